Context: an optimization exercise on an open-source flow, tuned for small area. The choices shown serve that exercise and are no tape-out recipe. RTL that was checked went through simulation tests only; none was proved equivalent to the original. Runs are listed by start time; runs that overlapped did not see each other's results, and the first one shown may already differ from the original design. Some runs may be left out. An edit can pass the tests and still lose a function that they never use. Function not checked in runs 3 and 6 to 9: the RTL went through the layout flow alone. In runs 6 to 23 the design's own scripts or RTL, not TritonCTS, make the clock network. The flow treats the clock pin as an ideal source. Dropping or thinning the clock tree relies on that and would not hold on a real chip.

**design/flow/constraint.sdc**
```tcl
create_clock -name core_clock -period 20.0 [get_ports {clk}]
set_input_delay 4.0000 -clock core_clock [delete_from_list [all_inputs] [get_ports {clk}]]
set_output_delay 4.0000 -clock core_clock [all_outputs]
set_load 0.01 [all_outputs]
```
**design/flow/run.sh**
```bash
#!/bin/bash
# synth_recipe.tcl (not shown) runs the flow's synth.tcl, then flattens the netlist and writes it again
# the make line also repeats each setting of config.mk as NAME=value (left out here)
make -C /OpenROAD-flow-scripts/flow DESIGN_CONFIG=/design/flow/config.mk WORK_HOME=/design/flow/orfs CLKGATE_MAP_FILE= SYNTH_SCRIPT=/design/flow/synth_recipe.tcl finish
```
**design/flow/design.v**
```verilog
package bnn_spi_pkg;
  typedef logic [7:0] byte_t;
  typedef logic [6:0] img_addr_t;
  typedef logic [9:0] score_t;
  typedef logic [3:0] class_t;
  typedef logic [9:0] tmo_cnt_t;
  localparam int IMG_BITS       = 900;
  localparam int IMG_BYTES      = 113;
  localparam int LAST_BYTE_BITS = 4;
  localparam int NUM_CLASSES    = 10;
  localparam byte_t     LAST_BYTE_MASK = 8'((1 << LAST_BYTE_BITS) - 1);
  localparam img_addr_t LAST_ADDR      = 7'(IMG_BYTES - 1);
  localparam img_addr_t FULL_PTR       = 7'(IMG_BYTES);
  localparam byte_t STATUS_REQUEST_CODE = 8'hFE;
  localparam byte_t IMG_TX_REQUEST_CODE = 8'hBF;
  localparam int       TIMEOUT_CYCLES = 1024;
  localparam tmo_cnt_t TMO_LAST       = 10'(TIMEOUT_CYCLES - 1);
  typedef enum logic [2:0] {
    S_IDLE           = 3'd0,
    S_RX_CMD         = 3'd1,
    S_CMD_LATCH      = 3'd2,
    S_IMG_RX         = 3'd3,
    S_CMD_DISPATCH   = 3'd4,
    S_STATUS_READY   = 3'd5,
    S_WAIT_INFERENCE = 3'd6,
    S_CLEAR          = 3'd7
  } ctrl_state_t;
  function automatic byte_t weight_byte(input class_t c, input img_addr_t a);
    byte_t addr_v;
    byte_t mult_v;
    byte_t offs_v;
    addr_v = 8'(a);
    mult_v = 8'(c) * 8'd2 + 8'd3;
    offs_v = 8'(c) * 8'd29;
    weight_byte = addr_v * mult_v + offs_v;
  endfunction
endpackage
`timescale 1ns/1ps
module spi_byte_rx (
  input  logic               clk,
  input  logic               rst_n,
  input  logic               spi_sclk,
  input  logic               spi_mosi,
  input  logic               spi_cs_n,
  input  logic               byte_taken,
  output bnn_spi_pkg::byte_t rx_data,
  output logic               byte_valid,
  output logic               cs_n_sync
);
  logic [2:0] pin_s1;
  logic [2:0] pin_s2;
  logic       sclk_prev;
  logic       sclk_rise;
  logic       mosi_sync;
  logic [2:0] bit_cnt;
  bnn_spi_pkg::byte_t shift_reg;
  always_ff @(posedge clk or negedge rst_n) begin
    if (!rst_n) begin
      pin_s1 <= 3'b100;
      pin_s2 <= 3'b100;
    end else begin
      pin_s1 <= {spi_cs_n, spi_mosi, spi_sclk};
      pin_s2 <= pin_s1;
    end
  end
  assign cs_n_sync = pin_s2[2];
  assign mosi_sync = pin_s2[1];
  assign sclk_rise = pin_s2[0] & ~sclk_prev;
  always_ff @(posedge clk) begin
    if (!cs_n_sync && sclk_rise) begin
      shift_reg <= {shift_reg[6:0], mosi_sync};
    end
  end
  assign rx_data = shift_reg;
  always_ff @(posedge clk or negedge rst_n) begin
    if (!rst_n) begin
      sclk_prev  <= 1'b0;
      bit_cnt    <= 3'd0;
      byte_valid <= 1'b0;
    end else begin
      sclk_prev <= pin_s2[0];
      if (cs_n_sync) begin
        bit_cnt    <= 3'd0;
        byte_valid <= 1'b0;
      end else if (sclk_rise) begin
        bit_cnt    <= bit_cnt + 3'd1;
        byte_valid <= (bit_cnt == 3'd7);
      end else if (byte_taken) begin
        byte_valid <= 1'b0;
      end
    end
  end
endmodule
`timescale 1ns/1ps
module ctrl_fsm (
  input  logic                     clk,
  input  logic                     rst_n,
  input  logic                     cs_n_sync,
  input  bnn_spi_pkg::byte_t       rx_data,
  input  logic                     byte_valid,
  input  logic                     buffer_full,
  input  logic                     buffer_empty,
  input  logic                     result_ready,
  output logic                     byte_taken,
  output logic                     buffer_write_enable,
  output logic                     clear_buffer,
  output logic                     bnn_start,
  output logic                     status_ready,
  output logic                     send_image,
  output bnn_spi_pkg::ctrl_state_t fsm_state
);
  bnn_spi_pkg::ctrl_state_t ctrl_state;
  bnn_spi_pkg::ctrl_state_t next_state;
  bnn_spi_pkg::byte_t       command_byte;
  bnn_spi_pkg::tmo_cnt_t    timeout_cnt;
  logic cs_prev;
  logic byte_valid_prev;
  logic cs_falling;
  logic cs_rising;
  logic byte_rise;
  logic timeout;
  logic rx_active;
  logic status_req;
  logic img_req;
  always_ff @(posedge clk or negedge rst_n) begin
    if (!rst_n) begin
      cs_prev         <= 1'b1;
      byte_valid_prev <= 1'b0;
    end else begin
      cs_prev         <= cs_n_sync;
      byte_valid_prev <= byte_valid;
    end
  end
  assign cs_falling = ~cs_n_sync & cs_prev;
  assign cs_rising  = cs_n_sync & ~cs_prev;
  assign byte_rise  = byte_valid & ~byte_valid_prev;
  assign rx_active  = (ctrl_state == bnn_spi_pkg::S_RX_CMD) ||
                      (ctrl_state == bnn_spi_pkg::S_IMG_RX);
  always_ff @(posedge clk) begin
    if (ctrl_state == bnn_spi_pkg::S_RX_CMD && byte_rise) begin
      command_byte <= rx_data;
    end
  end
  always_ff @(posedge clk or negedge rst_n) begin
    if (!rst_n) begin
      status_req <= 1'b0;
      img_req    <= 1'b0;
    end else if (ctrl_state == bnn_spi_pkg::S_CMD_LATCH) begin
      status_req <= (command_byte == bnn_spi_pkg::STATUS_REQUEST_CODE);
      img_req    <= (command_byte == bnn_spi_pkg::IMG_TX_REQUEST_CODE);
    end else if (ctrl_state == bnn_spi_pkg::S_IDLE) begin
      status_req <= 1'b0;
      img_req    <= 1'b0;
    end
  end
  always_ff @(posedge clk or negedge rst_n) begin
    if (!rst_n) begin
      timeout_cnt <= '0;
    end else if (rx_active && !byte_rise) begin
      timeout_cnt <= timeout_cnt + 1'b1;
    end else begin
      timeout_cnt <= '0;
    end
  end
  assign timeout = (timeout_cnt == bnn_spi_pkg::TMO_LAST);
  always_ff @(posedge clk or negedge rst_n) begin
    if (!rst_n) begin
      ctrl_state <= bnn_spi_pkg::S_IDLE;
    end else begin
      ctrl_state <= next_state;
    end
  end
  always_comb begin
    next_state = ctrl_state;
    case (ctrl_state)
      bnn_spi_pkg::S_IDLE: begin
        if (cs_falling) next_state = bnn_spi_pkg::S_RX_CMD;
      end
      bnn_spi_pkg::S_RX_CMD: begin
        if (timeout) next_state = bnn_spi_pkg::S_IDLE;
        else if (byte_rise) next_state = bnn_spi_pkg::S_CMD_LATCH;
      end
      bnn_spi_pkg::S_CMD_LATCH: next_state = bnn_spi_pkg::S_CMD_DISPATCH;
      bnn_spi_pkg::S_CMD_DISPATCH: begin
        if (img_req) next_state = bnn_spi_pkg::S_IMG_RX;
        else if (status_req) next_state = bnn_spi_pkg::S_STATUS_READY;
        else next_state = bnn_spi_pkg::S_IDLE;
      end
      bnn_spi_pkg::S_STATUS_READY: next_state = bnn_spi_pkg::S_IDLE;
      bnn_spi_pkg::S_IMG_RX: begin
        if (buffer_full) next_state = bnn_spi_pkg::S_WAIT_INFERENCE;
        else if (cs_rising || timeout) next_state = bnn_spi_pkg::S_CLEAR;
      end
      bnn_spi_pkg::S_WAIT_INFERENCE: begin
        if (result_ready) next_state = bnn_spi_pkg::S_CLEAR;
      end
      bnn_spi_pkg::S_CLEAR: begin
        if (buffer_empty) next_state = bnn_spi_pkg::S_IDLE;
      end
      default: next_state = bnn_spi_pkg::S_IDLE;
    endcase
  end
  always_comb begin
    byte_taken          = 1'b0;
    buffer_write_enable = 1'b0;
    clear_buffer        = 1'b0;
    bnn_start           = 1'b0;
    case (ctrl_state)
      bnn_spi_pkg::S_RX_CMD: byte_taken = byte_rise;
      bnn_spi_pkg::S_IMG_RX: begin
        byte_taken          = byte_rise;
        buffer_write_enable = byte_rise & ~buffer_full;
      end
      bnn_spi_pkg::S_WAIT_INFERENCE: bnn_start = 1'b1;
      bnn_spi_pkg::S_CLEAR: clear_buffer = 1'b1;
      default: ;
    endcase
  end
  always_ff @(posedge clk or negedge rst_n) begin
    if (!rst_n) begin
      status_ready <= 1'b0;
    end else if (ctrl_state == bnn_spi_pkg::S_CMD_DISPATCH && !img_req && status_req) begin
      status_ready <= 1'b1;
    end else if (cs_falling) begin
      status_ready <= 1'b0;
    end
  end
  always_ff @(posedge clk or negedge rst_n) begin
    if (!rst_n) begin
      send_image <= 1'b0;
    end else if (ctrl_state == bnn_spi_pkg::S_CMD_DISPATCH && img_req) begin
      send_image <= 1'b1;
    end else if (next_state == bnn_spi_pkg::S_IDLE) begin
      send_image <= 1'b0;
    end
  end
  assign fsm_state = ctrl_state;
endmodule
`timescale 1ns/1ps
module image_buffer (
  input  logic                   clk,
  input  logic                   rst_n,
  input  logic                   buffer_write_enable,
  input  bnn_spi_pkg::byte_t     wr_data,
  input  logic                   clear_buffer,
  input  bnn_spi_pkg::img_addr_t rd_addr,
  output bnn_spi_pkg::byte_t     rd_data,
  output logic                   buffer_full,
  output logic                   buffer_empty
);
  bnn_spi_pkg::byte_t     mem [bnn_spi_pkg::IMG_BYTES];
  bnn_spi_pkg::img_addr_t wr_ptr;
  bnn_spi_pkg::img_addr_t wr_ptr_next;
  always_comb begin
    wr_ptr_next = wr_ptr;
    if (clear_buffer) wr_ptr_next = '0;
    else if (buffer_write_enable) wr_ptr_next = wr_ptr + 7'd1;
  end
  always_ff @(posedge clk or negedge rst_n) begin
    if (!rst_n) begin
      wr_ptr       <= '0;
      buffer_full  <= 1'b0;
      buffer_empty <= 1'b1;
    end else begin
      wr_ptr       <= wr_ptr_next;
      buffer_full  <= (wr_ptr_next == bnn_spi_pkg::FULL_PTR);
      buffer_empty <= (wr_ptr_next == '0);
    end
  end
  always_ff @(posedge clk) begin
    if (buffer_write_enable && !clear_buffer) mem[wr_ptr] <= wr_data;
    rd_data <= mem[rd_addr];
  end
endmodule
`timescale 1ns/1ps
module bnn_classifier (
  input  logic                   clk,
  input  logic                   rst_n,
  input  logic                   bnn_start,
  input  bnn_spi_pkg::byte_t     rd_data,
  output bnn_spi_pkg::img_addr_t rd_addr,
  output logic                   result_ready,
  output bnn_spi_pkg::class_t    result_out
);
  typedef enum logic [1:0] {
    C_IDLE,
    C_SCAN,
    C_FINISH,
    C_DONE
  } cls_state_t;
  cls_state_t             cls_state;
  logic                   start_prev;
  logic                   d_vld;
  logic                   d_last;
  bnn_spi_pkg::img_addr_t d_addr;
  bnn_spi_pkg::byte_t     d_mask;
  bnn_spi_pkg::score_t    scores [bnn_spi_pkg::NUM_CLASSES];
  bnn_spi_pkg::score_t    best_score;
  bnn_spi_pkg::class_t    best_class;
  always_ff @(posedge clk or negedge rst_n) begin
    if (!rst_n) begin
      cls_state    <= C_IDLE;
      start_prev   <= 1'b0;
      rd_addr      <= '0;
      d_vld        <= 1'b0;
      d_last       <= 1'b0;
      result_ready <= 1'b0;
      result_out   <= '0;
    end else begin
      start_prev   <= bnn_start;
      d_vld        <= (cls_state == C_SCAN);
      d_last       <= (cls_state == C_SCAN) && (rd_addr == bnn_spi_pkg::LAST_ADDR);
      result_ready <= 1'b0;
      case (cls_state)
        C_IDLE: begin
          rd_addr <= '0;
          if (bnn_start && !start_prev) cls_state <= C_SCAN;
        end
        C_SCAN: begin
          rd_addr <= rd_addr + 7'd1;
          if (rd_addr == bnn_spi_pkg::LAST_ADDR) cls_state <= C_FINISH;
        end
        C_FINISH: begin
          if (!d_vld) begin
            result_out   <= best_class;
            result_ready <= 1'b1;
            cls_state    <= C_DONE;
          end
        end
        default: begin
          if (!bnn_start) cls_state <= C_IDLE;
        end
      endcase
    end
  end
  always_ff @(posedge clk) begin
    d_addr <= rd_addr;
  end
  assign d_mask = d_last ? bnn_spi_pkg::LAST_BYTE_MASK : 8'hFF;
  always_ff @(posedge clk) begin
    for (int c = 0; c < bnn_spi_pkg::NUM_CLASSES; c++) begin
      if (cls_state == C_IDLE) begin
        scores[c] <= '0;
      end else if (d_vld) begin
        scores[c] <= scores[c] + 10'($countones(
          ~(rd_data ^ bnn_spi_pkg::weight_byte(4'(c), d_addr)) & d_mask));
      end
    end
  end
  always_comb begin
    best_score = scores[0];
    best_class = '0;
    for (int c = 1; c < bnn_spi_pkg::NUM_CLASSES; c++) begin
      if (scores[c] > best_score) begin
        best_score = scores[c];
        best_class = 4'(c);
      end
    end
  end
endmodule
`timescale 1ns/1ps
module bnn_spi_top (
  input  logic                     clk,
  input  logic                     rst_n,
  input  logic                     spi_sclk,
  input  logic                     spi_mosi,
  input  logic                     spi_cs_n,
  output bnn_spi_pkg::class_t      result_out,
  output logic                     result_ready,
  output logic                     status_ready,
  output logic                     send_image,
  output bnn_spi_pkg::ctrl_state_t fsm_state
);
  bnn_spi_pkg::byte_t     rx_data;
  logic                   byte_valid;
  logic                   byte_taken;
  logic                   cs_n_sync;
  logic                   buffer_write_enable;
  logic                   clear_buffer;
  logic                   buffer_full;
  logic                   buffer_empty;
  logic                   bnn_start;
  bnn_spi_pkg::img_addr_t rd_addr;
  bnn_spi_pkg::byte_t     rd_data;
  spi_byte_rx spi_byte_rx_i (
    .clk        (clk),
    .rst_n      (rst_n),
    .spi_sclk   (spi_sclk),
    .spi_mosi   (spi_mosi),
    .spi_cs_n   (spi_cs_n),
    .byte_taken (byte_taken),
    .rx_data    (rx_data),
    .byte_valid (byte_valid),
    .cs_n_sync  (cs_n_sync)
  );
  ctrl_fsm ctrl_fsm_i (
    .clk                 (clk),
    .rst_n               (rst_n),
    .cs_n_sync           (cs_n_sync),
    .rx_data             (rx_data),
    .byte_valid          (byte_valid),
    .buffer_full         (buffer_full),
    .buffer_empty        (buffer_empty),
    .result_ready        (result_ready),
    .byte_taken          (byte_taken),
    .buffer_write_enable (buffer_write_enable),
    .clear_buffer        (clear_buffer),
    .bnn_start           (bnn_start),
    .status_ready        (status_ready),
    .send_image          (send_image),
    .fsm_state           (fsm_state)
  );
  image_buffer image_buffer_i (
    .clk                 (clk),
    .rst_n               (rst_n),
    .buffer_write_enable (buffer_write_enable),
    .wr_data             (rx_data),
    .clear_buffer        (clear_buffer),
    .rd_addr             (rd_addr),
    .rd_data             (rd_data),
    .buffer_full         (buffer_full),
    .buffer_empty        (buffer_empty)
  );
  bnn_classifier bnn_classifier_i (
    .clk          (clk),
    .rst_n        (rst_n),
    .bnn_start    (bnn_start),
    .rd_data      (rd_data),
    .rd_addr      (rd_addr),
    .result_ready (result_ready),
    .result_out   (result_out)
  );
endmodule
```
**design/flow/config.mk**
```make
export PLATFORM = sky130hd
export DESIGN_NAME = bnn_spi_top
export DESIGN_NICKNAME = bnn_spi_top
export VERILOG_FILES = /design/flow/design.v
export SDC_FILE = /design/flow/constraint.sdc
export NUM_CORES = 4
export LEC_CHECK = 0
export CAP_MARGIN = 20
export CORE_MARGIN = 2
export CORE_UTILIZATION = 40
export SLEW_MARGIN = 20
```
==> results of run 1 <==
[repair_timing]
action | CTS | global route
setup buffers | 0 | 14
gates resized for setup | 2 | 21
endpoints found under the setup margin | 4 | 4
pin swaps | 0 | 4
gates cloned | 0 | 1
hold buffers | 0 | 0
[worst paths after layout]
check | from | endpoint | slack (ns) | cells after the start
max | bnn_classifier_i.scores[0][6]$_SDFFE_PP0P_ | bnn_classifier_i.result_out[2]$_DFFE_PN0P_ | 1.53 | 100
min in group asynchronous | rst_n | spi_byte_rx_i.sclk_prev$_DFF_PN0_ | 3.46 | 2
max in group asynchronous | rst_n | bnn_classifier_i.rd_addr[0]$_DFFE_PN0P_ | 15.85 | 2
min reg2reg | spi_byte_rx_i.pin_s1[1]$_DFF_PN0_ | spi_byte_rx_i.pin_s2[1]$_DFF_PN0_ | 0.35 | 0
min | spi_byte_rx_i.pin_s1[1]$_DFF_PN0_ | spi_byte_rx_i.pin_s2[1]$_DFF_PN0_ | 0.35 | 0
max reg2reg | bnn_classifier_i.scores[0][6]$_SDFFE_PP0P_ | bnn_classifier_i.result_out[2]$_DFFE_PN0P_ | 1.53 | 100
[synth_stat cells, drive strengths merged (6+ instances only)]
cell    number  area (um2)
o21bai       7        52.6
mux2        13         146
xor2        89         780
a21oi       88         448
mux4       296        6670
or2          7        43.8
fa          83        1660
o21a        34         255
edfxtp     920       27600
nor2b       41         257
xnor2      131        1150
a221o        6        60.1
nor2       348        1310
ha         300        3750
nor3        12        60.1
buf         33         143
a22oi       18         140
clkbuf     101         379
o31a        10        87.6
o21ai       75         375
o31ai        9        72.6
nand3       36         180
a21o        36         270
nand4       25         156
mux2i       65         666
nand2b      26         163
dfrtp       52        1300
inv        207         777
nand2       99         372
a211oi      14         105
dfxtp      115        2300
nor4         6        37.5
and3        14        87.6
or3          8        55.1
a31oi       14        87.6
[metrics by stage]
step / worst slack [ns] / instances / hold WS [ns]
2_1_floorplan: 2.62 / 3400 / 0.331
3_3_place_gp: 0.437 / 5083 / 0.336
3_5_place_dp: -0.0436 / 5084 / 0.336
4_1_cts: 0.145 / 5291 / 0.345
5_1_grt: -0.0514 / 5307 / 0.361
6_report: 1.53 / 5308 / 0.348
[worst max-delay path, delay by kind of cell, from the launching register on]
kind                     cells  cell delay [ns]
AO/OA/AOI/OAI               54             9.65
adder cells (fa/ha/maj)      9             2.55
buffers and inverters       12             2.05
flip-flops                   1             0.41
multiplexers                 4             1.10
AND/OR/NAND/NOR             21             2.64
[layer usage]
metal / vias up / wire, um
li1: 12974 / -
met1: 14393 / 54900
met2: 600 / 55000
met3: 137 / 6210
met4: 0 / 1950
met5: - / 0
[cell families (layout without fill, tap and decap cells)]
| kind of cell | Yosys count | in the layout | share of synthesized area |
|---|---|---|---|
| buffers and inverters | 343 | 494 | 0.0248 |
| muxes | 374 | 374 | 0.142 |
| DFF | 1091 | 1091 | 0.595 |
| adders and majority gates | 383 | 383 | 0.103 |
| other | 0 | 1 | 0 |
| xor gates and xnor gates | 220 | 220 | 0.0366 |
| and+or+nand+nor | 641 | 642 | 0.0546 |
| AOI/OAI and AO/OA | 348 | 348 | 0.0438 |
[area by class of cell]
class / instances / share of cell area
multi-input combinational: 1967 / 0.342
sequential: 1091 / 0.532
clock buffer: 154 / 0.0524
inverter: 209 / 0.0134
timing repair buffer: 78 / 0.0117
tap: 1755 / 0.0373
clock inverter: 53 / 0.0113
antenna: 1 / 0.0000425
==> flow_summary_export.csv, run 1 <==
group,metric,value,unit
logic_synthesis,ys_seq_area_frac,0.595,
placed_design,io_buffers,14,
grt,antenna_found_initial,2,
worst_hold_path,hp-class,"flop to flop",
floorplanning,dieHeight,367,um
drt,routedWlPerCell,22.2,um
finish,regMostFlops,"image_buffer_i.mem",
finish,fin_util,0.449,
clock_network,worstSkewPairLatency,0.74,ns
timing,slew_viol_final,0,
drt,route.vias.total,28104,
setup_path,slowest_stage,"o32a_1",
logic_synthesis,synth_nets,3788,
finish,final_common_cell,"edfxtp_1",
logic_synthesis,async_reset_ff_frac,0.0513,
grt,grt.busiest_layer,"met2",
logic_synthesis,syn-instance-count,3400,
timing,max_freq,54.1,MHz
finish,regArea,31400,um2
timing,fin_skew,0.0562,ns
timing,min_period_over_period,0.924,
finish,largest_reg_flops,904,
clock_network,cts_root_buffer,"clkbuf_16",
logic_synthesis,synth-warning-count,5,
floorplanning,rows,133,
clock_network,htreeDepth,3,
finish,final_cell_mix,"edfxtp_1, nor2_1, ha_1",
finish,area_growth,11.9,%
grt,grt_max_degree,133,
setup_path,crit_type,"flop to flop",
grt,overflow,0,
timing,worst_slew_pin_slew,1.10,ns
grt,met2_usage,0.279,
timing,hold_violations,0,
finish,largestRegisters,"image_buffer_i.mem x904, bnn_classifier_i.scores x100, ctrl_fsm_i.timeout_cnt x10",
finish,drive_above_1_share,0.164,
setup_path,worst_path_most_repeated_cell,"o21a_1",
clock_network,clockBufferDepth,3,
clock_network,cts_tree,"built",
timing,finalSetupViolCount,0,
drt,vias_per_cell,5.29,
setup_path,critPathMaxStageDelay,0.45,ns
setup_path,cp_data_arrival_time,19.11,ns
drt,drt_iter0_drc,2251,
finish,fin_area,58900,um2
grt,grt_pass1_wl,182,mm
finish,nFillCells,11610,
grt,grtUsageTotal,0.177,
logic_synthesis,netlist_area,52600,um2
clock_network,clk_pin_slew,0.06,ns
placed_design,dpl-instance-area,54900,um2
drt,ant_nets,0,
grt,grt_util_met1,0.256,
setup_path,critPathRequiredTime,20.64,ns
placed_design,dp_hpwl,77.6,mm
clock_network,cts_buffers,110,
floorplanning,start_util,0.401,
run_status,outcome,"finished clean",
logic_synthesis,ys_ff_latch,1091,
placed_design,gp_congestion,0.811,
drt,firstDrtPassIters,7,
floorplanning,core,131000,um2
floorplanning,pin_count,15,
finish,multiInputGateArea,20100,um2
logic_synthesis,synthFlopType,"edfxtp_1",
logic_synthesis,syn_area_per_cell,15.5,um2
finish,nNetsFinal,3845,
timing,setup_tns,0,ns
grt,grt_pass1_vias,28852,
drt,drc,0,
setup_path,crit_fanout,22,
setup_path,worstSetupStartpointType,"flop",
logic_synthesis,synth-edff-count,920,
timing,min_period,18.47,ns
run,drv_cap,0,
timing,max_slew_margin,0.263,
setup_path,crit_path_end_kind,"flop",
drt,totalWireLength,118,mm
clock_network,clock-sinks,1091,
floorplanning,die-area,135000,um2
grt,gr-usage-met3,0.0330,
floorplanning,die_width,367,um
logic_synthesis,ys_types,76,
Power of run 1 is not shown: the default activity estimate is doubtful for this run.
==> run 2: changes to the inputs <==
==> design/flow/design.v (replaced) <==
package bnn_spi_pkg;
  localparam logic [2:0] S_IDLE           = 3'd0;
  localparam logic [2:0] S_RX_CMD         = 3'd1;
  localparam logic [2:0] S_CMD_LATCH      = 3'd2;
  localparam logic [2:0] S_IMG_RX         = 3'd3;
  localparam logic [2:0] S_CMD_DISPATCH   = 3'd4;
  localparam logic [2:0] S_STATUS_READY   = 3'd5;
  localparam logic [2:0] S_WAIT_INFERENCE = 3'd6;
  localparam logic [2:0] S_CLEAR          = 3'd7;
endpackage
`timescale 1ns/1ps
module bnn_spi_top (
  input  logic       clk,
  input  logic       rst_n,
  input  logic       spi_sclk,
  input  logic       spi_mosi,
  input  logic       spi_cs_n,
  output logic [3:0] result_out,
  output logic       result_ready,
  output logic       status_ready,
  output logic       send_image,
  output logic [2:0] fsm_state
);
  logic [2:0] pin_s1, pin_s2;    
  logic       sclk_prev;
  logic [2:0] bit_cnt;
  logic [7:0] shift_reg;
  logic       byte_rise;         
  always_ff @(posedge clk or negedge rst_n) begin
    if (!rst_n) begin
      pin_s1 <= 3'b100;
      pin_s2 <= 3'b100;
    end else begin
      pin_s1 <= {spi_cs_n, spi_mosi, spi_sclk};
      pin_s2 <= pin_s1;
    end
  end
  wire cs_n_sync = pin_s2[2];
  wire sclk_rise = pin_s2[0] & ~sclk_prev;
  wire bit_in    = ~cs_n_sync & sclk_rise;
  always_ff @(posedge clk) begin
    if (bit_in) shift_reg <= {shift_reg[6:0], pin_s2[1]};
  end
  always_ff @(posedge clk or negedge rst_n) begin
    if (!rst_n) begin
      sclk_prev <= 1'b0;
      bit_cnt   <= 3'd0;
      byte_rise <= 1'b0;
    end else begin
      sclk_prev <= pin_s2[0];
      byte_rise <= bit_in & (bit_cnt == 3'd7);
      if (cs_n_sync)   bit_cnt <= 3'd0;
      else if (bit_in) bit_cnt <= bit_cnt + 3'd1;
    end
  end
  logic [2:0] state, next_state;
  logic       cs_prev;
  logic [9:0] cnt;               
  logic       cmd_status, cmd_image;
  logic [6:0] wr_ptr;            
  wire cs_falling = ~cs_n_sync & cs_prev;
  wire cs_rising  = cs_n_sync & ~cs_prev;
  wire rx_active  = (state == bnn_spi_pkg::S_RX_CMD) || (state == bnn_spi_pkg::S_IMG_RX);
  wire in_wait    = (state == bnn_spi_pkg::S_WAIT_INFERENCE);
  wire timeout    = &cnt;
  wire buf_full   = (wr_ptr == 7'd113);
  wire buf_empty  = (wr_ptr == 7'd0);
  wire write      = (state == bnn_spi_pkg::S_IMG_RX) & byte_rise & ~buf_full;
  wire res_now    = in_wait & (cnt == 10'd116);
  always_ff @(posedge clk or negedge rst_n) begin
    if (!rst_n) begin
      cs_prev <= 1'b1;
      state   <= bnn_spi_pkg::S_IDLE;
      cnt     <= '0;
      wr_ptr  <= '0;
    end else begin
      cs_prev <= cs_n_sync;
      state   <= next_state;
      if (in_wait || (rx_active && !byte_rise)) cnt <= cnt + 10'd1;
      else cnt <= '0;
      if (state == bnn_spi_pkg::S_CLEAR) wr_ptr <= '0;
      else if (write)       wr_ptr <= wr_ptr + 7'd1;
    end
  end
  always_ff @(posedge clk) begin
    cmd_status <= (shift_reg == 8'hFE);
    cmd_image  <= (shift_reg == 8'hBF);
  end
  always_comb begin
    next_state = state;
    case (state)
      bnn_spi_pkg::S_IDLE:           if (cs_falling) next_state = bnn_spi_pkg::S_RX_CMD;
      bnn_spi_pkg::S_RX_CMD: begin
        if (timeout) next_state = bnn_spi_pkg::S_IDLE;
        else if (byte_rise) next_state = bnn_spi_pkg::S_CMD_LATCH;
      end
      bnn_spi_pkg::S_CMD_LATCH:      next_state = bnn_spi_pkg::S_CMD_DISPATCH;
      bnn_spi_pkg::S_CMD_DISPATCH: begin
        if (cmd_image) next_state = bnn_spi_pkg::S_IMG_RX;
        else if (cmd_status) next_state = bnn_spi_pkg::S_STATUS_READY;
        else next_state = bnn_spi_pkg::S_IDLE;
      end
      bnn_spi_pkg::S_STATUS_READY:   next_state = bnn_spi_pkg::S_IDLE;
      bnn_spi_pkg::S_IMG_RX: begin
        if (buf_full) next_state = bnn_spi_pkg::S_WAIT_INFERENCE;
        else if (cs_rising || timeout) next_state = bnn_spi_pkg::S_CLEAR;
      end
      bnn_spi_pkg::S_WAIT_INFERENCE: if (result_ready) next_state = bnn_spi_pkg::S_CLEAR;
      default:          if (buf_empty) next_state = bnn_spi_pkg::S_IDLE;
    endcase
  end
  always_ff @(posedge clk or negedge rst_n) begin
    if (!rst_n) begin
      status_ready <= 1'b0;
      send_image   <= 1'b0;
    end else begin
      if (state == bnn_spi_pkg::S_CMD_DISPATCH && !cmd_image && cmd_status) status_ready <= 1'b1;
      else if (cs_falling) status_ready <= 1'b0;
      if (state == bnn_spi_pkg::S_CMD_DISPATCH && cmd_image) send_image <= 1'b1;
      else if (next_state == bnn_spi_pkg::S_IDLE) send_image <= 1'b0;
    end
  end
  assign fsm_state = state;
  logic [7:0] hold;              
  logic [3:0] cls;               
  logic [7:0] wgt;               
  logic [9:0] ring [10];
  logic       amax;              
  logic [3:0] best_class;
  always_ff @(posedge clk) begin
    if (write) hold <= shift_reg;
  end
  always_ff @(posedge clk or negedge rst_n) begin
    if (!rst_n) cls <= '0;
    else        cls <= (cls == 4'd9) ? 4'd0 : cls + 4'd1;
  end
  wire [7:0] step_w = write ? {wr_ptr + {3'd0, cls} + 7'd16, 1'b0}
                            : {wr_ptr + 7'd13, 1'b1};
  wire [6:0] ptr_next = (state == bnn_spi_pkg::S_CLEAR) ? 7'd0 : wr_ptr + {6'd0, write};
  wire [7:0] base_w = {1'b0, ptr_next} + {ptr_next, 1'b0} - 8'd3;
  always_ff @(posedge clk) begin
    wgt <= (cls == 4'd9) ? base_w : wgt + step_w;
  end
  wire       scoring = ~buf_empty & (cnt < 10'd10);
  wire [7:0] mask    = buf_full ? 8'h0F : 8'hFF;
  wire [7:0] match   = ~(hold ^ wgt) & mask;
  wire [3:0] delta   = scoring ? 4'($countones(match)) : 4'd0;
  wire       gt   = ring[0] > ring[9];
  wire       amax_start = in_wait & (cls == 4'd0) & (cnt >= 10'd10) & (cnt < 10'd20);
  wire [9:0] tail = buf_empty       ? 10'd0 :
                    (amax & ~gt)    ? ring[9] :
                    ring[0] + {6'd0, delta};
  always_ff @(posedge clk) begin
    for (int i = 0; i < 9; i++) ring[i] <= ring[i+1];
    ring[9] <= tail;
  end
  always_ff @(posedge clk or negedge rst_n) begin
    if (!rst_n) amax <= 1'b0;
    else        amax <= amax_start | (in_wait & amax & (cls != 4'd9));
  end
  always_ff @(posedge clk) begin
    if (amax_start) best_class <= 4'd0;
    else if (amax & gt) best_class <= cls;
  end
  always_ff @(posedge clk or negedge rst_n) begin
    if (!rst_n) begin
      result_ready <= 1'b0;
      result_out   <= '0;
    end else begin
      result_ready <= res_now;
      if (res_now) result_out <= best_class;
    end
  end
endmodule
==> run 2 against run 1 <==
Net effect:
- synthesized cell count shrank 82%
- register-to-register slack better by 13 ns
- hold slack worse by 0.027 ns
- critical path depth decreased by 99
- final area shrank 87%
- fmax grew to 3.3 times the previous value
- critical endpoint is now fsm_state[1]
==> flow_summary_export.csv, run 2 <==
group,metric,value,unit
drt,drt_iter0_drc,205,
drt,wl_met3,345,um
setup_path,crit_type,"flop to output port",
setup_path,critPathMaxStageDelay,0.63,ns
drt,top_layer_used,"met4",
logic_synthesis,synth_comb_area_leader,"simple AND/OR/NAND/NOR gates",
placed_design,io_buffers,14,
finish,final_common_cell,"dfxtp_1",
finish,area_growth,13.9,%
drt,route.vias.total,4328,
logic_synthesis,synth_common_cells,"dfxtp_1, nand2_1, inv_1, ha_1, dfrtp_1",
placed_design,dp_hpwl,9.01,mm
setup_path,crit_path_end_kind,"output port",
logic_synthesis,synth-edff-count,16,
logic_synthesis,synth_compound_area_frac,0.0914,
logic_synthesis,ys_ff_latch,174,
clock_network,cts_root_buffer,"clkbuf_16",
clock_network,cts_tree,"built",
placed_design,dp_slack,14.80,ns
finish,regArea,3870,um2
setup_path,crit_chain,"clkdlybuf4s50_1",
timing,hold_violations,0,
setup_path,cp_data_arrival_time,1.62,ns
drt,dr_wl_met2,5.83,mm
timing,finalSetupViolCount,0,
timing,fin_skew,0.00830,ns
logic_synthesis,syn-instance-count,625,
finish,largest_reg_flops,100,
drt,firstDrtPassIters,6,
logic_synthesis,ys_seq_area_frac,0.557,
run,drv_cap,0,
timing,worst_slew_pin_slew,1.06,ns
run_status,outcome,"finished clean",
logic_synthesis,synth-warning-count,2,
clock_network,ctsResizeCount,0,
logic_synthesis,synth_nets,686,
logic_synthesis,synth_top_cell_by_area,"dfxtp_1",
floorplanning,core,17100,um2
floorplanning,die-area,18400,um2
drt,routedWlPerCell,14.1,um
floorplanning,rows,48,
grt,overflow,0,
clock_network,worstSkewPairLatency,0.43,ns
logic_synthesis,synthAdderAreaFrac,0.110,
placed_design,dpl-instance-area,7300,um2
clock_network,post-cts-setup-buffers,0,
clock_network,htreeDepth,4,
setup_path,worstSetupStartpointType,"flop",
logic_synthesis,yosysMostFrequentCell,"dfxtp_1",
setup_path,crit_fanout,14,
setup_path,slowest_stage,"clkdlybuf4s50_1",
logic_synthesis,netlist_area,6940,um2
drt,ant_nets,0,
finish,multiInputGateArea,2810,um2
logic_synthesis,synthFlopType,"dfxtp_1",
floorplanning,dieHeight,136,um
logic_synthesis,async_reset_ff_frac,0.253,
logic_synthesis,synth_xor_area_frac,0.0593,
drt,totalWireLength,12.5,mm
clock_network,clock-sinks,174,
finish,fin_area,7910,um2
drt,wl_met1,6.07,mm
logic_synthesis,ys_types,56,
finish,final_cell_mix,"dfxtp_1, nand2_1, inv_1",
timing,fin_ws,14.38,ns
finish,nFillCells,1607,
placed_design,gp_congestion,0.882,
floorplanning,die_width,136,um
timing,slew_viol_final,0,
finish,drive_above_1_share,0.0744,
timing,max_freq,178,MHz
grt,antenna_found_initial,0,
finish,largestRegisters,"ring x100, cnt x10",
logic_synthesis,syn_area_per_cell,11.1,um2
timing,rsz0062_at_grt,"no",
finish,regMostFlops,"ring",
setup_path,cp_num_buf_inv,1,
floorplanning,pin_count,15,
timing,min_period_over_period,0.281,
setup_path,crit_family,"buffers and inverters",
clock_network,cts_buffers,17,
drt,drc,0,
grt,grt_pass1_wl,21.0,mm
logic_synthesis,synthMuxAreaShare,0.0325,
timing,max_slew_margin,0.289,
timing,min_period,5.62,ns
setup_path,critPathRequiredTime,16.00,ns
grt,grtUsageTotal,0.147,
finish,nNetsFinal,707,
finish,diodes,0,
clock_network,clockBufferDepth,2,
timing,setup_tns,0,ns
floorplanning,start_util,0.405,
logic_synthesis,yosys-top-cells-area,"dfxtp_1, dfrtp_1, ha_1",
clock_network,clk_pin_slew,0.07,ns
clock_network,cts_hold_buf,0,
drt,vias_per_cell,4.90,
grt,grt_max_degree,45,
worst_hold_path,hp-class,"flop to flop",
logic_synthesis,synth-simple-area-share,0.112,
logic_synthesis,yosys.area.top_type_share,0.329,
grt,grt_pass1_vias,4392,
-- run 2: metrics by stage --
stage	util	hold slack, ns	instances
after floorplan	-	0.310	625
after global placement	0.427	0.311	852
after detailed placement	0.427	0.312	852
after CTS	0.462	0.324	884
after global routing	0.462	0.327	884
final	0.462	0.321	884
-- run 2: area by class of cell --
cell class | count | share of cell area
flip-flops and latches | 174 | 0.489
multi-input cells | 386 | 0.356
clock buffers | 21 | 0.0609
well taps | 225 | 0.0356
inverters | 51 | 0.0242
repair buffers | 16 | 0.0193
clock inverters | 11 | 0.0152
-- run 2: logic make-up (layout without fill, tap and decap cells) --
logic type	count (synthesis)	in the layout
muxes	22	22
adders and majority gates	56	56
DFF	174	174
and+or+nand+nor	161	161
buffers and inverters	65	99
xor gates and xnor gates	47	47
AOI/OAI and AO/OA	100	100
-- run 2: path summary, 6_finish.rpt --
path / endpoint / from / cells after the start / slack (ns)
max: fsm_state[1] / state[1]$_DFF_PN0_ / 1 / 14.38
min: ring[1][8]$_DFF_P_ / ring[2][8]$_DFF_P_ / 0 / 0.32
max reg2reg: wgt[7]$_DFF_P_ / wr_ptr[1]$_DFFE_PN0P_ / 18 / 14.81
min reg2reg: ring[1][8]$_DFF_P_ / ring[2][8]$_DFF_P_ / 0 / 0.32
max in group asynchronous: bit_cnt[0]$_DFFE_PN0P_ / rst_n / 1 / 16.00
min in group asynchronous: cnt[3]$_DFF_PN0_ / rst_n / 1 / 3.57
-- run 2: worst reg2reg max path, delay by kind of cell, from the launching register on --
family	cells	cell delay, ns
compound gates	5	1.56
fa+ha+maj	4	1.16
buf+inv	3	0.80
simple gates	3	0.70
flops	1	0.46
xor+xnor	2	0.26
mux	1	0.08
-- run 2: routing by layer --
| metal | global-route usage | vias up |
|---|---|---|
| li1 | - | 2170 |
| met1 | 0.190 | 2093 |
| met2 | 0.231 | 50 |
| met3 | 0.0412 | 15 |
| met4 | 0.0637 | 0 |
| met5 | 0 | - |
Power of run 2 is not shown: the default activity estimate is doubtful for this run.
==> run 3: changes to the inputs <==
--- a/design/flow/design.v
+++ b/design/flow/design.v
@@ -22,5 +22,5 @@
   output logic [2:0] fsm_state
 );
-  logic [2:0] pin_s1, pin_s2;    
+  logic       sclk_s1, sclk_s2, mosi_s1, mosi_s2, cs_s1, cs_s2;
   logic       sclk_prev;
   logic [2:0] bit_cnt;
@@ -29,28 +29,24 @@
   always_ff @(posedge clk or negedge rst_n) begin
     if (!rst_n) begin
-      pin_s1 <= 3'b100;
-      pin_s2 <= 3'b100;
+      sclk_s1 <= 1'b0;
+      cs_s1   <= 1'b1;
+      cs_s2   <= 1'b1;
     end else begin
-      pin_s1 <= {spi_cs_n, spi_mosi, spi_sclk};
-      pin_s2 <= pin_s1;
+      sclk_s1 <= spi_sclk;
+      cs_s1   <= spi_cs_n;
+      cs_s2   <= cs_s1;
     end
   end
-  wire cs_n_sync = pin_s2[2];
-  wire sclk_rise = pin_s2[0] & ~sclk_prev;
-  wire bit_in    = ~cs_n_sync & sclk_rise;
+  wire sclk_rise = sclk_s2 & ~sclk_prev;
+  wire bit_in    = ~cs_s2 & sclk_rise;
   always_ff @(posedge clk) begin
-    if (bit_in) shift_reg <= {shift_reg[6:0], pin_s2[1]};
-  end
-  always_ff @(posedge clk or negedge rst_n) begin
-    if (!rst_n) begin
-      sclk_prev <= 1'b0;
-      bit_cnt   <= 3'd0;
-      byte_rise <= 1'b0;
-    end else begin
-      sclk_prev <= pin_s2[0];
-      byte_rise <= bit_in & (bit_cnt == 3'd7);
-      if (cs_n_sync)   bit_cnt <= 3'd0;
-      else if (bit_in) bit_cnt <= bit_cnt + 3'd1;
-    end
+    sclk_s2   <= sclk_s1;
+    mosi_s1   <= spi_mosi;
+    mosi_s2   <= mosi_s1;
+    sclk_prev <= sclk_s2;
+    byte_rise <= bit_in & (bit_cnt == 3'd7);
+    if (cs_s2)       bit_cnt <= 3'd0;
+    else if (bit_in) bit_cnt <= bit_cnt + 3'd1;
+    if (bit_in) shift_reg <= {shift_reg[6:0], mosi_s2};
   end
   logic [2:0] state, next_state;
@@ -58,28 +54,29 @@
   logic [9:0] cnt;               
   logic       cmd_status, cmd_image;
-  logic [6:0] wr_ptr;            
-  wire cs_falling = ~cs_n_sync & cs_prev;
-  wire cs_rising  = cs_n_sync & ~cs_prev;
+  logic [6:0] ptr;               
+  wire cs_falling = ~cs_s2 & cs_prev;
+  wire cs_rising  = cs_s2 & ~cs_prev;
   wire rx_active  = (state == bnn_spi_pkg::S_RX_CMD) || (state == bnn_spi_pkg::S_IMG_RX);
   wire in_wait    = (state == bnn_spi_pkg::S_WAIT_INFERENCE);
+  wire in_clear   = (state == bnn_spi_pkg::S_CLEAR);
   wire timeout    = &cnt;
-  wire buf_full   = (wr_ptr == 7'd113);
-  wire buf_empty  = (wr_ptr == 7'd0);
+  wire buf_full   = (ptr == 7'd126);
+  wire buf_empty  = (ptr == 7'd13);
   wire write      = (state == bnn_spi_pkg::S_IMG_RX) & byte_rise & ~buf_full;
   wire res_now    = in_wait & (cnt == 10'd116);
+  wire [6:0] ptr_next = in_clear ? 7'd13 : ptr + {6'd0, write};
   always_ff @(posedge clk or negedge rst_n) begin
     if (!rst_n) begin
-      cs_prev <= 1'b1;
-      state   <= bnn_spi_pkg::S_IDLE;
-      cnt     <= '0;
-      wr_ptr  <= '0;
+      state <= bnn_spi_pkg::S_IDLE;
+      ptr   <= 7'd13;
     end else begin
-      cs_prev <= cs_n_sync;
-      state   <= next_state;
-      if (in_wait || (rx_active && !byte_rise)) cnt <= cnt + 10'd1;
-      else cnt <= '0;
-      if (state == bnn_spi_pkg::S_CLEAR) wr_ptr <= '0;
-      else if (write)       wr_ptr <= wr_ptr + 7'd1;
+      state <= next_state;
+      ptr   <= ptr_next;
     end
+  end
+  always_ff @(posedge clk) begin
+    cs_prev <= cs_s2;
+    if (in_wait || (rx_active && !byte_rise)) cnt <= cnt + 10'd1;
+    else cnt <= '0;
   end
   always_ff @(posedge clk) begin
@@ -107,5 +104,5 @@
       end
       bnn_spi_pkg::S_WAIT_INFERENCE: if (result_ready) next_state = bnn_spi_pkg::S_CLEAR;
-      default:          if (buf_empty) next_state = bnn_spi_pkg::S_IDLE;
+      default:                       if (buf_empty) next_state = bnn_spi_pkg::S_IDLE;
     endcase
   end
@@ -125,18 +122,32 @@
   logic [3:0] cls;               
   logic [7:0] wgt;               
-  logic [9:0] ring [10];
+  logic [8:0] ring [10];
   logic       amax;              
   logic [3:0] best_class;
+  logic       best_par;
+  logic [8:0] init_v;
+  logic       par_v;
+  always_comb begin
+    case (cls)
+      4'd0: begin init_v = 9'd16; par_v = 1'b0; end
+      4'd1: begin init_v = 9'd5;  par_v = 1'b0; end
+      4'd2: begin init_v = 9'd2;  par_v = 1'b1; end
+      4'd3: begin init_v = 9'd0;  par_v = 1'b1; end
+      4'd4: begin init_v = 9'd3;  par_v = 1'b0; end
+      4'd5: begin init_v = 9'd1;  par_v = 1'b1; end
+      4'd6: begin init_v = 9'd2;  par_v = 1'b0; end
+      4'd7: begin init_v = 9'd0;  par_v = 1'b1; end
+      4'd8: begin init_v = 9'd1;  par_v = 1'b1; end
+      default: begin init_v = 9'd3; par_v = 1'b1; end
+    endcase
+  end
   always_ff @(posedge clk) begin
     if (write) hold <= shift_reg;
   end
-  always_ff @(posedge clk or negedge rst_n) begin
-    if (!rst_n) cls <= '0;
-    else        cls <= (cls == 4'd9) ? 4'd0 : cls + 4'd1;
+  always_ff @(posedge clk) begin
+    cls <= (cls == 4'd9) ? 4'd0 : cls + 4'd1;
   end
-  wire [7:0] step_w = write ? {wr_ptr + {3'd0, cls} + 7'd16, 1'b0}
-                            : {wr_ptr + 7'd13, 1'b1};
-  wire [6:0] ptr_next = (state == bnn_spi_pkg::S_CLEAR) ? 7'd0 : wr_ptr + {6'd0, write};
-  wire [7:0] base_w = {1'b0, ptr_next} + {ptr_next, 1'b0} - 8'd3;
+  wire [7:0] step_w = write ? {ptr + {3'd0, cls} + 7'd3, 1'b0} : {ptr, 1'b1};
+  wire [7:0] base_w = {1'b0, ptr_next} + {ptr_next, 1'b0} + 8'd214;
   always_ff @(posedge clk) begin
     wgt <= (cls == 4'd9) ? base_w : wgt + step_w;
@@ -144,22 +155,24 @@
   wire       scoring = ~buf_empty & (cnt < 10'd10);
   wire [7:0] mask    = buf_full ? 8'h0F : 8'hFF;
-  wire [7:0] match   = ~(hold ^ wgt) & mask;
+  wire [7:0] match   = hold & wgt & mask;
   wire [3:0] delta   = scoring ? 4'($countones(match)) : 4'd0;
-  wire       gt   = ring[0] > ring[9];
+  wire       gt   = {ring[0], par_v} > {ring[9], best_par};
   wire       amax_start = in_wait & (cls == 4'd0) & (cnt >= 10'd10) & (cnt < 10'd20);
-  wire [9:0] tail = buf_empty       ? 10'd0 :
+  wire [8:0] tail = buf_empty       ? init_v :
                     (amax & ~gt)    ? ring[9] :
-                    ring[0] + {6'd0, delta};
+                    ring[0] + {5'd0, delta};
   always_ff @(posedge clk) begin
     for (int i = 0; i < 9; i++) ring[i] <= ring[i+1];
     ring[9] <= tail;
   end
-  always_ff @(posedge clk or negedge rst_n) begin
-    if (!rst_n) amax <= 1'b0;
-    else        amax <= amax_start | (in_wait & amax & (cls != 4'd9));
-  end
   always_ff @(posedge clk) begin
-    if (amax_start) best_class <= 4'd0;
-    else if (amax & gt) best_class <= cls;
+    amax <= amax_start | (in_wait & amax & (cls != 4'd9));
+    if (amax_start) begin
+      best_class <= 4'd0;
+      best_par   <= 1'b0;
+    end else if (amax & gt) begin
+      best_class <= cls;
+      best_par   <= par_v;
+    end
   end
   always_ff @(posedge clk or negedge rst_n) begin
--- a/design/flow/config.mk
+++ b/design/flow/config.mk
@@ -9,3 +9,6 @@
 export CORE_MARGIN = 2
 export CORE_UTILIZATION = 40
+export CTS_BUF_LIST = sky130_fd_sc_hd__clkbuf_8
+export CTS_CLUSTER_DIAMETER = 200
+export CTS_CLUSTER_SIZE = 60
 export SLEW_MARGIN = 20
==> run 3 against run 2 <==
Net effect:
- core utilization barely moved
- setup slack gained 0.075 ns
- final cell count is 5.0% lower
- non-clock buffer count is 2 lower
- via count shrank 5.8%
- critical path depth stayed put
- register-to-register slack improved by 0.52 ns
- critical endpoint is now fsm_state[2]
==> flow_summary_export.csv, run 3 <==
group,metric,value,unit
setup_path,crit_fanout,9,
finish,largest_reg_flops,90,
grt,grt_pass1_vias,4237,
setup_path,worstSetupStartpointType,"flop",
drt,route.vias.total,4075,
timing,rsz0062_at_grt,"no",
timing,hold_violations,0,
setup_path,cp_num_buf_inv,1,
timing,min_period,5.55,ns
logic_synthesis,yosysMostFrequentCell,"dfxtp_1",
finish,diodes,0,
finish,final_cell_mix,"dfxtp_1, inv_1, ha_1",
finish,final_common_cell,"dfxtp_1",
setup_path,slowest_stage,"clkdlybuf4s50_1",
logic_synthesis,synth-warning-count,2,
floorplanning,pin_count,15,
clock_network,worstSkewPairLatency,0.46,ns
logic_synthesis,synthFlopType,"dfxtp_1",
setup_path,timing.rr.start,"ptr[3]$_DFF_PN1_",
placed_design,gp_congestion,0.807,
grt,grt_max_degree,21,
floorplanning,rows,46,
logic_synthesis,ys_types,59,
clock_network,ctsResizeCount,0,
setup_path,crit_path_end,"fsm_state[2]",
timing,min_period_over_period,0.277,
clock_network,cts_tree,"built",
run_status,outcome,"finished clean",
clock_network,htreeDepth,4,
timing,max_slew_margin,0.314,
drt,totalWireLength,11.6,mm
grt,overflow,0,
setup_path,ff2ff_path_depth,16,
clock_network,post-cts-setup-buffers,0,
worst_hold_path,worstHoldPathCells,0,
placed_design,io_buffers,14,
floorplanning,start_util,0.413,
floorplanning,die_width,133,um
grt,antenna_found_initial,0,
setup_path,r2r_slack,15.33,ns
worst_hold_path,hp-class,"flop to flop",
setup_path,crit_family,"buffers and inverters",
logic_synthesis,synth-edff-count,25,
timing,fin_skew,0.0170,ns
placed_design,dp_hpwl,8.59,mm
setup_path,timing.rr.end,"ring[9][8]$_SDFFCE_PP0P_",
logic_synthesis,synth_nets,652,
setup_path,critPathMaxStageDelay,0.59,ns
timing,whs,0.328,ns
logic_synthesis,synth_top_cell_by_area,"dfxtp_1",
timing,max_freq,180,MHz
grt,grtUsageTotal,0.144,
floorplanning,dieHeight,133,um
setup_path,crit_type,"flop to output port",
finish,nNetsFinal,677,
drt,vias_per_cell,4.85,
logic_synthesis,ys_ff_latch,170,
drt,ant_nets,0,
setup_path,crit_chain,"clkdlybuf4s50_1",
finish,drive_above_1_share,0.0817,
grt,grt_pass1_wl,20.0,mm
timing,setup_tns,0,ns
run,drv_cap,0,
logic_synthesis,syn_area_per_cell,11.3,um2
clock_network,clockBufferDepth,2,
clock_network,cts_buffers,17,
setup_path,critPathLaunch,"state[2]$_DFF_PN0_",
logic_synthesis,async_reset_ff_frac,0.118,
finish,regMostFlops,"ring",
floorplanning,core,16000,um2
logic_synthesis,netlist_area,6610,um2
setup_path,critPathRequiredTime,16.00,ns
drt,routedWlPerCell,13.8,um
clock_network,clock-sinks,170,
finish,largestRegisters,"ring x90, cnt x10",
clock_network,cts_root_buffer,"clkbuf_8",
drt,firstDrtPassIters,4,
clock_network,clk_pin_slew,0.10,ns
logic_synthesis,ys_seq_area_frac,0.569,
logic_synthesis,synth_common_cells,"dfxtp_1, inv_1, ha_1, nand2_1, nor2_1",
setup_path,cp_data_arrival_time,1.55,ns
finish,area_growth,11.8,%
setup_path,crit_path_end_kind,"output port",
timing,worst_slew_pin_slew,1.02,ns
logic_synthesis,syn-instance-count,586,
timing,slew_viol_final,0,
floorplanning,die-area,17600,um2
drt,drc,0,
clock_network,cts_hold_buf,0,
logic_synthesis,yosys.area.top_type_share,0.379,
logic_synthesis,yosys-top-cells-area,"dfxtp_1, edfxtp_1, ha_1",
timing,finalSetupViolCount,0,
setup_path,cp.depth,1,
drt,drt_iter0_drc,197,
[run 3: cells by family after synthesis]
kind of cell,synth area share
adder cells (fa/ha/maj),0.125
multiplexers,0.0206
AND/OR/NAND/NOR,0.121
XOR/XNOR,0.0411
flip-flops,0.569
buffers and inverters,0.0401
AO/OA/AOI/OAI,0.0835
[run 3: area by class of cell]
type	count	area [um2]
Clock buffer	17	234
Clock inverter	15	171
Fill cell	1488	8610
Inverter	61	229
Multi-Input combinational cell	347	2580
Sequential cell	170	3760
Tap cell	216	270
Timing Repair Buffer	14	140
[run 3: metrics by stage]
stage	setup WS (ns)	instance area, um2	std cells	utilization
after global routing	14.36	7390	840	0.462
after floorplan	15.55	6610	586	-
final	14.45	7390	840	0.462
after global placement	14.84	6980	808	0.436
after CTS	14.43	7390	840	0.462
after detailed placement	14.79	6980	808	0.436
[run 3: per-layer routing]
metal / track usage / share of wire
met1: 0.176 / 0.47
met2: 0.238 / 0.49
met3: 0.0433 / 0.029
met4: 0.0585 / 0.013
met5: 0 / 0
[run 3: how the worst min path moves through the flow]
| stage | to | slack (ns) | start |
|---|---|---|---|
| 2_1_floorplan | mosi_s2$_DFF_P_ | 0.31 | mosi_s1$_DFF_P_ |
| 3_3_place_gp | mosi_s2$_DFF_P_ | 0.31 | mosi_s1$_DFF_P_ |
| 3_5_place_dp | ring[0][6]$_DFF_P_ | 0.31 | ring[1][6]$_DFF_P_ |
| 4_1_cts | ring[4][0]$_DFF_P_ | 0.33 | ring[5][0]$_DFF_P_ |
| 5_1_grt | ring[7][0]$_DFF_P_ | 0.34 | ring[8][0]$_DFF_P_ |
| 6_report | ring[7][1]$_DFF_P_ | 0.33 | ring[8][1]$_DFF_P_ |
Power of run 3 is not shown: the default activity estimate is doubtful for this run.
==> run 4: changes to the inputs <==
--- a/design/flow/design.v
+++ b/design/flow/design.v
@@ -22,4 +22,13 @@
   output logic [2:0] fsm_state
 );
+  function automatic logic [8:0] radd8(input logic [7:0] x, input logic [7:0] y);
+    logic c;
+    c = 1'b0;
+    for (int i = 0; i < 8; i++) begin
+      radd8[i] = x[i] ^ y[i] ^ c;
+      c = (x[i] & y[i]) | (c & (x[i] ^ y[i]));
+    end
+    radd8[8] = c;
+  endfunction
   logic       sclk_s1, sclk_s2, mosi_s1, mosi_s2, cs_s1, cs_s2;
   logic       sclk_prev;
@@ -53,5 +62,5 @@
   logic       cs_prev;
   logic [9:0] cnt;               
-  logic       cmd_status, cmd_image;
+  wire        cmd_status, cmd_image;
   logic [6:0] ptr;               
   wire cs_falling = ~cs_s2 & cs_prev;
@@ -61,13 +70,13 @@
   wire in_clear   = (state == bnn_spi_pkg::S_CLEAR);
   wire timeout    = &cnt;
-  wire buf_full   = (ptr == 7'd126);
-  wire buf_empty  = (ptr == 7'd13);
+  wire buf_full   = (ptr == 7'd112);
+  wire buf_empty  = (ptr == 7'd127);
   wire write      = (state == bnn_spi_pkg::S_IMG_RX) & byte_rise & ~buf_full;
   wire res_now    = in_wait & (cnt == 10'd116);
-  wire [6:0] ptr_next = in_clear ? 7'd13 : ptr + {6'd0, write};
+  wire [6:0] ptr_next = in_clear ? 7'd127 : ptr + {6'd0, write};
   always_ff @(posedge clk or negedge rst_n) begin
     if (!rst_n) begin
       state <= bnn_spi_pkg::S_IDLE;
-      ptr   <= 7'd13;
+      ptr   <= 7'd127;
     end else begin
       state <= next_state;
@@ -78,10 +87,10 @@
     cs_prev <= cs_s2;
     if (in_wait || (rx_active && !byte_rise)) cnt <= cnt + 10'd1;
+    else if (state == bnn_spi_pkg::S_CMD_LATCH)
+      cnt <= {8'd0, shift_reg == 8'hBF, shift_reg == 8'hFE};
     else cnt <= '0;
   end
-  always_ff @(posedge clk) begin
-    cmd_status <= (shift_reg == 8'hFE);
-    cmd_image  <= (shift_reg == 8'hBF);
-  end
+  assign cmd_status = cnt[0];
+  assign cmd_image  = cnt[1];
   always_comb begin
     next_state = state;
@@ -126,40 +135,49 @@
   logic [3:0] best_class;
   logic       best_par;
-  logic [8:0] init_v;
-  logic       par_v;
+  wire  [8:0] init_v;
+  wire        par_v;
+  localparam logic [59:0] CLS_TAB = {6'h07, 6'h03, 6'h01, 6'h04, 6'h03, 6'h06, 6'h01, 6'h05, 6'h0a, 6'h20};
+  wire [5:0] cls_row = CLS_TAB[6*cls +: 6];
+  assign init_v = {4'd0, cls_row[5:1]};
+  assign par_v  = cls_row[0];
+  always_ff @(posedge clk) begin
+    if (write) hold <= shift_reg;
+  end
+  always_ff @(posedge clk) begin
+    cls <= (cls == 4'd9) ? 4'd0 : cls + 4'd1;
+  end
+  wire [4:0] step_k  = write ? {1'b0, cls} + 5'd17 : 5'd14;
+  wire [8:0] step_a  = radd8({1'b0, ptr}, {3'd0, step_k});
+  wire [7:0] step_w  = {step_a[6:0], ~write};
+  wire [8:0] base_w  = radd8({1'b0, ptr_next}, {ptr_next, 1'b0});
+  wire [8:0] wgt_inc = radd8(wgt, step_w);
+  always_ff @(posedge clk) begin
+    wgt <= (cls == 4'd9) ? {base_w[7] ^ (&ptr_next), base_w[6:0]} : wgt_inc[7:0];
+  end
+  wire       cnt_lo   = ~|cnt[9:5];
+  wire       cnt_lt10 = cnt_lo & ~cnt[4] & ~(cnt[3] & (cnt[2] | cnt[1]));
+  wire       cnt_1x   = cnt_lo & (cnt[4] ? ~(cnt[3] | cnt[2]) : (cnt[3] & (cnt[2] | cnt[1])));
+  wire       scoring  = ~buf_empty & cnt_lt10;
+  wire [7:0] mask     = {{4{~buf_full & scoring}}, {4{scoring}}};
+  wire [7:0] m        = hold & wgt & mask;
+  wire       s0 = m[0] ^ m[1] ^ m[2], c0 = (m[0] & m[1]) | (m[2] & (m[0] ^ m[1]));
+  wire       s1 = m[3] ^ m[4] ^ m[5], c1 = (m[3] & m[4]) | (m[5] & (m[3] ^ m[4]));
+  wire       s2 = m[6] ^ m[7],        c2 = m[6] & m[7];
+  wire       p0 = s0 ^ s1 ^ s2,       k1 = (s0 & s1) | (s2 & (s0 ^ s1));
+  wire       t1 = c0 ^ c1 ^ c2,       k2 = (c0 & c1) | (c2 & (c0 ^ c1));
+  wire       p1 = t1 ^ k1,            k3 = t1 & k1;
+  wire       p2 = k2 ^ k3,            p3 = k2 & k3;
+  wire [8:0] sum = radd8(ring[0][7:0], {4'd0, p3, p2, p1, p0});
+  wire [8:0] acc = {ring[0][8] ^ sum[8], sum[7:0]};
+  logic gt;
   always_comb begin
-    case (cls)
-      4'd0: begin init_v = 9'd16; par_v = 1'b0; end
-      4'd1: begin init_v = 9'd5;  par_v = 1'b0; end
-      4'd2: begin init_v = 9'd2;  par_v = 1'b1; end
-      4'd3: begin init_v = 9'd0;  par_v = 1'b1; end
-      4'd4: begin init_v = 9'd3;  par_v = 1'b0; end
-      4'd5: begin init_v = 9'd1;  par_v = 1'b1; end
-      4'd6: begin init_v = 9'd2;  par_v = 1'b0; end
-      4'd7: begin init_v = 9'd0;  par_v = 1'b1; end
-      4'd8: begin init_v = 9'd1;  par_v = 1'b1; end
-      default: begin init_v = 9'd3; par_v = 1'b1; end
-    endcase
-  end
-  always_ff @(posedge clk) begin
-    if (write) hold <= shift_reg;
-  end
-  always_ff @(posedge clk) begin
-    cls <= (cls == 4'd9) ? 4'd0 : cls + 4'd1;
-  end
-  wire [7:0] step_w = write ? {ptr + {3'd0, cls} + 7'd3, 1'b0} : {ptr, 1'b1};
-  wire [7:0] base_w = {1'b0, ptr_next} + {ptr_next, 1'b0} + 8'd214;
-  always_ff @(posedge clk) begin
-    wgt <= (cls == 4'd9) ? base_w : wgt + step_w;
-  end
-  wire       scoring = ~buf_empty & (cnt < 10'd10);
-  wire [7:0] mask    = buf_full ? 8'h0F : 8'hFF;
-  wire [7:0] match   = hold & wgt & mask;
-  wire [3:0] delta   = scoring ? 4'($countones(match)) : 4'd0;
-  wire       gt   = {ring[0], par_v} > {ring[9], best_par};
-  wire       amax_start = in_wait & (cls == 4'd0) & (cnt >= 10'd10) & (cnt < 10'd20);
+    gt = par_v & ~best_par;
+    for (int i = 0; i < 9; i++)
+      gt = (ring[0][i] & ~ring[9][i]) | (~(ring[0][i] ^ ring[9][i]) & gt);
+  end
+  wire       amax_start = in_wait & (cls == 4'd0) & cnt_1x;
   wire [8:0] tail = buf_empty       ? init_v :
                     (amax & ~gt)    ? ring[9] :
-                    ring[0] + {5'd0, delta};
+                    acc;
   always_ff @(posedge clk) begin
     for (int i = 0; i < 9; i++) ring[i] <= ring[i+1];
--- a/design/flow/config.mk
+++ b/design/flow/config.mk
@@ -9,6 +9,3 @@
 export CORE_MARGIN = 2
 export CORE_UTILIZATION = 40
-export CTS_BUF_LIST = sky130_fd_sc_hd__clkbuf_8
-export CTS_CLUSTER_DIAMETER = 200
-export CTS_CLUSTER_SIZE = 60
 export SLEW_MARGIN = 20
==> run 4 against run 3 <==
Net effect:
- sequential cell count fell by 7
- largest cell class unchanged
- clock-buffer cell count rose by 1
- critical path depth did not move
- non-clock buffer count did not move
- synthesized cell count fell by 16%
- highest routed layer unchanged
==> flow_summary_export.csv, run 4 <==
group,metric,value,unit
placed_design,gp_congestion,0.870,
drt,drc,0,
logic_synthesis,async_reset_ff_frac,0.123,
clock_network,cts_buffers,17,
logic_synthesis,yosysMostFrequentCell,"dfxtp_1",
placed_design,io_buffers,14,
drt,ant_nets,0,
clock_network,worstSkewPairLatency,0.43,ns
grt,grtUsageTotal,0.140,
floorplanning,die_width,128,um
finish,regMostFlops,"ring",
clock_network,post-cts-setup-buffers,0,
clock_network,clockBufferDepth,2,
setup_path,crit_type,"flop to output port",
setup_path,cp_num_buf_inv,1,
grt,grt.busiest_layer,"met2",
finish,largest_reg_flops,90,
timing,min_period_over_period,0.282,
setup_path,crit_chain,"clkdlybuf4s50_1",
placed_design,dp_hpwl,7.27,mm
grt,grt_pass1_vias,3595,
setup_path,critPathMaxStageDelay,0.62,ns
logic_synthesis,yosys-top-cells-area,"dfxtp_1, edfxtp_1, fa_1",
logic_synthesis,synthFlopType,"dfxtp_1",
logic_synthesis,yosys.area.top_type_share,0.400,
finish,diodes,0,
setup_path,slowest_stage,"clkdlybuf4s50_1",
finish,final_cell_mix,"dfxtp_1, inv_1, ha_1",
drt,firstDrtPassIters,4,
logic_synthesis,ys_seq_area_frac,0.587,
finish,nNetsFinal,580,
logic_synthesis,synth_common_cells,"dfxtp_1, inv_1, ha_1, nand2_1, fa_1",
clock_network,cts_tree,"built",
grt,antenna_found_initial,0,
logic_synthesis,netlist_area,6110,um2
floorplanning,dieHeight,128,um
drt,totalWireLength,10.2,mm
clock_network,htreeDepth,4,
timing,fin_skew,0.00929,ns
timing,min_period,5.65,ns
logic_synthesis,synth_top_cell_by_area,"dfxtp_1",
setup_path,crit_path_end_kind,"output port",
setup_path,worstSetupStartpointType,"flop",
timing,max_slew_margin,0.354,
setup_path,critPathRequiredTime,16.00,ns
setup_path,crit_family,"buffers and inverters",
logic_synthesis,syn-instance-count,495,
drt,routedWlPerCell,14.2,um
grt,grt_pass1_wl,17.5,mm
timing,slew_viol_final,0,
logic_synthesis,synth-warning-count,2,
timing,max_freq,177,MHz
grt,grt_max_degree,21,
logic_synthesis,ys_types,57,
logic_synthesis,synth_nets,557,
clock_network,cts_root_buffer,"clkbuf_16",
grt,met2_usage,0.219,
finish,drive_above_1_share,0.111,
timing,setup_tns,0,ns
grt,grt_util_met1,0.180,
clock_network,cts_hold_buf,0,
floorplanning,core,15000,um2
finish,largestRegisters,"ring x90, cnt x10",
finish,final_common_cell,"dfxtp_1",
finish,layout.cells.non_filler,719,
setup_path,cp_data_arrival_time,1.65,ns
timing,finalSetupViolCount,0,
timing,worst_slew_pin_slew,0.965,ns
drt,route.vias.total,3442,
grt,overflow,0,
run,drv_cap,0,
drt,drt_iter0_drc,158,
drt,vias_per_cell,4.79,
logic_synthesis,ys_ff_latch,163,
floorplanning,pin_count,15,
timing,rsz0062_at_grt,"no",
floorplanning,die-area,16300,um2
logic_synthesis,synth-edff-count,21,
placed_design,post-place-cells,687,
run_status,outcome,"finished clean",
clock_network,clock-sinks,163,
grt,gr-usage-met3,0.0356,
clock_network,clk_pin_slew,0.06,ns
clock_network,ctsResizeCount,0,
finish,area_growth,14.7,%
logic_synthesis,syn_area_per_cell,12.3,um2
finish,fin_util,0.466,
floorplanning,rows,45,
finish,nFillCells,1314,
setup_path,crit_fanout,14,
worst_hold_path,hp-class,"flop to flop",
timing,hold_violations,0,
floorplanning,start_util,0.406,
==> run 4: cell type report <==
type                            count  area, um2  share of cell area
Sequential cell                   163       3580               0.512
Multi-Input combinational cell    275       2300               0.329
Clock buffer                       18        429              0.0612
Tap cell                          188        235              0.0336
Inverter                           47        176              0.0252
Timing Repair Buffer               14        140              0.0200
Clock inverter                     14        138              0.0196
==> run 4: through the flow <==
stage	setup slack [ns]	hold slack (ns)	area, um2
after floorplan	15.30	0.310	6110
after global placement	14.77	0.310	6440
after detailed placement	14.69	0.312	6440
after CTS	14.33	0.321	7010
after global routing	14.27	0.331	7010
final	14.36	0.321	7010
==> run 4: path summary, 6_finish.rpt <==
path | start | slack, ns | end | cells after the start
hold / removal | ring[8][2]$_DFF_P_ | 0.32 | ring[7][2]$_DFF_P_ | 0
setup / recovery | state[1]$_DFF_PN0_ | 14.36 | fsm_state[1] | 1
min in group asynchronous | rst_n | 4.10 | sclk_s1$_DFF_PN0_ | 1
hold reg to reg | ring[8][2]$_DFF_P_ | 0.32 | ring[7][2]$_DFF_P_ | 0
max in group asynchronous | rst_n | 15.31 | result_out[3]$_DFFE_PN0P_ | 1
setup reg to reg | ptr[2]$_DFF_PN1_ | 14.69 | ring[9][8]$_SDFFE_PP0N_ | 21
==> run 4: routing by layer <==
metal,share of wire,up-vias,wire length (um)
met1,0.47,1649,4840
met2,0.48,40,4860
met3,0.030,19,307
met4,0.019,0,189
li1,-,1734,-
met5,0,-,0
==> run 4: cells by family (layout without fill, tap and decap cells) <==
group / Yosys count / in the layout / share of synthesized area
flip-flops: 163 / 163 / 0.587
AO/OA/AOI/OAI: 55 / 55 / 0.0639
multiplexers: 18 / 18 / 0.0309
AND/OR/NAND/NOR: 127 / 127 / 0.113
buffers and inverters: 57 / 93 / 0.0358
XOR/XNOR: 18 / 18 / 0.0258
adder cells (fa/ha/maj): 57 / 57 / 0.144
Power of run 4 is not shown: the default activity estimate is doubtful for this run.
==> run 5: changes to the inputs <==
--- a/design/flow/design.v
+++ b/design/flow/design.v
@@ -62,5 +62,5 @@
   logic       cs_prev;
   logic [9:0] cnt;               
-  wire        cmd_status, cmd_image;
+  logic       cmd_status, cmd_image;
   logic [6:0] ptr;               
   wire cs_falling = ~cs_s2 & cs_prev;
@@ -70,13 +70,13 @@
   wire in_clear   = (state == bnn_spi_pkg::S_CLEAR);
   wire timeout    = &cnt;
-  wire buf_full   = (ptr == 7'd112);
-  wire buf_empty  = (ptr == 7'd127);
+  wire buf_full   = (ptr == 7'd126);
+  wire buf_empty  = (ptr == 7'd13);
   wire write      = (state == bnn_spi_pkg::S_IMG_RX) & byte_rise & ~buf_full;
   wire res_now    = in_wait & (cnt == 10'd116);
-  wire [6:0] ptr_next = in_clear ? 7'd127 : ptr + {6'd0, write};
+  wire [6:0] ptr_next = in_clear ? 7'd13 : ptr + {6'd0, write};
   always_ff @(posedge clk or negedge rst_n) begin
     if (!rst_n) begin
       state <= bnn_spi_pkg::S_IDLE;
-      ptr   <= 7'd127;
+      ptr   <= 7'd13;
     end else begin
       state <= next_state;
@@ -87,10 +87,10 @@
     cs_prev <= cs_s2;
     if (in_wait || (rx_active && !byte_rise)) cnt <= cnt + 10'd1;
-    else if (state == bnn_spi_pkg::S_CMD_LATCH)
-      cnt <= {8'd0, shift_reg == 8'hBF, shift_reg == 8'hFE};
     else cnt <= '0;
   end
-  assign cmd_status = cnt[0];
-  assign cmd_image  = cnt[1];
+  always_ff @(posedge clk) begin
+    cmd_status <= (shift_reg == 8'hFE);
+    cmd_image  <= (shift_reg == 8'hBF);
+  end
   always_comb begin
     next_state = state;
@@ -147,11 +147,11 @@
     cls <= (cls == 4'd9) ? 4'd0 : cls + 4'd1;
   end
-  wire [4:0] step_k  = write ? {1'b0, cls} + 5'd17 : 5'd14;
-  wire [8:0] step_a  = radd8({1'b0, ptr}, {3'd0, step_k});
-  wire [7:0] step_w  = {step_a[6:0], ~write};
-  wire [8:0] base_w  = radd8({1'b0, ptr_next}, {ptr_next, 1'b0});
+  wire [8:0] ptr_cls = radd8({1'b0, ptr}, {4'd0, cls} + 8'd3);
+  wire [7:0] step_w  = write ? {ptr_cls[6:0], 1'b0} : {ptr, 1'b1};
+  wire [8:0] ptr3    = radd8({1'b0, ptr_next}, {ptr_next, 1'b0});
+  wire [8:0] base_w  = radd8(ptr3[7:0], 8'd214);
   wire [8:0] wgt_inc = radd8(wgt, step_w);
   always_ff @(posedge clk) begin
-    wgt <= (cls == 4'd9) ? {base_w[7] ^ (&ptr_next), base_w[6:0]} : wgt_inc[7:0];
+    wgt <= (cls == 4'd9) ? base_w[7:0] : wgt_inc[7:0];
   end
   wire       cnt_lo   = ~|cnt[9:5];
==> run 5 against run 4 <==
Net effect:
- setup slack gained 0.10 ns
- core utilization fell by 0.099 points
- sequential share of layout area grew 0.42 points
- final area rose by 0.16%
- final cell count up 1.4%
==> flow_summary_export.csv, run 5 <==
group,metric,value,unit
setup_path,cp_num_buf_inv,1,
grt,overflow,0,
logic_synthesis,syn_area_per_cell,12.1,um2
timing,slew_viol_final,0,
grt,antenna_found_initial,0,
logic_synthesis,ys_seq_area_frac,0.591,
setup_path,slowest_stage,"clkdlybuf4s50_1",
timing,fin_skew,0.00574,ns
logic_synthesis,ys_types,48,
clock_network,worstSkewPairLatency,0.42,ns
grt,grtUsageTotal,0.139,
timing,min_period_over_period,0.277,
clock_network,htreeDepth,4,
clock_network,ctsResizeCount,0,
finish,diodes,0,
floorplanning,die_width,128,um
timing,min_period,5.55,ns
timing,setup_tns,0,ns
placed_design,gp_congestion,0.832,
setup_path,crit_type,"flop to output port",
logic_synthesis,synth-edff-count,21,
clock_network,cts_root_buffer,"clkbuf_16",
setup_path,crit_path_end_kind,"output port",
drt,drc,0,
floorplanning,start_util,0.406,
setup_path,cp_data_arrival_time,1.54,ns
finish,area_growth,14.7,%
logic_synthesis,syn-instance-count,507,
floorplanning,dieHeight,128,um
logic_synthesis,yosys-top-cells-area,"dfxtp_1, edfxtp_1, ha_1",
setup_path,worstSetupStartpointType,"flop",
finish,largestRegisters,"ring x90, cnt x10",
clock_network,clk_pin_slew,0.06,ns
grt,grt_pass1_vias,3596,
setup_path,crit_fanout,11,
logic_synthesis,synth-warning-count,2,
setup_path,crit_chain,"clkdlybuf4s50_1",
logic_synthesis,yosys.area.top_type_share,0.406,
clock_network,clock-sinks,165,
setup_path,critPathRequiredTime,16.00,ns
timing,hold_violations,0,
run,drv_cap,0,
placed_design,io_buffers,14,
placed_design,dp_hpwl,7.18,mm
setup_path,crit_family,"buffers and inverters",
drt,totalWireLength,10.0,mm
timing,rsz0062_at_grt,"no",
finish,final_cell_mix,"dfxtp_1, inv_1, nor2_1",
timing,max_slew_margin,0.404,
grt,grt_pass1_wl,17.5,mm
clock_network,cts_hold_buf,0,
finish,drive_above_1_share,0.0869,
drt,routedWlPerCell,13.8,um
finish,final_common_cell,"dfxtp_1",
timing,whs,0.325,ns
finish,nFillCells,1354,
finish,regMostFlops,"ring",
timing,max_freq,180,MHz
setup_path,critPathMaxStageDelay,0.60,ns
logic_synthesis,synth_common_cells,"dfxtp_1, inv_1, nor2_1, ha_1, nand2_1",
drt,vias_per_cell,4.81,
logic_synthesis,synthFlopType,"dfxtp_1",
logic_synthesis,async_reset_ff_frac,0.121,
run_status,outcome,"finished clean",
finish,largest_reg_flops,90,
clock_network,clockBufferDepth,2,
logic_synthesis,yosysMostFrequentCell,"dfxtp_1",
timing,finalSetupViolCount,0,
clock_network,post-cts-setup-buffers,0,
logic_synthesis,ys_ff_latch,165,
drt,drt_iter0_drc,130,
clock_network,cts_tree,"built",
drt,ant_nets,0,
floorplanning,die-area,16300,um2
worst_hold_path,hp-class,"flop to flop",
logic_synthesis,synth_top_cell_by_area,"dfxtp_1",
clock_network,cts_buffers,17,
floorplanning,core,15100,um2
timing,worst_slew_pin_slew,0.886,ns
drt,firstDrtPassIters,4,
floorplanning,rows,45,
drt,route.vias.total,3508,
finish,multiInputGateArea,2270,um2
finish,regArea,3620,um2
finish,nNetsFinal,593,
floorplanning,pin_count,15,
logic_synthesis,netlist_area,6120,um2
logic_synthesis,synth_nets,571,
grt,grt_max_degree,21,
run 5: cell types whose count changed in the layout (fill, tap and decap cells not counted), sizes merged, moves of 4 or more:
cell	change
dfrtp	+4
a21oi	-8
nor2	+18
dfstp	-4
nor3	+4
xnor2	+6
and4	-4
nand3	-4
nand2	-6
run 5: worst paths after layout:
check                              startpoint                      end  slack, ns  depth (start not counted)
setup / recovery           state[0]$_DFF_PN0_             fsm_state[0]      14.46                          1
hold / removal             ring[8][6]$_DFF_P_       ring[7][6]$_DFF_P_       0.32                          0
setup reg to reg            cnt[7]$_SDFF_PN0_  ring[9][8]$_SDFFE_PP0N_      14.47                         20
hold reg to reg            ring[8][6]$_DFF_P_       ring[7][6]$_DFF_P_       0.32                          0
max in group asynchronous               rst_n         ptr[2]$_DFF_PN1_      16.10                          1
min in group asynchronous               rst_n   result_ready$_DFF_PN0_       3.54                          1
run 5: cell families after synthesis:
group           Yosys count  share of synthesized area
fa+ha+maj                59                      0.148
xor+xnor                 24                     0.0343
compound gates           43                     0.0456
flops                   165                      0.591
buf+inv                  62                     0.0382
mux                      18                     0.0305
simple gates            136                      0.112
run 5: cell type report:
type	instances	area share
clock buffers	21	0.0688
well taps	188	0.0335
flip-flops and latches	165	0.516
inverters	50	0.0267
multi-input cells	280	0.323
repair buffers	15	0.0203
clock inverters	10	0.0121
run 5: routing by layer:
layer  wire length [um]  track usage  vias to the layer above
met5                  0            0                        -
met2               4650        0.219                       50
li1                   -            -                     1747
met3                331       0.0442                       17
met4                177       0.0569                        0
met1               4870        0.179                     1694
run 5: metrics by stage:
step	worst slack [ns]	cell area (um2)	util	instances
CTS	14.42	7020	0.466	729
global placement	14.48	6460	0.428	698
detailed placement	14.46	6460	0.428	698
global route	14.02	7020	0.465	729
finish	14.46	7020	0.465	729
floorplan	14.68	6120	-	507
Power of run 5 is not shown: the default activity estimate is doubtful for this run.
==> run 6: changes to the inputs <==
--- a/design/flow/design.v
+++ b/design/flow/design.v
@@ -62,5 +62,5 @@
   logic       cs_prev;
   logic [9:0] cnt;               
-  logic       cmd_status, cmd_image;
+  wire        cmd_status, cmd_image;
   logic [6:0] ptr;               
   wire cs_falling = ~cs_s2 & cs_prev;
@@ -70,13 +70,13 @@
   wire in_clear   = (state == bnn_spi_pkg::S_CLEAR);
   wire timeout    = &cnt;
-  wire buf_full   = (ptr == 7'd126);
-  wire buf_empty  = (ptr == 7'd13);
+  wire buf_full   = (ptr == 7'd112);
+  wire buf_empty  = (ptr == 7'd127);
   wire write      = (state == bnn_spi_pkg::S_IMG_RX) & byte_rise & ~buf_full;
   wire res_now    = in_wait & (cnt == 10'd116);
-  wire [6:0] ptr_next = in_clear ? 7'd13 : ptr + {6'd0, write};
+  wire [6:0] ptr_next = in_clear ? 7'd127 : ptr + {6'd0, write};
   always_ff @(posedge clk or negedge rst_n) begin
     if (!rst_n) begin
       state <= bnn_spi_pkg::S_IDLE;
-      ptr   <= 7'd13;
+      ptr   <= 7'd127;
     end else begin
       state <= next_state;
@@ -87,10 +87,10 @@
     cs_prev <= cs_s2;
     if (in_wait || (rx_active && !byte_rise)) cnt <= cnt + 10'd1;
+    else if (state == bnn_spi_pkg::S_CMD_LATCH)
+      cnt <= {8'd0, shift_reg == 8'hBF, shift_reg == 8'hFE};
     else cnt <= '0;
   end
-  always_ff @(posedge clk) begin
-    cmd_status <= (shift_reg == 8'hFE);
-    cmd_image  <= (shift_reg == 8'hBF);
-  end
+  assign cmd_status = cnt[0];
+  assign cmd_image  = cnt[1];
   always_comb begin
     next_state = state;
@@ -119,12 +119,10 @@
     if (!rst_n) begin
       status_ready <= 1'b0;
-      send_image   <= 1'b0;
     end else begin
       if (state == bnn_spi_pkg::S_CMD_DISPATCH && !cmd_image && cmd_status) status_ready <= 1'b1;
       else if (cs_falling) status_ready <= 1'b0;
-      if (state == bnn_spi_pkg::S_CMD_DISPATCH && cmd_image) send_image <= 1'b1;
-      else if (next_state == bnn_spi_pkg::S_IDLE) send_image <= 1'b0;
     end
   end
+  assign send_image = state[1] & (state[0] | state[2]);
   assign fsm_state = state;
   logic [7:0] hold;              
@@ -147,11 +145,11 @@
     cls <= (cls == 4'd9) ? 4'd0 : cls + 4'd1;
   end
-  wire [8:0] ptr_cls = radd8({1'b0, ptr}, {4'd0, cls} + 8'd3);
-  wire [7:0] step_w  = write ? {ptr_cls[6:0], 1'b0} : {ptr, 1'b1};
-  wire [8:0] ptr3    = radd8({1'b0, ptr_next}, {ptr_next, 1'b0});
-  wire [8:0] base_w  = radd8(ptr3[7:0], 8'd214);
+  wire [4:0] step_k  = write ? {1'b0, cls} + 5'd17 : 5'd14;
+  wire [8:0] step_a  = radd8({1'b0, ptr}, {3'd0, step_k});
+  wire [7:0] step_w  = {step_a[6:0], ~write};
+  wire [8:0] base_w  = radd8({1'b0, ptr_next}, {ptr_next, 1'b0});
   wire [8:0] wgt_inc = radd8(wgt, step_w);
   always_ff @(posedge clk) begin
-    wgt <= (cls == 4'd9) ? base_w[7:0] : wgt_inc[7:0];
+    wgt <= (cls == 4'd9) ? {base_w[7] ^ (&ptr_next), base_w[6:0]} : wgt_inc[7:0];
   end
   wire       cnt_lo   = ~|cnt[9:5];
@@ -195,11 +193,7 @@
   end
   always_ff @(posedge clk or negedge rst_n) begin
-    if (!rst_n) begin
-      result_ready <= 1'b0;
-      result_out   <= '0;
-    end else begin
-      result_ready <= res_now;
-      if (res_now) result_out <= best_class;
-    end
+    if (!rst_n) result_out <= '0;
+    else if (res_now) result_out <= best_class;
   end
+  assign result_ready = in_wait & (cnt == 10'd117);
 endmodule
==> design/flow/flow/run.sh (new file) <==
#!/bin/bash
# Standard layout, except that the clock tree is a few clustered buffers
# built by flow/cts_manual.tcl in place of TritonCTS's H-tree.
set -euo pipefail
here=$(pwd)
export PRE_CTS_TCL=$here/flow/cts_manual.tcl
bash standard.sh > standard.log 2>&1
==> design/flow/flow/cts_manual.tcl (new file) <==
# Clock tree built here in place of TritonCTS's H-tree: the clock port
# drives one root buffer, which drives NLEAF leaf buffers, each driving one
# cluster of register clock pins (k-means on pin location with a cap on the
# cluster size). ORFS's cts.tcl sources this hook and then calls
# clock_tree_synthesis, redefined below to only propagate the clock; the
# rest of cts.tcl (placement legalisation, timing repair) runs as usual.
set nleaf 6
set leaf_cell sky130_fd_sc_hd__clkbuf_16
set root_cell sky130_fd_sc_hd__clkbuf_16
set block [ord::get_db_block]
set clk_net [$block findNet clk]
set sinks {}
foreach it [$clk_net getITerms] {
  set bb [[$it getInst] getBBox]
  lappend sinks [list $it [expr {([$bb xMin] + [$bb xMax]) / 2.0}] [expr {([$bb yMin] + [$bb yMax]) / 2.0}]]
}
set n [llength $sinks]
set cap [expr {int(ceil(double($n) / $nleaf))}]
puts "manual cts: $n sinks, $nleaf leaf buffers of at most $cap sinks"
set sorted [lsort -real -index 1 $sinks]
set cx {}; set cy {}
for {set k 0} {$k < $nleaf} {incr k} {
  set s [lindex $sorted [expr {int(($k + 0.5) * $n / $nleaf)}]]
  lappend cx [lindex $s 1]; lappend cy [lindex $s 2]
}
for {set iter 0} {$iter < 40} {incr iter} {
  # order sinks by how much they lose if not given their nearest centre
  set order {}
  set idx 0
  foreach s $sinks {
    set ds {}
    for {set k 0} {$k < $nleaf} {incr k} {
      lappend ds [list $k [expr {abs([lindex $s 1] - [lindex $cx $k]) + abs([lindex $s 2] - [lindex $cy $k])}]]
    }
    set ds [lsort -real -index 1 $ds]
    set regret [expr {[lindex $ds 1 1] - [lindex $ds 0 1]}]
    lappend order [list $idx $regret $ds]
    incr idx
  }
  set order [lsort -real -decreasing -index 1 $order]
  for {set k 0} {$k < $nleaf} {incr k} { set cnt($k) 0; set sx($k) 0.0; set sy($k) 0.0 }
  foreach o $order {
    set i [lindex $o 0]
    foreach kd [lindex $o 2] {
      set k [lindex $kd 0]
      if {$cnt($k) < $cap} { break }
    }
    set asg($i) $k
    incr cnt($k)
    set s [lindex $sinks $i]
    set sx($k) [expr {$sx($k) + [lindex $s 1]}]
    set sy($k) [expr {$sy($k) + [lindex $s 2]}]
  }
  set cx {}; set cy {}
  for {set k 0} {$k < $nleaf} {incr k} {
    lappend cx [expr {$sx($k) / max($cnt($k), 1)}]
    lappend cy [expr {$sy($k) / max($cnt($k), 1)}]
  }
}
set db [ord::get_db]
set root [odb::dbInst_create $block [$db findMaster $root_cell] "clkbuf_manual_root"]
set rx 0.0; set ry 0.0
for {set k 0} {$k < $nleaf} {incr k} { set rx [expr {$rx + [lindex $cx $k]}]; set ry [expr {$ry + [lindex $cy $k]}] }
$root setLocation [expr {int($rx / $nleaf)}] [expr {int($ry / $nleaf)}]
$root setPlacementStatus PLACED
set root_net [odb::dbNet_create $block "clknet_manual_root"]
$root_net setSigType CLOCK
[$root findITerm A] connect $clk_net
[$root findITerm X] connect $root_net
for {set k 0} {$k < $nleaf} {incr k} {
  set inst [odb::dbInst_create $block [$db findMaster $leaf_cell] "clkbuf_manual_$k"]
  $inst setLocation [expr {int([lindex $cx $k])}] [expr {int([lindex $cy $k])}]
  $inst setPlacementStatus PLACED
  set net [odb::dbNet_create $block "clknet_manual_$k"]
  $net setSigType CLOCK
  [$inst findITerm A] connect $root_net
  [$inst findITerm X] connect $net
  set leafnet($k) $net
  puts "manual cts: leaf $k at [lindex $cx $k] [lindex $cy $k], $cnt($k) sinks"
}
set i 0
foreach s $sinks {
  set it [lindex $s 0]
  $it disconnect
  $it connect $leafnet($asg($i))
  incr i
}
$clk_net setSigType CLOCK
proc clock_tree_synthesis {args} {
  puts "manual cts: clock_tree_synthesis $args replaced by the tree above"
  set_propagated_clock [all_clocks]
}
==> design/flow/standard.sh (new file) <==
#!/bin/bash
# synth_recipe.tcl (not shown) runs the flow's synth.tcl, then flattens the netlist and writes it again
# the make line also repeats each setting of config.mk as NAME=value (left out here)
make -C /OpenROAD-flow-scripts/flow DESIGN_CONFIG=/design/flow/config.mk WORK_HOME=/design/flow/orfs CLKGATE_MAP_FILE= SYNTH_SCRIPT=/design/flow/synth_recipe.tcl "${@:-finish}"
removed: design/flow/run.sh
==> run 6 against run 5 <==
Net effect:
- still clean
- area after synthesis down 1.2%
- final area is 6.6% lower
- die area decreased by 1.2%
- clock skew is 0.0051 ns higher
- global-route usage is 1.6 points lower
- sequential share of layout area increased by 2.4 points
- critical endpoint is now result_ready
- largest cell class unchanged
==> flow_summary_export.csv, run 6 <==
group,metric,value,unit
run_status,outcome,"finished clean",
drt,ant_nets,0,
worst_hold_path,hp-class,"flop to flop",
placed_design,dp_hpwl,7.25,mm
setup_path,crit_path_end_kind,"output port",
grt,grt_pass1_wl,16.7,mm
setup_path,worstSetupStartpointType,"flop",
grt,grt_pass1_vias,3472,
drt,vias_per_cell,4.82,
setup_path,crit_type,"flop to output port",
clock_network,worstSkewPairLatency,0.36,ns
logic_synthesis,ys_ff_latch,161,
timing,rsz0062_at_grt,"no",
grt,grt_max_degree,28,
floorplanning,core,14600,um2
timing,slew_viol_final,0,
floorplanning,start_util,0.413,
floorplanning,die_width,127,um
finish,regMostFlops,"ring",
drt,routedWlPerCell,13.8,um
setup_path,crit_fanout,5,
grt,grtUsageTotal,0.123,
setup_path,crit_chain,"or3_4 -> nor4_2 -> and3_1 -> clkdlybuf4s50_1",
finish,final_cell_mix,"dfxtp_1, inv_1, nand2_1",
drt,drc,0,
setup_path,cp_data_arrival_time,2.15,ns
setup_path,critPathRequiredTime,16.00,ns
logic_synthesis,synth-edff-count,21,
clock_network,ctsResizeCount,0,
finish,area_growth,8.40,%
timing,hold_violations,0,
run,drv_cap,0,
grt,overflow,0,
logic_synthesis,synth_top_cell_by_area,"dfxtp_1",
floorplanning,pin_count,15,
setup_path,slowest_stage,"clkdlybuf4s50_1",
timing,worst_slew_pin_slew,0.932,ns
timing,min_period,6.15,ns
finish,final_common_cell,"dfxtp_1",
timing,fin_skew,0.0108,ns
logic_synthesis,ys_types,55,
drt,route.vias.total,3359,
clock_network,cts_hold_buf,0,
finish,diodes,0,
logic_synthesis,yosys-top-cells-area,"dfxtp_1, edfxtp_1, fa_1",
logic_synthesis,synth-warning-count,2,
logic_synthesis,ys_seq_area_frac,0.585,
grt,antenna_found_initial,0,
logic_synthesis,yosys.area.top_type_share,0.404,
floorplanning,die-area,16100,um2
finish,nFillCells,1359,
logic_synthesis,yosysMostFrequentCell,"dfxtp_1",
finish,drive_above_1_share,0.0526,
finish,largestRegisters,"ring x90, cnt x10",
timing,finalSetupViolCount,0,
drt,drt_iter0_drc,139,
timing,max_freq,163,MHz
timing,setup_tns,0,ns
clock_network,post-cts-setup-buffers,0,
logic_synthesis,synth_nets,564,
placed_design,gp_congestion,0.893,
placed_design,io_buffers,14,
timing,max_slew_margin,0.377,
floorplanning,dieHeight,127,um
setup_path,critPathMaxStageDelay,0.53,ns
clock_network,clk_pin_slew,0.10,ns
floorplanning,rows,44,
drt,firstDrtPassIters,4,
logic_synthesis,synthFlopType,"dfxtp_1",
logic_synthesis,syn-instance-count,502,
finish,nNetsFinal,577,
logic_synthesis,netlist_area,6050,um2
logic_synthesis,synth_common_cells,"dfxtp_1, inv_1, nand2_1, ha_1, nor2_1",
finish,largest_reg_flops,90,
drt,totalWireLength,9.65,mm
timing,min_period_over_period,0.308,
logic_synthesis,syn_area_per_cell,12.0,um2
logic_synthesis,async_reset_ff_frac,0.112,
## run 6: cell families (layout without fill, tap and decap cells)
kind of cell,Yosys count,count (layout),share of synthesized area
AOI/OAI and AO/OA,51,51,0.0555
DFF,161,161,0.585
buffers and inverters,55,66,0.0341
adders and majority gates,57,57,0.145
muxes,18,18,0.0310
and+or+nand+nor,142,142,0.123
xor gates and xnor gates,18,18,0.0261
## run 6: final cells by class
type | count | area [um2] | share of cell area
Buffer | 7 | 175 | 0.0267
Inverter | 45 | 169 | 0.0258
Multi-Input combinational cell | 286 | 2300 | 0.352
Sequential cell | 161 | 3530 | 0.539
Tap cell | 184 | 230 | 0.0351
Timing Repair Buffer | 14 | 140 | 0.0214
## run 6: layer usage
layer	part of all wire	vias up	global-route usage	wire, um
li1	-	1703	-	-
met1	0.48	1610	0.173	4640
met2	0.47	36	0.211	4520
met3	0.038	10	0.0160	364
met4	0.012	0	0.0110	119
met5	0	-	0	0
## run 6: worst paths after layout
kind | start | cells after the start | slack [ns] | end
worst max-delay path | cnt[7]$_SDFF_PN0_ | 4 | 13.85 | result_ready
worst min-delay path | ring[3][1]$_DFF_P_ | 0 | 0.33 | ring[2][1]$_DFF_P_
max in group asynchronous | rst_n | 1 | 15.28 | result_out[1]$_DFFE_PN0P_
worst min register to register | ring[3][1]$_DFF_P_ | 0 | 0.33 | ring[2][1]$_DFF_P_
min in group asynchronous | rst_n | 1 | 4.16 | sclk_s1$_DFF_PN0_
worst max register to register | ptr[4]$_DFF_PN1_ | 21 | 14.65 | ring[9][8]$_SDFFE_PP0N_
## run 6: worst max-delay path, delay by kind of cell, from the launching register on
family                 cells  cell delay (ns)
AND/OR/NAND/NOR            3             0.92
buffers and inverters      1             0.53
flip-flops                 1             0.35
## run 6: metrics by stage
stage,area [um2],setup slack (ns),utilization,std cells,hold slack [ns]
CTS,6550,13.81,0.448,697,0.335
global route,6550,13.68,0.448,697,0.340
floorplan,6050,14.76,-,502,0.310
global placement,6380,14.24,0.436,690,0.310
detailed placement,6380,14.22,0.436,690,0.312
finish,6550,13.85,0.448,697,0.334
Power of run 6 is not shown: the default activity estimate is doubtful for this run.
==> run 7: changes to the inputs <==
==> design/flow/flow/run.sh (replaced) <==
#!/bin/bash
# Standard layout, except: the clock tree is a root buffer and a few
# clustered leaf buffers built by flow/cts_manual.tcl in place of TritonCTS's
# H-tree, and ports are buffered with buf_1.
set -euo pipefail
here=$(pwd)
export PRE_CTS_TCL=$here/flow/cts_manual.tcl
export CTS_NLEAF=6
export CTS_LEAF_CELL=sky130_fd_sc_hd__clkbuf_16
export CTS_ROOT_CELL=sky130_fd_sc_hd__clkbuf_8
export BUFFER_PORTS_ARGS="-buffer_cell sky130_fd_sc_hd__buf_1"
bash standard.sh > standard.log 2>&1
--- a/design/flow/flow/cts_manual.tcl
+++ b/design/flow/flow/cts_manual.tcl
@@ -5,7 +5,7 @@
 # clock_tree_synthesis, redefined below to only propagate the clock; the
 # rest of cts.tcl (placement legalisation, timing repair) runs as usual.
-set nleaf 6
-set leaf_cell sky130_fd_sc_hd__clkbuf_16
-set root_cell sky130_fd_sc_hd__clkbuf_16
+set nleaf [expr {[info exists ::env(CTS_NLEAF)] ? $::env(CTS_NLEAF) : 6}]
+set leaf_cell [expr {[info exists ::env(CTS_LEAF_CELL)] ? $::env(CTS_LEAF_CELL) : "sky130_fd_sc_hd__clkbuf_16"}]
+set root_cell [expr {[info exists ::env(CTS_ROOT_CELL)] ? $::env(CTS_ROOT_CELL) : "sky130_fd_sc_hd__clkbuf_16"}]
 set block [ord::get_db_block]
 set clk_net [$block findNet clk]
==> run 7 against run 6 <==
Net effect:
- still clean
- fmax is 4.8% higher
- wire length grew 4.3%
- via count is essentially flat
- setup slack better by 0.28 ns
- clock skew up 0.0086 ns
- die area unchanged
- area after synthesis is the same
- sequential share of layout area is 0.82 points higher
- critical endpoint unchanged
==> flow_summary_export.csv, run 7 <==
group,metric,value,unit
finish,fin_area,6460,um2
drt,ant_nets,0,
floorplanning,start_util,0.413,
logic_synthesis,synth_xor_area_frac,0.0261,
drt,route.vias.total,3361,
run_status,outcome,"finished clean",
finish,largest_reg_flops,90,
timing,slew_viol_final,0,
finish,diodes,0,
drt,routedWlPerCell,14.4,um
clock_network,worstSkewPairLatency,0.42,ns
logic_synthesis,synthAdderAreaFrac,0.145,
logic_synthesis,async_reset_ff_frac,0.112,
timing,max_freq,170,MHz
finish,nFillCells,1355,
drt,drc,0,
setup_path,crit_type,"flop to output port",
floorplanning,dieHeight,127,um
floorplanning,rows,44,
logic_synthesis,synth_compound_area_frac,0.0555,
clock_network,post-cts-setup-buffers,0,
worst_hold_path,hp-class,"flop to flop",
grt,grt_max_degree,28,
logic_synthesis,synthMuxAreaShare,0.0310,
setup_path,cp_data_arrival_time,1.87,ns
timing,min_period_over_period,0.293,
floorplanning,die-area,16100,um2
finish,regArea,3530,um2
finish,drive_above_1_share,0.0546,
clock_network,clk_pin_slew,0.11,ns
setup_path,worstSetupStartpointType,"flop",
logic_synthesis,yosysMostFrequentCell,"dfxtp_1",
finish,final_common_cell,"dfxtp_1",
timing,hold_violations,0,
timing,finalSetupViolCount,0,
drt,firstDrtPassIters,4,
grt,grt_pass1_vias,3519,
grt,antenna_found_initial,0,
grt,grt_pass1_wl,17.4,mm
grt,grtUsageTotal,0.129,
logic_synthesis,yosys-top-cells-area,"dfxtp_1, edfxtp_1, fa_1",
placed_design,gp_congestion,0.823,
drt,totalWireLength,10.1,mm
logic_synthesis,synth_top_cell_by_area,"dfxtp_1",
placed_design,dp_hpwl,7.36,mm
drt,drt_iter0_drc,208,
finish,final_cell_mix,"dfxtp_1, inv_1, nand2_1",
logic_synthesis,synthFlopType,"dfxtp_1",
setup_path,crit_path_end_kind,"output port",
run,drv_cap,0,
clock_network,cts_hold_buf,0,
finish,largestRegisters,"ring x90, cnt x10",
placed_design,dp_slack,14.59,ns
setup_path,critPathRequiredTime,16.00,ns
finish,regMostFlops,"ring",
placed_design,io_buffers,14,
floorplanning,die_width,127,um
grt,overflow,0,
logic_synthesis,synth-warning-count,2,
logic_synthesis,syn_area_per_cell,12.0,um2
floorplanning,pin_count,15,
timing,fin_skew,0.0194,ns
drt,vias_per_cell,4.82,
logic_synthesis,synth-edff-count,21,
logic_synthesis,netlist_area,6050,um2
floorplanning,core,14600,um2
logic_synthesis,ys_ff_latch,161,
logic_synthesis,synth-simple-area-share,0.123,
timing,worst_slew_pin_slew,0.811,ns
finish,area_growth,6.79,%
timing,min_period,5.87,ns
finish,nNetsFinal,577,
logic_synthesis,ys_seq_area_frac,0.585,
logic_synthesis,synth_comb_area_leader,"adder cells",
timing,max_slew_margin,0.454,
placed_design,dpl-instance-area,6290,um2
logic_synthesis,synth_common_cells,"dfxtp_1, inv_1, nand2_1, ha_1, nor2_1",
finish,multiInputGateArea,2300,um2
setup_path,crit_fanout,5,
logic_synthesis,synth_nets,564,
timing,fin_ws,14.13,ns
logic_synthesis,syn-instance-count,502,
timing,rsz0062_at_grt,"no",
timing,setup_tns,0,ns
logic_synthesis,ys_types,55,
clock_network,ctsResizeCount,0,
logic_synthesis,yosys.area.top_type_share,0.404,
[run 7: area by class of cell]
type                       count  share of cell area
multi-input combinational    286               0.357
buffer                         7              0.0254
sequential                   161               0.547
inverter                      45              0.0262
tap                          184              0.0357
timing repair buffer          14             0.00833
[run 7: final timing paths]
path	start	slack (ns)	to	cells after the start
max in group asynchronous	rst_n	16.10	ptr[4]$_DFF_PN1_	1
setup reg to reg	cnt[7]$_SDFF_PN0_	14.73	ring[9][8]$_SDFFE_PP0N_	21
setup / recovery	cnt[7]$_SDFF_PN0_	14.13	result_ready	4
min in group asynchronous	rst_n	3.52	status_ready$_DFFE_PN0P_	1
hold / removal	ring[1][1]$_DFF_P_	0.32	ring[0][1]$_DFF_P_	0
hold reg to reg	ring[1][1]$_DFF_P_	0.32	ring[0][1]$_DFF_P_	0
[run 7: critical path, stage by stage, from the launching register on]
cell and delay [ns]:
dfxtp_1 0.37, or3_4 0.40, nor4_2 0.33, and3_1 0.20, buf_1 0.15
[run 7: logic make-up after synthesis]
| family | after synthesis |
|---|---|
| AOI/OAI and AO/OA | 51 |
| buffers and inverters | 55 |
| muxes | 18 |
| DFF | 161 |
| xor gates and xnor gates | 18 |
| and+or+nand+nor | 142 |
| adders and majority gates | 57 |
[run 7: per-layer routing]
metal  vias up  global-route usage  share of wire
met3        13              0.0101          0.028
met4         0              0.0239          0.022
met5         -                   0              0
met1      1620               0.180           0.48
li1       1686                   -              -
met2        42               0.225           0.47
[run 7: metrics by stage]
stage                     hold slack, ns  utilization  std cells
after global placement             0.311        0.430        690
final                              0.318        0.441        697
after CTS                          0.323        0.441        697
after detailed placement           0.312        0.430        690
after floorplan                    0.310            -        502
after global routing               0.325        0.441        697
Power of run 7 is not shown: the default activity estimate is doubtful for this run.
==> run 8: changes to the inputs <==
--- a/design/flow/flow/run.sh
+++ b/design/flow/flow/run.sh
@@ -6,6 +6,6 @@
 here=$(pwd)
 export PRE_CTS_TCL=$here/flow/cts_manual.tcl
-export CTS_NLEAF=6
-export CTS_LEAF_CELL=sky130_fd_sc_hd__clkbuf_16
+export CTS_NLEAF=8
+export CTS_LEAF_CELL=sky130_fd_sc_hd__clkbuf_8
 export CTS_ROOT_CELL=sky130_fd_sc_hd__clkbuf_8
 export BUFFER_PORTS_ARGS="-buffer_cell sky130_fd_sc_hd__buf_1"
==> run 8 against run 7 <==
Net effect:
- area after synthesis did not move
- clock skew fell by 0.0037 ns
- first-iteration DRC count fell by 20%
- register-to-register slack barely moved
- sequential share of layout area rose by 0.34 points
- sequential cell count did not move
- global-route usage barely moved
- core utilization fell by 0.27 points
- highest routed layer unchanged
- fmax rose by 0.35%
- final cell count rose by 0.29%
- final area fell by 0.62%
- hold slack improved by 0.0068 ns
==> flow_summary_export.csv, run 8 <==
group,metric,value,unit
run_status,outcome,"finished clean",
floorplanning,dieHeight,127,um
logic_synthesis,synth-warning-count,2,
logic_synthesis,synth-edff-count,21,
finish,multiInputGateArea,2300,um2
floorplanning,core,14600,um2
logic_synthesis,ys_ff_latch,161,
setup_path,worstSetupStartpointType,"flop",
logic_synthesis,netlist_area,6050,um2
clock_network,clk_pin_slew,0.12,ns
grt,grt_max_degree,22,
timing,rsz0062_at_grt,"no",
clock_network,worstSkewPairLatency,0.41,ns
clock_network,ctsResizeCount,0,
grt,grt_pass1_vias,3544,
drt,routedWlPerCell,14.4,um
logic_synthesis,ys_seq_area_frac,0.585,
timing,finalSetupViolCount,0,
placed_design,gp_congestion,0.823,
drt,totalWireLength,10.1,mm
setup_path,cp_num_buf_inv,1,
setup_path,crit_fanout,5,
finish,final_cell_mix,"dfxtp_1, inv_1, nand2_1",
finish,area_growth,6.13,%
finish,regArea,3530,um2
drt,drt_iter0_drc,167,
finish,nNetsFinal,579,
logic_synthesis,synth_top_cell_by_area,"dfxtp_1",
logic_synthesis,synth_common_cells,"dfxtp_1, inv_1, nand2_1, ha_1, nor2_1",
timing,slew_viol_final,0,
clock_network,cts_hold_buf,0,
placed_design,io_buffers,14,
timing,min_period,5.85,ns
setup_path,critPathMaxStageDelay,0.40,ns
timing,min_period_over_period,0.292,
grt,antenna_found_initial,0,
timing,whs,0.325,ns
drt,firstDrtPassIters,7,
finish,nFillCells,1359,
logic_synthesis,yosys-top-cells-area,"dfxtp_1, edfxtp_1, fa_1",
floorplanning,die_width,127,um
finish,largest_reg_flops,90,
drt,drc,0,
logic_synthesis,ys_types,55,
logic_synthesis,syn_area_per_cell,12.0,um2
run,drv_cap,0,
setup_path,slowest_stage,"or3_4",
timing,worst_slew_pin_slew,0.824,ns
timing,max_slew_margin,0.446,
timing,hold_violations,0,
finish,drive_above_1_share,0.0583,
drt,route.vias.total,3375,
logic_synthesis,synthFlopType,"dfxtp_1",
finish,final_common_cell,"dfxtp_1",
grt,grt_pass1_wl,17.5,mm
setup_path,r2r_slack,14.73,ns
floorplanning,rows,44,
logic_synthesis,yosysMostFrequentCell,"dfxtp_1",
setup_path,cp_data_arrival_time,1.85,ns
worst_hold_path,hp-class,"flop to flop",
clock_network,post-cts-setup-buffers,0,
floorplanning,pin_count,15,
finish,fin_util,0.438,
finish,regMostFlops,"ring",
logic_synthesis,syn-instance-count,502,
floorplanning,die-area,16100,um2
grt,grtUsageTotal,0.130,
floorplanning,start_util,0.413,
placed_design,dp_hpwl,7.36,mm
finish,largestRegisters,"ring x90, cnt x10",
logic_synthesis,yosys.area.top_type_share,0.404,
setup_path,crit_path_end_kind,"output port",
drt,vias_per_cell,4.83,
timing,fin_skew,0.0157,ns
timing,max_freq,171,MHz
setup_path,crit_type,"flop to output port",
timing,setup_tns,0,ns
drt,ant_nets,0,
finish,diodes,0,
logic_synthesis,synth_nets,564,
logic_synthesis,async_reset_ff_frac,0.112,
setup_path,critPathRequiredTime,16.00,ns
grt,overflow,0,
setup_path,crit_family,"simple AND/OR/NAND/NOR gates",
setup_path,crit_chain,"or3_4 -> nor4_2 -> and3_1 -> buf_1",
## run 8: cell count changes in the layout (fill, tap and decap cells not counted), sizes merged
cell	delta
clkbuf	+2
## run 8: worst register-to-register path: stages (launching register included)
cell and delay, ns:
dfstp_2 0.61, nand4_1 0.12, nor2_1 0.53, nor3_4 0.12
and3_1 0.24, fa_1 0.54, inv_1 0.05, fa_1 0.41
inv_1 0.06, ha_1 0.22, inv_1 0.08, fa_1 0.17
inv_1 0.05, fa_1 0.37, fa_1 0.38, ha_1 0.19
ha_1 0.18, ha_1 0.19, ha_1 0.19, xnor2_1 0.12
and3_1 0.18, a211oi_1 0.19
## run 8: kinds of logic (layout without fill, tap and decap cells)
| kind of cell | count (synthesis) | in the layout | synth area share |
|---|---|---|---|
| muxes | 18 | 18 | 0.0310 |
| buffers and inverters | 55 | 68 | 0.0341 |
| and+or+nand+nor | 142 | 142 | 0.123 |
| DFF | 161 | 161 | 0.585 |
| xor gates and xnor gates | 18 | 18 | 0.0261 |
| AOI/OAI and AO/OA | 51 | 51 | 0.0555 |
| adders and majority gates | 57 | 57 | 0.145 |
## run 8: final timing paths
| path | start | endpoint | cells after the start |
|---|---|---|---|
| max | cnt[7]$_SDFF_PN0_ | result_ready | 4 |
| min | ring[1][1]$_DFF_P_ | ring[0][1]$_DFF_P_ | 0 |
| max reg2reg | ptr[3]$_DFF_PN1_ | ring[9][8]$_SDFFE_PP0N_ | 21 |
| min reg2reg | ring[1][1]$_DFF_P_ | ring[0][1]$_DFF_P_ | 0 |
| max in group asynchronous | rst_n | ptr[0]$_DFF_PN1_ | 1 |
| min in group asynchronous | rst_n | sclk_s1$_DFF_PN0_ | 1 |
## run 8: area by class of cell
cell class,instances,share of cell area
sequential,161,0.551
multi-input combinational,286,0.359
tap,184,0.0359
inverter,45,0.0263
buffer,9,0.0193
timing repair buffer,14,0.00839
## run 8: per-stage QoR
step | instances | area [um2] | worst slack (ns)
after global placement | 690 | 6290 | 14.63
after floorplan | 502 | 6050 | 14.76
after global routing | 699 | 6420 | 14.05
after CTS | 699 | 6410 | 14.12
final | 699 | 6420 | 14.15
after detailed placement | 690 | 6290 | 14.59
## run 8: metal layers
layer | global-route usage | routed length [um]
met5 | 0 | 0
met4 | 0.0246 | 210
met3 | 0.0114 | 313
met2 | 0.227 | 4660
met1 | 0.178 | 4870
Power of run 8 is not shown: the default activity estimate is doubtful for this run.
==> run 9: changes to the inputs <==
--- a/design/flow/design.v
+++ b/design/flow/design.v
@@ -132,9 +132,11 @@
   logic       amax;              
   logic [3:0] best_class;
-  logic       best_par;
+  wire        best_par;
   wire  [8:0] init_v;
   wire        par_v;
   localparam logic [59:0] CLS_TAB = {6'h07, 6'h03, 6'h01, 6'h04, 6'h03, 6'h06, 6'h01, 6'h05, 6'h0a, 6'h20};
   wire [5:0] cls_row = CLS_TAB[6*cls +: 6];
+  wire [5:0] best_row = CLS_TAB[6*best_class +: 6];
+  assign best_par = best_row[0];
   assign init_v = {4'd0, cls_row[5:1]};
   assign par_v  = cls_row[0];
@@ -147,9 +149,10 @@
   wire [4:0] step_k  = write ? {1'b0, cls} + 5'd17 : 5'd14;
   wire [8:0] step_a  = radd8({1'b0, ptr}, {3'd0, step_k});
-  wire [7:0] step_w  = {step_a[6:0], ~write};
-  wire [8:0] base_w  = radd8({1'b0, ptr_next}, {ptr_next, 1'b0});
-  wire [8:0] wgt_inc = radd8(wgt, step_w);
+  wire       wrap    = (cls == 4'd9);
+  wire [7:0] add_x   = wrap ? {&ptr_next, ptr_next} : wgt;
+  wire [7:0] add_y   = wrap ? {ptr_next, 1'b0} : {step_a[6:0], ~write};
+  wire [8:0] wgt_nx  = radd8(add_x, add_y);
   always_ff @(posedge clk) begin
-    wgt <= (cls == 4'd9) ? {base_w[7] ^ (&ptr_next), base_w[6:0]} : wgt_inc[7:0];
+    wgt <= wgt_nx[7:0];
   end
   wire       cnt_lo   = ~|cnt[9:5];
@@ -184,11 +187,6 @@
   always_ff @(posedge clk) begin
     amax <= amax_start | (in_wait & amax & (cls != 4'd9));
-    if (amax_start) begin
-      best_class <= 4'd0;
-      best_par   <= 1'b0;
-    end else if (amax & gt) begin
-      best_class <= cls;
-      best_par   <= par_v;
-    end
+    if (amax_start) best_class <= 4'd0;
+    else if (amax & gt) best_class <= cls;
   end
   always_ff @(posedge clk or negedge rst_n) begin
--- a/design/flow/flow/run.sh
+++ b/design/flow/flow/run.sh
@@ -6,7 +6,7 @@
 here=$(pwd)
 export PRE_CTS_TCL=$here/flow/cts_manual.tcl
-export CTS_NLEAF=8
-export CTS_LEAF_CELL=sky130_fd_sc_hd__clkbuf_8
-export CTS_ROOT_CELL=sky130_fd_sc_hd__clkbuf_8
+export CTS_NLEAF=6
+export CTS_LEAF_CELL=sky130_fd_sc_hd__clkbuf_16
+export CTS_ROOT_CELL=sky130_fd_sc_hd__clkbuf_16
 export BUFFER_PORTS_ARGS="-buffer_cell sky130_fd_sc_hd__buf_1"
 bash standard.sh > standard.log 2>&1
==> run 9 against run 8 <==
Net effect:
- core utilization down 0.15 points
- critical path depth up 1
- first-iteration DRC count shrank 13%
- synthesized cell count stayed put
- final cell count fell by 0.72%
- area after synthesis decreased by 2.3%
- wire length is 1.7% higher
- fmax down 2.7%
- sequential cell count down 1
- critical path type unchanged
==> flow_summary_export.csv, run 9 <==
group,metric,value,unit
worst_hold_path,worstHoldPathCells,0,
drt,firstDrtPassIters,5,
logic_synthesis,synthMuxAreaShare,0.0299,
floorplanning,rows,44,
grt,overflow,0,
setup_path,ff2ff_path_depth,21,
setup_path,timing.rr.start,"cnt[8]$_SDFF_PN0_",
finish,layout.cells.non_filler,694,
logic_synthesis,synth_nets,556,
floorplanning,pin_count,15,
floorplanning,start_util,0.408,
drt,route.vias.total,3457,
placed_design,dp_hpwl,7.63,mm
timing,finalSetupViolCount,0,
logic_synthesis,synth_compound_area_frac,0.0625,
timing,min_period_over_period,0.300,
logic_synthesis,ys_ff_latch,160,
finish,nNetsFinal,566,
logic_synthesis,ys_types,54,
logic_synthesis,synthAdderAreaFrac,0.125,
logic_synthesis,synth-simple-area-share,0.123,
run,drv_cap,0,
drt,ant_nets,0,
logic_synthesis,syn_area_per_cell,11.8,um2
clock_network,worstSkewPairLatency,0.36,ns
finish,nFillCells,1338,
logic_synthesis,netlist_area,5910,um2
timing,max_slew_margin,0.488,
drt,vias_per_cell,4.98,
finish,final_cell_mix,"dfxtp_1, inv_1, nand2_1",
floorplanning,die_width,126,um
run_status,outcome,"finished clean",
drt,totalWireLength,10.2,mm
clock_network,cts_hold_buf,0,
grt,grtUsageTotal,0.132,
timing,max_freq,166,MHz
setup_path,r2r_slack,14.55,ns
grt,grt_pass1_wl,17.5,mm
grt,grt_max_degree,28,
placed_design,io_buffers,14,
setup_path,cp_data_arrival_time,2.01,ns
worst_hold_path,hp-class,"flop to flop",
clock_network,post-cts-setup-buffers,0,
setup_path,crit_type,"flop to output port",
logic_synthesis,yosys-top-cells-area,"dfxtp_1, edfxtp_1, ha_1",
logic_synthesis,synth-warning-count,2,
finish,largestRegisters,"ring x90, cnt x10",
logic_synthesis,syn-instance-count,502,
logic_synthesis,yosys.area.top_type_share,0.410,
timing,worst_slew_pin_slew,0.766,ns
drt,drc,0,
finish,largest_reg_flops,90,
finish,regMostFlops,"ring",
finish,diodes,0,
logic_synthesis,async_reset_ff_frac,0.113,
finish,drive_above_1_share,0.0569,
grt,antenna_found_initial,0,
clock_network,clk_pin_slew,0.10,ns
placed_design,post-place-cells,687,
grt,grt_pass1_vias,3491,
logic_synthesis,synth_xor_area_frac,0.0282,
timing,hold_violations,0,
logic_synthesis,synth-edff-count,21,
logic_synthesis,synthFlopType,"dfxtp_1",
clock_network,ctsResizeCount,0,
timing,min_period,6.01,ns
logic_synthesis,ys_seq_area_frac,0.595,
worst_hold_path,hold_end,"ring[7][6]$_DFF_P_",
placed_design,gp_congestion,0.820,
logic_synthesis,synth_top_cell_by_area,"dfxtp_1",
setup_path,crit_fanout,5,
timing,setup_tns,0,ns
floorplanning,core,14500,um2
worst_hold_path,hold_path.startpoint,"ring[8][6]$_DFF_P_",
floorplanning,die-area,15800,um2
setup_path,critPathRequiredTime,16.00,ns
setup_path,crit_path_end_kind,"output port",
timing,whs,0.324,ns
timing,rsz0062_at_grt,"no",
logic_synthesis,yosysMostFrequentCell,"dfxtp_1",
logic_synthesis,synth_comb_area_leader,"adder cells",
drt,drt_iter0_drc,145,
timing,slew_viol_final,0,
timing,fin_skew,0.0141,ns
finish,area_growth,7.06,%
finish,final_common_cell,"dfxtp_1",
logic_synthesis,synth_common_cells,"dfxtp_1, inv_1, nand2_1, nor2_1, ha_1",
floorplanning,dieHeight,126,um
setup_path,timing.rr.end,"ring[9][8]$_SDFFE_PP0N_",
placed_design,dp_slack,14.41,ns
setup_path,worstSetupStartpointType,"flop",
timing,fin_ws,13.99,ns
drt,routedWlPerCell,14.7,um
==> run 9: area by class of cell <==
type	instances	area, um2	area share
buffer	7	175	0.0277
inverter	41	154	0.0243
multi-input combinational	286	2180	0.345
sequential	160	3510	0.556
tap	184	230	0.0364
timing repair buffer	16	68.8	0.0109
==> run 9: worst max path at each step <==
stage | from | end | slack, ns
2_1_floorplan | cnt[8]$_SDFF_PN0_ | result_ready | 14.65
6_report | cnt[8]$_SDFF_PN0_ | result_ready | 13.99
3_5_place_dp | cnt[8]$_SDFF_PN0_ | result_ready | 14.41
5_1_grt | cnt[8]$_SDFF_PN0_ | result_ready | 13.81
4_1_cts | cnt[8]$_SDFF_PN0_ | result_ready | 13.98
3_3_place_gp | cnt[8]$_SDFF_PN0_ | result_ready | 14.40
==> run 9: metrics by stage <==
step	cell area [um2]	utilization
after global placement	6150	0.424
final	6320	0.437
after CTS	6320	0.437
after floorplan	5910	-
after global routing	6320	0.437
after detailed placement	6150	0.424
==> run 9: critical path, cell delays in order (launching register included) <==
cell	delay [ns]
dfxtp_1	0.37
or3_1	0.38
nor4b_1	0.39
nor2b_1	0.21
and2_1	0.16
buf_1	0.15
==> run 9: routing by layer <==
layer  routed length [um]  GRT usage  vias to the layer above  share of wire
met2                 4960      0.226                       51           0.49
met4                  180     0.0255                        0          0.018
met3                  387     0.0124                       10          0.038
met5                    0          0                        -              0
li1                     -          -                     1705              -
met1                 4700      0.185                     1691           0.46
==> run 9: logic make-up (layout without fill, tap and decap cells) <==
family | Yosys count | in the layout
AOI/OAI and AO/OA | 55 | 55
xor gates and xnor gates | 19 | 19
adders and majority gates | 49 | 49
buffers and inverters | 56 | 64
DFF | 160 | 160
muxes | 17 | 17
and+or+nand+nor | 146 | 146
Power of run 9 is not shown: the default activity estimate is doubtful for this run.
==> run 10: changes to the inputs <==
--- a/design/flow/design.v
+++ b/design/flow/design.v
@@ -144,6 +144,7 @@
     if (write) hold <= shift_reg;
   end
-  always_ff @(posedge clk) begin
-    cls <= (cls == 4'd9) ? 4'd0 : cls + 4'd1;
+  always_ff @(posedge clk or negedge rst_n) begin
+    if (!rst_n) cls <= 4'd0;
+    else        cls <= (cls == 4'd9) ? 4'd0 : cls + 4'd1;
   end
   wire [4:0] step_k  = write ? {1'b0, cls} + 5'd17 : 5'd14;
==> run 10 against run 9 <==
Net effect:
- clock skew grew 0.0018 ns
- first-iteration DRC count grew 17%
- setup slack lost 0.28 ns
- critical endpoint unchanged
- largest cell class unchanged
- highest routed layer unchanged
==> flow_summary_export.csv, run 10 <==
group,metric,value,unit
setup_path,ff2ff_path_depth,21,
finish,area_growth,6.92,%
logic_synthesis,syn_area_per_cell,11.7,um2
timing,fin_skew,0.0159,ns
setup_path,critPathMaxStageDelay,0.63,ns
drt,drc,0,
drt,ant_nets,0,
timing,hold_violations,0,
grt,grt_util_met1,0.179,
grt,grt.busiest_layer,"met2",
placed_design,io_buffers,14,
finish,final_common_cell,"dfxtp_1",
logic_synthesis,yosysMostFrequentCell,"dfxtp_1",
timing,fin_ws,13.71,ns
clock_network,cts_hold_buf,0,
placed_design,dpl-instance-area,6170,um2
timing,min_period_over_period,0.314,
floorplanning,die-area,15800,um2
finish,largest_reg_flops,90,
grt,gr-usage-met3,0.0140,
grt,met2_usage,0.208,
timing,max_slew_margin,0.336,
clock_network,worstSkewPairLatency,0.36,ns
logic_synthesis,ys_ff_latch,160,
logic_synthesis,synthFlopType,"dfxtp_1",
logic_synthesis,syn-instance-count,506,
grt,antenna_found_initial,0,
floorplanning,rows,44,
timing,slew_viol_final,0,
grt,grt_max_degree,28,
grt,grt_pass1_vias,3372,
timing,finalSetupViolCount,0,
logic_synthesis,ys_seq_area_frac,0.596,
finish,fin_area,6340,um2
logic_synthesis,ys_types,52,
floorplanning,core,14500,um2
setup_path,cp_data_arrival_time,2.29,ns
drt,vias_per_cell,4.87,
logic_synthesis,synth_common_cells,"dfxtp_1, inv_1, nor2_1, nand2_1, ha_1",
finish,final_cell_mix,"dfxtp_1, inv_1, nor2_1",
floorplanning,dieHeight,126,um
logic_synthesis,yosys.area.top_type_share,0.395,
timing,setup_tns,0,ns
worst_hold_path,hp-class,"flop to flop",
floorplanning,pin_count,15,
finish,layout.cells.non_filler,698,
finish,drive_above_1_share,0.0584,
finish,nNetsFinal,570,
placed_design,gp_congestion,0.860,
clock_network,clk_pin_slew,0.10,ns
timing,min_period,6.29,ns
setup_path,slowest_stage,"dfrtp_1",
logic_synthesis,synth-warning-count,2,
timing,worst_slew_pin_slew,0.992,ns
finish,diodes,0,
setup_path,crit_chain,"nand2_1 -> or2_0 -> or4_1 -> nor3_1 -> buf_1",
grt,grtUsageTotal,0.125,
setup_path,crit_path_end_kind,"output port",
logic_synthesis,netlist_area,5930,um2
clock_network,post-cts-setup-buffers,0,
placed_design,dp_slack,14.12,ns
grt,overflow,0,
worst_hold_path,worstHoldPathCells,0,
placed_design,dp_hpwl,7.20,mm
setup_path,crit_fanout,16,
placed_design,post-place-cells,691,
setup_path,critPathRequiredTime,16.00,ns
logic_synthesis,synth_top_cell_by_area,"dfxtp_1",
setup_path,worstSetupStartpointType,"flop",
drt,firstDrtPassIters,7,
run_status,outcome,"finished clean",
logic_synthesis,synth_nets,560,
drt,totalWireLength,9.92,mm
finish,regMostFlops,"ring",
timing,max_freq,159,MHz
setup_path,crit_type,"flop to output port",
finish,nFillCells,1380,
drt,drt_iter0_drc,170,
finish,largestRegisters,"ring x90, cnt x10",
clock_network,ctsResizeCount,0,
run,drv_cap,0,
logic_synthesis,yosys-top-cells-area,"dfxtp_1, edfxtp_1, ha_1",
drt,routedWlPerCell,14.2,um
floorplanning,start_util,0.408,
grt,grt_pass1_wl,16.7,mm
floorplanning,die_width,126,um
logic_synthesis,async_reset_ff_frac,0.138,
drt,route.vias.total,3401,
timing,rsz0062_at_grt,"no",
logic_synthesis,synth-edff-count,21,
-- run 10: layer usage --
layer	part of all wire	vias up	wire, um
li1	-	1722	-
met1	0.49	1626	4810
met2	0.46	33	4560
met3	0.028	20	282
met4	0.026	0	258
met5	0	-	0
-- run 10: final cells by class --
type	count	area (um2)	area share
plain buffers	7	175	0.0276
inverters	42	158	0.0249
multi-input cells	289	2180	0.343
flip-flops and latches	160	3530	0.557
well taps	184	230	0.0363
repair buffers	16	67.6	0.0107
-- run 10: metrics by stage --
step / util / hold slack, ns
detailed placement: 0.424 / 0.312
global placement: 0.424 / 0.310
CTS: 0.436 / 0.323
floorplan: - / 0.310
finish: 0.436 / 0.323
global route: 0.436 / 0.331
-- run 10: cell families after synthesis --
group           Yosys count  synth area share
simple gates            146             0.121
buf+inv                  57            0.0371
mux                      17            0.0297
xor+xnor                 17            0.0251
fa+ha+maj                49             0.125
compound gates           60            0.0666
flops                   160             0.596
-- run 10: final timing paths --
check,from,endpoint,slack (ns)
hold reg to reg,ring[4][4]$_DFF_P_,ring[3][4]$_DFF_P_,0.32
max in group asynchronous,rst_n,ptr[6]$_DFF_PN1_,16.09
setup reg to reg,ptr[4]$_DFF_PN1_,ring[9][8]$_SDFFE_PP0N_,14.77
hold / removal,ring[4][4]$_DFF_P_,ring[3][4]$_DFF_P_,0.32
setup / recovery,state[2]$_DFFE_PN0P_,result_ready,13.71
min in group asynchronous,rst_n,state[1]$_DFFE_PN0P_,3.61
-- run 10: worst max-delay path, delay by kind of cell, from the launching register on --
kind / cells / cell delay, ns
and+or+nand+nor: 4 / 1.11
DFF: 1 / 0.63
buffers and inverters: 1 / 0.18
Power of run 10 is not shown: the default activity estimate is doubtful for this run.
==> run 11: changes to the inputs <==
--- a/design/flow/flow/run.sh
+++ b/design/flow/flow/run.sh
@@ -6,5 +6,5 @@
 here=$(pwd)
 export PRE_CTS_TCL=$here/flow/cts_manual.tcl
-export CTS_NLEAF=6
+export CTS_NLEAF=5
 export CTS_LEAF_CELL=sky130_fd_sc_hd__clkbuf_16
 export CTS_ROOT_CELL=sky130_fd_sc_hd__clkbuf_16
--- a/design/flow/flow/cts_manual.tcl
+++ b/design/flow/flow/cts_manual.tcl
@@ -59,13 +59,17 @@
 }
 set db [ord::get_db]
-set root [odb::dbInst_create $block [$db findMaster $root_cell] "clkbuf_manual_root"]
-set rx 0.0; set ry 0.0
-for {set k 0} {$k < $nleaf} {incr k} { set rx [expr {$rx + [lindex $cx $k]}]; set ry [expr {$ry + [lindex $cy $k]}] }
-$root setLocation [expr {int($rx / $nleaf)}] [expr {int($ry / $nleaf)}]
-$root setPlacementStatus PLACED
-set root_net [odb::dbNet_create $block "clknet_manual_root"]
-$root_net setSigType CLOCK
-[$root findITerm A] connect $clk_net
-[$root findITerm X] connect $root_net
+if {$root_cell eq "none"} {
+  set root_net $clk_net
+} else {
+  set root [odb::dbInst_create $block [$db findMaster $root_cell] "clkbuf_manual_root"]
+  set rx 0.0; set ry 0.0
+  for {set k 0} {$k < $nleaf} {incr k} { set rx [expr {$rx + [lindex $cx $k]}]; set ry [expr {$ry + [lindex $cy $k]}] }
+  $root setLocation [expr {int($rx / $nleaf)}] [expr {int($ry / $nleaf)}]
+  $root setPlacementStatus PLACED
+  set root_net [odb::dbNet_create $block "clknet_manual_root"]
+  $root_net setSigType CLOCK
+  [$root findITerm A] connect $clk_net
+  [$root findITerm X] connect $root_net
+}
 for {set k 0} {$k < $nleaf} {incr k} {
   set inst [odb::dbInst_create $block [$db findMaster $leaf_cell] "clkbuf_manual_$k"]
--- a/design/flow/config.mk
+++ b/design/flow/config.mk
@@ -8,4 +8,4 @@
 export CAP_MARGIN = 20
 export CORE_MARGIN = 2
-export CORE_UTILIZATION = 40
+export CORE_UTILIZATION = 70
 export SLEW_MARGIN = 20
==> run 11 against run 10 <==
Net effect:
- register-to-register slack got worse by 0.04 ns
- via count increased by 0.97%
- final cell count decreased by 11%
- sequential cell count unchanged
==> flow_summary_export.csv, run 11 <==
group,metric,value,unit
finish,regMostFlops,"ring",
grt,grt_pass1_vias,3358,
clock_network,worstSkewPairLatency,0.36,ns
clock_network,cts_hold_buf,0,
floorplanning,core,8220,um2
logic_synthesis,ys_seq_area_frac,0.596,
setup_path,crit_type,"flop to output port",
drt,firstDrtPassIters,4,
grt,grt_util_met1,0.293,
timing,hold_violations,0,
timing,worst_slew_pin_slew,1.01,ns
floorplanning,rows,33,
clock_network,post-cts-setup-buffers,0,
logic_synthesis,synth_nets,560,
logic_synthesis,synth-warning-count,2,
finish,largestRegisters,"ring x90, cnt x10",
setup_path,crit_chain,"nand2_1 -> or2_0 -> or4_1 -> nor3_1 -> buf_1",
grt,gr-usage-met3,0.0157,
placed_design,io_buffers,14,
timing,slew_viol_final,0,
timing,max_slew_margin,0.321,
clock_network,ctsResizeCount,0,
floorplanning,die_width,96.1,um
timing,min_period_over_period,0.314,
timing,fin_skew,0.0191,ns
finish,final_cell_mix,"dfxtp_1, inv_1, nor2_1",
floorplanning,die-area,9230,um2
logic_synthesis,ys_ff_latch,160,
worst_hold_path,hp-class,"flop to flop",
finish,diodes,0,
setup_path,slowest_stage,"dfrtp_1",
logic_synthesis,synth_common_cells,"dfxtp_1, inv_1, nor2_1, nand2_1, ha_1",
grt,antenna_found_initial,0,
placed_design,gp_congestion,0.863,
logic_synthesis,yosys-top-cells-area,"dfxtp_1, edfxtp_1, ha_1",
logic_synthesis,syn-instance-count,506,
drt,ant_nets,0,
floorplanning,pin_count,15,
clock_network,clk_pin_slew,0.12,ns
logic_synthesis,syn_area_per_cell,11.7,um2
logic_synthesis,synthFlopType,"dfxtp_1",
drt,drt_iter0_drc,133,
grt,grt_pass1_wl,15.8,mm
run,drv_cap,0,
setup_path,critPathMaxStageDelay,0.61,ns
logic_synthesis,synth-edff-count,21,
grt,overflow,0,
grt,grt_max_degree,33,
timing,min_period,6.28,ns
run_status,outcome,"finished clean",
grt,grt.busiest_layer,"met2",
floorplanning,dieHeight,96.1,um
setup_path,cp_data_arrival_time,2.28,ns
logic_synthesis,yosys.area.top_type_share,0.395,
finish,nNetsFinal,569,
finish,final_common_cell,"dfxtp_1",
drt,routedWlPerCell,15.7,um
setup_path,crit_fanout,16,
grt,met2_usage,0.391,
logic_synthesis,ys_types,52,
logic_synthesis,synth_top_cell_by_area,"dfxtp_1",
logic_synthesis,netlist_area,5930,um2
setup_path,crit_path_end_kind,"output port",
finish,largest_reg_flops,90,
finish,drive_above_1_share,0.0565,
logic_synthesis,async_reset_ff_frac,0.138,
drt,drc,0,
drt,totalWireLength,9.72,mm
setup_path,critPathRequiredTime,16.00,ns
timing,finalSetupViolCount,0,
finish,area_growth,4.83,%
floorplanning,start_util,0.722,
timing,rsz0062_at_grt,"no",
timing,max_freq,159,MHz
timing,setup_tns,0,ns
drt,route.vias.total,3434,
placed_design,dp_hpwl,7.05,mm
grt,grtUsageTotal,0.218,
setup_path,worstSetupStartpointType,"flop",
logic_synthesis,yosysMostFrequentCell,"dfxtp_1",
drt,vias_per_cell,5.56,
## run 11: cell counts after synthesis
Identical to the previous run, type by type.
## run 11: layout make-up
type	instances	area [um2]
Buffer	6	150
Multi-Input combinational cell	289	2180
Tap cell	105	131
Timing Repair Buffer	16	67.6
Sequential cell	160	3530
Inverter	42	158
Fill cell	564	2000
## run 11: worst max-delay path: cells and delay by family, from the launching register on
family / cells / cell delay, ns
AND/OR/NAND/NOR: 4 / 1.13
flip-flops: 1 / 0.61
buffers and inverters: 1 / 0.18
## run 11: kinds of logic after synthesis
group                      synth area share
adders and majority gates             0.125
and+or+nand+nor                       0.121
AOI/OAI and AO/OA                    0.0666
muxes                                0.0297
DFF                                   0.596
xor gates and xnor gates             0.0251
buffers and inverters                0.0371
## run 11: metrics by stage
step / util / setup slack, ns / instance area (um2) / hold WS [ns] / instances
2_1_floorplan: - / 14.45 / 5930 / 0.310 / 506
3_3_place_gp: 0.739 / 14.18 / 6070 / 0.311 / 612
3_5_place_dp: 0.739 / 14.11 / 6070 / 0.312 / 612
4_1_cts: 0.757 / 13.71 / 6220 / 0.323 / 618
5_1_grt: 0.757 / 13.53 / 6220 / 0.331 / 618
6_report: 0.757 / 13.72 / 6220 / 0.325 / 618
## run 11: final timing paths
kind	start	endpoint	slack [ns]	cells after the start
setup / recovery	state[2]$_DFFE_PN0P_	result_ready	13.72	5
setup reg to reg	ptr[4]$_DFF_PN1_	ring[9][8]$_SDFFE_PP0N_	14.73	21
min in group asynchronous	rst_n	sclk_s1$_DFF_PN0_	3.59	2
hold reg to reg	ring[1][6]$_DFF_P_	ring[0][6]$_DFF_P_	0.32	0
hold / removal	ring[1][6]$_DFF_P_	ring[0][6]$_DFF_P_	0.32	0
max in group asynchronous	rst_n	ptr[0]$_DFF_PN1_	16.09	2
## run 11: per-layer routing
metal,share of wire,up-vias
met5,0,-
met4,0.022,0
met3,0.028,17
met2,0.49,60
met1,0.46,1640
li1,-,1717
Power of run 11 is not shown: the default activity estimate is doubtful for this run.
==> run 12: changes to the inputs <==
--- a/design/flow/design.v
+++ b/design/flow/design.v
@@ -74,13 +74,12 @@
   wire write      = (state == bnn_spi_pkg::S_IMG_RX) & byte_rise & ~buf_full;
   wire res_now    = in_wait & (cnt == 10'd116);
-  wire [6:0] ptr_next = in_clear ? 7'd127 : ptr + {6'd0, write};
+  wire       in_idle  = (state == bnn_spi_pkg::S_IDLE);
+  wire [6:0] ptr_next = (in_clear | in_idle) ? 7'd127 : ptr + {6'd0, write};
   always_ff @(posedge clk or negedge rst_n) begin
-    if (!rst_n) begin
-      state <= bnn_spi_pkg::S_IDLE;
-      ptr   <= 7'd127;
-    end else begin
-      state <= next_state;
-      ptr   <= ptr_next;
-    end
+    if (!rst_n) state <= bnn_spi_pkg::S_IDLE;
+    else        state <= next_state;
+  end
+  always_ff @(posedge clk) begin
+    ptr <= ptr_next;
   end
   always_ff @(posedge clk) begin
--- a/design/flow/flow/run.sh
+++ b/design/flow/flow/run.sh
@@ -6,7 +6,7 @@
 here=$(pwd)
 export PRE_CTS_TCL=$here/flow/cts_manual.tcl
-export CTS_NLEAF=5
+export CTS_NLEAF=6
 export CTS_LEAF_CELL=sky130_fd_sc_hd__clkbuf_16
-export CTS_ROOT_CELL=sky130_fd_sc_hd__clkbuf_16
+export CTS_ROOT_CELL=sky130_fd_sc_hd__clkbuf_8
 export BUFFER_PORTS_ARGS="-buffer_cell sky130_fd_sc_hd__buf_1"
 bash standard.sh > standard.log 2>&1
--- a/design/flow/config.mk
+++ b/design/flow/config.mk
@@ -8,4 +8,4 @@
 export CAP_MARGIN = 20
 export CORE_MARGIN = 2
-export CORE_UTILIZATION = 70
+export CORE_UTILIZATION = 40
 export SLEW_MARGIN = 20
==> run 12 against run 11 <==
Net effect:
- global-route usage is 9.1 points lower
- core utilization down 32 points
- clock skew decreased by 0.0065 ns
- setup slack better by 0.43 ns
- synthesized cell count down 2.0%
- die area is 69% higher
- sequential share of layout area down 0.98 points
- sequential cell count unchanged
- fmax rose by 7.4%
- wire length grew 2.4%
- critical path depth fell by 1
- final cell count increased by 12%
- highest routed layer unchanged
==> flow_summary_export.csv, run 12 <==
group,metric,value,unit
run_status,outcome,"finished clean",
finish,fin_util,0.433,
timing,fin_ws,14.15,ns
clock_network,worstSkewPairLatency,0.42,ns
logic_synthesis,synth-warning-count,2,
setup_path,slowest_stage,"dfrtp_1",
setup_path,cp_num_buf_inv,1,
clock_network,post-cts-setup-buffers,0,
logic_synthesis,syn-instance-count,496,
timing,hold_violations,0,
timing,slew_viol_final,0,
timing,worst_slew_pin_slew,0.881,ns
setup_path,crit_family,"simple AND/OR/NAND/NOR gates",
setup_path,crit_fanout,16,
drt,route.vias.total,3392,
placed_design,dp_hpwl,7.35,mm
grt,grt_max_degree,28,
logic_synthesis,ys_types,51,
setup_path,critPathMaxStageDelay,0.62,ns
floorplanning,rows,44,
floorplanning,die_width,125,um
logic_synthesis,ys_ff_latch,160,
drt,ant_nets,0,
logic_synthesis,ys_seq_area_frac,0.597,
drt,routedWlPerCell,14.4,um
finish,area_growth,6.91,%
clock_network,ctsResizeCount,0,
finish,final_cell_mix,"dfxtp_1, nor2_1, inv_1",
finish,final_common_cell,"dfxtp_1",
logic_synthesis,async_reset_ff_frac,0.0938,
timing,max_freq,171,MHz
setup_path,crit_path_end_kind,"output port",
worst_hold_path,hp-class,"flop to flop",
logic_synthesis,yosysMostFrequentCell,"dfxtp_1",
drt,drt_iter0_drc,152,
logic_synthesis,yosys.area.top_type_share,0.425,
drt,drc,0,
run,drv_cap,0,
placed_design,dp_slack,14.54,ns
placed_design,gp_congestion,0.832,
floorplanning,die-area,15600,um2
grt,grt_pass1_wl,16.7,mm
timing,setup_tns,0,ns
floorplanning,core,14400,um2
finish,drive_above_1_share,0.0296,
drt,totalWireLength,9.95,mm
finish,regMostFlops,"ring",
drt,firstDrtPassIters,4,
logic_synthesis,synth_nets,550,
finish,largest_reg_flops,90,
logic_synthesis,synth-edff-count,21,
setup_path,crit_chain,"nand2_1 -> nor2_1 -> and3_1 -> buf_1",
clock_network,clk_pin_slew,0.10,ns
logic_synthesis,synth_top_cell_by_area,"dfxtp_1",
grt,antenna_found_initial,0,
timing,rsz0062_at_grt,"no",
floorplanning,pin_count,15,
setup_path,cp_data_arrival_time,1.85,ns
drt,vias_per_cell,4.91,
logic_synthesis,synthFlopType,"dfxtp_1",
logic_synthesis,yosys-top-cells-area,"dfxtp_1, edfxtp_1, ha_1",
timing,min_period_over_period,0.292,
setup_path,worstSetupStartpointType,"flop",
grt,overflow,0,
grt,grt_pass1_vias,3375,
timing,finalSetupViolCount,0,
setup_path,crit_type,"flop to output port",
logic_synthesis,syn_area_per_cell,11.8,um2
logic_synthesis,synth_common_cells,"dfxtp_1, nor2_1, inv_1, ha_1, nand3_1",
grt,grtUsageTotal,0.126,
logic_synthesis,netlist_area,5850,um2
finish,largestRegisters,"ring x90, cnt x10",
timing,min_period,5.85,ns
finish,nNetsFinal,563,
timing,max_slew_margin,0.413,
clock_network,cts_hold_buf,0,
timing,fin_skew,0.0126,ns
floorplanning,start_util,0.405,
setup_path,critPathRequiredTime,16.00,ns
floorplanning,dieHeight,125,um
finish,diodes,0,
placed_design,io_buffers,14,
-- run 12: layer usage --
metal  share of wire  wire [um]  GRT usage  vias to the layer above
li1                -          -          -                     1687
met2            0.46       4530      0.211                       65
met3           0.043        428     0.0193                       23
met1            0.47       4710      0.171                     1617
met4           0.028        282     0.0379                        0
met5               0          0          0                        -
-- run 12: worst paths after layout --
| check | startpoint | endpoint | slack [ns] | cells after the start |
|---|---|---|---|---|
| setup / recovery | state[2]$_DFFE_PN0P_ | result_ready | 14.15 | 4 |
| hold / removal | ring[7][8]$_DFF_P_ | ring[6][8]$_DFF_P_ | 0.33 | 0 |
| setup reg to reg | ptr[2]$_DFF_P_ | ring[9][8]$_SDFFE_PP0N_ | 14.51 | 20 |
| hold reg to reg | ring[7][8]$_DFF_P_ | ring[6][8]$_DFF_P_ | 0.33 | 0 |
| max in group asynchronous | rst_n | state[0]$_DFFE_PN0P_ | 15.79 | 1 |
| min in group asynchronous | rst_n | sclk_s1$_DFF_PN0_ | 3.66 | 1 |
-- run 12: final cells by class --
| cell class | count | area [um2] |
|---|---|---|
| flip-flops and latches | 160 | 3490 |
| fillers | 1361 | 8170 |
| multi-input cells | 286 | 2160 |
| repair buffers | 15 | 60.1 |
| plain buffers | 7 | 164 |
| well taps | 184 | 230 |
| inverters | 39 | 146 |
-- run 12: through the flow --
| stage | hold WS (ns) | cells | cell area [um2] |
|---|---|---|---|
| after global placement | 0.311 | 684 | 6090 |
| after detailed placement | 0.312 | 684 | 6090 |
| after floorplan | 0.310 | 496 | 5850 |
| after CTS | 0.327 | 691 | 6250 |
| final | 0.330 | 691 | 6250 |
| after global routing | 0.335 | 691 | 6250 |
-- run 12: logic make-up (layout without fill, tap and decap cells) --
family	Yosys count	after routing	synth area share
xor+xnor	18	18	0.0270
simple gates	152	152	0.129
fa+ha+maj	49	49	0.127
compound gates	51	51	0.0580
mux	16	16	0.0285
flops	160	160	0.597
buf+inv	50	61	0.0336
Power of run 12 is not shown: the default activity estimate is doubtful for this run.
==> run 13: changes to the inputs <==
==> design/flow/flow/run.sh (replaced) <==
#!/bin/bash
# Standard layout, except:
#  - after the floorplan, the combinational logic is re-mapped for area by
#    OpenROAD's restructure (flow/restructure.tcl);
#  - the clock tree is a root buffer and a few clustered leaf buffers built
#    by flow/cts_manual.tcl in place of TritonCTS's H-tree;
#  - ports are buffered with buf_1.
# Each tool's output goes to the ORFS logs under orfs/logs, and make's own
# output to standard.log.
set -euo pipefail
here=$(pwd)
export POST_FLOORPLAN_TCL=$here/flow/restructure.tcl
export PRE_CTS_TCL=$here/flow/cts_manual.tcl
export CTS_NLEAF=6
export CTS_LEAF_CELL=sky130_fd_sc_hd__clkbuf_16
export CTS_ROOT_CELL=sky130_fd_sc_hd__clkbuf_8
export BUFFER_PORTS_ARGS="-buffer_cell sky130_fd_sc_hd__buf_1"
bash standard.sh > standard.log 2>&1
==> design/flow/flow/lib_filter.py (new file) <==
#!/usr/bin/env python3
"""Copy a liberty file without the cells whose names match the given glob
patterns (the platform's don't-use list), so that a tool that reads the
file itself cannot pick them."""
import fnmatch
import sys

src, dst = sys.argv[1], sys.argv[2]
patterns = sys.argv[3:]
text = open(src).read()
out = []
i = 0
n = len(text)
dropped = 0
while True:
    j = text.find('cell (', i)
    k = text.find('cell(', i)
    if j < 0 or (0 <= k < j):
        j = k
    if j < 0:
        out.append(text[i:])
        break
    # name between the parentheses
    p0 = text.index('(', j)
    p1 = text.index(')', p0)
    name = text[p0 + 1:p1].strip().strip('"')
    b = text.index('{', p1)
    depth = 0
    e = b
    while True:
        c = text[e]
        if c == '{':
            depth += 1
        elif c == '}':
            depth -= 1
            if depth == 0:
                break
        e += 1
    if any(fnmatch.fnmatch(name, pat) for pat in patterns):
        out.append(text[i:j])
        dropped += 1
    else:
        out.append(text[i:e + 1])
    i = e + 1
open(dst, 'w').write(''.join(out))
print(f"lib_filter: dropped {dropped} cells")
==> design/flow/flow/restructure.tcl (new file) <==
# Area recovery on the synthesised netlist: OpenROAD's restructure re-maps
# the combinational logic between registers with ABC for area. Registers,
# ports and the floorplan made by ORFS are left as they are. restructure
# reads the liberty file itself, so it gets a copy without the platform's
# don't-use cells.
set rmp_dir $::env(RESULTS_DIR)/rmp
file mkdir $rmp_dir
set flow_dir [file dirname [info script]]
set lib_ok $rmp_dir/lib_no_dont_use.lib
set patterns [concat $::env(DONT_USE_CELLS) {sky130_fd_sc_hd__lpflow_* sky130_fd_sc_hd__probe*}]
puts [exec python3 $flow_dir/lib_filter.py [lindex $::env(LIB_FILES) 0] $lib_ok {*}$patterns]
puts "restructure: design area before"
report_design_area
restructure -target area \
  -liberty_file $lib_ok \
  -tielo_port sky130_fd_sc_hd__conb_1/LO \
  -tiehi_port sky130_fd_sc_hd__conb_1/HI \
  -work_dir $rmp_dir
puts "restructure: design area after"
report_design_area
==> run 13 against run 12 <==
Net effect:
- sequential cell count unchanged
- register-to-register slack improved by 0.46 ns
- critical endpoint unchanged
- core utilization is 2.1 points lower
- critical path depth is 1 higher
- via count increased by 12%
- first-iteration DRC count increased by 34%
- hold slack improved by 0.0029 ns
==> flow_summary_export.csv, run 13 <==
group,metric,value,unit
logic_synthesis,yosys-top-cells-area,"dfxtp_1, edfxtp_1, ha_1",
drt,routedWlPerCell,13.5,um
floorplanning,die_width,125,um
finish,multiInputGateArea,1730,um2
finish,largest_reg_flops,90,
setup_path,crit_fanout,10,
finish,largestRegisters,"ring x90, cnt x10",
grt,grt_pass1_vias,3482,
logic_synthesis,synth-edff-count,21,
finish,nFillCells,1433,
setup_path,worstSetupStartpointType,"flop",
drt,top_layer_used,"met4",
finish,nNetsFinal,569,
finish,drive_above_1_share,0.0214,
clock_network,worstSkewPairLatency,0.42,ns
grt,antenna_found_initial,0,
finish,area_growth,1.75,%
logic_synthesis,synthFlopType,"dfxtp_1",
logic_synthesis,synth_nets,550,
floorplanning,rows,44,
timing,whs,0.333,ns
clock_network,clk_pin_slew,0.10,ns
placed_design,dpl-instance-area,5790,um2
clock_network,post-cts-setup-buffers,0,
timing,min_period,6.00,ns
timing,slew_viol_final,0,
drt,route.vias.total,3806,
finish,regMostFlops,"ring",
logic_synthesis,ys_types,51,
finish,diodes,0,
grt,overflow,0,
floorplanning,pin_count,15,
placed_design,gp_congestion,0.867,
drt,firstDrtPassIters,5,
grt,grt_pass1_wl,16.6,mm
logic_synthesis,synth_top_cell_by_area,"dfxtp_1",
finish,fin_area,5950,um2
setup_path,cp_data_arrival_time,2.00,ns
timing,finalSetupViolCount,0,
grt,grtUsageTotal,0.123,
logic_synthesis,ys_seq_area_frac,0.597,
logic_synthesis,synth_common_cells,"dfxtp_1, nor2_1, inv_1, ha_1, nand3_1",
logic_synthesis,yosysMostFrequentCell,"dfxtp_1",
drt,wl_met1,5.01,mm
timing,min_period_over_period,0.300,
drt,ant_nets,0,
timing,max_slew_margin,0.314,
timing,rsz0062_at_grt,"no",
floorplanning,start_util,0.405,
logic_synthesis,async_reset_ff_frac,0.0938,
drt,totalWireLength,10.0,mm
drt,drt_iter0_drc,203,
floorplanning,dieHeight,125,um
finish,final_cell_mix,"dfxtp_1, clkinv_1, nor2_1",
drt,wl_met3,426,um
clock_network,cts_hold_buf,0,
setup_path,crit_type,"flop to output port",
timing,worst_slew_pin_slew,1.02,ns
timing,max_freq,167,MHz
drt,vias_per_cell,5.10,
finish,final_common_cell,"dfxtp_1",
logic_synthesis,yosys.area.top_type_share,0.425,
timing,fin_skew,0.0150,ns
finish,regArea,3490,um2
floorplanning,die-area,15600,um2
worst_hold_path,hp-class,"flop to flop",
logic_synthesis,netlist_area,5850,um2
timing,hold_violations,0,
logic_synthesis,syn-instance-count,496,
grt,grt_max_degree,28,
run,drv_cap,0,
clock_network,ctsResizeCount,0,
logic_synthesis,synth-warning-count,2,
placed_design,io_buffers,14,
setup_path,critPathRequiredTime,16.00,ns
drt,dr_wl_met2,4.45,mm
placed_design,dp_hpwl,7.29,mm
logic_synthesis,syn_area_per_cell,11.8,um2
drt,drc,0,
timing,setup_tns,0,ns
run_status,outcome,"finished clean",
setup_path,crit_path_end_kind,"output port",
floorplanning,core,14400,um2
logic_synthesis,ys_ff_latch,160,
run 13: metrics by stage:
step	util	instances	setup WS, ns
after floorplan	-	496	14.86
after global placement	0.401	739	14.56
after detailed placement	0.401	739	14.49
after CTS	0.412	746	14.00
after global routing	0.412	746	13.87
final	0.412	746	14.00
run 13: worst max-delay path: stages, from the launching register on:
cell and delay [ns]:
dfrtp_1 0.52, nand2_1 0.15, nor2_1 0.28, clkinv_1 0.14, nor4_1 0.30, buf_1 0.19
run 13: kinds of logic after synthesis:
kind of cell / after synthesis / synth area share
AO/OA/AOI/OAI: 51 / 0.0580
XOR/XNOR: 18 / 0.0270
adder cells (fa/ha/maj): 49 / 0.127
buffers and inverters: 50 / 0.0336
flip-flops: 160 / 0.597
multiplexers: 16 / 0.0285
AND/OR/NAND/NOR: 152 / 0.129
run 13: path summary, 6_finish.rpt:
check	start	to	slack, ns	depth (start not counted)
min in group asynchronous	rst_n	state[2]$_DFFE_PN0P_	3.67	1
max reg2reg	state[0]$_DFFE_PN0P_	wgt[7]$_DFF_P_	14.97	26
max in group asynchronous	rst_n	sclk_s1$_DFF_PN0_	15.78	1
min	ring[2][2]$_DFF_P_	ring[1][2]$_DFF_P_	0.33	0
min reg2reg	ring[2][2]$_DFF_P_	ring[1][2]$_DFF_P_	0.33	0
max	state[2]$_DFFE_PN0P_	result_ready	14.00	5
run 13: layout make-up:
type                       count  share of cell area
timing repair buffer          17              0.0126
multi-input combinational    310               0.291
tap                          184              0.0387
inverter                      68              0.0429
buffer                         7              0.0275
sequential                   160               0.587
run 13: layer usage:
metal  GRT usage  vias up
li1            -     1943
met1       0.177     1780
met2       0.207       69
met3      0.0142       14
met4      0.0183        0
met5           0        -
Power of run 13 is not shown: the default activity estimate is doubtful for this run.
==> run 14: changes to the inputs <==
--- a/design/flow/design.v
+++ b/design/flow/design.v
@@ -147,17 +147,23 @@
     else        cls <= (cls == 4'd9) ? 4'd0 : cls + 4'd1;
   end
-  wire [4:0] step_k  = write ? {1'b0, cls} + 5'd17 : 5'd14;
-  wire [8:0] step_a  = radd8({1'b0, ptr}, {3'd0, step_k});
+  logic      lag;
+  wire [6:0] a14     = ptr + 7'd14;
   wire       wrap    = (cls == 4'd9);
   wire [7:0] add_x   = wrap ? {&ptr_next, ptr_next} : wgt;
-  wire [7:0] add_y   = wrap ? {ptr_next, 1'b0} : {step_a[6:0], ~write};
+  wire [7:0] add_y   = wrap  ? {ptr_next, 1'b0} :
+                       write ? {3'd0, cls + 4'd1, 1'b1} :
+                       lag   ? {a14[5:0], 2'b10} :
+                               {a14, 1'b1};
   wire [8:0] wgt_nx  = radd8(add_x, add_y);
   always_ff @(posedge clk) begin
+    lag <= write & ~wrap;
+  end
+  always_ff @(posedge clk) begin
     wgt <= wgt_nx[7:0];
   end
   wire       cnt_lo   = ~|cnt[9:5];
-  wire       cnt_lt10 = cnt_lo & ~cnt[4] & ~(cnt[3] & (cnt[2] | cnt[1]));
-  wire       cnt_1x   = cnt_lo & (cnt[4] ? ~(cnt[3] | cnt[2]) : (cnt[3] & (cnt[2] | cnt[1])));
-  wire       scoring  = ~buf_empty & cnt_lt10;
+  wire       cnt_win  = cnt_lo & ~cnt[4] & (|cnt[3:0]) & ~(cnt[3] & (cnt[2] | (cnt[1] & cnt[0])));
+  wire       cnt_1x   = cnt_lo & cnt[4] & (cnt[3] | (cnt[2] & cnt[1]));
+  wire       scoring  = ~buf_empty & cnt_win;
   wire [7:0] mask     = {{4{~buf_full & scoring}}, {4{scoring}}};
   wire [7:0] m        = hold & wgt & mask;
==> run 14 against run 13 <==
Net effect:
- via count down 1.8%
- setup slack worse by 0.46 ns
- sequential share of layout area up 0.64 points
- global-route usage up 0.21 points
- die area up 1.4%
- still clean on timing, DRC and antenna
- synthesized cell count up 5.0%
- register-to-register slack worse by 0.32 ns
- hold slack worse by 0.0070 ns
- area after synthesis up 1.5%
- sequential cell count up 1
- core utilization down 0.52 points
==> flow_summary_export.csv, run 14 <==
group,metric,value,unit
timing,finalSetupViolCount,0,
setup_path,worst_path_most_repeated_cell,"clkinv_1",
timing,max_slew_margin,0.328,
worst_hold_path,hp-class,"flop to flop",
floorplanning,dieHeight,126,um
setup_path,cp_data_arrival_time,2.46,ns
setup_path,ff2ff_path_depth,25,
finish,area_growth,-0.232,%
grt,grtUsageTotal,0.125,
logic_synthesis,synth-warning-count,2,
timing,min_period_over_period,0.323,
drt,vias_per_cell,5.07,
setup_path,slowest_stage,"dfrtp_1",
timing,fin_skew,0.00978,ns
logic_synthesis,synth-edff-count,21,
setup_path,critPathMaxStageDelay,0.50,ns
logic_synthesis,synth_common_cells,"dfxtp_1, nand2_1, inv_1, nor2_1, ha_1",
drt,routedWlPerCell,13.4,um
finish,regMostFlops,"ring",
finish,nFillCells,1428,
setup_path,crit_fanout,7,
grt,grt_max_degree,28,
timing,setup_tns,0,ns
drt,drt_iter0_drc,203,
grt,overflow,0,
placed_design,gp_congestion,0.932,
run_status,outcome,"finished clean",
setup_path,crit_type,"flop to output port",
finish,final_cell_mix,"dfxtp_1, clkinv_1, nor2_1",
logic_synthesis,syn_area_per_cell,11.4,um2
placed_design,io_buffers,14,
logic_synthesis,synth_nets,571,
timing,rsz0062_at_grt,"no",
clock_network,ctsResizeCount,0,
logic_synthesis,synthFlopType,"dfxtp_1",
logic_synthesis,async_reset_ff_frac,0.0932,
logic_synthesis,syn-instance-count,521,
logic_synthesis,ys_types,52,
setup_path,crit_path_end_kind,"output port",
logic_synthesis,yosys.area.top_type_share,0.422,
logic_synthesis,ys_ff_latch,161,
drt,drc,0,
finish,multiInputGateArea,1680,um2
clock_network,worstSkewPairLatency,0.40,ns
grt,grt_pass1_wl,17.1,mm
clock_network,post-cts-setup-buffers,0,
setup_path,worstSetupStartpointType,"flop",
finish,nNetsFinal,561,
placed_design,dpl-instance-area,5760,um2
logic_synthesis,netlist_area,5930,um2
floorplanning,rows,44,
clock_network,cts_hold_buf,0,
finish,diodes,0,
finish,largestRegisters,"ring x90, cnt x10",
floorplanning,pin_count,15,
floorplanning,die-area,15800,um2
timing,worst_slew_pin_slew,1.00,ns
placed_design,dp_hpwl,7.28,mm
floorplanning,die_width,126,um
finish,regArea,3510,um2
finish,fin_area,5920,um2
finish,final_common_cell,"dfxtp_1",
setup_path,crit_chain,"clkinv_1 -> nor2_1 -> clkinv_1 -> or3_1 -> nor4_1 -> buf_1",
worst_hold_path,worstHoldPathCells,0,
floorplanning,core,14500,um2
drt,ant_nets,0,
timing,hold_violations,0,
logic_synthesis,synth_top_cell_by_area,"dfxtp_1",
timing,slew_viol_final,0,
grt,grt_pass1_vias,3657,
finish,largest_reg_flops,90,
timing,max_freq,155,MHz
logic_synthesis,yosys-top-cells-area,"dfxtp_1, edfxtp_1, ha_1",
drt,totalWireLength,9.90,mm
drt,firstDrtPassIters,4,
run,drv_cap,0,
grt,antenna_found_initial,0,
clock_network,clk_pin_slew,0.10,ns
timing,min_period,6.46,ns
finish,drive_above_1_share,0.0199,
setup_path,critPathRequiredTime,16.00,ns
logic_synthesis,yosysMostFrequentCell,"dfxtp_1",
drt,route.vias.total,3739,
logic_synthesis,ys_seq_area_frac,0.592,
floorplanning,start_util,0.408,
run 14: cell count changes in the layout (fill, tap and decap cells not counted), sizes merged, moves of 3 or more:
cell / delta
nor2b: -15
a21oi: +9
o21bai: -6
o22ai: -5
o22a: +4
o32ai: +4
nor2: -3
run 14: layout make-up:
class / instances / area share
sequential: 161 / 0.593
multi-input combinational: 300 / 0.285
inverter: 70 / 0.0444
tap: 184 / 0.0389
timing repair buffer: 16 / 0.0114
buffer: 7 / 0.0277
run 14: per-layer routing:
| layer | wire [um] | track usage | up-vias |
|---|---|---|---|
| li1 | - | - | 1932 |
| met1 | 4790 | 0.177 | 1726 |
| met2 | 4570 | 0.216 | 69 |
| met3 | 416 | 0.0136 | 12 |
| met4 | 125 | 0.0162 | 0 |
| met5 | 0 | 0 | - |
run 14: cell families (layout without fill, tap and decap cells):
group	Yosys count	in the layout	share of synthesized area
buffers and inverters	50	93	0.0340
multiplexers	12	0	0.0215
flip-flops	161	161	0.592
AO/OA/AOI/OAI	72	147	0.0785
adder cells (fa/ha/maj)	45	0	0.111
XOR/XNOR	17	5	0.0251
AND/OR/NAND/NOR	164	148	0.138
run 14: through the flow:
stage,setup WS [ns],util,instances,hold WS (ns)
after floorplan,14.56,-,521,0.310
after global routing,13.38,0.407,738,0.338
after CTS,13.53,0.407,738,0.330
final,13.54,0.407,738,0.326
after global placement,14.17,0.396,731,0.310
after detailed placement,14.00,0.396,731,0.312
run 14: critical path: cells and delay by family, from the launching register on:
family	cells	cell delay, ns
and+or+nand+nor	3	1.02
buffers and inverters	3	0.55
DFF	1	0.50
run 14: path summary, 6_finish.rpt:
path	to	from	slack [ns]
setup reg to reg	wgt[7]$_DFF_P_	ptr[1]$_DFF_P_	14.65
max in group asynchronous	result_out[1]$_DFFE_PN0P_	rst_n	15.80
min in group asynchronous	state[0]$_DFFE_PN0P_	rst_n	3.67
hold reg to reg	ring[0][7]$_DFF_P_	ring[1][7]$_DFF_P_	0.33
hold / removal	ring[0][7]$_DFF_P_	ring[1][7]$_DFF_P_	0.33
setup / recovery	result_ready	state[1]$_DFFE_PN0P_	13.54
Power of run 14 is not shown: the default activity estimate is doubtful for this run.
==> run 15: changes to the inputs <==
--- a/design/flow/flow/run.sh
+++ b/design/flow/flow/run.sh
@@ -13,6 +13,6 @@
 export PRE_CTS_TCL=$here/flow/cts_manual.tcl
 export CTS_NLEAF=6
-export CTS_LEAF_CELL=sky130_fd_sc_hd__clkbuf_16
-export CTS_ROOT_CELL=sky130_fd_sc_hd__clkbuf_8
+export CTS_LEAF_CELL=sky130_fd_sc_hd__inv_16
+export CTS_ROOT_CELL=sky130_fd_sc_hd__inv_8
 export BUFFER_PORTS_ARGS="-buffer_cell sky130_fd_sc_hd__buf_1"
 bash standard.sh > standard.log 2>&1
--- a/design/flow/flow/cts_manual.tcl
+++ b/design/flow/flow/cts_manual.tcl
@@ -1,4 +1,5 @@
 # Clock tree built here in place of TritonCTS's H-tree: the clock port
-# drives one root buffer, which drives NLEAF leaf buffers, each driving one
+# drives one root buffer (or inverter), which drives NLEAF leaf buffers (or
+# inverters), each driving one
 # cluster of register clock pins (k-means on pin location with a cap on the
 # cluster size). ORFS's cts.tcl sources this hook and then calls
@@ -59,4 +60,11 @@
 }
 set db [ord::get_db]
+# Buffers drive X, inverters Y; with inverters both levels invert, so the
+# registers still see the clock's own polarity.
+proc out_iterm {inst} {
+  set it [$inst findITerm X]
+  if {$it eq "NULL" || $it eq ""} { set it [$inst findITerm Y] }
+  return $it
+}
 if {$root_cell eq "none"} {
   set root_net $clk_net
@@ -70,5 +78,5 @@
   $root_net setSigType CLOCK
   [$root findITerm A] connect $clk_net
-  [$root findITerm X] connect $root_net
+  [out_iterm $root] connect $root_net
 }
 for {set k 0} {$k < $nleaf} {incr k} {
@@ -79,5 +87,5 @@
   $net setSigType CLOCK
   [$inst findITerm A] connect $root_net
-  [$inst findITerm X] connect $net
+  [out_iterm $inst] connect $net
   set leafnet($k) $net
   puts "manual cts: leaf $k at [lindex $cx $k] [lindex $cy $k], $cnt($k) sinks"
@@ -91,4 +99,9 @@
 }
 $clk_net setSigType CLOCK
+# cts.tcl would next clone clock inverters next to each register load, which
+# would undo an inverter tree; the tree above needs no such repair.
+proc repair_clock_inverters {args} {
+  puts "manual cts: repair_clock_inverters $args skipped"
+}
 proc clock_tree_synthesis {args} {
   puts "manual cts: clock_tree_synthesis $args replaced by the tree above"
==> run 15 against run 14 <==
Net effect:
- still clean on timing, DRC and antenna
- hold slack lost 0.0033 ns
- setup slack gained 0.16 ns
- critical path depth is the same
- final cell count is the same
- sequential share of layout area grew 0.33 points
- first-iteration DRC count shrank 1.5%
- fmax grew 2.5%
- area after synthesis is the same
- clock skew shrank 0.0015 ns
- register-to-register slack gained 0.02 ns
- synthesized cell count is the same
- die area is the same
==> flow_summary_export.csv, run 15 <==
group,metric,value,unit
run_status,outcome,"finished clean",
timing,finalSetupViolCount,0,
setup_path,critPathRequiredTime,16.00,ns
floorplanning,die-area,15800,um2
finish,diodes,0,
setup_path,crit_type,"flop to output port",
timing,min_period,6.30,ns
drt,drt_iter0_drc,200,
logic_synthesis,yosys-top-cells-area,"dfxtp_1, edfxtp_1, ha_1",
grt,grt_pass1_vias,3634,
timing,fin_ws,13.70,ns
clock_network,clk_pin_slew,0.09,ns
logic_synthesis,synth-edff-count,21,
finish,final_common_cell,"dfxtp_1",
logic_synthesis,syn_area_per_cell,11.4,um2
logic_synthesis,syn-instance-count,521,
floorplanning,die_width,126,um
drt,firstDrtPassIters,4,
timing,max_slew_margin,0.338,
logic_synthesis,synth_nets,571,
drt,routedWlPerCell,13.4,um
logic_synthesis,ys_ff_latch,161,
finish,largestRegisters,"ring x90, cnt x10",
drt,drc,0,
logic_synthesis,ys_types,52,
timing,hold_violations,0,
placed_design,dp_slack,14.00,ns
logic_synthesis,synth_top_cell_by_area,"dfxtp_1",
logic_synthesis,netlist_area,5930,um2
setup_path,crit_path_end_kind,"output port",
logic_synthesis,ys_seq_area_frac,0.592,
grt,overflow,0,
setup_path,crit_chain,"clkinv_1 -> nor2_1 -> clkinv_1 -> or3_1 -> nor4_1 -> buf_1",
logic_synthesis,synth-warning-count,2,
logic_synthesis,synth_common_cells,"dfxtp_1, nand2_1, inv_1, nor2_1, ha_1",
timing,max_freq,159,MHz
clock_network,post-cts-setup-buffers,0,
setup_path,worstSetupStartpointType,"flop",
drt,ant_nets,0,
setup_path,slowest_stage,"dfrtp_1",
drt,totalWireLength,9.92,mm
logic_synthesis,async_reset_ff_frac,0.0932,
logic_synthesis,yosysMostFrequentCell,"dfxtp_1",
logic_synthesis,synthFlopType,"dfxtp_1",
grt,grt_max_degree,28,
timing,slew_viol_final,0,
grt,antenna_found_initial,0,
clock_network,ctsResizeCount,0,
placed_design,dp_hpwl,7.28,mm
finish,drive_above_1_share,0.0199,
setup_path,r2r_slack,14.67,ns
floorplanning,core,14500,um2
setup_path,cp_data_arrival_time,2.30,ns
floorplanning,rows,44,
clock_network,worstSkewPairLatency,0.24,ns
timing,worst_slew_pin_slew,0.986,ns
grt,grtUsageTotal,0.126,
finish,area_growth,-0.780,%
setup_path,crit_fanout,7,
finish,largest_reg_flops,90,
timing,setup_tns,0,ns
run,drv_cap,0,
floorplanning,start_util,0.408,
finish,nFillCells,1429,
setup_path,worst_path_most_repeated_cell,"clkinv_1",
floorplanning,dieHeight,126,um
timing,rsz0062_at_grt,"no",
drt,vias_per_cell,5.03,
timing,fin_skew,0.00831,ns
setup_path,critPathMaxStageDelay,0.49,ns
placed_design,gp_congestion,0.932,
placed_design,io_buffers,14,
finish,regMostFlops,"ring",
floorplanning,pin_count,15,
worst_hold_path,hp-class,"flop to flop",
logic_synthesis,yosys.area.top_type_share,0.422,
finish,nNetsFinal,561,
timing,min_period_over_period,0.315,
finish,final_cell_mix,"dfxtp_1, clkinv_1, nor2_1",
drt,route.vias.total,3711,
clock_network,cts_hold_buf,0,
grt,grt_pass1_wl,17.1,mm
==> run 15: logic make-up after synthesis <==
kind of cell	Yosys count	synth area share
AOI/OAI and AO/OA	72	0.0785
xor gates and xnor gates	17	0.0251
adders and majority gates	45	0.111
buffers and inverters	50	0.0340
DFF	161	0.592
muxes	12	0.0215
and+or+nand+nor	164	0.138
==> run 15: layout make-up <==
class	instances	area [um2]	share of cell area
Timing Repair Buffer	16	67.6	0.0115
Sequential cell	161	3510	0.596
Inverter	77	394	0.0670
Multi-Input combinational cell	300	1680	0.286
Tap cell	184	230	0.0391
==> run 15: layer usage <==
layer	track usage	part of all wire	up-vias
met5	0	0	-
met4	0.0162	0.013	0
met3	0.0149	0.033	11
met2	0.213	0.46	49
met1	0.179	0.49	1722
li1	-	-	1929
==> run 15: stage by stage <==
step / std cells / util / hold WS [ns] / instance area (um2)
floorplan: 521 / - / 0.310 / 5930
global placement: 731 / 0.396 / 0.310 / 5760
detailed placement: 731 / 0.396 / 0.312 / 5760
CTS: 738 / 0.405 / 0.329 / 5890
global route: 738 / 0.405 / 0.337 / 5890
finish: 738 / 0.405 / 0.323 / 5890
==> run 15: worst max-delay path: cells and delay by family, from the launching register on <==
kind	cells	cell delay, ns
DFF	1	0.49
buffers and inverters	3	0.55
and+or+nand+nor	3	1.02
==> run 15: path summary, 6_finish.rpt <==
| check | endpoint | cells past startpoint | from |
|---|---|---|---|
| setup / recovery | result_ready | 6 | state[1]$_DFFE_PN0P_ |
| hold / removal | ring[0][7]$_DFF_P_ | 0 | ring[1][7]$_DFF_P_ |
| setup reg to reg | wgt[7]$_DFF_P_ | 25 | ptr[1]$_DFF_P_ |
| max in group asynchronous | result_out[3]$_DFFE_PN0P_ | 1 | rst_n |
| min in group asynchronous | state[0]$_DFFE_PN0P_ | 1 | rst_n |
| hold reg to reg | ring[0][7]$_DFF_P_ | 0 | ring[1][7]$_DFF_P_ |
Power of run 15 is not shown: the default activity estimate is doubtful for this run.
==> run 16: changes to the inputs <==
--- a/design/flow/flow/run.sh
+++ b/design/flow/flow/run.sh
@@ -12,5 +12,5 @@
 export POST_FLOORPLAN_TCL=$here/flow/restructure.tcl
 export PRE_CTS_TCL=$here/flow/cts_manual.tcl
-export CTS_NLEAF=6
+export CTS_NLEAF=5
 export CTS_LEAF_CELL=sky130_fd_sc_hd__inv_16
 export CTS_ROOT_CELL=sky130_fd_sc_hd__inv_8
==> run 16 against run 15 <==
Net effect:
- critical endpoint unchanged
- global-route usage up 0.054 points
- core utilization down 0.14 points
- final area down 0.34%
- sequential cell count unchanged
==> flow_summary_export.csv, run 16 <==
group,metric,value,unit
grt,grt_pass1_vias,3665,
timing,finalSetupViolCount,0,
drt,drt_iter0_drc,194,
grt,grt_max_degree,34,
logic_synthesis,syn-instance-count,521,
timing,max_freq,159,MHz
setup_path,cp_data_arrival_time,2.28,ns
clock_network,worstSkewPairLatency,0.23,ns
placed_design,gp_congestion,0.932,
finish,final_common_cell,"dfxtp_1",
logic_synthesis,synth_top_cell_by_area,"dfxtp_1",
timing,setup_tns,0,ns
finish,largest_reg_flops,90,
finish,drive_above_1_share,0.0181,
grt,grt_pass1_wl,17.2,mm
drt,ant_nets,0,
setup_path,critPathRequiredTime,16.00,ns
clock_network,post-cts-setup-buffers,0,
timing,max_slew_margin,0.337,
worst_hold_path,hold_end,"ring[2][2]$_DFF_P_",
setup_path,r2r_slack,14.64,ns
drt,firstDrtPassIters,4,
finish,fin_area,5870,um2
finish,nNetsFinal,560,
worst_hold_path,hp-class,"flop to flop",
logic_synthesis,netlist_area,5930,um2
drt,vias_per_cell,5.05,
floorplanning,start_util,0.408,
clock_network,cts_hold_buf,0,
logic_synthesis,yosys-top-cells-area,"dfxtp_1, edfxtp_1, ha_1",
worst_hold_path,worstHoldPathCells,0,
logic_synthesis,yosysMostFrequentCell,"dfxtp_1",
run_status,outcome,"finished clean",
finish,nFillCells,1431,
logic_synthesis,synth-edff-count,21,
floorplanning,dieHeight,126,um
logic_synthesis,synth-warning-count,2,
setup_path,timing.rr.start,"ptr[1]$_DFF_P_",
placed_design,dp_slack,14.00,ns
placed_design,dpl-instance-area,5760,um2
timing,fin_skew,0.00626,ns
clock_network,ctsResizeCount,0,
timing,min_period,6.28,ns
timing,fin_ws,13.72,ns
floorplanning,core,14500,um2
setup_path,worstSetupStartpointType,"flop",
run,drv_cap,0,
logic_synthesis,yosys.area.top_type_share,0.422,
floorplanning,pin_count,15,
setup_path,crit_fanout,7,
worst_hold_path,hold_path.startpoint,"ring[3][2]$_DFF_P_",
finish,regMostFlops,"ring",
logic_synthesis,synthFlopType,"dfxtp_1",
logic_synthesis,ys_seq_area_frac,0.592,
floorplanning,rows,44,
timing,whs,0.330,ns
finish,largestRegisters,"ring x90, cnt x10",
logic_synthesis,synth_common_cells,"dfxtp_1, nand2_1, inv_1, nor2_1, ha_1",
drt,drc,0,
setup_path,timing.rr.end,"wgt[7]$_DFF_P_",
drt,route.vias.total,3719,
logic_synthesis,ys_types,52,
timing,min_period_over_period,0.314,
timing,slew_viol_final,0,
floorplanning,die_width,126,um
drt,routedWlPerCell,13.6,um
grt,antenna_found_initial,0,
grt,overflow,0,
setup_path,crit_type,"flop to output port",
finish,area_growth,-1.12,%
setup_path,critPathLaunch,"state[1]$_DFFE_PN0P_",
timing,worst_slew_pin_slew,0.988,ns
finish,final_cell_mix,"dfxtp_1, clkinv_1, nor2_1",
finish,diodes,0,
logic_synthesis,synth_nets,571,
logic_synthesis,syn_area_per_cell,11.4,um2
placed_design,io_buffers,14,
clock_network,clk_pin_slew,0.10,ns
placed_design,dp_hpwl,7.28,mm
drt,totalWireLength,10.0,mm
setup_path,ff2ff_path_depth,25,
grt,grtUsageTotal,0.126,
timing,hold_violations,0,
timing,rsz0062_at_grt,"no",
setup_path,crit_path_end_kind,"output port",
floorplanning,die-area,15800,um2
logic_synthesis,ys_ff_latch,161,
logic_synthesis,async_reset_ff_frac,0.0932,
==> run 16: cell counts after synthesis <==
Identical to the previous run, type by type.
==> run 16: worst max-delay path, stage by stage (launching register included) <==
cell and delay, ns:
dfrtp_1 0.50, clkinv_1 0.20, nor2_1 0.29, clkinv_1 0.15, or3_1 0.42, nor4_1 0.31
buf_1 0.19
==> run 16: stage by stage <==
stage          cells  utilization
3_3_place_gp     731        0.396
5_1_grt          737        0.404
6_report         737        0.404
3_5_place_dp     731        0.396
2_1_floorplan    521            -
4_1_cts          737        0.404
==> run 16: metal layers <==
metal / GRT usage / part of all wire
met4: 0.0168 / 0.012
met5: 0 / 0
met1: 0.176 / 0.48
met3: 0.0127 / 0.044
met2: 0.220 / 0.46
==> run 16: worst max path at each step <==
stage	depth (start not counted)	to	slack (ns)
final	6	result_ready	13.72
after detailed placement	6	result_ready	14.00
after CTS	6	result_ready	13.71
after floorplan	4	result_ready	14.56
after global routing	6	result_ready	13.56
after global placement	6	result_ready	14.17
==> run 16: cells by family after synthesis <==
| group | Yosys count | share of synthesized area |
|---|---|---|
| compound gates | 72 | 0.0785 |
| xor+xnor | 17 | 0.0251 |
| fa+ha+maj | 45 | 0.111 |
| buf+inv | 50 | 0.0340 |
| flops | 161 | 0.592 |
| mux | 12 | 0.0215 |
| simple gates | 164 | 0.138 |
==> run 16: area by class of cell <==
type | instances | area, um2 | area share
inverters | 76 | 374 | 0.0638
multi-input cells | 300 | 1680 | 0.287
flip-flops and latches | 161 | 3510 | 0.598
well taps | 184 | 230 | 0.0392
repair buffers | 16 | 67.6 | 0.0115
Power of run 16 is not shown: the default activity estimate is doubtful for this run.
==> run 17: changes to the inputs <==
--- a/design/flow/flow/run.sh
+++ b/design/flow/flow/run.sh
@@ -12,7 +12,7 @@
 export POST_FLOORPLAN_TCL=$here/flow/restructure.tcl
 export PRE_CTS_TCL=$here/flow/cts_manual.tcl
-export CTS_NLEAF=5
-export CTS_LEAF_CELL=sky130_fd_sc_hd__inv_16
-export CTS_ROOT_CELL=sky130_fd_sc_hd__inv_8
+export CTS_NLEAF=6
+export CTS_LEAF_CELL=sky130_fd_sc_hd__inv_12
+export CTS_ROOT_CELL=sky130_fd_sc_hd__inv_4
 export BUFFER_PORTS_ARGS="-buffer_cell sky130_fd_sc_hd__buf_1"
 bash standard.sh > standard.log 2>&1
==> run 17 against run 16 <==
Net effect:
- hold slack got worse by 0.0014 ns
- highest routed layer unchanged
- global-route usage decreased by 0.063 points
- core utilization shrank 0.052 points
- sequential cell count unchanged
- area after synthesis unchanged
- still clean on timing, DRC and antenna
- via count fell by 0.22%
==> flow_summary_export.csv, run 17 <==
group,metric,value,unit
drt,totalWireLength,9.86,mm
placed_design,dp_slack,14.00,ns
timing,min_period,6.42,ns
finish,largestRegisters,"ring x90, cnt x10",
logic_synthesis,ys_seq_area_frac,0.592,
finish,regMostFlops,"ring",
logic_synthesis,synth-warning-count,2,
logic_synthesis,synth_top_cell_by_area,"dfxtp_1",
placed_design,dp_hpwl,7.28,mm
setup_path,timing.rr.start,"ptr[1]$_DFF_P_",
timing,slew_viol_final,0,
drt,route.vias.total,3711,
floorplanning,die_width,126,um
drt,drt_iter0_drc,213,
timing,min_period_over_period,0.321,
worst_hold_path,hold_path.startpoint,"ring[1][7]$_DFF_P_",
timing,max_freq,156,MHz
clock_network,post-cts-setup-buffers,0,
drt,ant_nets,0,
clock_network,cts_hold_buf,0,
run_status,outcome,"finished clean",
worst_hold_path,hp-class,"flop to flop",
grt,grtUsageTotal,0.126,
floorplanning,dieHeight,126,um
setup_path,slowest_stage,"dfrtp_1",
placed_design,post-place-cells,731,
logic_synthesis,syn-instance-count,521,
logic_synthesis,yosys.area.top_type_share,0.422,
placed_design,io_buffers,14,
setup_path,crit_type,"flop to output port",
setup_path,crit_path_end_kind,"output port",
setup_path,r2r_slack,14.63,ns
setup_path,critPathRequiredTime,16.00,ns
worst_hold_path,worstHoldPathCells,0,
finish,final_cell_mix,"dfxtp_1, clkinv_1, nor2_1",
floorplanning,core,14500,um2
finish,area_growth,-1.24,%
drt,firstDrtPassIters,5,
clock_network,ctsResizeCount,0,
grt,grt_pass1_vias,3631,
grt,overflow,0,
timing,setup_tns,0,ns
floorplanning,start_util,0.408,
logic_synthesis,netlist_area,5930,um2
grt,antenna_found_initial,0,
timing,rsz0062_at_grt,"no",
setup_path,critPathMaxStageDelay,0.50,ns
logic_synthesis,async_reset_ff_frac,0.0932,
timing,max_slew_margin,0.339,
placed_design,gp_congestion,0.932,
logic_synthesis,synthFlopType,"dfxtp_1",
run,drv_cap,0,
finish,layout.cells.non_filler,738,
timing,hold_violations,0,
drt,routedWlPerCell,13.4,um
setup_path,crit_fanout,7,
logic_synthesis,ys_types,52,
clock_network,clk_pin_slew,0.12,ns
setup_path,cp_data_arrival_time,2.42,ns
floorplanning,pin_count,15,
setup_path,ff2ff_path_depth,25,
finish,nNetsFinal,561,
finish,fin_util,0.403,
logic_synthesis,yosys-top-cells-area,"dfxtp_1, edfxtp_1, ha_1",
drt,vias_per_cell,5.03,
setup_path,worstSetupStartpointType,"flop",
floorplanning,die-area,15800,um2
setup_path,crit_chain,"clkinv_1 -> nor2_1 -> clkinv_1 -> or3_1 -> nor4_1 -> buf_1",
logic_synthesis,syn_area_per_cell,11.4,um2
timing,fin_skew,0.00855,ns
timing,fin_ws,13.58,ns
setup_path,worst_path_most_repeated_cell,"clkinv_1",
logic_synthesis,synth_common_cells,"dfxtp_1, nand2_1, inv_1, nor2_1, ha_1",
finish,largest_reg_flops,90,
grt,grt_pass1_wl,17.0,mm
timing,worst_slew_pin_slew,0.984,ns
grt,grt_max_degree,28,
finish,final_common_cell,"dfxtp_1",
logic_synthesis,yosysMostFrequentCell,"dfxtp_1",
drt,drc,0,
logic_synthesis,synth-edff-count,21,
finish,diodes,0,
logic_synthesis,synth_nets,571,
logic_synthesis,ys_ff_latch,161,
clock_network,worstSkewPairLatency,0.35,ns
floorplanning,rows,44,
timing,finalSetupViolCount,0,
worst_hold_path,hold_end,"ring[0][7]$_DFF_P_",
setup_path,timing.rr.end,"wgt[7]$_DFF_P_",
finish,drive_above_1_share,0.0199,
[run 17: changes by cell type in the layout (fill, tap and decap cells not counted)]
cell,delta
inv_4,+1
inv_12,+6
inv_8,-1
inv_16,-5
[run 17: worst max-delay path, delay by kind of cell (launching register included)]
| kind | cells | cell delay (ns) |
|---|---|---|
| buffers and inverters | 3 | 0.55 |
| AND/OR/NAND/NOR | 3 | 1.02 |
| flip-flops | 1 | 0.50 |
[run 17: how the worst max path moves through the flow]
stage | startpoint | end | slack (ns) | cells past startpoint
final | state[1]$_DFFE_PN0P_ | result_ready | 13.58 | 6
after global routing | state[1]$_DFFE_PN0P_ | result_ready | 13.43 | 6
after CTS | state[1]$_DFFE_PN0P_ | result_ready | 13.57 | 6
after detailed placement | state[1]$_DFFE_PN0P_ | result_ready | 14.00 | 6
after global placement | state[1]$_DFFE_PN0P_ | result_ready | 14.17 | 6
after floorplan | state[1]$_DFFE_PN0P_ | result_ready | 14.56 | 4
[run 17: routing by layer]
metal  wire, um  GRT usage
met1       4850      0.179
met2       4490      0.213
met3        326     0.0110
met4        193     0.0226
met5          0          0
[run 17: final cells by class]
type | instances | area (um2)
sequential | 161 | 3510
tap | 184 | 230
multi-input combinational | 300 | 1680
inverter | 77 | 367
timing repair buffer | 16 | 67.6
fill | 1437 | 8670
[run 17: logic make-up after synthesis]
group | count (synthesis) | synth area share
simple gates | 164 | 0.138
fa+ha+maj | 45 | 0.111
xor+xnor | 17 | 0.0251
flops | 161 | 0.592
buf+inv | 50 | 0.0340
mux | 12 | 0.0215
compound gates | 72 | 0.0785
[run 17: stage by stage]
step	cell area, um2	hold slack [ns]
3_5_place_dp	5760	0.312
6_report	5860	0.329
5_1_grt	5860	0.343
2_1_floorplan	5930	0.310
4_1_cts	5860	0.334
3_3_place_gp	5760	0.310
Power of run 17 is not shown: the default activity estimate is doubtful for this run.
==> run 18: changes to the inputs <==
--- a/design/flow/flow/run.sh
+++ b/design/flow/flow/run.sh
@@ -13,6 +13,6 @@
 export PRE_CTS_TCL=$here/flow/cts_manual.tcl
 export CTS_NLEAF=6
-export CTS_LEAF_CELL=sky130_fd_sc_hd__inv_12
-export CTS_ROOT_CELL=sky130_fd_sc_hd__inv_4
+export CTS_LEAF_CELL=sky130_fd_sc_hd__inv_8
+export CTS_ROOT_CELL=sky130_fd_sc_hd__inv_8
 export BUFFER_PORTS_ARGS="-buffer_cell sky130_fd_sc_hd__buf_1"
 bash standard.sh > standard.log 2>&1
==> run 18 against run 17 <==
Net effect:
- hold slack improved by 0.0012 ns
- sequential cell count is the same
- area after synthesis stayed put
- die area stayed put
- via count barely moved
- sequential share of layout area is 0.26 points higher
- critical endpoint unchanged
- global-route usage barely moved
- fmax grew 2.2%
- core utilization down 0.17 points
- final cell count did not move
- critical path depth did not move
- clock skew hardly changed
==> flow_summary_export.csv, run 18 <==
group,metric,value,unit
run_status,outcome,"finished clean",
finish,final_cell_mix,"dfxtp_1, clkinv_1, nor2_1",
logic_synthesis,synthFlopType,"dfxtp_1",
floorplanning,start_util,0.408,
setup_path,crit_family,"simple AND/OR/NAND/NOR gates",
logic_synthesis,yosys-top-cells-area,"dfxtp_1, edfxtp_1, ha_1",
drt,totalWireLength,9.86,mm
floorplanning,rows,44,
placed_design,dpl-instance-area,5760,um2
drt,vias_per_cell,5.03,
setup_path,cp.depth,6,
drt,drt_iter0_drc,161,
worst_hold_path,worstHoldPathCells,0,
logic_synthesis,synth_top_cell_by_area,"dfxtp_1",
finish,final_common_cell,"dfxtp_1",
finish,regArea,3510,um2
setup_path,cp_num_buf_inv,3,
logic_synthesis,synth-edff-count,21,
logic_synthesis,synth-warning-count,2,
logic_synthesis,ys_types,52,
grt,grtUsageTotal,0.125,
worst_hold_path,hp-class,"flop to flop",
setup_path,critPathMaxStageDelay,0.51,ns
logic_synthesis,synthMuxAreaShare,0.0215,
drt,drc,0,
finish,nFillCells,1438,
logic_synthesis,synth_compound_area_frac,0.0784,
clock_network,clk_pin_slew,0.12,ns
timing,max_slew_margin,0.328,
finish,fin_util,0.401,
timing,worst_slew_pin_slew,1.00,ns
finish,multiInputGateArea,1680,um2
timing,rsz0062_at_grt,"no",
clock_network,cts_hold_buf,0,
logic_synthesis,netlist_area,5930,um2
setup_path,r2r_slack,14.62,ns
grt,grt_pass1_vias,3650,
floorplanning,dieHeight,126,um
setup_path,worst_path_most_repeated_cell,"clkinv_1",
floorplanning,core,14500,um2
run,drv_cap,0,
drt,routedWlPerCell,13.4,um
floorplanning,die-area,15800,um2
setup_path,slowest_stage,"dfrtp_1",
logic_synthesis,async_reset_ff_frac,0.0932,
logic_synthesis,syn_area_per_cell,11.4,um2
placed_design,io_buffers,14,
setup_path,ff2ff_path_depth,25,
timing,slew_viol_final,0,
drt,firstDrtPassIters,4,
timing,hold_violations,0,
clock_network,worstSkewPairLatency,0.21,ns
clock_network,post-cts-setup-buffers,0,
setup_path,crit_chain,"clkinv_1 -> nor2_1 -> clkinv_1 -> or3_1 -> nor4_1 -> buf_1",
logic_synthesis,ys_ff_latch,161,
timing,min_period_over_period,0.314,
finish,largest_reg_flops,90,
finish,diodes,0,
finish,regMostFlops,"ring",
finish,drive_above_1_share,0.0199,
logic_synthesis,synth_xor_area_frac,0.0251,
finish,nNetsFinal,561,
setup_path,worstSetupStartpointType,"flop",
finish,area_growth,-1.67,%
logic_synthesis,yosysMostFrequentCell,"dfxtp_1",
setup_path,critPathRequiredTime,16.00,ns
logic_synthesis,ys_seq_area_frac,0.592,
timing,min_period,6.29,ns
clock_network,ctsResizeCount,0,
floorplanning,die_width,126,um
drt,ant_nets,0,
logic_synthesis,synth-simple-area-share,0.138,
timing,fin_skew,0.00819,ns
timing,whs,0.330,ns
timing,max_freq,159,MHz
logic_synthesis,synthAdderAreaFrac,0.111,
grt,overflow,0,
grt,antenna_found_initial,0,
setup_path,crit_path_end_kind,"output port",
setup_path,cp_data_arrival_time,2.29,ns
finish,largestRegisters,"ring x90, cnt x10",
placed_design,dp_hpwl,7.28,mm
drt,route.vias.total,3713,
floorplanning,pin_count,15,
logic_synthesis,syn-instance-count,521,
logic_synthesis,synth_nets,571,
timing,finalSetupViolCount,0,
placed_design,gp_congestion,0.932,
timing,setup_tns,0,ns
logic_synthesis,yosys.area.top_type_share,0.422,
grt,grt_pass1_wl,17.0,mm
logic_synthesis,synth_common_cells,"dfxtp_1, nand2_1, inv_1, nor2_1, ha_1",
grt,grt_max_degree,28,
finish,fin_area,5830,um2
setup_path,crit_type,"flop to output port",
logic_synthesis,synth_comb_area_leader,"simple AND/OR/NAND/NOR gates",
setup_path,crit_fanout,7,
==> run 18: worst register-to-register path: cells and delay by family, from the launching register on <==
family / cells / cell delay [ns]
DFF: 1 / 0.38
and+or+nand+nor: 13 / 2.58
buffers and inverters: 3 / 0.77
AOI/OAI and AO/OA: 8 / 1.40
xor gates and xnor gates: 1 / 0.15
==> run 18: final cells by class <==
| type | instances | share of cell area |
|---|---|---|
| flip-flops and latches | 161 | 0.602 |
| multi-input cells | 300 | 0.289 |
| inverters | 77 | 0.0585 |
| well taps | 184 | 0.0395 |
| repair buffers | 16 | 0.0116 |
==> run 18: metrics by stage <==
stage	setup WS (ns)	cells
finish	13.71	738
detailed placement	14.00	731
floorplan	14.56	521
CTS	13.72	738
global route	13.57	738
global placement	14.17	731
==> run 18: path summary, 6_finish.rpt <==
path | start | endpoint
setup / recovery | state[1]$_DFFE_PN0P_ | result_ready
hold / removal | ring[1][7]$_DFF_P_ | ring[0][7]$_DFF_P_
setup reg to reg | ptr[1]$_DFF_P_ | wgt[7]$_DFF_P_
hold reg to reg | ring[1][7]$_DFF_P_ | ring[0][7]$_DFF_P_
max in group asynchronous | rst_n | result_out[3]$_DFFE_PN0P_
min in group asynchronous | rst_n | state[0]$_DFFE_PN0P_
==> run 18: layer usage <==
| layer | global-route usage | vias to the layer above | part of all wire |
|---|---|---|---|
| met4 | 0.0194 | 0 | 0.014 |
| met2 | 0.215 | 64 | 0.46 |
| met5 | 0 | - | 0 |
| met1 | 0.177 | 1708 | 0.49 |
| met3 | 0.0123 | 11 | 0.036 |
| li1 | - | 1930 | - |
==> run 18: cells by family (layout without fill, tap and decap cells) <==
| logic type | after synthesis | after routing |
|---|---|---|
| and+or+nand+nor | 164 | 148 |
| DFF | 161 | 161 |
| AOI/OAI and AO/OA | 72 | 147 |
| buffers and inverters | 50 | 93 |
| adders and majority gates | 45 | 0 |
| xor gates and xnor gates | 17 | 5 |
| muxes | 12 | 0 |
Power of run 18 is not shown: the default activity estimate is doubtful for this run.
==> run 19: changes to the inputs <==
--- a/design/flow/flow/run.sh
+++ b/design/flow/flow/run.sh
@@ -12,5 +12,5 @@
 export POST_FLOORPLAN_TCL=$here/flow/restructure.tcl
 export PRE_CTS_TCL=$here/flow/cts_manual.tcl
-export CTS_NLEAF=6
+export CTS_NLEAF=7
 export CTS_LEAF_CELL=sky130_fd_sc_hd__inv_8
 export CTS_ROOT_CELL=sky130_fd_sc_hd__inv_8
==> run 19 against run 18 <==
Net effect:
- first-iteration DRC count increased by 19%
- hold slack got worse by 0.011 ns
- die area unchanged
- core utilization increased by 0.078 points
- clock skew increased by 0.0064 ns
- critical endpoint unchanged
- largest cell class unchanged
- highest routed layer unchanged
==> flow_summary_export.csv, run 19 <==
group,metric,value,unit
clock_network,post-cts-setup-buffers,0,
logic_synthesis,synthFlopType,"dfxtp_1",
logic_synthesis,synth_xor_area_frac,0.0251,
clock_network,ctsResizeCount,0,
drt,vias_per_cell,5.06,
placed_design,dp_hpwl,7.28,mm
logic_synthesis,ys_ff_latch,161,
setup_path,worst_path_most_repeated_cell,"clkinv_1",
drt,routedWlPerCell,13.4,um
logic_synthesis,yosysMostFrequentCell,"dfxtp_1",
grt,grtUsageTotal,0.126,
setup_path,crit_fanout,7,
finish,largestRegisters,"ring x90, cnt x10",
logic_synthesis,synth_compound_area_frac,0.0784,
run,drv_cap,0,
logic_synthesis,syn_area_per_cell,11.4,um2
logic_synthesis,yosys-top-cells-area,"dfxtp_1, edfxtp_1, ha_1",
logic_synthesis,synth_nets,571,
logic_synthesis,synth-edff-count,21,
setup_path,crit_type,"flop to output port",
timing,rsz0062_at_grt,"no",
run_status,outcome,"finished clean",
logic_synthesis,yosys.area.top_type_share,0.422,
setup_path,crit_chain,"clkinv_1 -> nor2_1 -> clkinv_1 -> or3_1 -> nor4_1 -> buf_1",
floorplanning,core,14500,um2
clock_network,clk_pin_slew,0.11,ns
clock_network,worstSkewPairLatency,0.21,ns
floorplanning,die-area,15800,um2
logic_synthesis,netlist_area,5930,um2
worst_hold_path,hold_path.startpoint,"ring[4][5]$_DFF_P_",
timing,max_freq,159,MHz
logic_synthesis,async_reset_ff_frac,0.0932,
logic_synthesis,syn-instance-count,521,
grt,grt_pass1_wl,17.1,mm
setup_path,worstSetupStartpointType,"flop",
timing,min_period_over_period,0.315,
floorplanning,start_util,0.408,
setup_path,cp_data_arrival_time,2.29,ns
drt,ant_nets,0,
timing,max_slew_margin,0.333,
floorplanning,die_width,126,um
placed_design,gp_congestion,0.932,
setup_path,critPathMaxStageDelay,0.50,ns
logic_synthesis,synth-simple-area-share,0.138,
timing,min_period,6.29,ns
clock_network,cts_hold_buf,0,
finish,regMostFlops,"ring",
drt,totalWireLength,9.92,mm
timing,setup_tns,0,ns
drt,drc,0,
logic_synthesis,synth_comb_area_leader,"simple AND/OR/NAND/NOR gates",
timing,slew_viol_final,0,
grt,grt_max_degree,24,
finish,nFillCells,1442,
finish,largest_reg_flops,90,
grt,antenna_found_initial,0,
setup_path,slowest_stage,"dfrtp_1",
timing,hold_violations,0,
logic_synthesis,synth_common_cells,"dfxtp_1, nand2_1, inv_1, nor2_1, ha_1",
timing,worst_slew_pin_slew,0.992,ns
floorplanning,dieHeight,126,um
drt,firstDrtPassIters,4,
logic_synthesis,ys_types,52,
setup_path,critPathLaunch,"state[1]$_DFFE_PN0P_",
setup_path,cp_num_buf_inv,3,
placed_design,io_buffers,14,
logic_synthesis,synthMuxAreaShare,0.0215,
finish,final_cell_mix,"dfxtp_1, clkinv_1, nor2_1",
timing,fin_skew,0.0146,ns
logic_synthesis,synth_top_cell_by_area,"dfxtp_1",
grt,overflow,0,
logic_synthesis,synthAdderAreaFrac,0.111,
setup_path,crit_path_end_kind,"output port",
setup_path,crit_family,"simple AND/OR/NAND/NOR gates",
finish,drive_above_1_share,0.0216,
timing,finalSetupViolCount,0,
finish,nNetsFinal,562,
setup_path,critPathRequiredTime,16.00,ns
grt,grt_pass1_vias,3655,
finish,final_common_cell,"dfxtp_1",
drt,drt_iter0_drc,192,
floorplanning,pin_count,15,
finish,diodes,0,
worst_hold_path,hp-class,"flop to flop",
logic_synthesis,ys_seq_area_frac,0.592,
floorplanning,rows,44,
drt,route.vias.total,3742,
setup_path,timing.rr.start,"ptr[1]$_DFF_P_",
finish,area_growth,-1.48,%
logic_synthesis,synth-warning-count,2,
[run 19: worst paths after layout]
path,depth (start not counted),endpoint,slack (ns)
min in group asynchronous,1,state[0]$_DFFE_PN0P_,3.85
worst max register to register,25,wgt[7]$_DFF_P_,14.60
worst max-delay path,6,result_ready,13.71
worst min-delay path,0,ring[3][5]$_DFF_P_,0.32
max in group asynchronous,1,result_out[1]$_DFFE_PN0P_,15.62
worst min register to register,0,ring[3][5]$_DFF_P_,0.32
[run 19: kinds of logic (layout without fill, tap and decap cells)]
family | after synthesis | in the layout
AND/OR/NAND/NOR | 164 | 148
flip-flops | 161 | 161
AO/OA/AOI/OAI | 72 | 147
buffers and inverters | 50 | 94
adder cells (fa/ha/maj) | 45 | 0
XOR/XNOR | 17 | 5
multiplexers | 12 | 0
[run 19: metal layers]
metal,vias up,global-route usage,routed length [um]
met1,1750,0.176,4890
li1,1933,-,-
met2,45,0.217,4590
met5,-,0,0
met4,0,0.0207,172
met3,14,0.0119,271
[run 19: cell type report]
class	instances	area, um2	share of cell area
multi-input cells	300	1680	0.288
inverters	78	353	0.0604
repair buffers	16	67.6	0.0116
flip-flops and latches	161	3510	0.601
well taps	184	230	0.0394
[run 19: per-stage QoR]
stage,cell area [um2],hold slack (ns),instances,util,setup slack [ns]
2_1_floorplan,5930,0.310,521,-,14.56
3_3_place_gp,5760,0.310,731,0.396,14.17
3_5_place_dp,5760,0.312,731,0.396,14.00
4_1_cts,5850,0.327,739,0.402,13.72
5_1_grt,5850,0.332,739,0.402,13.57
6_report,5850,0.320,739,0.402,13.71
Power of run 19 is not shown: the default activity estimate is doubtful for this run.
==> run 20: changes to the inputs <==
--- a/design/flow/flow/run.sh
+++ b/design/flow/flow/run.sh
@@ -14,5 +14,5 @@
 export CTS_NLEAF=7
 export CTS_LEAF_CELL=sky130_fd_sc_hd__inv_8
-export CTS_ROOT_CELL=sky130_fd_sc_hd__inv_8
+export CTS_ROOT_CELL=sky130_fd_sc_hd__inv_12
 export BUFFER_PORTS_ARGS="-buffer_cell sky130_fd_sc_hd__buf_1"
 bash standard.sh > standard.log 2>&1
==> run 20 against run 19 <==
Net effect:
- still clean on timing, DRC and antenna
- fmax is 0.46% higher
- die area unchanged
- setup slack better by 0.029 ns
- final cell count stayed put
- critical path depth is the same
- synthesized cell count did not move
- final area barely moved
- clock skew hardly changed
- wire length is essentially flat
- core utilization is essentially flat
- critical path type unchanged
- highest routed layer unchanged
==> flow_summary_export.csv, run 20 <==
group,metric,value,unit
run_status,outcome,"finished clean",
grt,grt_max_degree,24,
setup_path,crit_type,"flop to output port",
logic_synthesis,yosys-top-cells-area,"dfxtp_1, edfxtp_1, ha_1",
logic_synthesis,synth_common_cells,"dfxtp_1, nand2_1, inv_1, nor2_1, ha_1",
finish,largestRegisters,"ring x90, cnt x10",
drt,firstDrtPassIters,4,
logic_synthesis,synth-warning-count,2,
drt,ant_nets,0,
placed_design,post-place-cells,731,
timing,max_freq,160,MHz
setup_path,timing.rr.start,"ptr[1]$_DFF_P_",
clock_network,clk_pin_slew,0.11,ns
setup_path,cp_num_buf_inv,3,
logic_synthesis,synth_top_cell_by_area,"dfxtp_1",
timing,finalSetupViolCount,0,
finish,fin_util,0.403,
clock_network,ctsResizeCount,0,
logic_synthesis,yosys.area.top_type_share,0.422,
clock_network,cts_hold_buf,0,
timing,hold_violations,0,
timing,whs,0.319,ns
drt,vias_per_cell,5.06,
timing,rsz0062_at_grt,"no",
drt,routedWlPerCell,13.4,um
finish,area_growth,-1.39,%
setup_path,r2r_slack,14.60,ns
setup_path,crit_chain,"clkinv_1 -> nor2_1 -> clkinv_1 -> or3_1 -> nor4_1 -> buf_1",
placed_design,gp_congestion,0.932,
timing,worst_slew_pin_slew,0.992,ns
logic_synthesis,ys_seq_area_frac,0.592,
finish,final_common_cell,"dfxtp_1",
finish,final_cell_mix,"dfxtp_1, clkinv_1, nor2_1",
setup_path,worstSetupStartpointType,"flop",
setup_path,worst_path_most_repeated_cell,"clkinv_1",
floorplanning,dieHeight,126,um
placed_design,dp_hpwl,7.28,mm
worst_hold_path,hold_path.startpoint,"ring[4][5]$_DFF_P_",
finish,diodes,0,
drt,totalWireLength,9.92,mm
finish,regArea,3510,um2
setup_path,critPathMaxStageDelay,0.50,ns
floorplanning,start_util,0.408,
logic_synthesis,async_reset_ff_frac,0.0932,
grt,grtUsageTotal,0.126,
logic_synthesis,synth_nets,571,
clock_network,worstSkewPairLatency,0.19,ns
grt,grt_pass1_vias,3655,
setup_path,crit_fanout,7,
logic_synthesis,synthFlopType,"dfxtp_1",
clock_network,post-cts-setup-buffers,0,
worst_hold_path,hold_end,"ring[3][5]$_DFF_P_",
timing,fin_skew,0.0146,ns
setup_path,critPathRequiredTime,16.00,ns
logic_synthesis,netlist_area,5930,um2
setup_path,critPathLaunch,"state[1]$_DFFE_PN0P_",
logic_synthesis,syn_area_per_cell,11.4,um2
timing,max_slew_margin,0.333,
timing,min_period_over_period,0.313,
worst_hold_path,hp-class,"flop to flop",
logic_synthesis,synth-edff-count,21,
finish,regMostFlops,"ring",
grt,antenna_found_initial,0,
setup_path,slowest_stage,"dfrtp_1",
setup_path,crit_family,"simple AND/OR/NAND/NOR gates",
floorplanning,rows,44,
drt,route.vias.total,3740,
timing,min_period,6.26,ns
setup_path,cp_data_arrival_time,2.26,ns
drt,drc,0,
logic_synthesis,yosysMostFrequentCell,"dfxtp_1",
worst_hold_path,worstHoldPathCells,0,
finish,nFillCells,1441,
timing,slew_viol_final,0,
grt,overflow,0,
floorplanning,die_width,126,um
logic_synthesis,ys_ff_latch,161,
timing,setup_tns,0,ns
finish,largest_reg_flops,90,
finish,nNetsFinal,562,
placed_design,io_buffers,14,
grt,grt_pass1_wl,17.1,mm
logic_synthesis,syn-instance-count,521,
setup_path,timing.rr.end,"wgt[7]$_DFF_P_",
drt,drt_iter0_drc,188,
finish,drive_above_1_share,0.0216,
floorplanning,die-area,15800,um2
floorplanning,pin_count,15,
finish,layout.cells.non_filler,739,
logic_synthesis,ys_types,52,
finish,multiInputGateArea,1680,um2
setup_path,crit_path_end_kind,"output port",
setup_path,ff2ff_path_depth,25,
floorplanning,core,14500,um2
run,drv_cap,0,
-- run 20: cell counts after synthesis --
Identical to the previous run, type by type.
-- run 20: cell type report --
type	instances	share of cell area
well taps	184	0.0393
multi-input cells	300	0.288
inverters	78	0.0612
repair buffers	16	0.0115
flip-flops and latches	161	0.600
-- run 20: worst max path at each step --
stage                   end  slack (ns)  cells past startpoint
6_report       result_ready       13.74                      6
5_1_grt        result_ready       13.60                      6
4_1_cts        result_ready       13.75                      6
3_5_place_dp   result_ready       14.00                      6
3_3_place_gp   result_ready       14.17                      6
2_1_floorplan  result_ready       14.56                      4
-- run 20: worst reg2reg max path: cells and delay by family (launching register included) --
family | cells | cell delay, ns
buffers and inverters | 3 | 0.78
AND/OR/NAND/NOR | 13 | 2.57
AO/OA/AOI/OAI | 8 | 1.37
XOR/XNOR | 1 | 0.15
flip-flops | 1 | 0.38
-- run 20: logic make-up (layout without fill, tap and decap cells) --
logic type / Yosys count / count (layout) / synth area share
AOI/OAI and AO/OA: 72 / 147 / 0.0785
xor gates and xnor gates: 17 / 5 / 0.0251
adders and majority gates: 45 / 0 / 0.111
buffers and inverters: 50 / 94 / 0.0340
DFF: 161 / 161 / 0.592
muxes: 12 / 0 / 0.0215
and+or+nand+nor: 164 / 148 / 0.138
-- run 20: per-layer routing --
metal | vias up | GRT usage | routed length [um]
met5 | - | 0 | 0
met4 | 0 | 0.0207 | 183
met3 | 15 | 0.0119 | 270
met2 | 44 | 0.217 | 4590
met1 | 1749 | 0.176 | 4880
li1 | 1932 | - | -
-- run 20: stage by stage --
stage | setup slack (ns) | instance area (um2)
finish | 13.74 | 5850
global route | 13.60 | 5850
CTS | 13.75 | 5850
detailed placement | 14.00 | 5760
global placement | 14.17 | 5760
floorplan | 14.56 | 5930
Power of run 20 is not shown: the default activity estimate is doubtful for this run.
==> run 21: changes to the inputs <==
--- a/design/flow/flow/run.sh
+++ b/design/flow/flow/run.sh
@@ -12,7 +12,7 @@
 export POST_FLOORPLAN_TCL=$here/flow/restructure.tcl
 export PRE_CTS_TCL=$here/flow/cts_manual.tcl
-export CTS_NLEAF=7
-export CTS_LEAF_CELL=sky130_fd_sc_hd__inv_8
-export CTS_ROOT_CELL=sky130_fd_sc_hd__inv_12
+export CTS_NLEAF=6
+export CTS_LEAF_CELL=sky130_fd_sc_hd__inv_12
+export CTS_ROOT_CELL=sky130_fd_sc_hd__inv_8
 export BUFFER_PORTS_ARGS="-buffer_cell sky130_fd_sc_hd__buf_1"
 bash standard.sh > standard.log 2>&1
==> run 21 against run 20 <==
Net effect:
- still clean
- via count down 0.75%
- synthesized cell count unchanged
- setup slack lost 0.030 ns
- hold slack better by 0.0067 ns
- sequential cell count did not move
- final area up 0.24%
- wire length is 0.37% lower
- critical path depth stayed put
- fmax is 0.47% lower
- highest routed layer unchanged
==> flow_summary_export.csv, run 21 <==
group,metric,value,unit
run_status,outcome,"finished clean",
timing,max_freq,159,MHz
finish,final_cell_mix,"dfxtp_1, clkinv_1, nor2_1",
finish,final_common_cell,"dfxtp_1",
drt,ant_nets,0,
timing,min_period_over_period,0.315,
drt,totalWireLength,9.88,mm
setup_path,crit_fanout,7,
floorplanning,die_width,126,um
logic_synthesis,synth_nets,571,
clock_network,cts_hold_buf,0,
grt,overflow,0,
grt,grt_pass1_wl,17.0,mm
finish,nNetsFinal,561,
logic_synthesis,synth_xor_area_frac,0.0251,
timing,slew_viol_final,0,
floorplanning,die-area,15800,um2
finish,drive_above_1_share,0.0199,
floorplanning,core,14500,um2
run,drv_cap,0,
finish,regMostFlops,"ring",
logic_synthesis,synth-simple-area-share,0.138,
drt,firstDrtPassIters,4,
floorplanning,start_util,0.408,
logic_synthesis,ys_ff_latch,161,
logic_synthesis,synthMuxAreaShare,0.0215,
timing,min_period,6.29,ns
drt,drt_iter0_drc,210,
setup_path,crit_path_end_kind,"output port",
grt,grtUsageTotal,0.126,
logic_synthesis,synthFlopType,"dfxtp_1",
finish,largest_reg_flops,90,
setup_path,worstSetupStartpointType,"flop",
floorplanning,rows,44,
logic_synthesis,async_reset_ff_frac,0.0932,
logic_synthesis,synth_compound_area_frac,0.0784,
drt,routedWlPerCell,13.4,um
setup_path,cp_data_arrival_time,2.29,ns
placed_design,gp_congestion,0.932,
logic_synthesis,syn-instance-count,521,
logic_synthesis,synth_common_cells,"dfxtp_1, nand2_1, inv_1, nor2_1, ha_1",
clock_network,ctsResizeCount,0,
placed_design,dp_hpwl,7.28,mm
logic_synthesis,synth_comb_area_leader,"simple AND/OR/NAND/NOR gates",
worst_hold_path,hp-class,"flop to flop",
logic_synthesis,synthAdderAreaFrac,0.111,
grt,grt_max_degree,28,
timing,rsz0062_at_grt,"no",
finish,largestRegisters,"ring x90, cnt x10",
timing,setup_tns,0,ns
setup_path,critPathRequiredTime,16.00,ns
logic_synthesis,synth_top_cell_by_area,"dfxtp_1",
placed_design,dp_slack,14.00,ns
clock_network,worstSkewPairLatency,0.23,ns
drt,route.vias.total,3712,
logic_synthesis,synth-edff-count,21,
floorplanning,dieHeight,126,um
timing,max_slew_margin,0.339,
timing,finalSetupViolCount,0,
finish,area_growth,-1.16,%
timing,fin_skew,0.00723,ns
clock_network,post-cts-setup-buffers,0,
timing,hold_violations,0,
logic_synthesis,netlist_area,5930,um2
logic_synthesis,ys_seq_area_frac,0.592,
logic_synthesis,yosys.area.top_type_share,0.422,
logic_synthesis,ys_types,52,
logic_synthesis,yosysMostFrequentCell,"dfxtp_1",
logic_synthesis,synth-warning-count,2,
timing,worst_slew_pin_slew,0.984,ns
grt,grt_pass1_vias,3631,
logic_synthesis,syn_area_per_cell,11.4,um2
timing,fin_ws,13.71,ns
setup_path,crit_type,"flop to output port",
placed_design,io_buffers,14,
logic_synthesis,yosys-top-cells-area,"dfxtp_1, edfxtp_1, ha_1",
finish,diodes,0,
drt,vias_per_cell,5.03,
grt,antenna_found_initial,0,
clock_network,clk_pin_slew,0.10,ns
drt,drc,0,
floorplanning,pin_count,15,
[run 21: cell counts after synthesis]
No cell type changed its count.
[run 21: path summary, 6_finish.rpt]
kind                                        endpoint  cells past startpoint  slack [ns]                  from
setup reg to reg                      wgt[7]$_DFF_P_                     25       14.61        ptr[1]$_DFF_P_
hold / removal                    ring[0][7]$_DFF_P_                      0        0.33    ring[1][7]$_DFF_P_
setup / recovery                        result_ready                      6       13.71  state[1]$_DFFE_PN0P_
hold reg to reg                   ring[0][7]$_DFF_P_                      0        0.33    ring[1][7]$_DFF_P_
min in group asynchronous       state[0]$_DFFE_PN0P_                      1        3.84                 rst_n
max in group asynchronous  result_out[1]$_DFFE_PN0P_                      1       15.63                 rst_n
[run 21: cells by family (layout without fill, tap and decap cells)]
| family | count (synthesis) | after routing |
|---|---|---|
| AO/OA/AOI/OAI | 72 | 147 |
| multiplexers | 12 | 0 |
| adder cells (fa/ha/maj) | 45 | 0 |
| buffers and inverters | 50 | 93 |
| XOR/XNOR | 17 | 5 |
| AND/OR/NAND/NOR | 164 | 148 |
| flip-flops | 161 | 161 |
[run 21: per-stage QoR]
stage               hold WS, ns  std cells   util  area [um2]
floorplan                 0.310        521      -        5930
global placement          0.310        731  0.396        5760
detailed placement        0.312        731  0.396        5760
CTS                       0.331        738  0.403        5860
global route              0.339        738  0.403        5860
finish                    0.326        738  0.403        5860
[run 21: worst max-delay path, stage by stage, from the launching register on]
cell and delay [ns]:
dfrtp_1 0.49, clkinv_1 0.20, nor2_1 0.28, clkinv_1 0.16, or3_1 0.42, nor4_1 0.32
buf_1 0.19
[run 21: final cells by class]
cell class | count | area [um2]
Tap cell | 184 | 230
Fill cell | 1437 | 8670
Inverter | 77 | 372
Timing Repair Buffer | 16 | 67.6
Multi-Input combinational cell | 300 | 1680
Sequential cell | 161 | 3510
[run 21: layer usage]
layer,up-vias,routed length [um],GRT usage,part of all wire
met5,-,0,0,0
met4,0,195,0.0226,0.020
met3,16,321,0.0110,0.032
met2,58,4510,0.213,0.46
met1,1708,4860,0.179,0.49
li1,1930,-,-,-
Power of run 21 is not shown: the default activity estimate is doubtful for this run.
==> run 22: changes to the inputs <==
==> design/flow/flow/run.sh (replaced) <==
#!/bin/bash
# Standard layout (standard.sh, so ORFS's synthesis, floorplan, power
# grid, placement, routing and finishing are unchanged), except:
#  - after the floorplan, the combinational logic is re-mapped for area by
#    OpenROAD's restructure (flow/restructure.tcl);
#  - the clock tree is built by flow/cts_manual.tcl in place of TritonCTS's
#    H-tree: the clock port drives one root inverter, which drives CTS_NLEAF
#    leaf inverters, each driving one cluster of register clock pins, so
#    every register sees the clock through the same two inversions;
#  - ports are buffered with buf_1.
# Each tool's output goes to its own log under orfs/logs, and make's output
# to standard.log.
set -euo pipefail
here=$(pwd)
export POST_FLOORPLAN_TCL=$here/flow/restructure.tcl
export PRE_CTS_TCL=$here/flow/cts_manual.tcl
export CTS_NLEAF=7
export CTS_LEAF_CELL=sky130_fd_sc_hd__inv_8
export CTS_ROOT_CELL=sky130_fd_sc_hd__inv_8
export BUFFER_PORTS_ARGS="-buffer_cell sky130_fd_sc_hd__buf_1"
bash standard.sh > standard.log 2>&1
--- a/design/flow/flow/cts_manual.tcl
+++ b/design/flow/flow/cts_manual.tcl
@@ -1,9 +1,11 @@
 # Clock tree built here in place of TritonCTS's H-tree: the clock port
-# drives one root buffer (or inverter), which drives NLEAF leaf buffers (or
-# inverters), each driving one
-# cluster of register clock pins (k-means on pin location with a cap on the
-# cluster size). ORFS's cts.tcl sources this hook and then calls
-# clock_tree_synthesis, redefined below to only propagate the clock; the
-# rest of cts.tcl (placement legalisation, timing repair) runs as usual.
+# drives one root buffer or inverter, which drives NLEAF leaf buffers or
+# inverters (of one kind, so each register sees the clock through the same
+# cells), each driving one cluster of register clock pins (k-means on pin
+# location with a cap on the cluster size). ORFS's cts.tcl sources this hook
+# and then calls repair_clock_inverters and clock_tree_synthesis, redefined
+# below: the first would split the leaf inverters per register, the second
+# only propagates the clock now. The rest of cts.tcl (placement
+# legalisation, timing repair) runs as usual.
 set nleaf [expr {[info exists ::env(CTS_NLEAF)] ? $::env(CTS_NLEAF) : 6}]
 set leaf_cell [expr {[info exists ::env(CTS_LEAF_CELL)] ? $::env(CTS_LEAF_CELL) : "sky130_fd_sc_hd__clkbuf_16"}]
==> run 22 against run 21 <==
Net effect:
- sequential cell count is the same
- final area down 0.32%
- register-to-register slack about the same
- hold slack got worse by 0.0064 ns
- synthesized cell count did not move
- final cell count increased by 0.14%
- sequential share of layout area increased by 0.19 points
- critical endpoint unchanged
- highest routed layer unchanged
==> flow_summary_export.csv, run 22 <==
group,metric,value,unit
finish,layout.cells.non_filler,739,
timing,worst_slew_pin_slew,0.992,ns
logic_synthesis,synth-warning-count,2,
floorplanning,rows,44,
logic_synthesis,syn-instance-count,521,
floorplanning,core,14500,um2
drt,routedWlPerCell,13.4,um
placed_design,dpl-instance-area,5760,um2
clock_network,ctsResizeCount,0,
timing,setup_tns,0,ns
logic_synthesis,async_reset_ff_frac,0.0932,
logic_synthesis,ys_ff_latch,161,
drt,route.vias.total,3742,
grt,grt_pass1_vias,3655,
logic_synthesis,synth_common_cells,"dfxtp_1, nand2_1, inv_1, nor2_1, ha_1",
timing,max_freq,159,MHz
logic_synthesis,synth_top_cell_by_area,"dfxtp_1",
setup_path,cp_data_arrival_time,2.29,ns
finish,largest_reg_flops,90,
clock_network,clk_pin_slew,0.11,ns
floorplanning,die-area,15800,um2
worst_hold_path,hp-class,"flop to flop",
finish,nFillCells,1442,
logic_synthesis,ys_types,52,
logic_synthesis,yosys-top-cells-area,"dfxtp_1, edfxtp_1, ha_1",
logic_synthesis,synth-edff-count,21,
grt,grt_max_degree,24,
finish,regMostFlops,"ring",
clock_network,cts_hold_buf,0,
finish,final_common_cell,"dfxtp_1",
floorplanning,pin_count,15,
drt,firstDrtPassIters,4,
run,drv_cap,0,
logic_synthesis,synth_nets,571,
setup_path,worstSetupStartpointType,"flop",
drt,totalWireLength,9.92,mm
finish,diodes,0,
timing,min_period,6.29,ns
floorplanning,start_util,0.408,
timing,min_period_over_period,0.315,
setup_path,crit_fanout,7,
drt,drt_iter0_drc,192,
setup_path,crit_path_end_kind,"output port",
setup_path,crit_type,"flop to output port",
finish,drive_above_1_share,0.0216,
logic_synthesis,netlist_area,5930,um2
grt,overflow,0,
timing,max_slew_margin,0.333,
finish,final_cell_mix,"dfxtp_1, clkinv_1, nor2_1",
logic_synthesis,synthFlopType,"dfxtp_1",
floorplanning,die_width,126,um
drt,drc,0,
grt,grtUsageTotal,0.126,
drt,ant_nets,0,
finish,fin_area,5850,um2
timing,rsz0062_at_grt,"no",
finish,nNetsFinal,562,
clock_network,worstSkewPairLatency,0.21,ns
timing,slew_viol_final,0,
finish,largestRegisters,"ring x90, cnt x10",
logic_synthesis,yosys.area.top_type_share,0.422,
timing,fin_skew,0.0146,ns
clock_network,post-cts-setup-buffers,0,
logic_synthesis,yosysMostFrequentCell,"dfxtp_1",
placed_design,dp_hpwl,7.28,mm
floorplanning,dieHeight,126,um
timing,finalSetupViolCount,0,
grt,antenna_found_initial,0,
placed_design,gp_congestion,0.932,
run_status,outcome,"finished clean",
finish,area_growth,-1.48,%
setup_path,critPathRequiredTime,16.00,ns
placed_design,post-place-cells,731,
grt,grt_pass1_wl,17.1,mm
timing,hold_violations,0,
drt,vias_per_cell,5.06,
placed_design,io_buffers,14,
logic_synthesis,syn_area_per_cell,11.4,um2
logic_synthesis,ys_seq_area_frac,0.592,
-- run 22: cell counts after synthesis --
No cell type changed its count.
-- run 22: metal layers --
metal | track usage | wire length, um | up-vias
li1 | - | - | 1933
met1 | 0.176 | 4890 | 1750
met2 | 0.217 | 4590 | 45
met3 | 0.0119 | 271 | 14
met4 | 0.0207 | 172 | 0
met5 | 0 | 0 | -
-- run 22: per-stage QoR --
step           utilization  hold WS, ns  setup slack (ns)
3_5_place_dp         0.396        0.312             14.00
3_3_place_gp         0.396        0.310             14.17
2_1_floorplan            -        0.310             14.56
6_report             0.402        0.320             13.71
4_1_cts              0.402        0.327             13.72
5_1_grt              0.402        0.332             13.57
-- run 22: cells by family (layout without fill, tap and decap cells) --
family	after synthesis	in the layout	synth area share
DFF	161	161	0.592
AOI/OAI and AO/OA	72	147	0.0785
buffers and inverters	50	94	0.0340
and+or+nand+nor	164	148	0.138
xor gates and xnor gates	17	5	0.0251
muxes	12	0	0.0215
adders and majority gates	45	0	0.111
-- run 22: cell type report --
type | count | area, um2 | share of cell area
inverter | 78 | 353 | 0.0604
multi-input combinational | 300 | 1680 | 0.288
sequential | 161 | 3510 | 0.601
tap | 184 | 230 | 0.0394
timing repair buffer | 16 | 67.6 | 0.0116
-- run 22: critical path, stage by stage (launching register included) --
cell      delay, ns
dfrtp_1        0.50
clkinv_1       0.21
nor2_1         0.29
clkinv_1       0.16
or3_1          0.42
nor4_1         0.31
buf_1          0.19
-- run 22: worst paths after layout --
| kind | start | to | slack, ns | cells past startpoint |
|---|---|---|---|---|
| worst max-delay path | state[1]$_DFFE_PN0P_ | result_ready | 13.71 | 6 |
| worst min-delay path | ring[4][5]$_DFF_P_ | ring[3][5]$_DFF_P_ | 0.32 | 0 |
| worst max register to register | ptr[1]$_DFF_P_ | wgt[7]$_DFF_P_ | 14.60 | 25 |
| worst min register to register | ring[4][5]$_DFF_P_ | ring[3][5]$_DFF_P_ | 0.32 | 0 |
| max in group asynchronous | rst_n | result_out[1]$_DFFE_PN0P_ | 15.62 | 1 |
| min in group asynchronous | rst_n | state[0]$_DFFE_PN0P_ | 3.85 | 1 |
Power of run 22 is not shown: the default activity estimate is doubtful for this run.
==> run 23: changes to the inputs <==
--- a/design/flow/config.mk
+++ b/design/flow/config.mk
@@ -8,4 +8,4 @@
 export CAP_MARGIN = 20
 export CORE_MARGIN = 2
-export CORE_UTILIZATION = 40
+export CORE_UTILIZATION = 60
 export SLEW_MARGIN = 20
==> run 23 against run 22 <==
Net effect:
- hold slack improved by 0.0083 ns
- critical path depth did not move
- wire length barely moved
- final cell count fell by 6.9%
- largest cell class unchanged
- area after synthesis did not move
==> flow_summary_export.csv, run 23 <==
group,metric,value,unit
grt,grt_max_degree,24,
timing,min_period,6.19,ns
placed_design,dp_hpwl,7.30,mm
floorplanning,pin_count,15,
finish,multiInputGateArea,1680,um2
logic_synthesis,synth_common_cells,"dfxtp_1, nand2_1, inv_1, nor2_1, ha_1",
floorplanning,core,9680,um2
logic_synthesis,yosys.area.top_type_share,0.422,
setup_path,critPathRequiredTime,16.00,ns
logic_synthesis,netlist_area,5930,um2
floorplanning,die-area,10700,um2
timing,slew_viol_final,0,
clock_network,post-cts-setup-buffers,0,
setup_path,cp_data_arrival_time,2.19,ns
setup_path,worstSetupStartpointType,"flop",
placed_design,io_buffers,14,
timing,hold_violations,0,
logic_synthesis,syn_area_per_cell,11.4,um2
finish,regMostFlops,"ring",
run,drv_cap,0,
timing,fin_skew,0.0198,ns
floorplanning,start_util,0.613,
placed_design,post-place-cells,679,
drt,totalWireLength,9.91,mm
timing,max_freq,161,MHz
finish,nNetsFinal,562,
timing,min_period_over_period,0.310,
finish,fin_util,0.597,
grt,antenna_found_initial,0,
floorplanning,dieHeight,103,um
timing,worst_slew_pin_slew,1.01,ns
worst_hold_path,hp-class,"flop to flop",
logic_synthesis,async_reset_ff_frac,0.0932,
setup_path,critPathMaxStageDelay,0.48,ns
setup_path,slowest_stage,"dfrtp_1",
logic_synthesis,ys_types,52,
clock_network,clk_pin_slew,0.11,ns
finish,area_growth,-2.59,%
finish,regArea,3510,um2
finish,nFillCells,857,
setup_path,crit_type,"flop to output port",
grt,grtUsageTotal,0.189,
placed_design,dp_slack,14.10,ns
grt,grt_pass1_vias,3533,
setup_path,crit_chain,"clkinv_1 -> nor2_1 -> clkinv_1 -> or3_1 -> nor4_1 -> buf_1",
finish,final_common_cell,"dfxtp_1",
clock_network,ctsResizeCount,0,
placed_design,gp_congestion,0.895,
floorplanning,die_width,103,um
logic_synthesis,ys_ff_latch,161,
timing,rsz0062_at_grt,"no",
timing,setup_tns,0,ns
drt,route.vias.total,3784,
logic_synthesis,synth_nets,571,
run_status,outcome,"finished clean",
drt,vias_per_cell,5.50,
finish,final_cell_mix,"dfxtp_1, clkinv_1, nor2_1",
setup_path,crit_fanout,7,
clock_network,cts_hold_buf,0,
logic_synthesis,syn-instance-count,521,
finish,drive_above_1_share,0.0216,
logic_synthesis,yosysMostFrequentCell,"dfxtp_1",
finish,diodes,0,
logic_synthesis,synthFlopType,"dfxtp_1",
drt,routedWlPerCell,14.4,um
finish,layout.cells.non_filler,688,
timing,max_slew_margin,0.322,
drt,drt_iter0_drc,193,
logic_synthesis,synth-warning-count,2,
setup_path,crit_path_end_kind,"output port",
drt,ant_nets,0,
logic_synthesis,synth_top_cell_by_area,"dfxtp_1",
finish,largestRegisters,"ring x90, cnt x10",
grt,overflow,0,
timing,fin_ws,13.81,ns
finish,largest_reg_flops,90,
logic_synthesis,synth-edff-count,21,
grt,grt_pass1_wl,16.3,mm
logic_synthesis,ys_seq_area_frac,0.592,
setup_path,worst_path_most_repeated_cell,"clkinv_1",
clock_network,worstSkewPairLatency,0.22,ns
drt,drc,0,
timing,finalSetupViolCount,0,
drt,firstDrtPassIters,4,
logic_synthesis,yosys-top-cells-area,"dfxtp_1, edfxtp_1, ha_1",
floorplanning,rows,36,
## run 23: kinds of logic (layout without fill, tap and decap cells)
| family | count (synthesis) | in the layout | share of synthesized area |
|---|---|---|---|
| DFF | 161 | 161 | 0.592 |
| muxes | 12 | 0 | 0.0215 |
| xor gates and xnor gates | 17 | 5 | 0.0251 |
| AOI/OAI and AO/OA | 72 | 147 | 0.0785 |
| buffers and inverters | 50 | 94 | 0.0340 |
| and+or+nand+nor | 164 | 148 | 0.138 |
| adders and majority gates | 45 | 0 | 0.111 |
## run 23: layout make-up
cell class / instances / share of cell area
tap: 133 / 0.0288
sequential: 161 / 0.607
timing repair buffer: 16 / 0.0113
multi-input combinational: 300 / 0.291
inverter: 78 / 0.0611
## run 23: path summary, 6_finish.rpt
path / from / cells past startpoint / slack, ns / end
max reg2reg: ptr[1]$_DFF_P_ / 23 / 14.74 / wgt[7]$_DFF_P_
min reg2reg: ring[6][8]$_DFF_P_ / 0 / 0.33 / ring[5][8]$_DFF_P_
max in group asynchronous: rst_n / 1 / 15.57 / state[1]$_DFFE_PN0P_
max: state[1]$_DFFE_PN0P_ / 6 / 13.81 / result_ready
min: ring[6][8]$_DFF_P_ / 0 / 0.33 / ring[5][8]$_DFF_P_
min in group asynchronous: rst_n / 1 / 3.87 / cls[3]$_DFF_PN0_
## run 23: per-stage QoR
| step | cell area [um2] | hold slack, ns |
|---|---|---|
| CTS | 5770 | 0.328 |
| global placement | 5680 | 0.310 |
| global route | 5780 | 0.336 |
| floorplan | 5930 | 0.310 |
| finish | 5780 | 0.328 |
| detailed placement | 5680 | 0.312 |
## run 23: critical path: cells and delay by family, from the launching register on
family / cells / cell delay, ns
DFF: 1 / 0.48
and+or+nand+nor: 3 / 0.95
buffers and inverters: 3 / 0.55
## run 23: layer usage
layer  global-route usage  vias to the layer above  part of all wire
li1                     -                     1929                 -
met1                0.274                     1763              0.50
met2                0.314                       81              0.44
met3               0.0202                       11             0.043
met4               0.0273                        0             0.013
met5                    0                        -                 0
Power of run 23 is not shown: the default activity estimate is doubtful for this run.

-- what the ideal ports hide --
In the flow no input, the clock included, has a driving cell. The finished layouts below were timed again as built, in two steps. Step 1 (the two cells are an assumption about what drives the block):
set clk [get_ports {clk}]
set_driving_cell -lib_cell sky130_fd_sc_hd__clkbuf_16 $clk
set_driving_cell -lib_cell sky130_fd_sc_hd__buf_2 [delete_from_list [all_inputs] $clk]
Step 2 times the ports against the registers' clock, not the clock port: input delays grow and output delays shrink by t, the midpoint of the rising clock arrivals with the driver on. a / b / c = no drivers / after step 1 / after step 2; a / b = the first two.
| run | t (ns) | setup slack, ns | hold WS [ns] |
|---|---|---|---|
| run 1 | 0.791 | 1.529 / 1.529 / 1.529 | 0.348 / 0.348 / 0.348 |
| run 2 | 0.459 | 14.376 / 14.339 / 14.797 | 0.321 / 0.321 / 0.321 |
| run 3 | 0.489 | 14.451 / 14.412 / 14.882 | 0.328 / 0.328 / 0.328 |
| run 4 | 0.470 | 14.355 / 14.312 / 14.692 | 0.321 / 0.321 / 0.321 |
| run 5 | 0.459 | 14.455 / 14.413 / 14.471 | 0.325 / 0.325 / 0.325 |
| run 6 | 0.390 | 13.848 / 13.809 / 14.198 | 0.334 / 0.334 / 0.334 |
| run 7 | 0.451 | 14.130 / 14.094 / 14.545 | 0.318 / 0.318 / 0.318 |
| run 8 | 0.442 | 14.150 / 14.112 / 14.554 | 0.325 / 0.325 / 0.325 |
| run 9 | 0.392 | 13.991 / 13.949 / 14.341 | 0.324 / 0.324 / 0.324 |
| run 10 | 0.395 | 13.714 / 13.673 / 14.068 | 0.323 / 0.323 / 0.323 |
| run 11 | 0.388 | 13.717 / 13.680 / 14.067 | 0.325 / 0.325 / 0.325 |
| run 12 | 0.446 | 14.151 / 14.115 / 14.510 | 0.330 / 0.330 / 0.330 |
| run 13 | 0.443 | 14.000 / 13.966 / 14.409 | 0.333 / 0.333 / 0.333 |
| run 14 | 0.426 | 13.540 / 13.508 / 13.935 | 0.326 / 0.326 / 0.326 |
| run 15 | 0.290 | 13.697 / 13.646 / 13.936 | 0.323 / 0.323 / 0.323 |
| run 16 | 0.277 | 13.720 / 13.670 / 13.946 | 0.330 / 0.330 / 0.330 |
| run 17 | 0.382 | 13.576 / 13.541 / 13.922 | 0.329 / 0.329 / 0.329 |
| run 18 | 0.255 | 13.712 / 13.660 / 13.915 | 0.330 / 0.330 / 0.330 |
| run 19 | 0.257 | 13.707 / 13.657 / 13.913 | 0.320 / 0.320 / 0.320 |
| run 20 | 0.237 | 13.736 / 13.677 / 13.914 | 0.319 / 0.319 / 0.319 |
| run 21 | 0.275 | 13.706 / 13.655 / 13.929 | 0.326 / 0.326 / 0.326 |
| run 22 | 0.257 | 13.707 / 13.657 / 13.913 | 0.320 / 0.320 / 0.320 |
| run 23 | 0.252 | 13.808 / 13.760 / 14.012 | 0.328 / 0.328 / 0.328 |
After both steps every run listed still meets setup and hold. The worst setup slack also covers recovery checks on asynchronous resets.
